Background: an optimization exercise with open tools, aiming at small area and a short achievable clock period. Do not read the settings as production practice.
RTL that was checked went through simulation tests only; none was proved equivalent to the original.
Runs are listed by start time; runs that overlapped did not see each other's results, and the first one shown may already differ from the original design.
The series may have gaps, and a smaller design here may also do less where the tests do not look.
For runs 3, 4, 11, 13 and 14, only the layout was checked, not whether the RTL still works.
The flow treats the clock pin as an ideal source, which a real chip does not have.
Power and IR drop assume default switching activity.

==> design/flow/design.v <==
module pkt_fifo_sync #(
  parameter int DATA_W    = 32,
  parameter int DEPTH     = 64,
  parameter int AF_THRESH = DEPTH - 4
) (
  input  logic                       clk,
  input  logic                       rst_n,
  input  logic                       s_tvalid,
  output logic                       s_tready,
  input  logic [DATA_W-1:0]          s_tdata,
  input  logic                       s_tlast,
  input  logic                       s_tuser,
  output logic                       m_tvalid,
  input  logic                       m_tready,
  output logic [DATA_W-1:0]          m_tdata,
  output logic                       m_tlast,
  output logic [$clog2(DEPTH+1)-1:0] level,
  output logic [$clog2(DEPTH+1)-1:0] pkt_count,
  output logic                       almost_full,
  output logic                       drop_pulse
);
  localparam int PTR_W = $clog2(DEPTH);
  localparam int CNT_W = $clog2(DEPTH + 1);
  localparam logic [PTR_W-1:0] PTR_ONE  = PTR_W'(1);
  localparam logic [CNT_W-1:0] CNT_ONE  = CNT_W'(1);
  localparam logic [CNT_W-1:0] CNT_FULL = CNT_W'(DEPTH);
  typedef enum logic {PASS, DROP} state_t;
  state_t             state, state_n;
  logic [PTR_W-1:0]   wr_ptr, wr_ptr_n, cm_ptr, cm_ptr_n, rd_ptr;
  logic [CNT_W-1:0]   cm_cnt, un_cnt, un_cnt_n, cm_add, pkt_count_r;
  logic               accept, pop, commit, wr_en, drop_n;
  logic [DATA_W:0]    mem [DEPTH];
  logic [DATA_W:0]    rd_word;
  assign level       = cm_cnt + un_cnt;
  assign pkt_count   = pkt_count_r;
  assign almost_full = (level >= CNT_W'(AF_THRESH));
  assign m_tvalid    = (cm_cnt != '0);
  assign rd_word     = mem[rd_ptr];
  assign m_tdata     = rd_word[DATA_W-1:0];
  assign m_tlast     = rd_word[DATA_W];
  assign pop         = m_tvalid && m_tready;
  assign accept      = s_tvalid && s_tready;
  always_comb begin
    state_n  = state;
    wr_ptr_n = wr_ptr;
    cm_ptr_n = cm_ptr;
    un_cnt_n = un_cnt;
    cm_add   = '0;
    commit   = 1'b0;
    wr_en    = 1'b0;
    drop_n   = 1'b0;
    s_tready = (state == DROP) ? 1'b1 : (level < CNT_FULL);
    case (state)
      PASS: begin
        if (un_cnt == CNT_FULL) begin
          state_n  = DROP;
          wr_ptr_n = cm_ptr;
          un_cnt_n = '0;
          drop_n   = 1'b1;
        end else if (accept) begin
          wr_en = 1'b1;
          if (s_tlast && s_tuser) begin
            wr_ptr_n = cm_ptr;
            un_cnt_n = '0;
            drop_n   = 1'b1;
          end else if (s_tlast) begin
            commit   = 1'b1;
            wr_ptr_n = wr_ptr + PTR_ONE;
            cm_ptr_n = wr_ptr + PTR_ONE;
            cm_add   = un_cnt + CNT_ONE;
            un_cnt_n = '0;
          end else begin
            wr_ptr_n = wr_ptr + PTR_ONE;
            un_cnt_n = un_cnt + CNT_ONE;
          end
        end
      end
      DROP: begin
        if (accept && s_tlast) state_n = PASS;
      end
      default: state_n = PASS;
    endcase
  end
  always_ff @(posedge clk or negedge rst_n) begin
    if (!rst_n) begin
      state       <= PASS;
      wr_ptr      <= '0;
      cm_ptr      <= '0;
      rd_ptr      <= '0;
      cm_cnt      <= '0;
      un_cnt      <= '0;
      pkt_count_r <= '0;
      drop_pulse  <= 1'b0;
    end else begin
      state       <= state_n;
      wr_ptr      <= wr_ptr_n;
      cm_ptr      <= cm_ptr_n;
      un_cnt      <= un_cnt_n;
      drop_pulse  <= drop_n;
      cm_cnt      <= cm_cnt + cm_add - CNT_W'(pop);
      pkt_count_r <= pkt_count_r + CNT_W'(commit) - CNT_W'(pop && m_tlast);
      if (pop) rd_ptr <= rd_ptr + PTR_ONE;
    end
  end
  always_ff @(posedge clk) begin
    if (wr_en) mem[wr_ptr] <= {s_tlast, s_tdata};
  end
endmodule
==> design/flow/run.sh <==
#!/bin/bash
# synth_recipe.tcl (not shown) runs the flow's synth.tcl, then flattens the netlist and writes it again
# the make line also repeats each setting of config.mk as NAME=value (left out here)
make -C /OpenROAD-flow-scripts/flow DESIGN_CONFIG=/design/flow/config.mk WORK_HOME=/design/flow/orfs CLKGATE_MAP_FILE= SYNTH_SCRIPT=/design/flow/synth_recipe.tcl finish
==> design/flow/config.mk <==
export PLATFORM = sky130hd
export DESIGN_NAME = pkt_fifo_sync
export DESIGN_NICKNAME = pkt_fifo_sync
export VERILOG_FILES = /design/flow/design.v
export SDC_FILE = /design/flow/constraint.sdc
export NUM_CORES = 4
export LEC_CHECK = 0
export CAP_MARGIN = 20
export CORE_MARGIN = 2
export CORE_UTILIZATION = 40
export SETUP_SLACK_MARGIN = 0.2
export SLEW_MARGIN = 20
==> design/flow/constraint.sdc <==
create_clock -name core_clock -period 5.5 [get_ports {clk}]
set_input_delay 1.1000 -clock core_clock [delete_from_list [all_inputs] [get_ports {clk}]]
set_output_delay 1.1000 -clock core_clock [all_outputs]
set_load 0.01 [all_outputs]
==> flow_metrics.py, run 1 <==
metrics = {
    "clocking": {
        "clk_pin_slew_ns": 0.06,
        "cts_tree": "done",
        "cts_max_level": 4,
        "clock_latency_ns": 0.86,
        "cts_sinks": 2153,
        "cts-root-buf": "clkbuf_16",
        "clk_path_buf_depth": 3,
        "cts_buffers": 214,
        "ctsHoldBuffers": 0,
    },
    "pwr": {
        "powerDensity_nw_per_um2": 501.9,
        "ir_drop_v": 0.0003591,
        "p_leak_nw": 30.79,
    },
    "min_path": {
        "hold_class": "input port to asynchronous set/reset pin",
    },
    "route": {
        "num_vias": 42500,
        "routed_wl_um": 238000,
        "ant_nets": 0,
        "routedWlPerCell_um": 33.43,
        "via_per_inst": 5.970,
        "drc": 0,
        "drtIter0Drc": 5723,
        "dr.pass1.iters": 5,
    },
    "sta": {
        "hold_viol_final": 0,
        "rsz0062_at_grt": "yes",
        "tns_ns": 0,
        "worst_pin_slew_ns": 1.120,
        "setup_viol": 0,
        "finalMaxSlewViolations": 0,
        "skew_ns": 0.05636,
        "max_slew_margin": 0.2533,
        "fmax_mhz": 187.7,
        "period_needed_ns": 5.328,
        "min_period_over_period": 0.9687,
    },
    "floorplanning": {
        "num_io_pins": 89,
        "fp-row-count": 167,
        "die_y_um": 461.3,
        "start_util": 0.4031,
        "die-area_um2": 212800,
        "core_um2": 207500,
        "die_w_um": 461.3,
    },
    "synth": {
        "synth_fp_nets": 3894,
        "synth_edf_count": 2112,
        "synthArstFlopShare": 0.01904,
        "yosys.cell_types.count": 66,
        "synth_cells": 3824,
        "syn_area_per_cell_um2": 21.87,
        "yosys_warnings": 1,
        "synthFlopType": "edfxtp_1",
        "synth_seq_cells": 2153,
        "ys_seq_area_frac": 0.7705,
        "netlist_area_um2": 83640,
    },
    "setup_path": {
        "cp-end-kind": "primary output",
        "cp_data_arrival_time_ns": 4.23,
        "path_class": "register to primary output",
        "reg2reg_depth": 20,
        "worstPathRequired_ns": 4.40,
        "worstPathMaxFanout": 14,
        "start_kind": "register",
    },
    "global_routing": {
        "grt.busiest_layer": "met2",
        "grt_usage": 0.2231,
        "grt_max_degree": 70,
        "use_met3": 0.04599,
        "first_global_vias": 42260,
        "overflow": 0,
        "antenna_found_initial": 15,
        "grt_pass1_wl_um": 331600,
        "grt_use_met1": 0.3151,
        "grtUsageMet2": 0.3511,
    },
    "finish": {
        "synthToLayoutAreaGrowth_pct": 15.55,
        "final_cells": 7120,
        "final_net_count": 4227,
        "final_layout_size_suffix_gt1_frac": 0.2737,
        "final_cell_mix": "edfxtp_1 (2112), mux4_2 (509), clkbuf_16 (218)",
        "final_common_cell": "edfxtp_1",
        "fillers": 17050,
        "final_util": 0.4658,
    },
    "job": {
        "drv_cap": 0,
    },
    "placement": {
        "place.detailed.instances": 6711,
        "hpwl_um": 135100,
        "port-buffer-count": 88,
        "gp_congestion": 0.8175,
    },
    "status": {
        "status": "finished clean",
    },
}
## synth_stat cells, types with 7 or more instances
| cell | n | area, um^2 |
|---|---|---|
| o22ai_1 | 47 | 294.0 |
| nand3_1 | 11 | 55.05 |
| nand4_1 | 13 | 81.33 |
| a211oi_1 | 16 | 120.1 |
| nand2_1 | 126 | 473.0 |
| mux2i_1 | 183 | 1832 |
| ha_1 | 29 | 362.9 |
| mux4_2 | 509 | 11460 |
| o21ai_1 | 28 | 140.1 |
| a221oi_1 | 24 | 210.2 |
| xnor2_1 | 23 | 201.4 |
| inv_1 | 37 | 138.9 |
| edfxtp_1 | 2112 | 63420 |
| xor2_1 | 8 | 70.07 |
| o221ai_1 | 38 | 332.8 |
| a21oi_1 | 70 | 350.3 |
| and3_1 | 7 | 43.79 |
| clkbuf_1 | 73 | 274.0 |
| o21ai_0 | 33 | 165.2 |
| o211ai_1 | 8 | 60.06 |
| a22oi_1 | 11 | 82.58 |
| a2111oi_0 | 10 | 87.58 |
| a211o_1 | 12 | 105.1 |
| buf_4 | 24 | 180.2 |
| buf_2 | 45 | 225.2 |
| buf_1 | 27 | 101.4 |
| buf_6 | 35 | 394.1 |
| dfrtp_1 | 41 | 1026 |
| nor3_1 | 13 | 65.06 |
| nor2_1 | 110 | 412.9 |
## what timing repair did
action | in CTS | in global routing
resized for setup | 19 | 18
pin swaps | 0 | 3
cloned | 1 | 2
endpoints found under the setup margin | 32 | 19
setup buffers | 8 | 6
## state kept, by name (all words and copies together) (netlist names)
signal	cells
mem	2112
cm_cnt	7
pkt_count_r	7
un_cnt	7
cm_ptr	6
rd_ptr	6
wr_ptr	6
drop_pulse	1
state	1
## cells by family after synthesis
| family | Yosys count | synth area share |
|---|---|---|
| compound gates | 344 | 0.02802 |
| flops | 2153 | 0.7705 |
| xor+xnor | 31 | 0.003246 |
| simple gates | 316 | 0.01659 |
| fa+ha+maj | 32 | 0.005056 |
| buf+inv | 251 | 0.01696 |
| mux | 697 | 0.1596 |
## area by class of cell
cell class,count,area [um^2],share of cell area
Tap cell,2788,3488,0.03609
Antenna cell,3,7.507,0.00007767
Multi-Input combinational cell,1420,18360,0.1899
Timing Repair Buffer,327,3386,0.03503
Inverter,41,166.4,0.001722
Sequential cell,2153,64470,0.6670
Clock inverter,130,1211,0.01253
Clock buffer,258,5563,0.05756
## metal layers
layer  routed length (um)  up-vias
met5                   59        -
met4                 6661       10
met3                21610      313
met2               112600     2068
met1                97040    23300
li1                     -    16820
## power by group
part	switching [mW]	total [mW]	internal, mW
registers	0.359	18.8	18.5
clock network	6.21	14.2	8.00
logic	8.56	15.5	6.91
total	15.1	48.5	33.4
## worst max-delay path, stage by stage, from the launching register on
cell and delay [ns]:
dfrtp_4 0.63, inv_2 0.46, buf_4 0.41, nand2_1 0.08, a21oi_1 0.28, o22ai_1 0.13
o21ai_1 0.68, clkdlybuf4s50_1 0.68
## final timing paths
path                                        to  startpoint  slack, ns
worst max register to register  pkt_count_r[6]   rd_ptr[0]       0.85
worst max-delay path                m_tdata[5]   rd_ptr[3]       0.17
worst min-delay path                 cm_cnt[1]       rst_n       0.33
max in group asynchronous            rd_ptr[5]       rst_n       4.67
worst min register to register       cm_ptr[2]   cm_ptr[2]       0.49
min in group core_clock              cm_ptr[2]   cm_ptr[2]       0.49
## through the flow
| stage | setup WS, ns | hold WS (ns) | cell area (um^2) | total power [mW] |
|---|---|---|---|---|
| 2_1_floorplan | 0.6214 | 0.4505 | 83640 | 28.50 |
| 3_3_place_gp | 0.4424 | 0.4701 | 89350 | 34.12 |
| 3_5_place_dp | 0.5189 | 0.4816 | 89350 | 34.18 |
| 4_1_cts | 0.1547 | 0.3013 | 96390 | 48.61 |
| 5_1_grt | 0.1849 | 0.3601 | 96650 | 50.19 |
| 6_report | 0.1719 | 0.3266 | 96650 | 48.51 |
==> run 2, diff against run 1 <==
==> design/flow/design.v (replaced) <==
module pkt_fifo_sync #(
  parameter int DATA_W    = 32,
  parameter int DEPTH     = 64,
  parameter int AF_THRESH = DEPTH - 4
) (
  input  logic                       clk,
  input  logic                       rst_n,
  input  logic                       s_tvalid,
  output logic                       s_tready,
  input  logic [DATA_W-1:0]          s_tdata,
  input  logic                       s_tlast,
  input  logic                       s_tuser,
  output logic                       m_tvalid,
  input  logic                       m_tready,
  output logic [DATA_W-1:0]          m_tdata,
  output logic                       m_tlast,
  output logic [$clog2(DEPTH+1)-1:0] level,
  output logic [$clog2(DEPTH+1)-1:0] pkt_count,
  output logic                       almost_full,
  output logic                       drop_pulse
);
  localparam int PTR_W = $clog2(DEPTH);
  localparam int CNT_W = $clog2(DEPTH + 1);
  localparam int W     = DATA_W + 1;
  logic               drop_m;           
  logic [CNT_W-1:0]   lvl, cm, pkt;
  logic [PTR_W-1:0]   wp, cp, rp1;      
  logic               mv_r, sr_r, af_r, dp_r;
  logic [W-1:0]       mem [DEPTH];
  logic [W-1:0]       head;
  logic               pop, accept, wr, full_unc, disc, commit, app;
  logic [CNT_W-1:0]   lvl_n, cm_n, pkt_n;
  logic [PTR_W-1:0]   wp_n, cp_n;
  logic               drop_n;
  logic [W-1:0]       din, rdata, head_n;
  logic [DEPTH-1:0]   rsel, wsel;
  logic               lvl0, lvl1, notfull;
  assign s_tready    = sr_r;
  assign m_tvalid    = mv_r;
  assign m_tdata     = head[DATA_W-1:0];
  assign m_tlast     = head[DATA_W];
  assign level       = lvl;
  assign pkt_count   = pkt;
  assign almost_full = af_r;
  assign drop_pulse  = dp_r;
  assign din      = {s_tlast, s_tdata};
  assign notfull  = ~lvl[CNT_W-1];
  assign lvl0     = (lvl == '0);
  assign lvl1     = (lvl == CNT_W'(1));
  assign pop      = mv_r & m_tready;
  assign accept   = s_tvalid & sr_r;
  assign wr       = ~drop_m & accept;
  assign full_unc = ~drop_m & lvl[CNT_W-1] & ~mv_r;
  assign disc     = full_unc | (wr & s_tlast & s_tuser);
  assign commit   = wr & s_tlast & ~s_tuser;
  assign app      = wr & ~(s_tlast & s_tuser);
  always_comb begin
    lvl_n  = disc ? (cm - CNT_W'(pop)) : (lvl + CNT_W'(app) - CNT_W'(pop));
    cm_n   = commit ? (lvl + CNT_W'(1) - CNT_W'(pop)) : (cm - CNT_W'(pop));
    pkt_n  = pkt + CNT_W'(commit) - CNT_W'(pop & head[DATA_W]);
    drop_n = drop_m ? ~(accept & s_tlast) : full_unc;
    wp_n   = disc ? cp : (wp + PTR_W'(app));
    cp_n   = commit ? (wp + PTR_W'(1)) : cp;
  end
  always_comb begin
    for (int i = 0; i < DEPTH; i++) begin
      rsel[i] = (rp1 == PTR_W'(i));
      wsel[i] = (wp == PTR_W'(i)) & notfull;
    end
    rdata = '0;
    for (int i = 0; i < DEPTH; i++) rdata = rdata | ({W{rsel[i]}} & mem[i]);
  end
  always_comb begin
    if (pop) head_n = lvl1 ? din : rdata;
    else     head_n = lvl0 ? din : head;
  end
  always_ff @(posedge clk or negedge rst_n) begin
    if (!rst_n) begin
      drop_m <= 1'b0;
      lvl    <= '0;
      cm     <= '0;
      pkt    <= '0;
      wp     <= '0;
      cp     <= '0;
      rp1    <= PTR_W'(1);
      mv_r   <= 1'b0;
      sr_r   <= 1'b1;
      af_r   <= 1'b0;
      dp_r   <= 1'b0;
    end else begin
      drop_m <= drop_n;
      lvl    <= lvl_n;
      cm     <= cm_n;
      pkt    <= pkt_n;
      wp     <= wp_n;
      cp     <= cp_n;
      rp1    <= rp1 + PTR_W'(pop);
      mv_r   <= (cm_n != '0);
      sr_r   <= drop_n | ~lvl_n[CNT_W-1];
      af_r   <= (lvl_n >= CNT_W'(AF_THRESH));
      dp_r   <= disc;
    end
  end
  always_ff @(posedge clk) begin
    head <= head_n;
    for (int i = 0; i < DEPTH; i++)
      if (wsel[i]) mem[i] <= din;
  end
endmodule
==> flow_metrics.py, run 2 <==
metrics = {
    "status": {
        "status": "finished clean",
    },
    "floorplanning": {
        "start_util": 0.4030,
        "die-area_um2": 202500,
        "fp-row-count": 163,
        "num_io_pins": 89,
        "core_um2": 197400,
        "die_w_um": 450.0,
        "die_y_um": 450.0,
    },
    "synth": {
        "synth_fp_nets": 4467,
        "synth_seq_cells": 2189,
        "synth_cells": 4397,
        "synthTopCellsByArea": "edfxtp_1 (81%), a22oi_1 (8.6%), dfrtp_1 (1.3%), nand4_1 (1.1%), clkbuf_1 (0.97%)",
        "netlist_area_um2": 79560,
        "synth_edf_count": 2145,
        "yosys.cell_types.count": 55,
        "synth_largest_area_cell": "edfxtp_1",
        "synth_common_cells": "edfxtp_1 (2145), a22oi_1 (908), clkbuf_1 (206)",
        "yosys_warnings": 2,
        "synthArstFlopShare": 0.02010,
        "synthDominantCellAreaShare": 0.8096,
        "synthFlopType": "edfxtp_1",
        "ys_seq_area_frac": 0.8234,
        "syn_area_per_cell_um2": 18.09,
        "synth_most_common_cell": "edfxtp_1",
    },
    "setup_path": {
        "crit_chain": "or4b_2 -> nor2_4 -> buf_4 -> a22oi_1 -> nand4_1 -> nor4_1 -> a41oi_1",
        "crit_family": "simple AND/OR/NAND/NOR gates",
        "worstPathRequired_ns": 6.20,
        "cp-end-kind": "register",
        "critPathMaxStageDelay_ns": 0.86,
        "path_class": "register to register",
        "start_kind": "register",
        "cp_num_buf_inv": 1,
        "cpMaxStageDelayCell": "buf_4",
        "worstPathMaxFanout": 26,
        "cp_data_arrival_time_ns": 4.76,
    },
    "sta": {
        "min_period_over_period": 0.7385,
        "fmax_mhz": 246.2,
        "worst_pin_slew_ns": 1.360,
        "rsz0062_at_grt": "no",
        "skew_ns": 0.05807,
        "finalMaxSlewViolations": 0,
        "setup_viol": 0,
        "hold_viol_final": 0,
        "max_slew_margin": 0.08126,
        "tns_ns": 0,
        "period_needed_ns": 4.062,
    },
    "finish": {
        "final_util": 0.4695,
        "final_cell_mix": "edfxtp_1 (2145), a22oi_1 (908), buf_4 (218)",
        "regMostFlops": "mem",
        "final_net_count": 4780,
        "largest_reg_flops": 2112,
        "synthToLayoutAreaGrowth_pct": 16.51,
        "fin_area_um2": 92700,
        "fillers": 16620,
        "final_layout_size_suffix_gt1_frac": 0.1438,
        "final_common_cell": "edfxtp_1",
        "top_regs": "mem (2112), head (33)",
    },
    "clocking": {
        "ctsHoldBuffers": 0,
        "clk_pin_slew_ns": 0.07,
        "cts-root-buf": "clkbuf_16",
        "cts_tree": "done",
        "cts_resized": 0,
        "clock_latency_ns": 0.88,
        "clk_path_buf_depth": 3,
        "cts_buffers": 214,
        "cts_max_level": 4,
        "cts_sinks": 2189,
        "post_cts_buffers": 0,
    },
    "pwr": {
        "ir_drop_v": 0.0003985,
        "p_leak_nw": 29.12,
        "powerDensity_nw_per_um2": 438.4,
        "power.total_mw": 40.64,
    },
    "route": {
        "routedWlPerCell_um": 43.73,
        "dr.pass1.iters": 7,
        "routed_wl_um": 330000,
        "drc": 0,
        "via_per_inst": 6.841,
        "ant_nets": 0,
        "drtIter0Drc": 11040,
        "num_vias": 51630,
    },
    "placement": {
        "port-buffer-count": 88,
        "postPlaceCellArea_um2": 85850,
        "hpwl_um": 184700,
        "gp_congestion": 0.8791,
    },
    "global_routing": {
        "grt_usage": 0.3190,
        "overflow": 0,
        "grt_max_degree": 66,
        "first_global_vias": 47400,
        "grt_pass1_wl_um": 432600,
        "antenna_found_initial": 16,
    },
    "job": {
        "drv_cap": 0,
    },
    "min_path": {
        "hold_class": "input port to asynchronous set/reset pin",
    },
}
run 2: cell count changes after synthesis, sizes merged, moves of 58 or more:
cell    change
a22oi     +897
mux4      -509
mux2i     -178
clkbuf    +133
nand4     +127
buf       -112
a22o       +67
nor2       +63
nor3       +58
run 2: per-layer routing:
layer,part of all wire,GRT usage,vias to the layer above,wire length [um]
li1,-,-,18950,-
met1,0.34,0.4159,26410,111700
met2,0.44,0.4754,5097,143600
met3,0.16,0.09584,1163,51390
met4,0.071,0.1823,15,23270
met5,0.00043,0.001657,-,141
run 2: worst paths after layout:
check | slack [ns] | endpoint | depth (start not counted) | start
setup / recovery | 1.44 | head[21] | 7 | rp1[4]
hold / removal | 0.24 | pkt[6] | 1 | rst_n
setup reg to reg | 1.44 | head[21] | 7 | rp1[4]
hold reg to reg | 0.45 | wp[0] | 2 | cp[0]
max in group asynchronous | 4.83 | rp1[0] | 1 | rst_n
min in group core_clock | 0.45 | wp[0] | 2 | cp[0]
run 2: worst register-to-register path, stage by stage (launching register included):
cell,delay (ns)
dfrtp_1,0.83
or4b_2,0.81
nor2_4,0.62
buf_4,0.87
a22oi_1,0.24
nand4_1,0.20
nor4_1,0.10
a41oi_1,0.24
run 2: area by class of cell:
class,count,area [um^2],area share
antenna,11,27.53,0.0002969
tap,2640,3303,0.03563
timing repair buffer,328,2953,0.03185
sequential,2189,65520,0.7068
clock inverter,123,1116,0.01204
clock buffer,279,5642,0.06086
inverter,30,112.6,0.001215
multi-input combinational,1947,14030,0.1513
run 2: per-stage QoR:
stage / setup WS, ns / hold slack (ns) / std cells
floorplan: 1.536 / 0.4331 / 4397
global placement: 1.200 / 0.4438 / 7121
detailed placement: 1.369 / 0.4569 / 7132
CTS: 1.605 / 0.4265 / 7534
global route: 1.473 / 0.2702 / 7536
finish: 1.438 / 0.2372 / 7547
run 2: power by group:
part           internal [mW]  switching (mW)  leakage (nW)  total, mW
clock                   7.96            6.40          3.29       14.4
combinational           1.91            4.67          5.98       6.58
sequential              19.1           0.560          19.9       19.7
run 2: logic make-up (layout without fill, tap and decap cells):
group / count (synthesis) / after routing / share of synthesized area
compound gates: 1149 / 1149 / 0.1087
xor+xnor: 32 / 32 / 0.003523
fa+ha+maj: 32 / 32 / 0.005221
buf+inv: 261 / 760 / 0.01269
flops: 2189 / 2189 / 0.8234
mux: 6 / 6 / 0.0007706
other cells: 0 / 11 / 0
simple gates: 728 / 728 / 0.04565
==> run 3, diff against run 2 <==
--- a/design/flow/design.v
+++ b/design/flow/design.v
@@ -19,22 +19,26 @@
   output logic                       almost_full,
   output logic                       drop_pulse
 );
-  localparam int PTR_W = $clog2(DEPTH);
   localparam int CNT_W = $clog2(DEPTH + 1);
+  localparam int RD    = DEPTH - 1;             
+  localparam int RP_W  = $clog2(RD);
   localparam int W     = DATA_W + 1;
+  function automatic logic [RP_W-1:0] rinc(input logic [RP_W-1:0] p);
+    rinc = (p == RP_W'(RD - 1)) ? '0 : p + RP_W'(1);
+  endfunction
   logic               drop_m;           
   logic [CNT_W-1:0]   lvl, cm, pkt;
-  logic [PTR_W-1:0]   wp, cp, rp1;      
+  logic [RP_W-1:0]    rwp, rcp, rrp;    
   logic               mv_r, sr_r, af_r, dp_r;
-  logic [W-1:0]       mem [DEPTH];
+  logic [W-1:0]       ring [RD];
   logic [W-1:0]       head;
   logic               pop, accept, wr, full_unc, disc, commit, app;
+  logic               lvl0, lvl1, cm1, notfull, to_ring, adv_rd, adv_cm;
   logic [CNT_W-1:0]   lvl_n, cm_n, pkt_n;
-  logic [PTR_W-1:0]   wp_n, cp_n;
+  logic [RP_W-1:0]    rwp_a, rwp_n, rcp_n;
   logic               drop_n;
   logic [W-1:0]       din, rdata, head_n;
-  logic [DEPTH-1:0]   rsel, wsel;
-  logic               lvl0, lvl1, notfull;
+  logic [RD-1:0]      rsel, wsel;
   assign s_tready    = sr_r;
   assign m_tvalid    = mv_r;
   assign m_tdata     = head[DATA_W-1:0];
@@ -47,6 +51,7 @@
   assign notfull  = ~lvl[CNT_W-1];
   assign lvl0     = (lvl == '0);
   assign lvl1     = (lvl == CNT_W'(1));
+  assign cm1      = (cm == CNT_W'(1));
   assign pop      = mv_r & m_tready;
   assign accept   = s_tvalid & sr_r;
   assign wr       = ~drop_m & accept;
@@ -54,21 +59,25 @@
   assign disc     = full_unc | (wr & s_tlast & s_tuser);
   assign commit   = wr & s_tlast & ~s_tuser;
   assign app      = wr & ~(s_tlast & s_tuser);
+  assign to_ring  = ~lvl0 & ~(pop & lvl1);
+  assign adv_rd   = pop & ~lvl1;
+  assign adv_cm   = pop & cm1 & ~lvl1;
   always_comb begin
     lvl_n  = disc ? (cm - CNT_W'(pop)) : (lvl + CNT_W'(app) - CNT_W'(pop));
     cm_n   = commit ? (lvl + CNT_W'(1) - CNT_W'(pop)) : (cm - CNT_W'(pop));
     pkt_n  = pkt + CNT_W'(commit) - CNT_W'(pop & head[DATA_W]);
     drop_n = drop_m ? ~(accept & s_tlast) : full_unc;
-    wp_n   = disc ? cp : (wp + PTR_W'(app));
-    cp_n   = commit ? (wp + PTR_W'(1)) : cp;
+    rwp_a  = (app & to_ring) ? rinc(rwp) : rwp;
+    rcp_n  = commit ? rwp_a : (adv_cm ? rinc(rcp) : rcp);
+    rwp_n  = disc ? rcp_n : rwp_a;
   end
   always_comb begin
-    for (int i = 0; i < DEPTH; i++) begin
-      rsel[i] = (rp1 == PTR_W'(i));
-      wsel[i] = (wp == PTR_W'(i)) & notfull;
+    for (int i = 0; i < RD; i++) begin
+      rsel[i] = (rrp == RP_W'(i));
+      wsel[i] = (rwp == RP_W'(i)) & notfull;
     end
     rdata = '0;
-    for (int i = 0; i < DEPTH; i++) rdata = rdata | ({W{rsel[i]}} & mem[i]);
+    for (int i = 0; i < RD; i++) rdata = rdata | ({W{rsel[i]}} & ring[i]);
   end
   always_comb begin
     if (pop) head_n = lvl1 ? din : rdata;
@@ -80,9 +89,9 @@
       lvl    <= '0;
       cm     <= '0;
       pkt    <= '0;
-      wp     <= '0;
-      cp     <= '0;
-      rp1    <= PTR_W'(1);
+      rwp    <= '0;
+      rcp    <= '0;
+      rrp    <= '0;
       mv_r   <= 1'b0;
       sr_r   <= 1'b1;
       af_r   <= 1'b0;
@@ -92,9 +101,9 @@
       lvl    <= lvl_n;
       cm     <= cm_n;
       pkt    <= pkt_n;
-      wp     <= wp_n;
-      cp     <= cp_n;
-      rp1    <= rp1 + PTR_W'(pop);
+      rwp    <= rwp_n;
+      rcp    <= rcp_n;
+      if (adv_rd) rrp <= rinc(rrp);
       mv_r   <= (cm_n != '0);
       sr_r   <= drop_n | ~lvl_n[CNT_W-1];
       af_r   <= (lvl_n >= CNT_W'(AF_THRESH));
@@ -103,7 +112,7 @@
   end
   always_ff @(posedge clk) begin
     head <= head_n;
-    for (int i = 0; i < DEPTH; i++)
-      if (wsel[i]) mem[i] <= din;
+    for (int i = 0; i < RD; i++)
+      if (wsel[i]) ring[i] <= din;
   end
 endmodule
--- a/design/flow/config.mk
+++ b/design/flow/config.mk
@@ -7,6 +7,7 @@
 export LEC_CHECK = 0
 export CAP_MARGIN = 20
 export CORE_MARGIN = 2
-export CORE_UTILIZATION = 40
+export CORE_UTILIZATION = 60
+export CTS_BUF_LIST = sky130_fd_sc_hd__clkbuf_8
 export SETUP_SLACK_MARGIN = 0.2
 export SLEW_MARGIN = 20
==> flow_metrics.py, run 3 <==
metrics = {
    "setup_path": {
        "cp_num_buf_inv": 1,
        "path_class": "register to register",
        "cp_data_arrival_time_ns": 5.23,
        "cpMaxStageDelayCell": "dfrtp_1",
        "worstPathRequired_ns": 6.35,
        "critPathMaxStageDelay_ns": 1.09,
        "crit_family": "simple AND/OR/NAND/NOR gates",
        "worstPathMaxFanout": 32,
        "start_kind": "register",
        "cp-end-kind": "register",
        "crit_chain": "nand3_1 -> nor2_4 -> buf_4 -> a22oi_1 -> nand2_1 -> nor4_1 -> a41oi_1",
    },
    "pwr": {
        "p_int_mw": 26.68,
        "p_leak_nw": 29.43,
        "clkPwrFrac": 0.323,
        "p_comb_frac": 0.172,
        "swShare": 0.2998,
        "pwr-share-seq": 0.505,
        "ir_drop_v": 0.0003065,
        "powerDensity_nw_per_um2": 422.5,
        "power_switching_mw": 11.43,
    },
    "synth": {
        "synthDominantCellAreaShare": 0.8016,
        "netlist_area_um2": 79120,
        "synth_edf_count": 2112,
        "syn_area_per_cell_um2": 17.68,
        "yosys.area_share.simple": 0.05362,
        "synth_most_common_cell": "edfxtp_1",
        "synth_fp_nets": 4548,
        "synthXorXnorAreaFrac": 0.001882,
        "synth_largest_area_cell": "edfxtp_1",
        "synth_cells": 4475,
        "synth_compound_area_frac": 0.1054,
        "yosys_warnings": 2,
        "synth_comb_area_leader": "compound AO/OA/AOI/OAI gates",
        "synth_seq_cells": 2156,
        "synth_common_cells": "edfxtp_1 (2112), a22oi_1 (932), nor2_1 (178)",
        "synth_fa_ha_area_frac": 0.005724,
        "synthArstFlopShare": 0.02041,
        "muxShareOfSynthArea": 0.003099,
        "synthTopCellsByArea": "edfxtp_1 (80%), a22oi_1 (8.8%), dfrtp_1 (1.4%), nand4_1 (1.3%), nor2_1 (0.84%)",
        "ys_seq_area_frac": 0.8155,
        "yosys.cell_types.count": 70,
        "synthFlopType": "edfxtp_1",
    },
    "route": {
        "drc": 0,
        "top_layer": "met5",
        "routed_wl_um": 337300,
        "routedWlPerCell_um": 48.73,
        "wl_met1_um": 111700,
        "routed-wl-met2_um": 140200,
        "wl_met3_um": 59050,
        "ant_nets": 0,
        "dr.pass1.iters": 12,
        "via_per_inst": 7.790,
        "drtIter0Drc": 12710,
        "num_vias": 53910,
    },
    "floorplanning": {
        "die_w_um": 367.1,
        "die-area_um2": 134800,
        "start_util": 0.6034,
        "num_io_pins": 89,
        "fp-row-count": 133,
        "die_y_um": 367.1,
        "core_um2": 131100,
    },
    "clocking": {
        "post_cts_buffers": 0,
        "cts_buffers": 351,
        "cts_sinks": 2156,
        "ctsHoldBuffers": 0,
        "cts_tree": "done",
        "clk_pin_slew_ns": 0.06,
        "cts_resized": 0,
        "cts-root-buf": "clkbuf_8",
        "clk_path_buf_depth": 4,
        "clock_latency_ns": 1.07,
        "cts_max_level": 5,
    },
    "job": {
        "drv_cap": 0,
    },
    "finish": {
        "final_layout_size_suffix_gt1_frac": 0.1613,
        "largest_reg_flops": 2079,
        "final_cell_mix": "edfxtp_1 (2112), a22oi_1 (932), clkbuf_8 (359)",
        "synthToLayoutAreaGrowth_pct": 13.99,
        "top_regs": "ring (2079), head (33)",
        "final_net_count": 4987,
        "final_util": 0.6878,
        "regMostFlops": "ring",
        "fillers": 8904,
        "final_common_cell": "edfxtp_1",
    },
    "sta": {
        "fmax_mhz": 228.7,
        "min_period_over_period": 0.7949,
        "setup_viol": 0,
        "finalMaxSlewViolations": 0,
        "tns_ns": 0,
        "period_needed_ns": 4.372,
        "hold_viol_final": 0,
        "rsz0062_at_grt": "no",
        "worst_pin_slew_ns": 1.338,
        "max_slew_margin": 0.1058,
        "skew_ns": 0.06987,
    },
    "global_routing": {
        "antenna_found_initial": 19,
        "grt_usage": 0.4970,
        "overflow": 0,
        "grt_pass1_wl_um": 437400,
        "grt_max_degree": 65,
        "first_global_vias": 48840,
    },
    "placement": {
        "hpwl_um": 187100,
        "port-buffer-count": 88,
        "gp_congestion": 0.9629,
    },
    "status": {
        "status": "finished clean",
    },
    "min_path": {
        "hold_class": "input port to asynchronous set/reset pin",
    },
}
-- run 3: cell count changes after synthesis, sizes merged, moves of 21 or more --
cell	delta
a211oi	-22
a22o	-62
a22oi	+24
a31oi	+24
a41oi	-23
and3	+61
buf	+56
clkbuf	-37
edfxtp	-33
nand4	+21
-- run 3: final cells by class --
class,instances,area [um^2],share of cell area
antenna,15,37.54,0.0004162
clock buffer,359,4941,0.05478
clock inverter,231,945.9,0.01049
inverter,35,131.4,0.001457
multi-input combinational,2034,14320,0.1588
sequential,2156,64520,0.7154
tap,1755,2196,0.02435
timing repair buffer,336,3100,0.03438
-- run 3: per-layer routing --
| metal | up-vias | track usage |
|---|---|---|
| met5 | - | 0 |
| met4 | 10 | 0.3011 |
| met3 | 1375 | 0.1798 |
| met2 | 6127 | 0.6960 |
| met1 | 26960 | 0.6709 |
| li1 | 19440 | - |
-- run 3: final timing paths --
path | slack (ns) | endpoint | startpoint | cells after the start
setup / recovery | 1.13 | head[31] | rrp[5] | 7
hold / removal | 0.22 | pkt[5] | rst_n | 2
setup reg to reg | 1.13 | head[31] | rrp[5] | 7
hold reg to reg | 0.51 | pkt[0] | pkt[0] | 1
max in group asynchronous | 4.81 | dp_r | rst_n | 2
min in group core_clock | 0.47 | ring[55][24] | s_tdata[24] | 1
-- run 3: kinds of logic after synthesis --
kind of cell / count (synthesis)
adders and majority gates: 35
muxes: 23
DFF: 2156
buffers and inverters: 285
AOI/OAI and AO/OA: 1132
xor gates and xnor gates: 17
and+or+nand+nor: 827
-- run 3: per-stage QoR --
stage          std cells  cell area (um^2)  power [mW]  hold WS [ns]  setup WS, ns
2_1_floorplan       4475             79120       22.33        0.5397         1.845
3_3_place_gp        6302             83910       25.70        0.5160         1.138
3_5_place_dp        6312             84150       25.76        0.5100         1.231
4_1_cts             6902             90040       37.64        0.1667         1.422
5_1_grt             6910             90170       38.82        0.2227         1.185
6_report            6921             90190       38.11        0.2233         1.128
-- run 3: power by group through the flow --
stage / Combinational, mW / Clock (mW) / Sequential [mW]
after CTS: 6.23 / 12.2 / 19.2
final: 6.56 / 12.3 / 19.2
after global routing: 6.63 / 12.9 / 19.3
after global placement: 6.16 / 0 / 19.5
after detailed placement: 6.22 / 0 / 19.5
after floorplan: 2.90 / 0 / 19.4
==> run 4, diff against run 3 <==
--- a/design/flow/design.v
+++ b/design/flow/design.v
@@ -32,11 +32,13 @@
   logic               mv_r, sr_r, af_r, dp_r;
   logic [W-1:0]       ring [RD];
   logic [W-1:0]       head;
-  logic               pop, accept, wr, full_unc, disc, commit, app;
-  logic               lvl0, lvl1, cm1, notfull, to_ring, adv_rd, adv_cm;
+  logic               pop, wr, disc, commit, app, full_unc, drop_n;
+  logic               lvl0, lvl1, cm1, notfull;
+  logic [CNT_W-1:0]   lvl_p1, lvl_m1, cm_m1, pkt_p1, pkt_m1;
+  logic [RP_W-1:0]    rwp_i, rcp_i, rrp_i;
   logic [CNT_W-1:0]   lvl_n, cm_n, pkt_n;
   logic [RP_W-1:0]    rwp_a, rwp_n, rcp_n;
-  logic               drop_n;
+  logic               mv_n, sr_n, af_n;
   logic [W-1:0]       din, rdata, head_n;
   logic [RD-1:0]      rsel, wsel;
   assign s_tready    = sr_r;
@@ -52,24 +54,35 @@
   assign lvl0     = (lvl == '0);
   assign lvl1     = (lvl == CNT_W'(1));
   assign cm1      = (cm == CNT_W'(1));
+  assign full_unc = ~drop_m & lvl[CNT_W-1] & ~mv_r;
+  assign lvl_p1   = lvl + CNT_W'(1);
+  assign lvl_m1   = lvl - CNT_W'(1);
+  assign cm_m1    = cm - CNT_W'(1);
+  assign pkt_p1   = pkt + CNT_W'(1);
+  assign pkt_m1   = pkt - CNT_W'(1);
+  assign rwp_i    = rinc(rwp);
+  assign rcp_i    = rinc(rcp);
+  assign rrp_i    = rinc(rrp);
   assign pop      = mv_r & m_tready;
-  assign accept   = s_tvalid & sr_r;
-  assign wr       = ~drop_m & accept;
-  assign full_unc = ~drop_m & lvl[CNT_W-1] & ~mv_r;
+  assign wr       = ~drop_m & s_tvalid & sr_r;
   assign disc     = full_unc | (wr & s_tlast & s_tuser);
   assign commit   = wr & s_tlast & ~s_tuser;
   assign app      = wr & ~(s_tlast & s_tuser);
-  assign to_ring  = ~lvl0 & ~(pop & lvl1);
-  assign adv_rd   = pop & ~lvl1;
-  assign adv_cm   = pop & cm1 & ~lvl1;
+  assign drop_n   = drop_m ? ~(s_tvalid & s_tlast) : full_unc;
   always_comb begin
-    lvl_n  = disc ? (cm - CNT_W'(pop)) : (lvl + CNT_W'(app) - CNT_W'(pop));
-    cm_n   = commit ? (lvl + CNT_W'(1) - CNT_W'(pop)) : (cm - CNT_W'(pop));
-    pkt_n  = pkt + CNT_W'(commit) - CNT_W'(pop & head[DATA_W]);
-    drop_n = drop_m ? ~(accept & s_tlast) : full_unc;
-    rwp_a  = (app & to_ring) ? rinc(rwp) : rwp;
-    rcp_n  = commit ? rwp_a : (adv_cm ? rinc(rcp) : rcp);
-    rwp_n  = disc ? rcp_n : rwp_a;
+    if (disc)           lvl_n = pop ? cm_m1 : cm;
+    else if (app)       lvl_n = pop ? lvl : lvl_p1;
+    else                lvl_n = pop ? lvl_m1 : lvl;
+    if (commit)         cm_n = pop ? lvl : lvl_p1;
+    else                cm_n = pop ? cm_m1 : cm;
+    if (commit)         pkt_n = (pop & head[DATA_W]) ? pkt : pkt_p1;
+    else                pkt_n = (pop & head[DATA_W]) ? pkt_m1 : pkt;
+    rwp_a = (app & ~lvl0 & ~(pop & lvl1)) ? rwp_i : rwp;
+    rcp_n = commit ? rwp_a : ((pop & cm1 & ~lvl1) ? rcp_i : rcp);
+    rwp_n = disc ? rcp_n : rwp_a;
+    mv_n  = (cm_n != '0);
+    sr_n  = drop_n | ~lvl_n[CNT_W-1];
+    af_n  = (lvl_n >= CNT_W'(AF_THRESH));
   end
   always_comb begin
     for (int i = 0; i < RD; i++) begin
@@ -103,10 +116,10 @@
       pkt    <= pkt_n;
       rwp    <= rwp_n;
       rcp    <= rcp_n;
-      if (adv_rd) rrp <= rinc(rrp);
-      mv_r   <= (cm_n != '0);
-      sr_r   <= drop_n | ~lvl_n[CNT_W-1];
-      af_r   <= (lvl_n >= CNT_W'(AF_THRESH));
+      if (pop & ~lvl1) rrp <= rrp_i;
+      mv_r   <= mv_n;
+      sr_r   <= sr_n;
+      af_r   <= af_n;
       dp_r   <= disc;
     end
   end
--- a/design/flow/config.mk
+++ b/design/flow/config.mk
@@ -8,6 +8,5 @@
 export CAP_MARGIN = 20
 export CORE_MARGIN = 2
 export CORE_UTILIZATION = 60
-export CTS_BUF_LIST = sky130_fd_sc_hd__clkbuf_8
-export SETUP_SLACK_MARGIN = 0.2
+export SETUP_SLACK_MARGIN = 3.0
 export SLEW_MARGIN = 20
==> flow_metrics.py, run 4 <==
metrics = {
    "setup_path": {
        "path_class": "register to register",
        "cp_data_arrival_time_ns": 3.83,
        "start_kind": "register",
        "cp-end-kind": "register",
        "worstPathMaxFanout": 6,
        "worstPathRequired_ns": 6.14,
    },
    "sta": {
        "tns_ns": 0,
        "max_slew_margin": 0.1804,
        "skew_ns": 0.05514,
        "holdWs_ns": 0.3420,
        "finalMaxSlewViolations": 0,
        "period_needed_ns": 3.190,
        "min_period_over_period": 0.5799,
        "fmax_mhz": 313.5,
        "setup_viol": 0,
        "fin_ws_ns": 2.310,
        "rsz0062_at_grt": "yes",
        "worst_pin_slew_ns": 1.220,
        "hold_viol_final": 0,
    },
    "finish": {
        "fin_area_um2": 101200,
        "synthToLayoutAreaGrowth_pct": 26.47,
        "final_util": 0.7614,
        "final_cells": 7383,
        "final_common_cell": "edfxtp_1",
        "final_layout_size_suffix_gt1_frac": 0.3099,
        "largest_reg_flops": 2079,
        "fillers": 7536,
        "top_regs": "ring (2079), head (33)",
        "regMostFlops": "ring",
        "final_net_count": 5470,
        "final_cell_mix": "edfxtp_1 (2112), a22oi_1 (678), buf_4 (479)",
    },
    "synth": {
        "synthDominantCellAreaShare": 0.7923,
        "yosys_warnings": 2,
        "synth_cells": 4547,
        "ys_seq_area_frac": 0.8061,
        "yosys.cell_types.count": 84,
        "synth_largest_area_cell": "edfxtp_1",
        "netlist_area_um2": 80040,
        "synthTopCellsByArea": "edfxtp_1 (79%), a22oi_1 (7.3%), dfrtp_1 (1.3%), nand4_1 (0.98%), and3_1 (0.95%)",
        "yosys.area_share.simple": 0.05745,
        "synth_common_cells": "edfxtp_1 (2112), a22oi_1 (782), nor2_1 (181)",
        "muxShareOfSynthArea": 0.008269,
        "synth_edf_count": 2112,
        "synth_most_common_cell": "edfxtp_1",
        "synth_comb_area_leader": "compound AO/OA/AOI/OAI gates",
        "synthXorXnorAreaFrac": 0.002954,
        "synthArstFlopShare": 0.02041,
        "synthFlopType": "edfxtp_1",
        "synth_fa_ha_area_frac": 0.003658,
        "synth_fp_nets": 4607,
        "synth_compound_area_frac": 0.1065,
        "syn_area_per_cell_um2": 17.60,
        "synth_seq_cells": 2156,
    },
    "clocking": {
        "cts-root-buf": "clkbuf_16",
        "cts_sinks": 2156,
        "clock_latency_ns": 0.91,
        "cts_buffers": 208,
        "cts_max_level": 4,
        "clk_pin_slew_ns": 0.08,
        "cts_tree": "done",
        "clk_path_buf_depth": 3,
    },
    "global_routing": {
        "grt_usage": 0.5529,
        "overflow": 0,
        "antenna_found_initial": 32,
        "first_global_vias": 53390,
        "grt_max_degree": 67,
        "grt_pass1_wl_um": 488000,
    },
    "placement": {
        "hpwl_um": 203900,
        "gp_congestion": 0.9829,
        "place.detailed.instances": 6426,
        "port-buffer-count": 88,
        "pre_cts_ws_ns": 0.8464,
        "postPlaceCellArea_um2": 85560,
    },
    "floorplanning": {
        "start_util": 0.6020,
        "die_y_um": 369.2,
        "core_um2": 133000,
        "num_io_pins": 89,
        "die-area_um2": 136300,
        "die_w_um": 369.2,
        "fp-row-count": 134,
    },
    "route": {
        "drtIter0Drc": 14660,
        "num_vias": 59970,
        "via_per_inst": 8.122,
        "routed_wl_um": 382200,
        "dr.pass1.iters": 17,
        "ant_nets": 0,
        "routedWlPerCell_um": 51.77,
        "drc": 0,
    },
    "pwr": {
        "powerDensity_nw_per_um2": 448.9,
        "p_leak_nw": 33.70,
        "power.total_mw": 45.44,
        "ir_drop_v": 0.0004220,
    },
    "min_path": {
        "hold_class": "input port to asynchronous set/reset pin",
    },
    "job": {
        "drv_cap": 0,
    },
    "status": {
        "status": "finished clean",
    },
}
## run 4: cell types whose count changed in the layout (fill, tap and decap cells not counted), moves of 44 or more
cell | before | now
a22oi_2 | 0 | 104
buf_12 | 29 | 137
buf_6 | 0 | 157
inv_1 | 156 | 13
a22oi_1 | 932 | 678
a22o_1 | 6 | 53
clkbuf_1 | 0 | 63
clkbuf_16 | 0 | 215
clkdlybuf4s50_1 | 54 | 0
buf_4 | 218 | 479
buf_8 | 1 | 45
clkbuf_8 | 359 | 2
## run 4: path summary, 6_finish.rpt
kind	cells past startpoint	slack, ns	start	end
min	2	0.34	rst_n	rrp[3]
min in group core_clock	1	0.51	s_tdata[15]	ring[29][15]
min reg2reg	1	0.56	pkt[5]	pkt[5]
max reg2reg	10	2.31	rrp[5]	head[9]
max in group asynchronous	2	4.63	rst_n	rrp[2]
max	10	2.31	rrp[5]	head[9]
## run 4: cells by family after synthesis
kind of cell             Yosys count
multiplexers                      63
XOR/XNOR                          27
adder cells (fa/ha/maj)           23
buffers and inverters            273
flip-flops                      2156
AND/OR/NAND/NOR                  884
AO/OA/AOI/OAI                   1121
## run 4: per-layer routing
layer  vias up  wire length [um]  GRT usage
met2      7734            150100     0.7280
met5         -               890    0.02386
li1      20670                 -          -
met1     29230            115300     0.6836
met4        37             38780     0.4049
met3      2294             77170     0.3007
## run 4: final cells by class
type                    count  area, um^2  share of cell area
clock buffers             278        5605             0.05537
repair buffers            906        9673             0.09555
repair inverters            1       7.507          0.00007416
well taps                1768        2212             0.02185
multi-input cells        2119       18130              0.1791
clock inverters           107       890.9            0.008800
inverters                  18       78.83           0.0007787
flip-flops and latches   2156       64550              0.6377
diodes                     30       75.07           0.0007416
## run 4: critical path: stages, from the launching register on
cell and delay (ns):
dfrtp_4 0.48, buf_6 0.18, buf_4 0.15, nand3b_4 0.17, buf_8 0.18, nor2_4 0.10
buf_6 0.22, a22oi_2 0.26, nand4_1 0.28, or4_1 0.58, o32a_1 0.29
## run 4: repair_timing
| action | 4_1_cts | 5_1_grt |
|---|---|---|
| gates cloned | 9 | 1 |
| setup endpoints to repair | 1779 | 553 |
| setup buffers | 434 | 97 |
| resized for setup | 851 | 231 |
| hold buffers | 0 | 0 |
| pin swaps | 260 | 172 |
## run 4: where the power goes
group | internal [mW] | switching (mW)
combinational | 4.39 | 7.70
clock | 7.74 | 6.29
sequential | 18.9 | 0.433
total | 31.0 | 14.4
==> run 5, diff against run 4 <==
--- a/design/flow/design.v
+++ b/design/flow/design.v
@@ -40,7 +40,9 @@
   logic [RP_W-1:0]    rwp_a, rwp_n, rcp_n;
   logic               mv_n, sr_n, af_n;
   logic [W-1:0]       din, rdata, head_n;
-  logic [RD-1:0]      rsel, wsel;
+  logic [RD-1:0]      rsel, wsel, rsel_n;
+  logic [RP_W-1:0]    rrp_n;
+  logic               adv_rd;
   assign s_tready    = sr_r;
   assign m_tvalid    = mv_r;
   assign m_tdata     = head[DATA_W-1:0];
@@ -84,13 +86,24 @@
     sr_n  = drop_n | ~lvl_n[CNT_W-1];
     af_n  = (lvl_n >= CNT_W'(AF_THRESH));
   end
+  assign adv_rd = pop & ~lvl1;
+  assign rrp_n  = adv_rd ? rrp_i : rrp;
   always_comb begin
     for (int i = 0; i < RD; i++) begin
-      rsel[i] = (rrp == RP_W'(i));
-      wsel[i] = (rwp == RP_W'(i)) & notfull;
+      rsel_n[i] = (rrp_n == RP_W'(i));
+      wsel[i]   = (rwp == RP_W'(i)) & notfull;
     end
-    rdata = '0;
-    for (int i = 0; i < RD; i++) rdata = rdata | ({W{rsel[i]}} & ring[i]);
+  end
+  for (genvar b = 0; b < W; b++) begin : g_rd
+    logic [RD/3-1:0] aoi;
+    for (genvar g = 0; g < RD / 3; g++) begin : g_aoi
+      pkt_fifo_aoi222 u_aoi (
+        .a1(rsel[3*g]),   .a2(ring[3*g][b]),
+        .b1(rsel[3*g+1]), .b2(ring[3*g+1][b]),
+        .c1(rsel[3*g+2]), .c2(ring[3*g+2][b]),
+        .y(aoi[g]));
+    end
+    assign rdata[b] = ~&aoi;
   end
   always_comb begin
     if (pop) head_n = lvl1 ? din : rdata;
@@ -116,7 +129,7 @@
       pkt    <= pkt_n;
       rwp    <= rwp_n;
       rcp    <= rcp_n;
-      if (pop & ~lvl1) rrp <= rrp_i;
+      rrp    <= rrp_n;
       mv_r   <= mv_n;
       sr_r   <= sr_n;
       af_r   <= af_n;
@@ -124,8 +137,15 @@
     end
   end
   always_ff @(posedge clk) begin
+    rsel <= rsel_n;
     head <= head_n;
     for (int i = 0; i < RD; i++)
       if (wsel[i]) ring[i] <= din;
   end
 endmodule
+module pkt_fifo_aoi222 (
+  input  logic a1, a2, b1, b2, c1, c2,
+  output logic y
+);
+  assign y = ~((a1 & a2) | (b1 & b2) | (c1 & c2));
+endmodule
--- a/design/flow/config.mk
+++ b/design/flow/config.mk
@@ -8,5 +8,9 @@
 export CAP_MARGIN = 20
 export CORE_MARGIN = 2
 export CORE_UTILIZATION = 60
+export CTS_CLUSTER_DIAMETER = 70
+export CTS_CLUSTER_SIZE = 25
 export SETUP_SLACK_MARGIN = 3.0
 export SLEW_MARGIN = 20
+export SYNTH_HIERARCHICAL = 1
+export SYNTH_MINIMUM_KEEP_SIZE = 0
==> flow_metrics.py, run 5 <==
metrics = {
    "clocking": {
        "cts_max_level": 3,
        "cts_buffers": 117,
        "clk_path_buf_depth": 3,
        "cts-root-buf": "clkbuf_16",
        "cts_sinks": 2219,
        "clk_pin_slew_ns": 0.09,
        "clock_latency_ns": 0.78,
        "cts_tree": "done",
    },
    "sta": {
        "fmax_mhz": 366.4,
        "hold_viol_final": 0,
        "period_needed_ns": 2.729,
        "rsz0062_at_grt": "yes",
        "worst_pin_slew_ns": 1.134,
        "min_period_over_period": 0.4962,
        "max_slew_margin": 0.2439,
        "skew_ns": 0.03315,
        "setup_viol": 0,
        "fin_ws_ns": 2.771,
        "finalMaxSlewViolations": 0,
        "tns_ns": 0,
    },
    "route": {
        "num_vias": 44530,
        "ant_nets": 0,
        "via_per_inst": 7.424,
        "dr.pass1.iters": 10,
        "routed_wl_um": 237100,
        "drtIter0Drc": 9723,
        "drc": 0,
        "routedWlPerCell_um": 39.54,
    },
    "synth": {
        "synthTopCellsByArea": "edfxtp_1 (82%), a222oi_1 (9.0%), dfxtp_1 (1.6%), dfrtp_1 (1.4%), nand4_1 (1.1%)",
        "synth_seq_cells": 2219,
        "synth_common_cells": "edfxtp_1 (2112), a222oi_1 (693), nor2_1 (212)",
        "synth_edf_count": 2112,
        "synthArstFlopShare": 0.01983,
        "syn_area_per_cell_um2": 20.82,
        "yosys.cell_types.count": 60,
        "ys_seq_area_frac": 0.8529,
        "synth_most_common_cell": "edfxtp_1",
        "synthFlopType": "edfxtp_1",
        "synth_cells": 3705,
        "yosys_warnings": 9,
        "synth_fp_nets": 3762,
        "netlist_area_um2": 77130,
        "synth_largest_area_cell": "edfxtp_1",
        "synthDominantCellAreaShare": 0.8223,
    },
    "finish": {
        "final_common_cell": "edfxtp_1",
        "fin_area_um2": 88610,
        "regMostFlops": "ring",
        "top_regs": "ring (2079), rsel (63), head (33)",
        "final_net_count": 4303,
        "synthToLayoutAreaGrowth_pct": 14.89,
        "largest_reg_flops": 2079,
        "final_layout_size_suffix_gt1_frac": 0.1958,
        "fillers": 7969,
        "multiInputGateArea_um2": 12580,
        "final_cell_mix": "edfxtp_1 (2112), a222oi_1 (693), buf_4 (245)",
        "final_util": 0.6949,
        "ff_latch_area_um2": 65830,
    },
    "setup_path": {
        "cp_data_arrival_time_ns": 3.14,
        "path_class": "register to register",
        "start_kind": "register",
        "worstPathRequired_ns": 5.91,
        "cp-end-kind": "register",
        "reg2reg_slack_ns": 2.77,
        "worstPathMaxFanout": 33,
    },
    "global_routing": {
        "grt_usage": 0.3570,
        "overflow": 0,
        "first_global_vias": 41800,
        "grt_max_degree": 69,
        "antenna_found_initial": 12,
        "grt_pass1_wl_um": 322900,
    },
    "job": {
        "drv_cap": 0,
    },
    "floorplanning": {
        "core_um2": 127500,
        "fp-row-count": 131,
        "start_util": 0.6048,
        "die_w_um": 362.5,
        "die_y_um": 362.5,
        "num_io_pins": 89,
        "die-area_um2": 131400,
    },
    "placement": {
        "gp_congestion": 0.8688,
        "hpwl_um": 127900,
        "postPlaceCellArea_um2": 81710,
        "port-buffer-count": 88,
        "pre_cts_ws_ns": 1.459,
    },
    "pwr": {
        "p_leak_nw": 27.96,
        "powerDensity_nw_per_um2": 427.8,
        "power.total_mw": 37.90,
        "ir_drop_v": 0.0002741,
    },
    "min_path": {
        "hold_class": "input port to asynchronous set/reset pin",
    },
    "status": {
        "status": "finished clean",
    },
}
[run 5: changes by cell type after synthesis, sizes merged, moves of 63 or more]
cell,change
dfxtp,+63
and3,-119
buf,-92
clkbuf,-126
nand2,-90
a22oi,-781
nor3,-64
a222oi,+684
[run 5: layout make-up]
cell class                      count  area share
Multi-Input combinational cell   1447      0.1420
Sequential cell                  2219      0.7429
Clock buffer                      135     0.03596
Clock inverter                     70    0.009249
Inverter                           17   0.0008190
Tap cell                         1662     0.02347
Antenna cell                        4   0.0001130
Timing Repair Buffer              444     0.04554
[run 5: cells by family (layout without fill, tap and decap cells)]
| logic type | Yosys count | count (layout) | synth area share |
|---|---|---|---|
| and+or+nand+nor | 559 | 574 | 0.03541 |
| other | 0 | 4 | 0 |
| buffers and inverters | 54 | 666 | 0.002887 |
| adders and majority gates | 20 | 20 | 0.003309 |
| AOI/OAI and AO/OA | 801 | 801 | 0.09897 |
| muxes | 26 | 26 | 0.003569 |
| xor gates and xnor gates | 26 | 26 | 0.002952 |
| DFF | 2219 | 2219 | 0.8529 |
[run 5: worst paths after layout]
path / start / endpoint / cells past startpoint
worst min-delay path: rst_n / pkt[2] / 1
worst min register to register: pkt[6] / pkt[6] / 2
worst max-delay path: rwp[4] / ring[24][22] / 4
max in group asynchronous: rst_n / rwp[3] / 1
min in group core_clock: pkt[6] / pkt[6] / 2
worst max register to register: rwp[4] / ring[24][22] / 4
[run 5: stage by stage]
step / instances / hold WS [ns]
global route: 5995 / 0.3862
CTS: 5964 / 0.5348
finish: 5998 / 0.3481
global placement: 5595 / 0.4738
detailed placement: 5596 / 0.4890
floorplan: 3705 / 0.5084
[run 5: Yosys stat by module, one instance, submodules excluded]
module | cell area, um^2 | times used | cells inside
pkt_fifo_aoi222 | 10.01 | 693 | 1
pkt_fifo_sync | 70190 | 1 | 3012
[run 5: routing by layer]
layer / part of all wire / up-vias / wire, um / global-route usage
li1: - / 17940 / - / -
met2: 0.47 / 3396 / 111000 / 0.5570
met4: 0.049 / 2 / 11540 / 0.1567
met1: 0.35 / 22770 / 83220 / 0.4935
met5: 0.000055 / - / 13 / 0
met3: 0.13 / 422 / 31340 / 0.07608
[run 5: critical path, cell delays in order (launching register included)]
cell and delay, ns:
dfrtp_1 0.50, inv_1 0.30, or3_2 0.93, nor2_4 0.19, buf_6 0.40
[run 5: what timing repair did]
item	in CTS	in global routing
hold buffers	0	0
gates cloned	19	2
pin swaps	106	83
setup endpoints to repair	1815	464
gates resized for setup	406	104
setup buffers	144	28
[run 5: power by group]
part           internal [mW]  switching (mW)  leakage (nW)  total (mW)
Sequential              19.3           0.443          20.1        19.7
Combinational           2.62            5.38          5.94        8.00
Clock                   4.70            5.50          1.96        10.2
==> run 6, diff against run 5 <==
--- a/design/flow/config.mk
+++ b/design/flow/config.mk
@@ -10,7 +10,7 @@
 export CORE_UTILIZATION = 60
 export CTS_CLUSTER_DIAMETER = 70
 export CTS_CLUSTER_SIZE = 25
-export SETUP_SLACK_MARGIN = 3.0
+export SETUP_SLACK_MARGIN = 3.3
 export SLEW_MARGIN = 20
 export SYNTH_HIERARCHICAL = 1
 export SYNTH_MINIMUM_KEEP_SIZE = 0
==> flow_metrics.py, run 6 <==
metrics = {
    "setup_path": {
        "path_class": "register to register",
        "start_kind": "register",
        "worstPathRequired_ns": 6.01,
        "cp_data_arrival_time_ns": 3.23,
        "reg2reg_depth": 6,
        "worstPathMaxFanout": 7,
        "cp-end-kind": "register",
        "r2r_end": "head[10]",
        "reg2reg_slack_ns": 2.78,
        "r2r_start": "rsel[30]",
    },
    "finish": {
        "final_common_cell": "edfxtp_1",
        "synthToLayoutAreaGrowth_pct": 18.02,
        "ff_latch_area_um2": 65850,
        "multiInputGateArea_um2": 13330,
        "final_cell_mix": "edfxtp_1 (2112), a222oi_1 (693), buf_4 (265)",
        "regMostFlops": "ring",
        "largest_reg_flops": 2079,
        "final_layout_size_suffix_gt1_frac": 0.2350,
        "final_net_count": 4409,
        "top_regs": "ring (2079), rsel (63), head (33)",
        "fillers": 7688,
    },
    "synth": {
        "synthDominantCellAreaShare": 0.8223,
        "synthArstFlopShare": 0.01983,
        "synth_edf_count": 2112,
        "syn_area_per_cell_um2": 20.82,
        "synth_seq_cells": 2219,
        "synth_common_cells": "edfxtp_1 (2112), a222oi_1 (693), nor2_1 (212)",
        "synth_cells": 3705,
        "synthFlopType": "edfxtp_1",
        "synth_fp_nets": 3762,
        "yosys_warnings": 9,
        "ys_seq_area_frac": 0.8529,
        "synth_largest_area_cell": "edfxtp_1",
        "synthTopCellsByArea": "edfxtp_1 (82%), a222oi_1 (9.0%), dfxtp_1 (1.6%), dfrtp_1 (1.4%), nand4_1 (1.1%)",
        "yosys.cell_types.count": 60,
        "synth_most_common_cell": "edfxtp_1",
        "netlist_area_um2": 77130,
    },
    "sta": {
        "holdWs_ns": 0.3379,
        "period_needed_ns": 2.725,
        "fin_ws_ns": 2.775,
        "finalMaxSlewViolations": 0,
        "max_slew_margin": 0.3639,
        "hold_viol_final": 0,
        "worst_pin_slew_ns": 0.9542,
        "min_period_over_period": 0.4954,
        "skew_ns": 0.03942,
        "tns_ns": 0,
        "setup_viol": 0,
        "rsz0062_at_grt": "yes",
        "fmax_mhz": 367.0,
    },
    "route": {
        "via_per_inst": 7.500,
        "dr.pass1.iters": 10,
        "ant_nets": 0,
        "routedWlPerCell_um": 39.97,
        "drtIter0Drc": 10300,
        "routed_wl_um": 243900,
        "routed-wl-met2_um": 113500,
        "wl_met3_um": 32260,
        "top_layer": "met5",
        "drc": 0,
        "num_vias": 45760,
        "wl_met1_um": 85050,
    },
    "global_routing": {
        "grt_max_degree": 67,
        "antenna_found_initial": 8,
        "grt_pass1_wl_um": 326200,
        "overflow": 0,
        "first_global_vias": 42870,
        "grt_usage": 0.3585,
    },
    "clocking": {
        "cts_tree": "done",
        "cts_buffers": 115,
        "clk_pin_slew_ns": 0.10,
        "cts_sinks": 2219,
        "clk_path_buf_depth": 3,
        "ctsHoldBuffers": 0,
        "cts_max_level": 3,
        "clock_latency_ns": 0.79,
        "cts-root-buf": "clkbuf_16",
    },
    "status": {
        "status": "finished clean",
    },
    "placement": {
        "hpwl_um": 128700,
        "port-buffer-count": 88,
        "pre_cts_ws_ns": 1.257,
        "gp_congestion": 0.8379,
    },
    "floorplanning": {
        "num_io_pins": 89,
        "die_w_um": 362.5,
        "die-area_um2": 131400,
        "die_y_um": 362.5,
        "core_um2": 127500,
        "start_util": 0.6048,
        "fp-row-count": 131,
    },
    "job": {
        "drv_cap": 0,
    },
    "pwr": {
        "ir_drop_v": 0.0003321,
        "p_leak_nw": 28.89,
        "powerDensity_nw_per_um2": 420.3,
    },
    "min_path": {
        "hold_class": "input port to asynchronous set/reset pin",
    },
}
run 6: critical path: stages, from the launching register on:
cell and delay [ns]:
dfxtp_4 0.37, buf_12 0.15, buf_8 0.14, a222oi_1 0.48, nand4_1 0.40, nor4_4 0.73, a31oi_1 0.17
run 6: worst max-delay path by stage:
stage / start / end / cells after the start
CTS: rsel[32] / head[18] / 5
finish: rsel[30] / head[10] / 6
detailed placement: s_tvalid / pkt[6] / 11
global placement: s_tvalid / pkt[6] / 11
floorplan: lvl[6] / ring[19][0] / 4
global route: rsel[32] / head[10] / 6
run 6: per-stage QoR:
step                        util  instances  area (um^2)  total power, mW
after floorplan                -       3705        77480            22.87
after global placement    0.6409       5584        81730            26.47
after detailed placement  0.6420       5588        81860            26.68
after CTS                 0.6983       5988        89050            37.24
after global routing      0.7138       6097        91020            39.15
final                     0.7139       6101        91030            38.26
run 6: metal layers:
layer / track usage / vias up
met2: 0.5627 / 3528
li1: - / 18180
met5: 0 / -
met1: 0.4941 / 23470
met3: 0.07249 / 577
met4: 0.1600 / 2
run 6: where the power goes:
group | switching [mW] | total, mW | internal [mW]
registers | 0.495 | 19.8 | 19.3
clock network | 5.39 | 10.1 | 4.66
logic | 5.58 | 8.46 | 2.88
total | 11.5 | 38.3 | 26.8
run 6: area by class of cell:
class | count | area share
Clock buffer | 137 | 0.03389
Multi-Input combinational cell | 1458 | 0.1464
Sequential cell | 2219 | 0.7234
Tap cell | 1662 | 0.02284
Timing Repair Buffer | 541 | 0.06317
Inverter | 17 | 0.0009621
Clock inverter | 62 | 0.009181
Antenna cell | 5 | 0.0001374
run 6: per-module statistics from Yosys (local to each module, per instance):
| module | flip-flops and latches | cells | area (um^2) | times used |
|---|---|---|---|---|
| pkt_fifo_aoi222 | 0 | 1 | 10.01 | 693 |
| pkt_fifo_sync | 2219 | 3012 | 70190 | 1 |
run 6: cells by family (layout without fill, tap and decap cells):
family / after synthesis / count (layout) / synth area share
flip-flops: 2219 / 2219 / 0.8529
AO/OA/AOI/OAI: 801 / 802 / 0.09897
AND/OR/NAND/NOR: 559 / 584 / 0.03541
buffers and inverters: 54 / 757 / 0.002887
XOR/XNOR: 26 / 26 / 0.002952
multiplexers: 26 / 26 / 0.003569
adder cells (fa/ha/maj): 20 / 20 / 0.003309
other: 0 / 5 / 0
run 6: what timing repair did:
item,CTS,global route
setup buffers,173,87
pin swaps,154,139
endpoints found under the setup margin,2294,1177
resized for setup,536,237
cloned,28,21
==> run 7, diff against run 6 <==
--- a/design/flow/design.v
+++ b/design/flow/design.v
@@ -136,9 +136,12 @@
       dp_r   <= disc;
     end
   end
+  always_ff @(posedge clk or negedge rst_n) begin
+    if (!rst_n) head <= '0;
+    else        head <= head_n;
+  end
   always_ff @(posedge clk) begin
     rsel <= rsel_n;
-    head <= head_n;
     for (int i = 0; i < RD; i++)
       if (wsel[i]) ring[i] <= din;
   end
--- a/design/flow/config.mk
+++ b/design/flow/config.mk
@@ -10,7 +10,7 @@
 export CORE_UTILIZATION = 60
 export CTS_CLUSTER_DIAMETER = 70
 export CTS_CLUSTER_SIZE = 25
-export SETUP_SLACK_MARGIN = 3.3
+export SETUP_SLACK_MARGIN = 2.9
 export SLEW_MARGIN = 20
 export SYNTH_HIERARCHICAL = 1
 export SYNTH_MINIMUM_KEEP_SIZE = 0
==> flow_metrics.py, run 7 <==
metrics = {
    "synth": {
        "synth_common_cells": "edfxtp_1 (2079), a222oi_1 (693), nor2_1 (183)",
        "synth_edf_count": 2079,
        "synth_largest_area_cell": "edfxtp_1",
        "synth_most_common_cell": "edfxtp_1",
        "synthFlopType": "edfxtp_1",
        "netlist_area_um2": 77250,
        "yosys.cell_types.count": 63,
        "synthDominantCellAreaShare": 0.8082,
        "synthTopCellsByArea": "edfxtp_1 (81%), a222oi_1 (9.0%), dfrtp_1 (2.5%), dfxtp_1 (1.6%), nand4_1 (1.1%)",
        "yosys_warnings": 9,
        "syn_area_per_cell_um2": 20.74,
        "ys_seq_area_frac": 0.8495,
        "synth_cells": 3725,
        "synth_seq_cells": 2219,
        "synth_fp_nets": 3782,
        "synthArstFlopShare": 0.03470,
    },
    "floorplanning": {
        "start_util": 0.6050,
        "core_um2": 127700,
        "die_y_um": 362.8,
        "fp-row-count": 131,
        "die_w_um": 362.8,
        "die-area_um2": 131600,
        "num_io_pins": 89,
    },
    "setup_path": {
        "path_class": "register to register",
        "r2r_end": "head[20]",
        "reg2reg_depth": 7,
        "cp_data_arrival_time_ns": 3.50,
        "worstPathRequired_ns": 6.18,
        "critPathMaxStageDelay_ns": 0.73,
        "crit_chain": "buf_12 -> buf_6 -> a222oi_1 -> nand4_1 -> nor4_4 -> a21oi_2 -> a221o_1",
        "cp-end-kind": "register",
        "cp_num_buf_inv": 2,
        "r2r_start": "rsel[27]",
        "crit_family": "simple AND/OR/NAND/NOR gates",
        "reg2reg_slack_ns": 2.68,
        "cpMaxStageDelayCell": "nand4_1",
        "worstPathMaxFanout": 7,
        "start_kind": "register",
    },
    "sta": {
        "max_slew_margin": 0.3791,
        "period_needed_ns": 2.821,
        "fmax_mhz": 354.5,
        "tns_ns": 0,
        "setup_viol": 0,
        "finalMaxSlewViolations": 0,
        "worst_pin_slew_ns": 0.9314,
        "skew_ns": 0.03441,
        "hold_viol_final": 0,
        "min_period_over_period": 0.5129,
        "rsz0062_at_grt": "yes",
    },
    "clocking": {
        "cts_buffers": 117,
        "cts-root-buf": "clkbuf_16",
        "cts_tree": "done",
        "clk_path_buf_depth": 3,
        "cts_max_level": 3,
        "cts_sinks": 2219,
        "clk_pin_slew_ns": 0.10,
        "clock_latency_ns": 0.78,
        "ctsHoldBuffers": 0,
    },
    "route": {
        "num_vias": 44830,
        "dr.pass1.iters": 9,
        "wl_met1_um": 85660,
        "routed_wl_um": 239500,
        "wl_met3_um": 33710,
        "routedWlPerCell_um": 39.96,
        "drc": 0,
        "top_layer": "met5",
        "ant_nets": 0,
        "routed-wl-met2_um": 110500,
        "drtIter0Drc": 10050,
        "via_per_inst": 7.478,
    },
    "pwr": {
        "p_comb_frac": 0.202,
        "swShare": 0.3029,
        "power_switching_mw": 11.32,
        "clkPwrFrac": 0.266,
        "powerDensity_nw_per_um2": 422.6,
        "p_int_mw": 26.05,
        "ir_drop_v": 0.0003146,
        "p_leak_nw": 27.86,
        "pwr-share-seq": 0.532,
    },
    "finish": {
        "regMostFlops": "ring",
        "ff_latch_area_um2": 65690,
        "fillers": 7984,
        "final_cell_mix": "edfxtp_1 (2079), a222oi_1 (693), buf_4 (256)",
        "synthToLayoutAreaGrowth_pct": 14.44,
        "final_layout_size_suffix_gt1_frac": 0.1821,
        "top_regs": "ring (2079), rsel (63), head (33)",
        "largest_reg_flops": 2079,
        "final_common_cell": "edfxtp_1",
        "multiInputGateArea_um2": 12620,
        "fin_area_um2": 88400,
        "final_net_count": 4303,
    },
    "placement": {
        "port-buffer-count": 88,
        "gp_congestion": 0.9013,
        "hpwl_um": 129200,
        "postPlaceCellArea_um2": 81840,
    },
    "status": {
        "status": "finished clean",
    },
    "global_routing": {
        "grt_usage": 0.3544,
        "antenna_found_initial": 13,
        "grt_max_degree": 67,
        "overflow": 0,
        "first_global_vias": 42120,
        "grt_pass1_wl_um": 321200,
    },
    "min_path": {
        "hold_class": "input port to asynchronous set/reset pin",
    },
    "job": {
        "drv_cap": 0,
    },
}
-- run 7: changes by cell type after synthesis, moves of 13 or more --
cell / before / now
a31oi_1: 36 / 7
dfrtp_1: 43 / 76
nor2_1: 212 / 183
a21oi_1: 23 / 54
edfxtp_1: 2112 / 2079
nand3_1: 62 / 49
nand2_1: 71 / 84
a221o_1: 0 / 33
-- run 7: metrics by stage --
step	util	hold WS (ns)	std cells	setup WS (ns)	power, mW
6_report	0.6923	0.2763	5995	2.679	37.36
3_5_place_dp	0.6410	0.5206	5608	1.471	26.86
4_1_cts	0.6823	0.2583	5915	2.498	36.91
5_1_grt	0.6923	0.2919	5994	2.655	38.22
3_3_place_gp	0.6395	0.5207	5599	1.491	26.65
2_1_floorplan	-	0.5084	3725	2.282	22.96
-- run 7: layout make-up --
type,count,area share
sequential,2219,0.7431
multi-input combinational,1466,0.1428
timing repair buffer,424,0.04593
clock buffer,138,0.03546
tap,1662,0.02352
clock inverter,67,0.008280
inverter,18,0.0009058
antenna,1,0.00002831
-- run 7: what timing repair did --
item | in CTS | in global routing
endpoints found under the setup margin | 1447 | 1051
setup buffers | 90 | 66
gates resized for setup | 286 | 123
pin swaps | 68 | 59
cloned | 12 | 13
-- run 7: worst max path at each step --
stage / slack [ns] / end / depth (start not counted) / startpoint
CTS: 2.50 / ring[11][9] / 4 / rwp[3]
floorplan: 2.28 / pkt[6] / 10 / s_tlast
detailed placement: 1.47 / rsel[53] / 8 / m_tready
global placement: 1.49 / pkt[6] / 12 / s_tvalid
global route: 2.65 / ring[58][20] / 4 / rwp[3]
finish: 2.68 / head[20] / 7 / rsel[27]
-- run 7: kinds of logic (layout without fill, tap and decap cells) --
group,Yosys count,after routing,synth area share
flops,2219,2219,0.8495
compound gates,854,854,0.1044
simple gates,531,543,0.03403
buf+inv,52,647,0.002689
xor+xnor,26,26,0.002948
mux,24,24,0.003223
fa+ha+maj,19,19,0.003175
other cells,0,1,0
-- run 7: layer usage --
| layer | vias up | GRT usage |
|---|---|---|
| met5 | - | 0 |
| met4 | 10 | 0.1439 |
| met3 | 418 | 0.09680 |
| met2 | 3406 | 0.5430 |
| met1 | 23010 | 0.4883 |
| li1 | 17990 | - |
-- run 7: worst register-to-register path, stage by stage (launching register included) --
cell,delay (ns)
dfxtp_4,0.37
buf_12,0.15
buf_6,0.14
a222oi_1,0.34
nand4_1,0.73
nor4_4,0.61
a21oi_2,0.11
a221o_1,0.27
-- run 7: power groups by stage --
stage | combinational, mW | sequential (mW) | clock [mW]
finish | 7.54 | 19.9 | 9.95
global route | 7.73 | 19.9 | 10.6
CTS | 7.07 | 19.8 | 10.0
detailed placement | 6.60 | 20.3 | 0
global placement | 6.41 | 20.2 | 0
floorplan | 2.63 | 20.3 | 0
-- run 7: modules after synthesis, one instance, submodules excluded --
| module | times used | cells | flip-flops and latches |
|---|---|---|---|
| pkt_fifo_aoi222 | 693 | 1 | 0 |
| pkt_fifo_sync | 1 | 3032 | 2219 |
==> run 8, diff against run 7 <==
--- a/design/flow/config.mk
+++ b/design/flow/config.mk
@@ -10,7 +10,7 @@
 export CORE_UTILIZATION = 60
 export CTS_CLUSTER_DIAMETER = 70
 export CTS_CLUSTER_SIZE = 25
-export SETUP_SLACK_MARGIN = 2.9
+export SETUP_SLACK_MARGIN = 3.1
 export SLEW_MARGIN = 20
 export SYNTH_HIERARCHICAL = 1
 export SYNTH_MINIMUM_KEEP_SIZE = 0
==> flow_metrics.py, run 8 <==
metrics = {
    "setup_path": {
        "reg2reg_slack_ns": 2.61,
        "crit_family": "simple AND/OR/NAND/NOR gates",
        "crit_chain": "buf_4 -> clkbuf_16 -> a222oi_1 -> nand4_1 -> nor4_2 -> a21oi_1 -> a221o_1",
        "cp-end-kind": "register",
        "cpMaxStageDelayCell": "nand4_1",
        "start_kind": "register",
        "path_class": "register to register",
        "cp_data_arrival_time_ns": 3.56,
        "worstPathMaxFanout": 16,
        "cp_num_buf_inv": 2,
        "critPathMaxStageDelay_ns": 0.74,
        "worstPathRequired_ns": 6.17,
    },
    "sta": {
        "fmax_mhz": 346.1,
        "holdWs_ns": 0.2384,
        "skew_ns": 0.02552,
        "rsz0062_at_grt": "yes",
        "max_slew_margin": 0.2504,
        "min_period_over_period": 0.5253,
        "hold_viol_final": 0,
        "worst_pin_slew_ns": 1.124,
        "finalMaxSlewViolations": 0,
        "period_needed_ns": 2.889,
        "setup_viol": 0,
        "tns_ns": 0,
    },
    "finish": {
        "regMostFlops": "ring",
        "final_util": 0.6899,
        "largest_reg_flops": 2079,
        "top_regs": "ring (2079), rsel (63), head (33)",
        "fillers": 8085,
        "final_common_cell": "edfxtp_1",
        "final_cell_mix": "edfxtp_1 (2079), a222oi_1 (693), buf_4 (221)",
        "final_layout_size_suffix_gt1_frac": 0.1864,
        "final_net_count": 4276,
        "synthToLayoutAreaGrowth_pct": 14.04,
    },
    "clocking": {
        "cts_buffers": 115,
        "clock_latency_ns": 0.79,
        "cts_tree": "done",
        "clk_pin_slew_ns": 0.10,
        "clk_path_buf_depth": 3,
        "cts_max_level": 3,
        "cts-root-buf": "clkbuf_16",
        "cts_sinks": 2219,
        "ctsHoldBuffers": 0,
    },
    "synth": {
        "synth_edf_count": 2079,
        "synth_largest_area_cell": "edfxtp_1",
        "synthArstFlopShare": 0.03470,
        "synth_cells": 3725,
        "synthDominantCellAreaShare": 0.8082,
        "synthFlopType": "edfxtp_1",
        "yosys.cell_types.count": 63,
        "synth_common_cells": "edfxtp_1 (2079), a222oi_1 (693), nor2_1 (183)",
        "synth_fp_nets": 3782,
        "synth_seq_cells": 2219,
        "ys_seq_area_frac": 0.8495,
        "netlist_area_um2": 77250,
        "syn_area_per_cell_um2": 20.74,
        "synth_most_common_cell": "edfxtp_1",
        "synthTopCellsByArea": "edfxtp_1 (81%), a222oi_1 (9.0%), dfrtp_1 (2.5%), dfxtp_1 (1.6%), nand4_1 (1.1%)",
        "yosys_warnings": 9,
    },
    "floorplanning": {
        "die_w_um": 362.8,
        "die-area_um2": 131600,
        "core_um2": 127700,
        "start_util": 0.6050,
        "die_y_um": 362.8,
        "num_io_pins": 89,
        "fp-row-count": 131,
    },
    "route": {
        "dr.pass1.iters": 10,
        "via_per_inst": 7.389,
        "drtIter0Drc": 9124,
        "routed_wl_um": 231400,
        "num_vias": 44150,
        "routedWlPerCell_um": 38.73,
        "drc": 0,
        "ant_nets": 0,
    },
    "placement": {
        "gp_congestion": 0.9501,
        "port-buffer-count": 88,
        "hpwl_um": 122200,
    },
    "global_routing": {
        "antenna_found_initial": 12,
        "overflow": 0,
        "grt_pass1_wl_um": 317900,
        "first_global_vias": 42510,
        "grt_max_degree": 67,
        "grt_usage": 0.3481,
    },
    "pwr": {
        "ir_drop_v": 0.0003882,
        "p_leak_nw": 27.67,
        "powerDensity_nw_per_um2": 422.4,
    },
    "min_path": {
        "hold_class": "input port to asynchronous set/reset pin",
    },
    "status": {
        "status": "finished clean",
    },
    "job": {
        "drv_cap": 0,
    },
}
-- run 8: cell type report --
type	count	area (um^2)	area share
sequential	2219	65680	0.7456
clock buffer	141	3059	0.03473
antenna	5	12.51	0.0001420
tap	1662	2079	0.02361
clock inverter	65	739.5	0.008394
multi-input combinational	1460	12650	0.1437
timing repair buffer	405	3787	0.04299
inverter	18	75.07	0.0008522
-- run 8: layer usage --
| metal | up-vias | track usage | wire (um) | share of wire |
|---|---|---|---|---|
| met2 | 3125 | 0.5428 | 107900 | 0.47 |
| li1 | 17940 | - | - | - |
| met4 | 18 | 0.1469 | 10910 | 0.047 |
| met3 | 459 | 0.08401 | 30940 | 0.13 |
| met5 | - | 0 | 115 | 0.00050 |
| met1 | 22610 | 0.4764 | 81580 | 0.35 |
-- run 8: power by group --
group          internal (mW)  switching, mW  total [mW]  leakage, nW
Sequential              19.3          0.701        20.0         20.1
Combinational           2.46           4.93        7.39         5.71
Clock                   4.31           5.47        9.78         1.83
-- run 8: logic make-up after synthesis --
kind of cell	share of synthesized area
simple gates	0.03403
compound gates	0.1044
mux	0.003223
fa+ha+maj	0.003175
flops	0.8495
buf+inv	0.002689
xor+xnor	0.002948
-- run 8: worst paths after layout --
kind                                  to      from  cells after the start
worst max-delay path             head[2]  rsel[33]                      7
worst min-delay path              pkt[4]     rst_n                      1
worst max register to register   head[2]  rsel[33]                      7
worst min register to register  head[25]  head[25]                      1
max in group asynchronous        head[8]     rst_n                      2
min in group core_clock         head[25]  head[25]                      1
-- run 8: per-stage QoR --
step	worst slack [ns]	power (mW)	area (um^2)	std cells
2_1_floorplan	2.282	23.01	77600	3725
3_3_place_gp	1.579	26.55	81800	5611
3_5_place_dp	1.505	26.64	81810	5611
4_1_cts	2.746	36.70	87360	5943
5_1_grt	2.611	38.19	88080	5971
6_report	2.611	37.21	88090	5975
-- run 8: repair_timing --
item	CTS	global route
cloned	8	4
endpoints found under the setup margin	2091	1557
pin swaps	94	79
resized for setup	403	103
setup buffers	118	23
-- run 8: Yosys stat by module (local to each module, per instance) --
module,area (um^2),cells,copies in the design
pkt_fifo_sync,70310,3032,1
pkt_fifo_aoi222,10.01,1,693
==> run 9, diff against run 8 <==
--- a/design/flow/config.mk
+++ b/design/flow/config.mk
@@ -10,7 +10,5 @@
 export CORE_UTILIZATION = 60
 export CTS_CLUSTER_DIAMETER = 70
 export CTS_CLUSTER_SIZE = 25
-export SETUP_SLACK_MARGIN = 3.1
+export SETUP_SLACK_MARGIN = 3.0
 export SLEW_MARGIN = 20
-export SYNTH_HIERARCHICAL = 1
-export SYNTH_MINIMUM_KEEP_SIZE = 0
==> flow_metrics.py, run 9 <==
metrics = {
    "finish": {
        "top_regs": "ring (2079), rsel (63), head (33)",
        "largest_reg_flops": 2079,
        "final_cell_mix": "edfxtp_1 (2079), a22o_1 (496), a221oi_1 (488)",
        "fin_area_um2": 91470,
        "final_layout_size_suffix_gt1_frac": 0.2070,
        "final_cells": 6427,
        "final_common_cell": "edfxtp_1",
        "fillers": 8330,
        "regMostFlops": "ring",
        "final_util": 0.6949,
        "synthToLayoutAreaGrowth_pct": 14.86,
        "final_net_count": 4610,
    },
    "sta": {
        "fmax_mhz": 376.6,
        "period_needed_ns": 2.656,
        "min_period_over_period": 0.4828,
        "finalMaxSlewViolations": 0,
        "worst_pin_slew_ns": 1.166,
        "setup_viol": 0,
        "tns_ns": 0,
        "skew_ns": 0.03423,
        "max_slew_margin": 0.2225,
        "rsz0062_at_grt": "yes",
        "hold_viol_final": 0,
        "fin_ws_ns": 2.844,
    },
    "synth": {
        "synthTopCellsByArea": "edfxtp_1 (78%), a22o_1 (5.5%), a221oi_1 (5.4%), dfrtp_1 (2.4%), dfxtp_1 (1.6%)",
        "yosys_warnings": 3,
        "netlist_area_um2": 79640,
        "synth_most_common_cell": "edfxtp_1",
        "synthDominantCellAreaShare": 0.7839,
        "syn_area_per_cell_um2": 19.03,
        "yosys.cell_types.count": 71,
        "synth_edf_count": 2079,
        "ys_seq_area_frac": 0.8240,
        "synth_largest_area_cell": "edfxtp_1",
        "synth_fp_nets": 4243,
        "synthFlopType": "edfxtp_1",
        "synth_common_cells": "edfxtp_1 (2079), a22o_1 (496), a221oi_1 (495)",
        "synth_cells": 4186,
        "synth_seq_cells": 2219,
        "synthArstFlopShare": 0.03470,
    },
    "pwr": {
        "swShare": 0.2935,
        "p_comb_frac": 0.178,
        "powerDensity_nw_per_um2": 419.3,
        "ir_drop_v": 0.0003956,
        "p_int_mw": 27.09,
        "power_switching_mw": 11.26,
        "p_leak_nw": 29.29,
        "clkPwrFrac": 0.295,
        "pwr-share-seq": 0.527,
    },
    "clocking": {
        "clk_path_buf_depth": 3,
        "ctsHoldBuffers": 0,
        "cts_tree": "done",
        "cts_buffers": 132,
        "cts_sinks": 2219,
        "cts-root-buf": "clkbuf_16",
        "clk_pin_slew_ns": 0.09,
        "cts_max_level": 4,
        "clock_latency_ns": 0.82,
    },
    "placement": {
        "place.detailed.instances": 5980,
        "port-buffer-count": 88,
        "gp_congestion": 0.8926,
        "hpwl_um": 181200,
        "pre_cts_ws_ns": 1.464,
        "postPlaceCellArea_um2": 84210,
    },
    "global_routing": {
        "grt.busiest_layer": "met2",
        "grt_pass1_wl_um": 435000,
        "grt_max_degree": 68,
        "antenna_found_initial": 19,
        "use_met3": 0.1914,
        "grt_usage": 0.4926,
        "grtUsageMet2": 0.6942,
        "first_global_vias": 47050,
        "overflow": 0,
        "grt_use_met1": 0.6584,
    },
    "floorplanning": {
        "die_y_um": 368.3,
        "fp-row-count": 133,
        "die-area_um2": 135700,
        "start_util": 0.6050,
        "die_w_um": 368.3,
        "core_um2": 131600,
        "num_io_pins": 89,
    },
    "status": {
        "status": "finished clean",
    },
    "min_path": {
        "hold_class": "input port to asynchronous set/reset pin",
    },
    "setup_path": {
        "worstPathRequired_ns": 4.40,
        "worstPathMaxFanout": 3,
        "reg2reg_slack_ns": 2.90,
        "cp_data_arrival_time_ns": 1.56,
        "cp-end-kind": "primary output",
        "start_kind": "register",
        "path_class": "register to primary output",
    },
    "route": {
        "drc": 0,
        "via_per_inst": 8.266,
        "routedWlPerCell_um": 52.03,
        "drtIter0Drc": 11780,
        "dr.pass1.iters": 9,
        "ant_nets": 0,
        "routed_wl_um": 334400,
        "num_vias": 53120,
    },
    "job": {
        "drv_cap": 0,
    },
}
[run 9: cells by family (layout without fill, tap and decap cells)]
family,count (synthesis),in the layout,synth area share
muxes,14,14,0.001948
DFF,2219,2219,0.8240
xor gates and xnor gates,29,29,0.003189
adders and majority gates,19,19,0.003079
and+or+nand+nor,439,439,0.02831
AOI/OAI and AO/OA,1180,1182,0.1258
buffers and inverters,286,754,0.01372
other,0,16,0
[run 9: routing by layer]
layer	vias up	share of wire
li1	18640	-
met1	27080	0.32
met2	6005	0.42
met3	1377	0.19
met4	20	0.077
met5	-	0.00045
[run 9: worst max-delay path, cell delays in order, from the launching register on]
cell and delay (ns):
dfrtp_2 0.42, buf_6 0.11, buf_6 0.11, buf_6 0.11
[run 9: layout make-up]
cell class / instances / area (um^2) / area share
clock inverters: 79 / 925.9 / 0.01012
flip-flops and latches: 2219 / 65770 / 0.7190
diodes: 16 / 40.04 / 0.0004377
repair buffers: 501 / 4858 / 0.05311
inverters: 16 / 66.31 / 0.0007250
well taps: 1755 / 2196 / 0.02401
clock buffers: 158 / 3685 / 0.04028
multi-input cells: 1683 / 13930 / 0.1523
[run 9: power groups by stage]
stage | clock, mW | sequential, mW | combinational (mW)
finish | 11.3 | 20.2 | 6.82
global route | 11.8 | 20.2 | 6.89
CTS | 11.2 | 20.1 | 6.20
detailed placement | 0 | 20.5 | 5.59
global placement | 0 | 20.5 | 5.56
floorplan | 0 | 20.1 | 2.94
[run 9: what timing repair did]
| item | 4_1_cts | 5_1_grt |
|---|---|---|
| setup buffers | 156 | 33 |
| pin swaps | 65 | 25 |
| gates resized for setup | 372 | 90 |
| setup endpoints to repair | 1652 | 323 |
| gates cloned | 2 | 1 |
[run 9: path summary, 6_finish.rpt]
check / from / to / depth (start not counted)
max: lvl[6] / level[6] / 3
min in group core_clock: pkt[6] / pkt[6] / 1
max reg2reg: rsel[7] / head[26] / 7
min: rst_n / rrp[5] / 1
min reg2reg: pkt[6] / pkt[6] / 1
max in group asynchronous: rst_n / mv_r / 2
[run 9: metrics by stage]
stage	total power [mW]	hold WS [ns]
global route	38.92	0.4468
floorplan	23.01	0.4986
global placement	26.09	0.4797
CTS	37.57	0.4208
finish	38.35	0.4121
detailed placement	26.14	0.4861
==> run 10, diff against run 9 <==
==> design/flow/flow/run.sh (new file) <==
#!/bin/bash
# Standard ORFS layout, with timing repair after CTS and after global routing
# run repeatedly (see repair.tcl).  Full tool output goes to flow_standard.log.
set -euo pipefail
W=$(pwd)
bash standard.sh PRE_CTS_TCL=$W/flow/repair.tcl PRE_GLOBAL_ROUTE_TCL=$W/flow/repair.tcl finish > $W/flow_standard.log 2>&1
==> design/flow/flow/repair.tcl (new file) <==
# Sourced before the CTS and global-route steps: the steps' timing repair
# (repair_timing_helper) is run several times instead of once, since one
# repair_timing call often stops well short of its setup margin.
proc repair_timing_helper { args } {
  set additional_args {}
  append_env_var additional_args SETUP_SLACK_MARGIN -setup_margin 1
  append_env_var additional_args HOLD_SLACK_MARGIN -hold_margin 1
  append_env_var additional_args SETUP_MOVE_SEQUENCE -sequence 1
  append_env_var additional_args TNS_END_PERCENT -repair_tns 1
  append_env_var additional_args SKIP_PIN_SWAP -skip_pin_swap 0
  append_env_var additional_args SKIP_GATE_CLONING -skip_gate_cloning 0
  append_env_var additional_args SKIP_BUFFER_REMOVAL -skip_buffer_removal 0
  append_env_var additional_args SKIP_LAST_GASP -skip_last_gasp 0
  append_env_var additional_args SKIP_VT_SWAP -skip_vt_swap 0
  append_env_var additional_args SKIP_CRIT_VT_SWAP -skip_crit_vt_swap 0
  append_env_var additional_args MATCH_CELL_FOOTPRINT -match_cell_footprint 0
  lappend additional_args {*}$args -verbose
  for {set i 0} {$i < 3} {incr i} {
    log_cmd repair_timing {*}$additional_args
  }
}
==> design/flow/standard.sh (new file) <==
#!/bin/bash
# synth_recipe.tcl (not shown) runs the flow's synth.tcl, then flattens the netlist and writes it again
# the make line also repeats each setting of config.mk as NAME=value (left out here)
make -C /OpenROAD-flow-scripts/flow DESIGN_CONFIG=/design/flow/config.mk WORK_HOME=/design/flow/orfs CLKGATE_MAP_FILE= SYNTH_SCRIPT=/design/flow/synth_recipe.tcl "${@:-finish}"
removed: design/flow/run.sh
==> flow_metrics.py, run 10 <==
metrics = {
    "global_routing": {
        "antenna_found_initial": 22,
        "grt_usage": 0.4930,
        "first_global_vias": 47090,
        "grt_pass1_wl_um": 435300,
        "overflow": 0,
        "grt_max_degree": 68,
    },
    "sta": {
        "max_slew_margin": 0.2002,
        "setup_viol": 0,
        "period_needed_ns": 2.783,
        "rsz0062_at_grt": "yes",
        "tns_ns": 0,
        "worst_pin_slew_ns": 1.200,
        "finalMaxSlewViolations": 0,
        "skew_ns": 0.02666,
        "fin_ws_ns": 2.717,
        "hold_viol_final": 0,
        "min_period_over_period": 0.5061,
        "fmax_mhz": 359.3,
    },
    "synth": {
        "synthFlopType": "edfxtp_1",
        "yosys_warnings": 3,
        "synthDominantCellAreaShare": 0.7839,
        "yosys.cell_types.count": 71,
        "syn_area_per_cell_um2": 19.03,
        "synth_edf_count": 2079,
        "synth_fp_nets": 4243,
        "synthArstFlopShare": 0.03470,
        "synthTopCellsByArea": "edfxtp_1 (78%), a22o_1 (5.5%), a221oi_1 (5.4%), dfrtp_1 (2.4%), dfxtp_1 (1.6%)",
        "synth_seq_cells": 2219,
        "ys_seq_area_frac": 0.8240,
        "synth_most_common_cell": "edfxtp_1",
        "synth_cells": 4186,
        "synth_largest_area_cell": "edfxtp_1",
        "netlist_area_um2": 79640,
        "synth_common_cells": "edfxtp_1 (2079), a22o_1 (496), a221oi_1 (495)",
    },
    "route": {
        "ant_nets": 0,
        "drc": 0,
        "routedWlPerCell_um": 52.07,
        "dr.pass1.iters": 7,
        "via_per_inst": 8.244,
        "num_vias": 52960,
        "routed_wl_um": 334500,
        "drtIter0Drc": 11880,
    },
    "placement": {
        "pre_cts_ws_ns": 1.464,
        "postPlaceCellArea_um2": 84210,
        "port-buffer-count": 88,
        "hpwl_um": 181200,
        "gp_congestion": 0.8926,
    },
    "finish": {
        "fin_area_um2": 91580,
        "synthToLayoutAreaGrowth_pct": 14.99,
        "final_net_count": 4605,
        "final_layout_size_suffix_gt1_frac": 0.2107,
        "final_common_cell": "edfxtp_1",
        "final_cell_mix": "edfxtp_1 (2079), a22o_1 (496), a221oi_1 (488)",
        "top_regs": "ring (2079), rsel (63), head (33)",
        "regMostFlops": "ring",
        "largest_reg_flops": 2079,
    },
    "job": {
        "drv_cap": 0,
    },
    "floorplanning": {
        "die-area_um2": 135700,
        "start_util": 0.6050,
        "fp-row-count": 133,
        "core_um2": 131600,
        "num_io_pins": 89,
        "die_y_um": 368.3,
        "die_w_um": 368.3,
    },
    "pwr": {
        "powerDensity_nw_per_um2": 420.0,
        "p_leak_nw": 29.31,
        "ir_drop_v": 0.0003959,
        "power.total_mw": 38.47,
    },
    "setup_path": {
        "critPathLaunch": "rsel[4]",
        "worstPathRequired_ns": 6.13,
        "r2r_start": "rsel[4]",
        "path_class": "register to register",
        "start_kind": "register",
        "cp-end-kind": "register",
        "cp_data_arrival_time_ns": 3.42,
        "worstPathMaxFanout": 18,
    },
    "clocking": {
        "cts_buffers": 132,
        "clock_latency_ns": 0.81,
        "cts_sinks": 2219,
        "clk_pin_slew_ns": 0.09,
        "cts_tree": "done",
    },
    "min_path": {
        "hold_class": "input port to asynchronous set/reset pin",
    },
    "status": {
        "status": "finished clean",
    },
}
==> run 10: worst paths after layout <==
kind	end	slack, ns	depth (start not counted)
max	head[2]	2.72	5
min	rrp[5]	0.41	1
max reg2reg	head[2]	2.72	5
min reg2reg	pkt[6]	0.50	1
max in group asynchronous	head[32]	3.59	2
min in group core_clock	pkt[6]	0.50	1
==> run 10: critical path, cell delays in order (launching register included) <==
cell and delay [ns]:
dfxtp_2 0.58, buf_4 0.47, a221oi_2 0.81, nand4_1 0.26, nor4_2 0.33, o21ai_0 0.15
==> run 10: final cells by class <==
class | instances | area (um^2)
flip-flops and latches | 2219 | 65770
fillers | 8319 | 40050
multi-input cells | 1684 | 14060
repair buffers | 495 | 4825
clock buffers | 158 | 3685
well taps | 1755 | 2196
clock inverters | 79 | 925.9
inverters | 16 | 70.07
diodes | 18 | 45.04
==> run 10: power breakdown <==
part           switching, mW  internal (mW)
clock                   5.90           5.42
sequential             0.889           19.3
combinational           4.53           2.40
total                   11.3           27.1
==> run 10: cells by family (layout without fill, tap and decap cells) <==
kind of cell             after synthesis  count (layout)  share of synthesized area
flip-flops                          2219            2219                     0.8240
other                                  0              18                          0
XOR/XNOR                              29              29                   0.003189
AO/OA/AOI/OAI                       1180            1183                     0.1258
multiplexers                          14              14                   0.001948
adder cells (fa/ha/maj)               19              19                   0.003079
AND/OR/NAND/NOR                      439             439                    0.02831
buffers and inverters                286             748                    0.01372
==> run 10: per-stage QoR <==
step	hold WS (ns)	std cells	utilization
6_report	0.4104	6424	0.6957
5_1_grt	0.4474	6408	0.6954
4_1_cts	0.4208	6379	0.6900
3_5_place_dp	0.4861	5980	0.6397
3_3_place_gp	0.4797	5968	0.6373
2_1_floorplan	0.4986	4186	-
==> run 10: repair_timing <==
item	CTS	global route
resized for setup	383	116
hold buffers	0	0
pin swaps	67	40
gates cloned	2	1
setup endpoints to repair	1652	334
setup buffers	160	25
==> run 10: per-layer routing <==
layer | up-vias | share of wire | GRT usage
li1 | 18650 | - | -
met1 | 27060 | 0.32 | 0.6617
met5 | - | 0.00065 | 0
met3 | 1406 | 0.18 | 0.1901
met4 | 28 | 0.077 | 0.2738
met2 | 5824 | 0.42 | 0.6969
==> run 11, diff against run 10 <==
--- a/design/flow/design.v
+++ b/design/flow/design.v
@@ -30,6 +30,10 @@
   logic [CNT_W-1:0]   lvl, cm, pkt;
   logic [RP_W-1:0]    rwp, rcp, rrp;    
   logic               mv_r, sr_r, af_r, dp_r;
+  logic [CNT_W-1:0]   lvl_ni, pkt_ni;       
+  logic               mv_ni, sr_ni, tl_ni;
+  logic [CNT_W-1:0]   lv, pk;               
+  logic               mv, sr, tl;           
   logic [W-1:0]       ring [RD];
   logic [W-1:0]       head;
   logic               pop, wr, disc, commit, app, full_unc, drop_n;
@@ -52,33 +56,38 @@
   assign almost_full = af_r;
   assign drop_pulse  = dp_r;
   assign din      = {s_tlast, s_tdata};
-  assign notfull  = ~lvl[CNT_W-1];
-  assign lvl0     = (lvl == '0);
-  assign lvl1     = (lvl == CNT_W'(1));
+  assign lv       = ~lvl_ni;
+  assign pk       = ~pkt_ni;
+  assign mv       = ~mv_ni;
+  assign sr       = ~sr_ni;
+  assign tl       = ~tl_ni;
+  assign notfull  = ~lv[CNT_W-1];
+  assign lvl0     = (lv == '0);
+  assign lvl1     = (lv == CNT_W'(1));
   assign cm1      = (cm == CNT_W'(1));
-  assign full_unc = ~drop_m & lvl[CNT_W-1] & ~mv_r;
-  assign lvl_p1   = lvl + CNT_W'(1);
-  assign lvl_m1   = lvl - CNT_W'(1);
+  assign full_unc = ~drop_m & lv[CNT_W-1] & ~mv;
+  assign lvl_p1   = lv + CNT_W'(1);
+  assign lvl_m1   = lv - CNT_W'(1);
   assign cm_m1    = cm - CNT_W'(1);
-  assign pkt_p1   = pkt + CNT_W'(1);
-  assign pkt_m1   = pkt - CNT_W'(1);
+  assign pkt_p1   = pk + CNT_W'(1);
+  assign pkt_m1   = pk - CNT_W'(1);
   assign rwp_i    = rinc(rwp);
   assign rcp_i    = rinc(rcp);
   assign rrp_i    = rinc(rrp);
-  assign pop      = mv_r & m_tready;
-  assign wr       = ~drop_m & s_tvalid & sr_r;
+  assign pop      = mv & m_tready;
+  assign wr       = ~drop_m & s_tvalid & sr;
   assign disc     = full_unc | (wr & s_tlast & s_tuser);
   assign commit   = wr & s_tlast & ~s_tuser;
   assign app      = wr & ~(s_tlast & s_tuser);
   assign drop_n   = drop_m ? ~(s_tvalid & s_tlast) : full_unc;
   always_comb begin
     if (disc)           lvl_n = pop ? cm_m1 : cm;
-    else if (app)       lvl_n = pop ? lvl : lvl_p1;
-    else                lvl_n = pop ? lvl_m1 : lvl;
-    if (commit)         cm_n = pop ? lvl : lvl_p1;
+    else if (app)       lvl_n = pop ? lv : lvl_p1;
+    else                lvl_n = pop ? lvl_m1 : lv;
+    if (commit)         cm_n = pop ? lv : lvl_p1;
     else                cm_n = pop ? cm_m1 : cm;
-    if (commit)         pkt_n = (pop & head[DATA_W]) ? pkt : pkt_p1;
-    else                pkt_n = (pop & head[DATA_W]) ? pkt_m1 : pkt;
+    if (commit)         pkt_n = (pop & tl) ? pk : pkt_p1;
+    else                pkt_n = (pop & tl) ? pkt_m1 : pk;
     rwp_a = (app & ~lvl0 & ~(pop & lvl1)) ? rwp_i : rwp;
     rcp_n = commit ? rwp_a : ((pop & cm1 & ~lvl1) ? rcp_i : rcp);
     rwp_n = disc ? rcp_n : rwp_a;
@@ -120,6 +129,11 @@
       rrp    <= '0;
       mv_r   <= 1'b0;
       sr_r   <= 1'b1;
+      lvl_ni <= '1;
+      pkt_ni <= '1;
+      mv_ni  <= 1'b1;
+      sr_ni  <= 1'b0;
+      tl_ni  <= 1'b1;
       af_r   <= 1'b0;
       dp_r   <= 1'b0;
     end else begin
@@ -132,6 +146,11 @@
       rrp    <= rrp_n;
       mv_r   <= mv_n;
       sr_r   <= sr_n;
+      lvl_ni <= ~lvl_n;
+      pkt_ni <= ~pkt_n;
+      mv_ni  <= ~mv_n;
+      sr_ni  <= ~sr_n;
+      tl_ni  <= ~head_n[DATA_W];
       af_r   <= af_n;
       dp_r   <= disc;
     end
==> flow_metrics.py, run 11 <==
metrics = {
    "synth": {
        "synthDominantCellAreaShare": 0.7781,
        "yosys.cell_types.count": 67,
        "synth_common_cells": "edfxtp_1 (2079), a22oi_1 (388), a221oi_1 (302), a22o_1 (302), clkbuf_1 (183)",
        "synthArstFlopShare": 0.04204,
        "synthTopCellsByArea": "edfxtp_1 (78%), a22oi_1 (3.6%), a221oi_1 (3.3%), a22o_1 (3.3%), dfrtp_1 (2.4%)",
        "synth_cells": 4301,
        "synth_fp_nets": 4355,
        "synthFlopType": "edfxtp_1",
        "synth_seq_cells": 2236,
        "syn_area_per_cell_um2": 18.66,
        "synth_most_common_cell": "edfxtp_1",
        "netlist_area_um2": 80240,
        "synth_largest_area_cell": "edfxtp_1",
        "synth_edf_count": 2079,
        "ys_seq_area_frac": 0.8234,
        "yosys_warnings": 3,
    },
    "placement": {
        "pre_cts_ws_ns": 1.302,
        "postPlaceCellArea_um2": 84870,
        "hpwl_um": 174200,
        "port-buffer-count": 88,
        "gp_congestion": 0.8691,
    },
    "floorplanning": {
        "die_w_um": 369.7,
        "fp-row-count": 134,
        "start_util": 0.6027,
        "die-area_um2": 136700,
        "num_io_pins": 89,
        "core_um2": 133100,
        "die_y_um": 369.7,
    },
    "setup_path": {
        "crit_family": "flip-flops",
        "cp-end-kind": "primary output",
        "start_kind": "register",
        "worstPathMaxFanout": 2,
        "critPathMaxStageDelay_ns": 0.55,
        "crit_chain": "buf_6",
        "worstPathRequired_ns": 4.40,
        "cpMaxStageDelayCell": "dfrtp_2",
        "cp_data_arrival_time_ns": 1.51,
        "path_class": "register to primary output",
        "cp_num_buf_inv": 1,
    },
    "route": {
        "num_vias": 52410,
        "ant_nets": 0,
        "via_per_inst": 8.106,
        "routedWlPerCell_um": 50.99,
        "drtIter0Drc": 12240,
        "routed_wl_um": 329600,
        "dr.pass1.iters": 8,
        "drc": 0,
    },
    "pwr": {
        "power.total_mw": 38.79,
        "powerDensity_nw_per_um2": 426.7,
        "p_leak_nw": 28.73,
        "ir_drop_v": 0.0003643,
    },
    "sta": {
        "max_slew_margin": 0.2006,
        "min_period_over_period": 0.4745,
        "worst_pin_slew_ns": 1.199,
        "finalMaxSlewViolations": 0,
        "skew_ns": 0.02650,
        "tns_ns": 0,
        "fmax_mhz": 383.2,
        "hold_viol_final": 0,
        "rsz0062_at_grt": "yes",
        "fin_ws_ns": 2.890,
        "period_needed_ns": 2.610,
        "setup_viol": 0,
    },
    "global_routing": {
        "overflow": 0,
        "grt_usage": 0.4827,
        "antenna_found_initial": 27,
        "first_global_vias": 47340,
        "grt_pass1_wl_um": 431100,
        "grt_max_degree": 67,
    },
    "finish": {
        "final_net_count": 4642,
        "largest_reg_flops": 2079,
        "top_regs": "ring (2079), rsel (63), head (33)",
        "synthToLayoutAreaGrowth_pct": 13.31,
        "fillers": 8722,
        "final_common_cell": "edfxtp_1",
        "regMostFlops": "ring",
        "fin_area_um2": 90920,
        "final_cell_mix": "edfxtp_1 (2079), a22oi_1 (388), a22o_1 (302)",
        "final_util": 0.6829,
        "final_layout_size_suffix_gt1_frac": 0.1821,
    },
    "status": {
        "status": "finished clean",
    },
    "clocking": {
        "cts_tree": "done",
        "clk_pin_slew_ns": 0.09,
        "clock_latency_ns": 0.79,
        "cts_buffers": 120,
        "ctsHoldBuffers": 0,
        "cts_sinks": 2236,
    },
    "job": {
        "drv_cap": 0,
    },
    "min_path": {
        "hold_class": "input port to asynchronous set/reset pin",
    },
}
-- run 11: changes by cell type in the layout (fill, tap and decap cells not counted), moves of 20 or more --
cell	delta
a21o_1	+28
a221oi_1	-201
a22o_1	-194
a22oi_1	+354
a311oi_1	+32
buf_4	-89
nand3_1	+67
nor2_1	+35
nor3_1	+45
nor3_2	+20
o21ai_0	-42
-- run 11: timing repair --
item                       4_1_cts  5_1_grt
resized for setup              403       73
setup buffers                  100       13
cloned                           1        2
setup endpoints to repair     2243      392
pin swaps                       51       10
-- run 11: worst paths after layout --
| check | startpoint | endpoint | slack (ns) | depth (start not counted) |
|---|---|---|---|---|
| max in group asynchronous | rst_n | head[29] | 4.00 | 2 |
| min | rst_n | head[20] | 0.33 | 1 |
| min in group core_clock | pkt_ni[6] | pkt_ni[6] | 0.50 | 1 |
| min reg2reg | pkt_ni[6] | pkt_ni[6] | 0.50 | 1 |
| max | head[3] | m_tdata[3] | 2.89 | 1 |
| max reg2reg | rsel[19] | head[6] | 2.95 | 7 |
-- run 11: stage by stage --
step                cells  hold slack, ns
floorplan            4301          0.4767
global placement     6118          0.4602
detailed placement   6118          0.4663
CTS                  6438          0.3312
global route         6456          0.3496
finish               6465          0.3335
-- run 11: kinds of logic (layout without fill, tap and decap cells) --
kind of cell | after synthesis | in the layout | synth area share
multiplexers | 16 | 16 | 0.002152
AO/OA/AOI/OAI | 1173 | 1173 | 0.1200
AND/OR/NAND/NOR | 562 | 562 | 0.03538
XOR/XNOR | 35 | 35 | 0.003820
other | 0 | 12 | 0
buffers and inverters | 261 | 645 | 0.01255
flip-flops | 2236 | 2236 | 0.8234
adder cells (fa/ha/maj) | 18 | 18 | 0.002745
-- run 11: layer usage --
layer	GRT usage	share of wire
met3	0.1632	0.17
met2	0.6952	0.43
met5	0	0.00012
met1	0.6523	0.32
met4	0.2666	0.074
-- run 11: where the power goes --
group / total (mW) / switching (mW) / internal, mW / leakage (nW)
combinational: 7.36 / 5.01 / 2.35 / 6.42
sequential: 20.9 / 1.22 / 19.7 / 20.3
clock: 10.5 / 5.78 / 4.70 / 1.97
-- run 11: final cells by class --
cell class | count | area [um^2] | area share
Antenna cell | 12 | 30.03 | 0.0003303
Multi-Input combinational cell | 1804 | 14130 | 0.1554
Sequential cell | 2236 | 66260 | 0.7288
Clock inverter | 83 | 948.4 | 0.01043
Timing Repair Buffer | 399 | 4094 | 0.04503
Clock buffer | 136 | 3147 | 0.03461
Tap cell | 1768 | 2212 | 0.02433
Inverter | 27 | 101.3 | 0.001115
==> run 12, diff against run 11 <==
--- a/design/flow/design.v
+++ b/design/flow/design.v
@@ -30,10 +30,6 @@
   logic [CNT_W-1:0]   lvl, cm, pkt;
   logic [RP_W-1:0]    rwp, rcp, rrp;    
   logic               mv_r, sr_r, af_r, dp_r;
-  logic [CNT_W-1:0]   lvl_ni, pkt_ni;       
-  logic               mv_ni, sr_ni, tl_ni;
-  logic [CNT_W-1:0]   lv, pk;               
-  logic               mv, sr, tl;           
   logic [W-1:0]       ring [RD];
   logic [W-1:0]       head;
   logic               pop, wr, disc, commit, app, full_unc, drop_n;
@@ -56,38 +52,33 @@
   assign almost_full = af_r;
   assign drop_pulse  = dp_r;
   assign din      = {s_tlast, s_tdata};
-  assign lv       = ~lvl_ni;
-  assign pk       = ~pkt_ni;
-  assign mv       = ~mv_ni;
-  assign sr       = ~sr_ni;
-  assign tl       = ~tl_ni;
-  assign notfull  = ~lv[CNT_W-1];
-  assign lvl0     = (lv == '0);
-  assign lvl1     = (lv == CNT_W'(1));
+  assign notfull  = ~lvl[CNT_W-1];
+  assign lvl0     = (lvl == '0);
+  assign lvl1     = (lvl == CNT_W'(1));
   assign cm1      = (cm == CNT_W'(1));
-  assign full_unc = ~drop_m & lv[CNT_W-1] & ~mv;
-  assign lvl_p1   = lv + CNT_W'(1);
-  assign lvl_m1   = lv - CNT_W'(1);
+  assign full_unc = ~drop_m & lvl[CNT_W-1] & ~mv_r;
+  assign lvl_p1   = lvl + CNT_W'(1);
+  assign lvl_m1   = lvl - CNT_W'(1);
   assign cm_m1    = cm - CNT_W'(1);
-  assign pkt_p1   = pk + CNT_W'(1);
-  assign pkt_m1   = pk - CNT_W'(1);
+  assign pkt_p1   = pkt + CNT_W'(1);
+  assign pkt_m1   = pkt - CNT_W'(1);
   assign rwp_i    = rinc(rwp);
   assign rcp_i    = rinc(rcp);
   assign rrp_i    = rinc(rrp);
-  assign pop      = mv & m_tready;
-  assign wr       = ~drop_m & s_tvalid & sr;
+  assign pop      = mv_r & m_tready;
+  assign wr       = ~drop_m & s_tvalid & sr_r;
   assign disc     = full_unc | (wr & s_tlast & s_tuser);
   assign commit   = wr & s_tlast & ~s_tuser;
   assign app      = wr & ~(s_tlast & s_tuser);
   assign drop_n   = drop_m ? ~(s_tvalid & s_tlast) : full_unc;
   always_comb begin
     if (disc)           lvl_n = pop ? cm_m1 : cm;
-    else if (app)       lvl_n = pop ? lv : lvl_p1;
-    else                lvl_n = pop ? lvl_m1 : lv;
-    if (commit)         cm_n = pop ? lv : lvl_p1;
+    else if (app)       lvl_n = pop ? lvl : lvl_p1;
+    else                lvl_n = pop ? lvl_m1 : lvl;
+    if (commit)         cm_n = pop ? lvl : lvl_p1;
     else                cm_n = pop ? cm_m1 : cm;
-    if (commit)         pkt_n = (pop & tl) ? pk : pkt_p1;
-    else                pkt_n = (pop & tl) ? pkt_m1 : pk;
+    if (commit)         pkt_n = (pop & head[DATA_W]) ? pkt : pkt_p1;
+    else                pkt_n = (pop & head[DATA_W]) ? pkt_m1 : pkt;
     rwp_a = (app & ~lvl0 & ~(pop & lvl1)) ? rwp_i : rwp;
     rcp_n = commit ? rwp_a : ((pop & cm1 & ~lvl1) ? rcp_i : rcp);
     rwp_n = disc ? rcp_n : rwp_a;
@@ -102,17 +93,8 @@
       rsel_n[i] = (rrp_n == RP_W'(i));
       wsel[i]   = (rwp == RP_W'(i)) & notfull;
     end
-  end
-  for (genvar b = 0; b < W; b++) begin : g_rd
-    logic [RD/3-1:0] aoi;
-    for (genvar g = 0; g < RD / 3; g++) begin : g_aoi
-      pkt_fifo_aoi222 u_aoi (
-        .a1(rsel[3*g]),   .a2(ring[3*g][b]),
-        .b1(rsel[3*g+1]), .b2(ring[3*g+1][b]),
-        .c1(rsel[3*g+2]), .c2(ring[3*g+2][b]),
-        .y(aoi[g]));
-    end
-    assign rdata[b] = ~&aoi;
+    rdata = '0;
+    for (int i = 0; i < RD; i++) rdata = rdata | ({W{rsel[i]}} & ring[i]);
   end
   always_comb begin
     if (pop) head_n = lvl1 ? din : rdata;
@@ -129,11 +111,6 @@
       rrp    <= '0;
       mv_r   <= 1'b0;
       sr_r   <= 1'b1;
-      lvl_ni <= '1;
-      pkt_ni <= '1;
-      mv_ni  <= 1'b1;
-      sr_ni  <= 1'b0;
-      tl_ni  <= 1'b1;
       af_r   <= 1'b0;
       dp_r   <= 1'b0;
     end else begin
@@ -146,28 +123,14 @@
       rrp    <= rrp_n;
       mv_r   <= mv_n;
       sr_r   <= sr_n;
-      lvl_ni <= ~lvl_n;
-      pkt_ni <= ~pkt_n;
-      mv_ni  <= ~mv_n;
-      sr_ni  <= ~sr_n;
-      tl_ni  <= ~head_n[DATA_W];
       af_r   <= af_n;
       dp_r   <= disc;
     end
   end
-  always_ff @(posedge clk or negedge rst_n) begin
-    if (!rst_n) head <= '0;
-    else        head <= head_n;
-  end
   always_ff @(posedge clk) begin
     rsel <= rsel_n;
+    head <= head_n;
     for (int i = 0; i < RD; i++)
       if (wsel[i]) ring[i] <= din;
   end
 endmodule
-module pkt_fifo_aoi222 (
-  input  logic a1, a2, b1, b2, c1, c2,
-  output logic y
-);
-  assign y = ~((a1 & a2) | (b1 & b2) | (c1 & c2));
-endmodule
==> design/flow/run.sh (new file) <==
#!/bin/bash
# synth_recipe.tcl (not shown) runs the flow's synth.tcl, then flattens the netlist and writes it again
# the make line also repeats each setting of config.mk as NAME=value (left out here)
make -C /OpenROAD-flow-scripts/flow DESIGN_CONFIG=/design/flow/config.mk WORK_HOME=/design/flow/orfs CLKGATE_MAP_FILE= SYNTH_SCRIPT=/design/flow/synth_recipe.tcl finish
--- a/design/flow/config.mk
+++ b/design/flow/config.mk
@@ -8,7 +8,7 @@
 export CAP_MARGIN = 20
 export CORE_MARGIN = 2
 export CORE_UTILIZATION = 60
-export CTS_CLUSTER_DIAMETER = 70
-export CTS_CLUSTER_SIZE = 25
+export CTS_CLUSTER_DIAMETER = 80
+export CTS_CLUSTER_SIZE = 30
 export SETUP_SLACK_MARGIN = 3.0
 export SLEW_MARGIN = 20
removed: design/flow/flow/run.sh
removed: design/flow/flow/repair.tcl
removed: design/flow/standard.sh
==> flow_metrics.py, run 12 <==
metrics = {
    "placement": {
        "place.detailed.instances": 5962,
        "gp_congestion": 0.8895,
        "hpwl_um": 177800,
        "port-buffer-count": 88,
    },
    "sta": {
        "period_needed_ns": 2.628,
        "skew_ns": 0.02299,
        "holdWs_ns": 0.3275,
        "min_period_over_period": 0.4778,
        "worst_pin_slew_ns": 1.160,
        "hold_viol_final": 0,
        "tns_ns": 0,
        "max_slew_margin": 0.2269,
        "fmax_mhz": 380.5,
        "finalMaxSlewViolations": 0,
        "rsz0062_at_grt": "yes",
        "setup_viol": 0,
    },
    "finish": {
        "final_layout_size_suffix_gt1_frac": 0.1934,
        "final_net_count": 4550,
        "multiInputGateArea_um2": 14100,
        "top_regs": "ring (2079), rsel (63), head (33)",
        "fillers": 8516,
        "final_cell_mix": "edfxtp_1 (2112), a22o_1 (495), a221oi_1 (480)",
        "ff_latch_area_um2": 65990,
        "largest_reg_flops": 2079,
        "final_cells": 6317,
        "synthToLayoutAreaGrowth_pct": 12.99,
        "final_util": 0.6844,
        "regMostFlops": "ring",
        "final_common_cell": "edfxtp_1",
    },
    "synth": {
        "synthTopCellsByArea": "edfxtp_1 (80%), a221oi_1 (5.4%), a22o_1 (5.4%), dfxtp_1 (1.6%), dfrtp_1 (1.3%)",
        "netlist_area_um2": 79730,
        "synth_fp_nets": 4234,
        "synth_most_common_cell": "edfxtp_1",
        "synth_seq_cells": 2219,
        "ys_seq_area_frac": 0.8251,
        "synth_cells": 4176,
        "synth_edf_count": 2112,
        "synthArstFlopShare": 0.01983,
        "yosys_warnings": 2,
        "synth_compound_area_frac": 0.1213,
        "synthDominantCellAreaShare": 0.7955,
        "syn_area_per_cell_um2": 19.09,
        "synthFlopType": "edfxtp_1",
        "yosys.area_share.simple": 0.02977,
        "synthXorXnorAreaFrac": 0.002856,
        "yosys.cell_types.count": 62,
        "synth_fa_ha_area_frac": 0.003358,
        "muxShareOfSynthArea": 0.003672,
        "synth_largest_area_cell": "edfxtp_1",
        "synth_common_cells": "edfxtp_1 (2112), a221oi_1 (495), a22o_1 (495)",
        "synth_comb_area_leader": "compound AO/OA/AOI/OAI gates",
    },
    "setup_path": {
        "cp_num_cells": 1,
        "cp_num_buf_inv": 1,
        "start_kind": "register",
        "path_class": "register to primary output",
        "cp_data_arrival_time_ns": 1.53,
        "crit_family": "flip-flops",
        "worstPathRequired_ns": 4.40,
        "reg2reg_depth": 11,
        "worstPathMaxFanout": 1,
        "cp-end-kind": "primary output",
        "crit_chain": "buf_6",
        "cpMaxStageDelayCell": "edfxtp_1",
        "critPathMaxStageDelay_ns": 0.56,
    },
    "floorplanning": {
        "core_um2": 131600,
        "die_w_um": 368.5,
        "die_y_um": 368.5,
        "start_util": 0.6057,
        "die-area_um2": 135800,
        "fp-row-count": 133,
        "num_io_pins": 89,
    },
    "global_routing": {
        "antenna_found_initial": 29,
        "overflow": 0,
        "grt_usage": 0.4872,
        "grt_pass1_wl_um": 430300,
        "first_global_vias": 46270,
        "grt_max_degree": 67,
    },
    "pwr": {
        "ir_drop_v": 0.0004004,
        "powerDensity_nw_per_um2": 411.1,
        "power.total_mw": 37.04,
        "p_leak_nw": 28.41,
    },
    "route": {
        "ant_nets": 0,
        "num_vias": 52100,
        "routedWlPerCell_um": 52.92,
        "drtIter0Drc": 12750,
        "via_per_inst": 8.248,
        "routed_wl_um": 334300,
        "drc": 0,
        "dr.pass1.iters": 8,
    },
    "clocking": {
        "cts-root-buf": "clkbuf_16",
        "clk_pin_slew_ns": 0.12,
        "ctsHoldBuffers": 0,
        "cts_sinks": 2219,
        "clk_path_buf_depth": 3,
        "clock_latency_ns": 0.77,
        "cts_max_level": 3,
        "cts_tree": "done",
        "cts_buffers": 92,
    },
    "job": {
        "drv_cap": 0,
    },
    "min_path": {
        "hold_class": "input port to asynchronous set/reset pin",
    },
    "status": {
        "status": "finished clean",
    },
}
## run 12: cell types whose count changed in the layout (fill, tap and decap cells not counted), sizes merged, moves of 33 or more
cell,change
edfxtp,+33
nor2,-46
a311oi,-33
dfrtp,-34
a221oi,+193
nand3,-65
buf,+85
a22o,+193
a22oi,-387
nor3,-41
nand2,+33
o21ai,+34
## run 12: cell type report
| cell class | count | area share |
|---|---|---|
| antenna | 18 | 0.0005000 |
| clock buffer | 107 | 0.02665 |
| clock inverter | 39 | 0.004736 |
| inverter | 16 | 0.0007223 |
| multi-input combinational | 1670 | 0.1565 |
| sequential | 2219 | 0.7325 |
| tap | 1755 | 0.02438 |
| timing repair buffer | 493 | 0.05400 |
## run 12: power breakdown
group	internal [mW]	switching [mW]	leakage (nW)
registers	19.4	0.925	20.1
logic	2.81	5.23	6.91
clock network	3.32	5.31	1.37
total	25.6	11.5	28.4
## run 12: logic make-up after synthesis
group | Yosys count
muxes | 27
buffers and inverters | 289
AOI/OAI and AO/OA | 1131
adders and majority gates | 21
xor gates and xnor gates | 26
DFF | 2219
and+or+nand+nor | 463
## run 12: what timing repair did
| item | 4_1_cts | 5_1_grt |
|---|---|---|
| setup buffers | 120 | 65 |
| pin swaps | 55 | 28 |
| hold endpoints to repair | 0 | 0 |
| cloned | 3 | 2 |
| setup endpoints to repair | 2034 | 289 |
| gates resized for setup | 386 | 115 |
## run 12: per-layer routing
layer	vias to the layer above	global-route usage	share of wire	wire, um
met5	-	0	0.00026	86
met4	14	0.2998	0.081	27080
met3	1301	0.1666	0.18	61500
met2	5997	0.6790	0.42	139100
met1	26410	0.6661	0.32	106600
li1	18380	-	-	-
## run 12: worst paths after layout
kind / slack (ns) / from / to
worst min register to register: 0.57 / pkt[6] / pkt[6]
worst max register to register: 2.94 / lvl[2] / rsel[5]
worst min-delay path: 0.33 / rst_n / rrp[4]
max in group asynchronous: 4.74 / rst_n / mv_r
min in group core_clock: 0.57 / pkt[6] / pkt[6]
worst max-delay path: 2.87 / head[13] / m_tdata[13]
## run 12: stage by stage
step           cell area, um^2  worst slack (ns)
3_3_place_gp             84180             1.400
3_5_place_dp             84330             1.451
2_1_floorplan            80150             2.393
6_report                 90080             2.872
5_1_grt                  90050             2.881
4_1_cts                  89040             2.894
==> run 13, diff against run 12 <==
--- a/design/flow/design.v
+++ b/design/flow/design.v
@@ -30,8 +30,13 @@
   logic [CNT_W-1:0]   lvl, cm, pkt;
   logic [RP_W-1:0]    rwp, rcp, rrp;    
   logic               mv_r, sr_r, af_r, dp_r;
+  logic [CNT_W-1:0]   lvl_ni, pkt_ni;       
+  logic               mv_ni, sr_ni;
+  logic [CNT_W-1:0]   lv, pk;               
+  logic               mv, sr, tl;           
   logic [W-1:0]       ring [RD];
-  logic [W-1:0]       head;
+  logic [W-1:0]       head;             
+  logic [W-1:0]       head_ni, hd;      
   logic               pop, wr, disc, commit, app, full_unc, drop_n;
   logic               lvl0, lvl1, cm1, notfull;
   logic [CNT_W-1:0]   lvl_p1, lvl_m1, cm_m1, pkt_p1, pkt_m1;
@@ -47,38 +52,44 @@
   assign m_tvalid    = mv_r;
   assign m_tdata     = head[DATA_W-1:0];
   assign m_tlast     = head[DATA_W];
+  assign hd          = ~head_ni;
   assign level       = lvl;
   assign pkt_count   = pkt;
   assign almost_full = af_r;
   assign drop_pulse  = dp_r;
   assign din      = {s_tlast, s_tdata};
-  assign notfull  = ~lvl[CNT_W-1];
-  assign lvl0     = (lvl == '0);
-  assign lvl1     = (lvl == CNT_W'(1));
+  assign lv       = ~lvl_ni;
+  assign pk       = ~pkt_ni;
+  assign mv       = ~mv_ni;
+  assign sr       = ~sr_ni;
+  assign tl       = hd[DATA_W];
+  assign notfull  = ~lv[CNT_W-1];
+  assign lvl0     = (lv == '0);
+  assign lvl1     = (lv == CNT_W'(1));
   assign cm1      = (cm == CNT_W'(1));
-  assign full_unc = ~drop_m & lvl[CNT_W-1] & ~mv_r;
-  assign lvl_p1   = lvl + CNT_W'(1);
-  assign lvl_m1   = lvl - CNT_W'(1);
+  assign full_unc = ~drop_m & lv[CNT_W-1] & ~mv;
+  assign lvl_p1   = lv + CNT_W'(1);
+  assign lvl_m1   = lv - CNT_W'(1);
   assign cm_m1    = cm - CNT_W'(1);
-  assign pkt_p1   = pkt + CNT_W'(1);
-  assign pkt_m1   = pkt - CNT_W'(1);
+  assign pkt_p1   = pk + CNT_W'(1);
+  assign pkt_m1   = pk - CNT_W'(1);
   assign rwp_i    = rinc(rwp);
   assign rcp_i    = rinc(rcp);
   assign rrp_i    = rinc(rrp);
-  assign pop      = mv_r & m_tready;
-  assign wr       = ~drop_m & s_tvalid & sr_r;
+  assign pop      = mv & m_tready;
+  assign wr       = ~drop_m & s_tvalid & sr;
   assign disc     = full_unc | (wr & s_tlast & s_tuser);
   assign commit   = wr & s_tlast & ~s_tuser;
   assign app      = wr & ~(s_tlast & s_tuser);
   assign drop_n   = drop_m ? ~(s_tvalid & s_tlast) : full_unc;
   always_comb begin
     if (disc)           lvl_n = pop ? cm_m1 : cm;
-    else if (app)       lvl_n = pop ? lvl : lvl_p1;
-    else                lvl_n = pop ? lvl_m1 : lvl;
-    if (commit)         cm_n = pop ? lvl : lvl_p1;
+    else if (app)       lvl_n = pop ? lv : lvl_p1;
+    else                lvl_n = pop ? lvl_m1 : lv;
+    if (commit)         cm_n = pop ? lv : lvl_p1;
     else                cm_n = pop ? cm_m1 : cm;
-    if (commit)         pkt_n = (pop & head[DATA_W]) ? pkt : pkt_p1;
-    else                pkt_n = (pop & head[DATA_W]) ? pkt_m1 : pkt;
+    if (commit)         pkt_n = (pop & tl) ? pk : pkt_p1;
+    else                pkt_n = (pop & tl) ? pkt_m1 : pk;
     rwp_a = (app & ~lvl0 & ~(pop & lvl1)) ? rwp_i : rwp;
     rcp_n = commit ? rwp_a : ((pop & cm1 & ~lvl1) ? rcp_i : rcp);
     rwp_n = disc ? rcp_n : rwp_a;
@@ -93,12 +104,21 @@
       rsel_n[i] = (rrp_n == RP_W'(i));
       wsel[i]   = (rwp == RP_W'(i)) & notfull;
     end
-    rdata = '0;
-    for (int i = 0; i < RD; i++) rdata = rdata | ({W{rsel[i]}} & ring[i]);
+  end
+  for (genvar b = 0; b < W; b++) begin : g_rd
+    logic [RD/3-1:0] aoi;
+    for (genvar g = 0; g < RD / 3; g++) begin : g_aoi
+      pkt_fifo_aoi222 u_aoi (
+        .a1(rsel[3*g]),   .a2(ring[3*g][b]),
+        .b1(rsel[3*g+1]), .b2(ring[3*g+1][b]),
+        .c1(rsel[3*g+2]), .c2(ring[3*g+2][b]),
+        .y(aoi[g]));
+    end
+    assign rdata[b] = ~&aoi;
   end
   always_comb begin
     if (pop) head_n = lvl1 ? din : rdata;
-    else     head_n = lvl0 ? din : head;
+    else     head_n = lvl0 ? din : hd;
   end
   always_ff @(posedge clk or negedge rst_n) begin
     if (!rst_n) begin
@@ -111,6 +131,10 @@
       rrp    <= '0;
       mv_r   <= 1'b0;
       sr_r   <= 1'b1;
+      lvl_ni <= '1;
+      pkt_ni <= '1;
+      mv_ni  <= 1'b1;
+      sr_ni  <= 1'b0;
       af_r   <= 1'b0;
       dp_r   <= 1'b0;
     end else begin
@@ -123,14 +147,27 @@
       rrp    <= rrp_n;
       mv_r   <= mv_n;
       sr_r   <= sr_n;
+      lvl_ni <= ~lvl_n;
+      pkt_ni <= ~pkt_n;
+      mv_ni  <= ~mv_n;
+      sr_ni  <= ~sr_n;
       af_r   <= af_n;
       dp_r   <= disc;
     end
   end
   always_ff @(posedge clk) begin
+    head    <= head_n;
+    head_ni <= ~head_n;
+  end
+  always_ff @(posedge clk) begin
     rsel <= rsel_n;
-    head <= head_n;
     for (int i = 0; i < RD; i++)
       if (wsel[i]) ring[i] <= din;
   end
 endmodule
+module pkt_fifo_aoi222 (
+  input  logic a1, a2, b1, b2, c1, c2,
+  output logic y
+);
+  assign y = ~((a1 & a2) | (b1 & b2) | (c1 & c2));
+endmodule
==> design/flow/flow/run.sh (new file) <==
#!/bin/bash
# Standard ORFS layout, with timing repair after CTS and after global routing
# run repeatedly (see repair.tcl).  Full tool output goes to flow_standard.log.
set -euo pipefail
W=$(pwd)
bash standard.sh PRE_CTS_TCL=$W/flow/repair.tcl PRE_GLOBAL_ROUTE_TCL=$W/flow/repair.tcl finish > $W/flow_standard.log 2>&1
==> design/flow/flow/repair.tcl (new file) <==
# Sourced before the CTS and global-route steps: the steps' timing repair
# (repair_timing_helper) is run several times instead of once, since one
# repair_timing call often stops well short of its setup margin.
proc repair_timing_helper { args } {
  set additional_args {}
  append_env_var additional_args SETUP_SLACK_MARGIN -setup_margin 1
  append_env_var additional_args HOLD_SLACK_MARGIN -hold_margin 1
  append_env_var additional_args SETUP_MOVE_SEQUENCE -sequence 1
  append_env_var additional_args TNS_END_PERCENT -repair_tns 1
  append_env_var additional_args SKIP_PIN_SWAP -skip_pin_swap 0
  append_env_var additional_args SKIP_GATE_CLONING -skip_gate_cloning 0
  append_env_var additional_args SKIP_BUFFER_REMOVAL -skip_buffer_removal 0
  append_env_var additional_args SKIP_LAST_GASP -skip_last_gasp 0
  append_env_var additional_args SKIP_VT_SWAP -skip_vt_swap 0
  append_env_var additional_args SKIP_CRIT_VT_SWAP -skip_crit_vt_swap 0
  append_env_var additional_args MATCH_CELL_FOOTPRINT -match_cell_footprint 0
  lappend additional_args {*}$args -verbose
  for {set i 0} {$i < 3} {incr i} {
    log_cmd repair_timing {*}$additional_args
  }
}
==> design/flow/standard.sh (new file) <==
#!/bin/bash
# synth_recipe.tcl (not shown) runs the flow's synth.tcl, then flattens the netlist and writes it again
# the make line also repeats each setting of config.mk as NAME=value (left out here)
make -C /OpenROAD-flow-scripts/flow DESIGN_CONFIG=/design/flow/config.mk WORK_HOME=/design/flow/orfs CLKGATE_MAP_FILE= SYNTH_SCRIPT=/design/flow/synth_recipe.tcl "${@:-finish}"
removed: design/flow/run.sh
==> flow_metrics.py, run 13 <==
metrics = {
    "floorplanning": {
        "die-area_um2": 137600,
        "core_um2": 133600,
        "fp-row-count": 134,
        "die_y_um": 371.0,
        "start_util": 0.6046,
        "num_io_pins": 89,
        "die_w_um": 371.0,
    },
    "sta": {
        "fmax_mhz": 385.1,
        "rsz0062_at_grt": "yes",
        "max_slew_margin": 0.2335,
        "tns_ns": 0,
        "min_period_over_period": 0.4721,
        "skew_ns": 0.02362,
        "setup_viol": 0,
        "finalMaxSlewViolations": 0,
        "period_needed_ns": 2.597,
        "worst_pin_slew_ns": 1.150,
        "hold_viol_final": 0,
    },
    "route": {
        "via_per_inst": 8.132,
        "dr.pass1.iters": 8,
        "drtIter0Drc": 12010,
        "drc": 0,
        "routedWlPerCell_um": 51.49,
        "num_vias": 52870,
        "ant_nets": 0,
        "routed_wl_um": 334700,
    },
    "synth": {
        "synthDominantCellAreaShare": 0.7727,
        "synth_common_cells": "edfxtp_1 (2079), a22o_1 (332), a22oi_1 (332)",
        "ys_seq_area_frac": 0.8235,
        "synth_largest_area_cell": "edfxtp_1",
        "synth_seq_cells": 2268,
        "synth_fp_nets": 4384,
        "synth_cells": 4330,
        "synth_edf_count": 2079,
        "synthFlopType": "edfxtp_1",
        "synthArstFlopShare": 0.02646,
        "yosys.cell_types.count": 67,
        "syn_area_per_cell_um2": 18.66,
        "synth_most_common_cell": "edfxtp_1",
        "netlist_area_um2": 80790,
        "yosys_warnings": 3,
        "synthTopCellsByArea": "edfxtp_1 (77%), a22o_1 (3.6%), a221oi_1 (3.6%), dfxtp_1 (3.2%), a22oi_1 (3.1%)",
    },
    "setup_path": {
        "worstPathRequired_ns": 5.89,
        "cp-end-kind": "register",
        "reg2reg_slack_ns": 2.90,
        "start_kind": "register",
        "worstPathMaxFanout": 26,
        "r2r_start": "rwp[2]",
        "reg2reg_depth": 4,
        "path_class": "register to register",
        "critPathLaunch": "rwp[2]",
        "cp_data_arrival_time_ns": 2.99,
        "r2r_end": "ring[45][7]",
    },
    "clocking": {
        "cts_buffers": 96,
        "cts_tree": "done",
        "cts_sinks": 2268,
        "clk_pin_slew_ns": 0.12,
        "clock_latency_ns": 0.77,
        "ctsHoldBuffers": 0,
    },
    "placement": {
        "port-buffer-count": 88,
        "hpwl_um": 175100,
        "gp_congestion": 0.8866,
        "postPlaceCellArea_um2": 85360,
    },
    "pwr": {
        "power_switching_mw": 11.97,
        "powerDensity_nw_per_um2": 421.7,
        "ir_drop_v": 0.0003279,
        "power.total_mw": 38.37,
        "p_leak_nw": 28.88,
        "p_int_mw": 26.39,
        "clkPwrFrac": 0.238,
        "pwr-share-seq": 0.551,
        "p_comb_frac": 0.211,
        "swShare": 0.3121,
    },
    "finish": {
        "largest_reg_flops": 2079,
        "final_common_cell": "edfxtp_1",
        "regMostFlops": "ring",
        "top_regs": "ring (2079), rsel (63)",
        "multiInputGateArea_um2": 14330,
        "synthToLayoutAreaGrowth_pct": 12.61,
        "final_layout_size_suffix_gt1_frac": 0.1779,
        "final_net_count": 4690,
        "ff_latch_area_um2": 66790,
        "final_cell_mix": "edfxtp_1 (2079), a22o_1 (332), a22oi_1 (332)",
        "fillers": 8671,
        "fin_area_um2": 90980,
    },
    "min_path": {
        "hold_start": "head_ni[5]",
        "min_to": "head[5]",
        "hold_class": "register to register",
        "hold_depth": 1,
    },
    "job": {
        "drv_cap": 0,
    },
    "global_routing": {
        "grt_max_degree": 65,
        "first_global_vias": 47410,
        "grt_pass1_wl_um": 434200,
        "grt_usage": 0.4859,
        "overflow": 0,
        "antenna_found_initial": 18,
    },
    "status": {
        "status": "finished clean",
    },
}
[run 13: changes by cell type in the layout (fill, tap and decap cells not counted), moves of 34 or more]
cell      change
buf_4        -50
a221oi_1    -159
nor2_1       +46
nand3_1     +103
a22o_1      -163
a22oi_1     +331
dfxtp_1      +41
a211o_1      +34
[run 13: logic make-up after synthesis]
family / count (synthesis) / synth area share
flip-flops: 2268 / 0.8235
AO/OA/AOI/OAI: 1171 / 0.1195
AND/OR/NAND/NOR: 562 / 0.03613
buffers and inverters: 261 / 0.01233
XOR/XNOR: 42 / 0.004553
adder cells (fa/ha/maj): 17 / 0.002602
multiplexers: 9 / 0.001332
[run 13: how the worst max path moves through the flow]
stage                       end  slack [ns]  cells past startpoint
global placement    head_ni[16]        1.49                      9
detailed placement  head_ni[13]        1.45                      9
floorplan                  mv_r        2.58                      4
finish              ring[45][7]        2.90                      4
CTS                    s_tready        2.96                      1
global route           s_tready        2.96                      1
[run 13: per-layer routing]
layer	GRT usage	part of all wire	vias up
met1	0.6488	0.32	26780
met3	0.1679	0.18	1375
met4	0.2983	0.081	14
li1	-	-	18900
met2	0.6921	0.42	5792
met5	0	0.00048	-
[run 13: through the flow]
stage          utilization  hold WS, ns  instances  worst slack (ns)
6_report            0.6809       0.4412       6501             2.903
5_1_grt             0.6806       0.4548       6489             2.956
2_1_floorplan            -       0.4176       4330             2.575
3_5_place_dp        0.6388       0.4326       6161             1.454
4_1_cts             0.6754       0.4334       6449             2.960
3_3_place_gp        0.6386       0.4329       6160             1.493
[run 13: cell type report]
| cell class | instances | share of cell area |
|---|---|---|
| Sequential cell | 2268 | 0.7341 |
| Clock inverter | 40 | 0.005047 |
| Tap cell | 1768 | 0.02431 |
| Antenna cell | 16 | 0.0004401 |
| Timing Repair Buffer | 443 | 0.04830 |
| Multi-Input combinational cell | 1802 | 0.1575 |
| Clock buffer | 139 | 0.02932 |
| Inverter | 25 | 0.001031 |
[run 13: what timing repair did]
action	4_1_cts	5_1_grt
gates resized for setup	410	102
setup endpoints to repair	2010	315
gates cloned	4	3
setup buffers	105	33
pin swaps	46	11
[run 13: worst max-delay path, stage by stage (launching register included)]
cell,delay (ns)
dfrtp_1,0.49
and2_0,0.41
nand2_1,0.39
nor2_4,0.27
clkbuf_8,0.58
[run 13: power by group through the flow]
stage               combinational, mW  sequential (mW)  clock, mW
floorplan                        3.45             21.0          0
global placement                 6.68             21.5          0
detailed placement               6.71             21.5          0
CTS                              7.18             21.1       9.05
global route                     8.13             21.2       9.59
finish                           8.08             21.2       9.14
==> run 14, diff against run 13 <==
--- a/design/flow/design.v
+++ b/design/flow/design.v
@@ -44,8 +44,9 @@
   logic [CNT_W-1:0]   lvl_n, cm_n, pkt_n;
   logic [RP_W-1:0]    rwp_a, rwp_n, rcp_n;
   logic               mv_n, sr_n, af_n;
-  logic [W-1:0]       din, rdata, head_n;
-  logic [RD-1:0]      rsel, wsel, rsel_n;
+  logic [W-1:0]       din, head_n;
+  logic [RD-1:0]      rsel, wsel, rsel_n, rsel_g;
+  logic               h_hold, h_byp;
   logic [RP_W-1:0]    rrp_n;
   logic               adv_rd;
   assign s_tready    = sr_r;
@@ -105,20 +106,12 @@
       wsel[i]   = (rwp == RP_W'(i)) & notfull;
     end
   end
-  for (genvar b = 0; b < W; b++) begin : g_rd
-    logic [RD/3-1:0] aoi;
-    for (genvar g = 0; g < RD / 3; g++) begin : g_aoi
-      pkt_fifo_aoi222 u_aoi (
-        .a1(rsel[3*g]),   .a2(ring[3*g][b]),
-        .b1(rsel[3*g+1]), .b2(ring[3*g+1][b]),
-        .c1(rsel[3*g+2]), .c2(ring[3*g+2][b]),
-        .y(aoi[g]));
-    end
-    assign rdata[b] = ~&aoi;
-  end
+  assign rsel_g = rsel & {RD{adv_rd}};
+  assign h_hold = ~pop & ~lvl0;
+  assign h_byp  = pop ? lvl1 : lvl0;
   always_comb begin
-    if (pop) head_n = lvl1 ? din : rdata;
-    else     head_n = lvl0 ? din : hd;
+    head_n = ({W{h_hold}} & hd) | ({W{h_byp}} & din);
+    for (int i = 0; i < RD; i++) head_n = head_n | ({W{rsel_g[i]}} & ring[i]);
   end
   always_ff @(posedge clk or negedge rst_n) begin
     if (!rst_n) begin
@@ -165,9 +158,3 @@
       if (wsel[i]) ring[i] <= din;
   end
 endmodule
-module pkt_fifo_aoi222 (
-  input  logic a1, a2, b1, b2, c1, c2,
-  output logic y
-);
-  assign y = ~((a1 & a2) | (b1 & b2) | (c1 & c2));
-endmodule
==> flow_metrics.py, run 14 <==
metrics = {
    "status": {
        "status": "finished clean",
    },
    "synth": {
        "synth_fp_nets": 4323,
        "synthFlopType": "edfxtp_1",
        "ys_seq_area_frac": 0.8239,
        "synth_largest_area_cell": "edfxtp_1",
        "yosys.cell_types.count": 63,
        "synthDominantCellAreaShare": 0.7731,
        "netlist_area_um2": 80760,
        "yosys_warnings": 2,
        "synthArstFlopShare": 0.02646,
        "synth_edf_count": 2079,
        "synthTopCellsByArea": "edfxtp_1 (77%), a221oi_1 (5.7%), a22o_1 (5.4%), dfxtp_1 (3.2%), dfrtp_1 (1.4%)",
        "synth_cells": 4269,
        "synth_common_cells": "edfxtp_1 (2079), a221oi_1 (528), a22o_1 (495)",
        "syn_area_per_cell_um2": 18.92,
        "synth_most_common_cell": "edfxtp_1",
        "synth_seq_cells": 2268,
    },
    "finish": {
        "ff_latch_area_um2": 66790,
        "top_regs": "ring (2079), rsel (63)",
        "final_net_count": 4645,
        "multiInputGateArea_um2": 15240,
        "final_common_cell": "edfxtp_1",
        "final_layout_size_suffix_gt1_frac": 0.2277,
        "final_cell_mix": "edfxtp_1 (2079), a22o_1 (495), a221oi_1 (335)",
        "largest_reg_flops": 2079,
        "synthToLayoutAreaGrowth_pct": 15.91,
        "regMostFlops": "ring",
        "fillers": 8402,
    },
    "sta": {
        "max_slew_margin": 0.2188,
        "holdWs_ns": 0.4695,
        "hold_viol_final": 0,
        "worst_pin_slew_ns": 1.172,
        "min_period_over_period": 0.4659,
        "skew_ns": 0.04074,
        "finalMaxSlewViolations": 0,
        "period_needed_ns": 2.562,
        "tns_ns": 0,
        "setup_viol": 0,
        "rsz0062_at_grt": "yes",
        "fmax_mhz": 390.3,
    },
    "route": {
        "routed_wl_um": 348500,
        "drtIter0Drc": 12310,
        "via_per_inst": 8.275,
        "dr.pass1.iters": 9,
        "ant_nets": 0,
        "drc": 0,
        "routedWlPerCell_um": 54.09,
        "num_vias": 53310,
    },
    "min_path": {
        "hold_class": "input port to asynchronous set/reset pin",
    },
    "pwr": {
        "p_leak_nw": 30.01,
        "ir_drop_v": 0.0003623,
        "power.total_mw": 39.07,
        "pwr-share-seq": 0.528,
        "power_switching_mw": 12.22,
        "clkPwrFrac": 0.233,
        "p_int_mw": 26.85,
        "p_comb_frac": 0.239,
        "powerDensity_nw_per_um2": 417.4,
        "swShare": 0.3128,
    },
    "clocking": {
        "cts_tree": "done",
        "clk_pin_slew_ns": 0.11,
        "cts_sinks": 2268,
        "ctsHoldBuffers": 0,
        "cts_buffers": 96,
        "clock_latency_ns": 0.81,
    },
    "global_routing": {
        "first_global_vias": 47080,
        "grt_max_degree": 68,
        "antenna_found_initial": 29,
        "grt_pass1_wl_um": 444800,
        "overflow": 0,
        "grt_usage": 0.5029,
    },
    "setup_path": {
        "crit_chain": "nor2b_1 -> nand2_1 -> nor2_4 -> buf_12",
        "cp-end-kind": "register",
        "reg2reg_depth": 4,
        "path_class": "register to register",
        "r2r_end": "ring[27][15]",
        "critPathMaxStageDelay_ns": 0.60,
        "cpMaxStageDelayCell": "dfrtp_1",
        "cp_data_arrival_time_ns": 2.99,
        "reg2reg_slack_ns": 2.94,
        "worstPathRequired_ns": 5.93,
        "worstPathMaxFanout": 29,
        "start_kind": "register",
        "r2r_start": "rwp[3]",
    },
    "floorplanning": {
        "start_util": 0.6051,
        "core_um2": 133500,
        "num_io_pins": 89,
        "fp-row-count": 134,
        "die-area_um2": 137500,
        "die_y_um": 370.9,
        "die_w_um": 370.9,
    },
    "job": {
        "drv_cap": 0,
    },
    "placement": {
        "port-buffer-count": 88,
        "gp_congestion": 0.8828,
        "hpwl_um": 168700,
    },
}
## run 14: cells by family (layout without fill, tap and decap cells)
group | Yosys count | count (layout) | share of synthesized area
DFF | 2268 | 2268 | 0.8239
muxes | 12 | 12 | 0.001658
AOI/OAI and AO/OA | 1137 | 1137 | 0.1216
buffers and inverters | 325 | 715 | 0.01545
adders and majority gates | 16 | 16 | 0.002479
other | 0 | 16 | 0
and+or+nand+nor | 472 | 472 | 0.03068
xor gates and xnor gates | 39 | 39 | 0.004230
## run 14: timing repair
| action | CTS | global route |
|---|---|---|
| cloned | 18 | 5 |
| setup endpoints to repair | 1920 | 414 |
| resized for setup | 650 | 207 |
| pin swaps | 78 | 91 |
| setup buffers | 157 | 48 |
## run 14: critical path, delay by kind of cell (launching register included)
| kind | cells | cell delay, ns |
|---|---|---|
| AND/OR/NAND/NOR | 3 | 1.07 |
| buffers and inverters | 1 | 0.34 |
| flip-flops | 1 | 0.60 |
## run 14: layout make-up
type | count | area share
Antenna cell | 16 | 0.0004277
Multi-Input combinational cell | 1676 | 0.1628
Clock buffer | 123 | 0.02754
Inverter | 58 | 0.002326
Clock inverter | 43 | 0.005520
Timing Repair Buffer | 491 | 0.06423
Sequential cell | 2268 | 0.7135
Tap cell | 1768 | 0.02363
## run 14: power groups by stage
stage / Clock (mW) / Combinational, mW / Sequential, mW
detailed placement: 0 / 6.94 / 21.1
global placement: 0 / 6.90 / 21.1
CTS: 9.03 / 8.29 / 20.6
floorplan: 0 / 3.70 / 20.6
global route: 9.56 / 9.35 / 20.7
finish: 9.12 / 9.32 / 20.6
## run 14: how the worst max path moves through the flow
stage,from,to,slack (ns),cells after the start
floorplan,lvl_ni[6],ring[12][0],2.53,3
global placement,m_tready,head_ni[8],1.69,6
detailed placement,m_tready,head_ni[8],1.62,6
CTS,sr_r,s_tready,2.95,1
global route,sr_r,s_tready,2.94,1
finish,rwp[3],ring[27][15],2.94,4
## run 14: layer usage
metal  GRT usage  vias to the layer above  wire length, um
met4      0.3346                       32            30450
met1      0.6559                    26900           109100
met5    0.004895                        -              231
met3      0.2096                     1488            65540
met2      0.6931                     6162           143200
li1            -                    18740                -
## run 14: metrics by stage
| stage | utilization | cells | setup slack (ns) | instance area (um^2) |
|---|---|---|---|---|
| 6_report | 0.7014 | 6443 | 2.938 | 93610 |
| 3_5_place_dp | 0.6364 | 6032 | 1.619 | 84930 |
| 5_1_grt | 0.7011 | 6428 | 2.935 | 93570 |
| 3_3_place_gp | 0.6354 | 6027 | 1.694 | 84800 |
| 4_1_cts | 0.6900 | 6373 | 2.948 | 92080 |
| 2_1_floorplan | - | 4269 | 2.531 | 81210 |
==> run 15, diff against run 14 <==
--- a/design/flow/design.v
+++ b/design/flow/design.v
@@ -44,9 +44,9 @@
   logic [CNT_W-1:0]   lvl_n, cm_n, pkt_n;
   logic [RP_W-1:0]    rwp_a, rwp_n, rcp_n;
   logic               mv_n, sr_n, af_n;
-  logic [W-1:0]       din, head_n;
-  logic [RD-1:0]      rsel, wsel, rsel_n, rsel_g;
-  logic               h_hold, h_byp;
+  logic [W-1:0]       din, rdata, head_n;
+  logic [RD-1:0]      rsel, wsel, rsel_n;
+  logic [7:0]         whi, wlo, whi_n, wlo_n;    
   logic [RP_W-1:0]    rrp_n;
   logic               adv_rd;
   assign s_tready    = sr_r;
@@ -103,15 +103,27 @@
   always_comb begin
     for (int i = 0; i < RD; i++) begin
       rsel_n[i] = (rrp_n == RP_W'(i));
-      wsel[i]   = (rwp == RP_W'(i)) & notfull;
+      wsel[i]   = whi[i / 8] & wlo[i % 8];
+    end
+    for (int j = 0; j < 8; j++) begin
+      whi_n[j] = (rwp_n[5:3] == 3'(j));
+      wlo_n[j] = (rwp_n[2:0] == 3'(j)) & ~lvl_n[CNT_W-1];
     end
   end
-  assign rsel_g = rsel & {RD{adv_rd}};
-  assign h_hold = ~pop & ~lvl0;
-  assign h_byp  = pop ? lvl1 : lvl0;
+  for (genvar b = 0; b < W; b++) begin : g_rd
+    logic [RD/3-1:0] aoi;
+    for (genvar g = 0; g < RD / 3; g++) begin : g_aoi
+      pkt_fifo_aoi222 u_aoi (
+        .a1(rsel[3*g]),   .a2(ring[3*g][b]),
+        .b1(rsel[3*g+1]), .b2(ring[3*g+1][b]),
+        .c1(rsel[3*g+2]), .c2(ring[3*g+2][b]),
+        .y(aoi[g]));
+    end
+    assign rdata[b] = ~&aoi;
+  end
   always_comb begin
-    head_n = ({W{h_hold}} & hd) | ({W{h_byp}} & din);
-    for (int i = 0; i < RD; i++) head_n = head_n | ({W{rsel_g[i]}} & ring[i]);
+    if (pop) head_n = lvl1 ? din : rdata;
+    else     head_n = lvl0 ? din : hd;
   end
   always_ff @(posedge clk or negedge rst_n) begin
     if (!rst_n) begin
@@ -149,6 +161,8 @@
     end
   end
   always_ff @(posedge clk) begin
+    whi     <= whi_n;
+    wlo     <= wlo_n;
     head    <= head_n;
     head_ni <= ~head_n;
   end
@@ -158,3 +172,9 @@
       if (wsel[i]) ring[i] <= din;
   end
 endmodule
+module pkt_fifo_aoi222 (
+  input  logic a1, a2, b1, b2, c1, c2,
+  output logic y
+);
+  assign y = ~((a1 & a2) | (b1 & b2) | (c1 & c2));
+endmodule
==> flow_metrics.py, run 15 <==
metrics = {
    "status": {
        "status": "finished clean",
    },
    "finish": {
        "fin_area_um2": 90190,
        "final_common_cell": "edfxtp_1",
        "final_layout_size_suffix_gt1_frac": 0.1694,
        "fillers": 9083,
        "largest_reg_flops": 2079,
        "regMostFlops": "ring",
        "final_net_count": 4659,
        "top_regs": "ring (2079), rsel (63)",
        "synthToLayoutAreaGrowth_pct": 10.77,
        "final_cell_mix": "edfxtp_1 (2079), a22oi_1 (464), a22o_1 (264)",
    },
    "sta": {
        "skew_ns": 0.03142,
        "worst_pin_slew_ns": 1.337,
        "min_period_over_period": 0.4585,
        "hold_viol_final": 0,
        "fin_ws_ns": 2.978,
        "rsz0062_at_grt": "yes",
        "finalMaxSlewViolations": 0,
        "tns_ns": 0,
        "fmax_mhz": 396.5,
        "max_slew_margin": 0.1088,
        "setup_viol": 0,
        "period_needed_ns": 2.522,
    },
    "clocking": {
        "cts_sinks": 2284,
        "clock_latency_ns": 0.78,
        "clk_pin_slew_ns": 0.11,
        "cts_buffers": 100,
        "ctsHoldBuffers": 0,
        "cts_tree": "done",
    },
    "setup_path": {
        "path_class": "register to register",
        "reg2reg_depth": 7,
        "cp_data_arrival_time_ns": 3.18,
        "worstPathMaxFanout": 17,
        "reg2reg_slack_ns": 2.98,
        "cp-end-kind": "register",
        "worstPathRequired_ns": 6.16,
        "start_kind": "register",
        "r2r_end": "head_ni[12]",
        "r2r_start": "rsel[41]",
    },
    "global_routing": {
        "grt_max_degree": 67,
        "antenna_found_initial": 25,
        "grt_usage": 0.4858,
        "overflow": 0,
        "grt_pass1_wl_um": 435300,
        "first_global_vias": 46420,
    },
    "synth": {
        "synth_fp_nets": 4438,
        "ys_seq_area_frac": 0.8211,
        "synth_most_common_cell": "edfxtp_1",
        "synth_largest_area_cell": "edfxtp_1",
        "synthArstFlopShare": 0.02627,
        "synthFlopType": "edfxtp_1",
        "synth_common_cells": "edfxtp_1 (2079), a22oi_1 (464), a221oi_1 (264), a22o_1 (264), clkbuf_1 (176)",
        "synthTopCellsByArea": "edfxtp_1 (77%), a22oi_1 (4.3%), dfxtp_1 (3.6%), a221oi_1 (2.8%), a22o_1 (2.8%)",
        "synthDominantCellAreaShare": 0.7668,
        "synth_cells": 4386,
        "syn_area_per_cell_um2": 18.56,
        "synth_seq_cells": 2284,
        "yosys.cell_types.count": 79,
        "synth_edf_count": 2079,
        "yosys_warnings": 3,
        "netlist_area_um2": 81420,
    },
    "route": {
        "drc": 0,
        "routed_wl_um": 338100,
        "via_per_inst": 8.151,
        "wl_met1_um": 109100,
        "ant_nets": 0,
        "wl_met3_um": 58730,
        "top_layer": "met5",
        "num_vias": 52870,
        "drtIter0Drc": 11640,
        "routedWlPerCell_um": 52.13,
        "dr.pass1.iters": 9,
        "routed-wl-met2_um": 144000,
    },
    "floorplanning": {
        "die_y_um": 372.4,
        "die-area_um2": 138700,
        "die_w_um": 372.4,
        "start_util": 0.6025,
        "num_io_pins": 89,
        "core_um2": 135100,
        "fp-row-count": 135,
    },
    "pwr": {
        "swShare": 0.2966,
        "powerDensity_nw_per_um2": 409.6,
        "p_comb_frac": 0.169,
        "ir_drop_v": 0.0004335,
        "clkPwrFrac": 0.256,
        "power_switching_mw": 10.96,
        "pwr-share-seq": 0.574,
        "p_leak_nw": 28.44,
        "p_int_mw": 25.98,
    },
    "placement": {
        "pre_cts_ws_ns": 1.588,
        "hpwl_um": 172000,
        "postPlaceCellArea_um2": 85370,
        "port-buffer-count": 88,
        "gp_congestion": 0.8606,
    },
    "min_path": {
        "hold_class": "input port to asynchronous set/reset pin",
    },
    "job": {
        "drv_cap": 0,
    },
}
## run 15: layer usage
layer  global-route usage  vias to the layer above
met5             0.002797                        -
met4               0.2895                       22
met3               0.1583                     1297
met2               0.6945                     5695
met1               0.6554                    26980
li1                     -                    18870
## run 15: layout make-up
| class | instances | area (um^2) | area share |
|---|---|---|---|
| Tap cell | 1781 | 2228 | 0.02471 |
| Antenna cell | 18 | 45.04 | 0.0004994 |
| Sequential cell | 2284 | 67120 | 0.7442 |
| Timing Repair Buffer | 336 | 2994 | 0.03320 |
| Clock inverter | 48 | 600.6 | 0.006659 |
| Multi-Input combinational cell | 1864 | 14420 | 0.1598 |
| Inverter | 21 | 82.58 | 0.0009156 |
| Clock buffer | 134 | 2704 | 0.02998 |
## run 15: how the worst max path moves through the flow
| stage | cells after the start | endpoint | from |
|---|---|---|---|
| CTS | 1 | s_tready | sr_r |
| global placement | 8 | head_ni[12] | m_tready |
| floorplan | 5 | wlo[7] | s_tlast |
| global route | 7 | mv_r | mv_ni |
| detailed placement | 8 | head[5] | m_tready |
| finish | 7 | head_ni[12] | rsel[41] |
## run 15: cells by family after synthesis
group	Yosys count	synth area share
mux	20	0.002950
flops	2284	0.8211
simple gates	650	0.04535
xor+xnor	34	0.003658
fa+ha+maj	15	0.002274
compound gates	1143	0.1132
buf+inv	240	0.01148
## run 15: timing repair
action                     4_1_cts  5_1_grt
setup buffers                   36       43
pin swaps                       13       17
resized for setup              333       93
setup endpoints to repair      219      141
gates cloned                     2        1
## run 15: power by group through the flow
stage               clock network, mW  logic, mW  registers (mW)
detailed placement                  0       5.56            21.5
global route                     9.94       6.42            21.2
floorplan                           0       2.99            20.8
CTS                              9.39       5.65            21.2
global placement                    0       5.51            21.5
finish                           9.47       6.26            21.2
## run 15: through the flow
stage          power [mW]  hold slack, ns  cells  utilization
2_1_floorplan       23.83          0.4906   4386            -
3_3_place_gp        27.04          0.5014   6203       0.6318
3_5_place_dp        27.09          0.5096   6203       0.6318
4_1_cts             36.22          0.5020   6423       0.6616
5_1_grt             37.58          0.5388   6471       0.6671
6_report            36.94          0.4800   6486       0.6674
## run 15: worst max-delay path, stage by stage, from the launching register on
cell	delay [ns]
dfxtp_4	0.80
buf_4	0.47
buf_4	0.33
a22o_1	0.17
a221oi_1	0.06
nand4_1	0.22
nor4_2	0.07
or2_2	0.29
==> run 16, diff against run 15 <==
==> design/flow/run.sh (new file) <==
#!/bin/bash
# synth_recipe.tcl (not shown) runs the flow's synth.tcl, then flattens the netlist and writes it again
# the make line also repeats each setting of config.mk as NAME=value (left out here)
make -C /OpenROAD-flow-scripts/flow DESIGN_CONFIG=/design/flow/config.mk WORK_HOME=/design/flow/orfs CLKGATE_MAP_FILE= SYNTH_SCRIPT=/design/flow/synth_recipe.tcl finish
removed: design/flow/flow/run.sh
removed: design/flow/flow/repair.tcl
removed: design/flow/standard.sh
==> flow_metrics.py, run 16 <==
metrics = {
    "status": {
        "status": "finished clean",
    },
    "floorplanning": {
        "die_y_um": 372.4,
        "core_um2": 135100,
        "die-area_um2": 138700,
        "fp-row-count": 135,
        "num_io_pins": 89,
        "die_w_um": 372.4,
        "start_util": 0.6025,
    },
    "sta": {
        "worst_pin_slew_ns": 1.334,
        "skew_ns": 0.03056,
        "period_needed_ns": 2.518,
        "fmax_mhz": 397.2,
        "hold_viol_final": 0,
        "rsz0062_at_grt": "yes",
        "min_period_over_period": 0.4578,
        "tns_ns": 0,
        "max_slew_margin": 0.1104,
        "finalMaxSlewViolations": 0,
        "setup_viol": 0,
    },
    "finish": {
        "top_regs": "ring (2079), rsel (63)",
        "final_layout_size_suffix_gt1_frac": 0.1692,
        "final_cells": 6489,
        "largest_reg_flops": 2079,
        "final_common_cell": "edfxtp_1",
        "final_net_count": 4659,
        "synthToLayoutAreaGrowth_pct": 10.78,
        "final_cell_mix": "edfxtp_1 (2079), a22oi_1 (464), a22o_1 (264)",
        "regMostFlops": "ring",
    },
    "pwr": {
        "p_leak_nw": 28.43,
        "p_comb_frac": 0.170,
        "pwr-share-seq": 0.574,
        "power_switching_mw": 10.97,
        "ir_drop_v": 0.0004333,
        "powerDensity_nw_per_um2": 409.7,
        "p_int_mw": 25.98,
        "clkPwrFrac": 0.256,
        "swShare": 0.2968,
    },
    "global_routing": {
        "grt_use_met1": 0.6554,
        "first_global_vias": 46420,
        "antenna_found_initial": 25,
        "grt_usage": 0.4858,
        "overflow": 0,
        "grt.busiest_layer": "met2",
        "use_met3": 0.1583,
        "grt_max_degree": 67,
        "grt_pass1_wl_um": 435300,
        "grtUsageMet2": 0.6945,
    },
    "synth": {
        "ys_seq_area_frac": 0.8211,
        "synthArstFlopShare": 0.02627,
        "synthTopCellsByArea": "edfxtp_1 (77%), a22oi_1 (4.3%), dfxtp_1 (3.6%), a221oi_1 (2.8%), a22o_1 (2.8%)",
        "synth_common_cells": "edfxtp_1 (2079), a22oi_1 (464), a221oi_1 (264), a22o_1 (264), clkbuf_1 (176)",
        "yosys.cell_types.count": 79,
        "synth_most_common_cell": "edfxtp_1",
        "synth_seq_cells": 2284,
        "yosys_warnings": 3,
        "syn_area_per_cell_um2": 18.56,
        "synth_edf_count": 2079,
        "synth_fp_nets": 4438,
        "synth_cells": 4386,
        "synthFlopType": "edfxtp_1",
        "synthDominantCellAreaShare": 0.7668,
        "netlist_area_um2": 81420,
        "synth_largest_area_cell": "edfxtp_1",
    },
    "placement": {
        "gp_congestion": 0.8606,
        "place.detailed.instances": 6203,
        "port-buffer-count": 88,
        "hpwl_um": 172000,
    },
    "route": {
        "dr.pass1.iters": 8,
        "routedWlPerCell_um": 52.11,
        "drc": 0,
        "num_vias": 53030,
        "via_per_inst": 8.172,
        "routed_wl_um": 338200,
        "ant_nets": 0,
        "drtIter0Drc": 11730,
    },
    "min_path": {
        "hold_class": "input port to asynchronous set/reset pin",
    },
    "job": {
        "drv_cap": 0,
    },
    "clocking": {
        "cts-root-buf": "clkbuf_16",
        "cts_buffers": 100,
        "clock_latency_ns": 0.78,
        "clk_pin_slew_ns": 0.10,
        "clk_path_buf_depth": 3,
        "cts_max_level": 3,
        "cts_tree": "done",
        "ctsHoldBuffers": 0,
        "cts_sinks": 2284,
    },
    "setup_path": {
        "path_class": "register to primary output",
        "worstPathMaxFanout": 1,
        "crit_family": "flip-flops",
        "start_kind": "register",
        "cpMaxStageDelayCell": "dfstp_2",
        "critPathMaxStageDelay_ns": 0.56,
        "cp-end-kind": "primary output",
        "cp_data_arrival_time_ns": 1.42,
        "cp_num_buf_inv": 1,
        "worstPathRequired_ns": 4.40,
        "crit_chain": "buf_6",
    },
}
run 16: cell counts after synthesis:
Identical to the previous run, type by type.
run 16: cell type report:
class | count | area, um^2
flip-flops and latches | 2284 | 67120
fillers | 9082 | 44940
multi-input cells | 1864 | 14410
repair buffers | 336 | 2994
clock buffers | 134 | 2704
well taps | 1781 | 2228
clock inverters | 48 | 600.6
inverters | 21 | 82.58
diodes | 21 | 52.55
run 16: what timing repair did:
action / 4_1_cts / 5_1_grt
endpoints found under the setup margin: 219 / 141
setup buffers: 36 / 43
cloned: 2 / 1
endpoints found under the hold margin: 0 / 0
pin swaps: 13 / 14
gates resized for setup: 333 / 91
run 16: cells by family after synthesis:
family,after synthesis,synth area share
xor gates and xnor gates,34,0.003658
AOI/OAI and AO/OA,1143,0.1132
and+or+nand+nor,650,0.04535
adders and majority gates,15,0.002274
muxes,20,0.002950
buffers and inverters,240,0.01148
DFF,2284,0.8211
run 16: per-stage QoR:
step	utilization	power [mW]	hold slack, ns	area [um^2]	setup WS, ns
5_1_grt	0.6671	37.58	0.5388	90150	2.954
2_1_floorplan	-	23.83	0.4906	81640	2.762
4_1_cts	0.6616	36.22	0.5020	89400	2.952
6_report	0.6674	36.95	0.4869	90190	2.982
3_5_place_dp	0.6318	27.09	0.5096	85370	1.588
3_3_place_gp	0.6318	27.04	0.5014	85370	1.645
run 16: per-layer routing:
layer | vias up | routed length (um)
li1 | 18890 | -
met1 | 27030 | 109300
met2 | 5782 | 144300
met3 | 1307 | 58580
met4 | 18 | 25650
met5 | - | 318
run 16: path summary, 6_finish.rpt:
| check | start | endpoint | slack [ns] | cells past startpoint |
|---|---|---|---|---|
| min in group core_clock | head_ni[6] | head[6] | 0.52 | 3 |
| max reg2reg | cm[3] | mv_r | 3.01 | 6 |
| max in group asynchronous | rst_n | cm[0] | 4.45 | 2 |
| min | rst_n | lvl[2] | 0.49 | 2 |
| max | sr_r | s_tready | 2.98 | 1 |
| min reg2reg | head_ni[6] | head[6] | 0.52 | 3 |
run 16: power groups by stage:
stage | clock, mW | combinational (mW) | sequential, mW
floorplan | 0 | 2.99 | 20.8
global placement | 0 | 5.51 | 21.5
detailed placement | 0 | 5.56 | 21.5
CTS | 9.39 | 5.65 | 21.2
global route | 9.94 | 6.42 | 21.2
finish | 9.47 | 6.26 | 21.2
==> run 17, diff against run 16 <==
--- a/design/flow/config.mk
+++ b/design/flow/config.mk
@@ -5,10 +5,10 @@
 export SDC_FILE = /design/flow/constraint.sdc
 export NUM_CORES = 4
 export LEC_CHECK = 0
-export CAP_MARGIN = 20
+export CAP_MARGIN = 5
 export CORE_MARGIN = 2
 export CORE_UTILIZATION = 60
 export CTS_CLUSTER_DIAMETER = 80
 export CTS_CLUSTER_SIZE = 30
 export SETUP_SLACK_MARGIN = 3.0
-export SLEW_MARGIN = 20
+export SLEW_MARGIN = 5
==> flow_metrics.py, run 17 <==
metrics = {
    "route": {
        "ant_nets": 0,
        "drtIter0Drc": 11750,
        "num_vias": 52800,
        "drc": 0,
        "dr.pass1.iters": 8,
        "via_per_inst": 8.145,
        "routed_wl_um": 337600,
        "routedWlPerCell_um": 52.07,
    },
    "setup_path": {
        "cpMaxStageDelayCell": "dfstp_2",
        "start_kind": "register",
        "cp_num_cells": 1,
        "crit_family": "flip-flops",
        "worstPathMaxFanout": 1,
        "reg2reg_depth": 7,
        "cp_num_buf_inv": 1,
        "crit_chain": "buf_6",
        "worstPathRequired_ns": 4.40,
        "critPathMaxStageDelay_ns": 0.55,
        "r2r_end": "head_ni[12]",
        "r2r_start": "rsel[41]",
        "cp-end-kind": "primary output",
        "reg2reg_slack_ns": 2.99,
        "path_class": "register to primary output",
        "cp_data_arrival_time_ns": 1.42,
    },
    "sta": {
        "skew_ns": 0.03255,
        "worst_pin_slew_ns": 1.344,
        "holdWs_ns": 0.4867,
        "rsz0062_at_grt": "yes",
        "hold_viol_final": 0,
        "setup_viol": 0,
        "period_needed_ns": 2.516,
        "tns_ns": 0,
        "fmax_mhz": 397.5,
        "finalMaxSlewViolations": 0,
        "min_period_over_period": 0.4574,
        "max_slew_margin": 0.1037,
    },
    "synth": {
        "synthArstFlopShare": 0.02627,
        "synthDominantCellAreaShare": 0.7668,
        "synthTopCellsByArea": "edfxtp_1 (77%), a22oi_1 (4.3%), dfxtp_1 (3.6%), a221oi_1 (2.8%), a22o_1 (2.8%)",
        "synth_most_common_cell": "edfxtp_1",
        "ys_seq_area_frac": 0.8211,
        "synth_cells": 4386,
        "syn_area_per_cell_um2": 18.56,
        "muxShareOfSynthArea": 0.002951,
        "synthFlopType": "edfxtp_1",
        "yosys_warnings": 3,
        "netlist_area_um2": 81420,
        "synth_largest_area_cell": "edfxtp_1",
        "synth_common_cells": "edfxtp_1 (2079), a22oi_1 (464), a221oi_1 (264), a22o_1 (264), clkbuf_1 (176)",
        "synth_comb_area_leader": "compound AO/OA/AOI/OAI gates",
        "synth_fa_ha_area_frac": 0.002274,
        "yosys.cell_types.count": 79,
        "synth_fp_nets": 4438,
        "synth_compound_area_frac": 0.1132,
        "yosys.area_share.simple": 0.04535,
        "synth_seq_cells": 2284,
        "synth_edf_count": 2079,
        "synthXorXnorAreaFrac": 0.003657,
    },
    "finish": {
        "synthToLayoutAreaGrowth_pct": 10.73,
        "regMostFlops": "ring",
        "final_cell_mix": "edfxtp_1 (2079), a22oi_1 (464), a22o_1 (264)",
        "final_common_cell": "edfxtp_1",
        "final_layout_size_suffix_gt1_frac": 0.1690,
        "largest_reg_flops": 2079,
        "top_regs": "ring (2079), rsel (63)",
        "final_net_count": 4658,
    },
    "clocking": {
        "cts_max_level": 3,
        "clk_pin_slew_ns": 0.10,
        "cts-root-buf": "clkbuf_16",
        "clk_path_buf_depth": 3,
        "cts_sinks": 2284,
        "cts_tree": "done",
        "clock_latency_ns": 0.78,
        "cts_buffers": 100,
        "ctsHoldBuffers": 0,
    },
    "job": {
        "drv_cap": 0,
    },
    "floorplanning": {
        "fp-row-count": 135,
        "die-area_um2": 138700,
        "die_y_um": 372.4,
        "num_io_pins": 89,
        "die_w_um": 372.4,
        "core_um2": 135100,
        "start_util": 0.6025,
    },
    "pwr": {
        "ir_drop_v": 0.0004341,
        "powerDensity_nw_per_um2": 409.4,
        "p_leak_nw": 28.42,
    },
    "placement": {
        "port-buffer-count": 88,
        "hpwl_um": 172000,
        "gp_congestion": 0.8606,
    },
    "global_routing": {
        "grt_usage": 0.4858,
        "overflow": 0,
        "grt_pass1_wl_um": 435300,
        "first_global_vias": 46420,
        "grt_max_degree": 67,
        "antenna_found_initial": 26,
    },
    "min_path": {
        "hold_class": "input port to asynchronous set/reset pin",
    },
    "status": {
        "status": "finished clean",
    },
}
[run 17: cell counts after synthesis]
Identical to the previous run, type by type.
[run 17: logic make-up after synthesis]
logic type | after synthesis
AOI/OAI and AO/OA | 1143
xor gates and xnor gates | 34
adders and majority gates | 15
buffers and inverters | 240
DFF | 2284
muxes | 20
and+or+nand+nor | 650
[run 17: worst register-to-register path, stage by stage (launching register included)]
cell and delay (ns):
dfxtp_4 0.80, buf_4 0.47, buf_4 0.32, a22o_1 0.18, a221oi_1 0.06, nand4_1 0.23, nor4_2 0.08, or2_2 0.29
[run 17: report_power, final]
part	internal (mW)	switching, mW
clock network	3.78	5.68
logic	2.15	4.09
registers	20.1	1.15
[run 17: repair_timing]
item | in CTS | in global routing
resized for setup | 333 | 91
setup buffers | 36 | 43
endpoints found under the setup margin | 219 | 141
cloned | 2 | 1
pin swaps | 13 | 14
[run 17: final cells by class]
class / count / area [um^2]
Sequential cell: 2284 / 67120
Clock inverter: 48 / 600.6
Inverter: 21 / 82.58
Tap cell: 1781 / 2228
Fill cell: 9083 / 44980
Antenna cell: 16 / 40.04
Multi-Input combinational cell: 1864 / 14410
Timing Repair Buffer: 335 / 2967
Clock buffer: 134 / 2704
[run 17: layer usage]
| metal | vias to the layer above | part of all wire | track usage |
|---|---|---|---|
| li1 | 18880 | - | - |
| met1 | 26840 | 0.32 | 0.6554 |
| met2 | 5772 | 0.43 | 0.6945 |
| met3 | 1294 | 0.18 | 0.1583 |
| met4 | 20 | 0.077 | 0.2895 |
| met5 | - | 0.00049 | 0.002797 |
[run 17: worst max path at each step]
stage              from     endpoint  slack, ns
4_1_cts            sr_r     s_tready       2.95
3_3_place_gp   m_tready  head_ni[12]       1.65
2_1_floorplan   s_tlast       wlo[7]       2.76
3_5_place_dp   m_tready      head[5]       1.59
5_1_grt           cm[1]         mv_r       2.95
6_report           sr_r     s_tready       2.98
[run 17: metrics by stage]
stage	area [um^2]	utilization	setup slack (ns)	cells	power [mW]
2_1_floorplan	81640	-	2.762	4386	23.83
3_3_place_gp	85370	0.6318	1.645	6203	27.04
3_5_place_dp	85370	0.6318	1.588	6203	27.09
4_1_cts	89400	0.6616	2.952	6423	36.22
5_1_grt	90120	0.6669	2.954	6470	37.58
6_report	90150	0.6671	2.985	6483	36.91
==> run 18, diff against run 17 <==
==> design/flow/config.mk (replaced) <==
export PLATFORM = sky130hd
export DESIGN_NAME = pkt_fifo_sync
export DESIGN_NICKNAME = pkt_fifo_sync
export VERILOG_FILES = /design/flow/design.v
export SDC_FILE = /design/flow/constraint.sdc
export NUM_CORES = 4
export LEC_CHECK = 0
export CAP_MARGIN = 20
export CORE_MARGIN = 2
export CORE_UTILIZATION = 70
export CTS_CLUSTER_DIAMETER = 80
export CTS_CLUSTER_SIZE = 30
export SETUP_SLACK_MARGIN = 3.0
export SLEW_MARGIN = 20
==> flow_metrics.py, run 18 <==
metrics = {
    "status": {
        "status": "finished clean",
    },
    "finish": {
        "fin_area_um2": 89120,
        "final_cell_mix": "edfxtp_1 (2079), a22oi_1 (463), a22o_1 (264)",
        "final_common_cell": "edfxtp_1",
        "largest_reg_flops": 2079,
        "synthToLayoutAreaGrowth_pct": 9.457,
        "regMostFlops": "ring",
        "top_regs": "ring (2079), rsel (63)",
        "final_net_count": 4632,
        "final_cells": 6217,
        "final_layout_size_suffix_gt1_frac": 0.1532,
    },
    "route": {
        "ant_nets": 0,
        "via_per_inst": 8.556,
        "drtIter0Drc": 12240,
        "dr.pass1.iters": 8,
        "drc": 0,
        "routed_wl_um": 316200,
        "num_vias": 53190,
        "routedWlPerCell_um": 50.86,
    },
    "setup_path": {
        "worstPathMaxFanout": 19,
        "cp_data_arrival_time_ns": 3.06,
        "path_class": "register to register",
        "critPathMaxStageDelay_ns": 1.02,
        "cp-end-kind": "register",
        "worstPathRequired_ns": 5.87,
        "start_kind": "register",
        "r2r_end": "ring[36][23]",
        "crit_chain": "and2_2 -> buf_4",
        "cpMaxStageDelayCell": "and2_2",
        "r2r_start": "wlo[4]",
        "reg2reg_depth": 2,
        "reg2reg_slack_ns": 2.81,
    },
    "floorplanning": {
        "fp-row-count": 125,
        "start_util": 0.7035,
        "num_io_pins": 89,
        "die-area_um2": 119100,
        "core_um2": 115700,
        "die_y_um": 345.0,
        "die_w_um": 345.0,
    },
    "clocking": {
        "clock_latency_ns": 0.76,
        "cts_sinks": 2284,
        "cts_buffers": 89,
        "clk_path_buf_depth": 3,
        "cts-root-buf": "clkbuf_16",
        "cts_tree": "done",
        "cts_max_level": 3,
        "clk_pin_slew_ns": 0.11,
    },
    "synth": {
        "synth_cells": 4386,
        "yosys.cell_types.count": 79,
        "synthTopCellsByArea": "edfxtp_1 (77%), a22oi_1 (4.3%), dfxtp_1 (3.6%), a221oi_1 (2.8%), a22o_1 (2.8%)",
        "syn_area_per_cell_um2": 18.56,
        "synthDominantCellAreaShare": 0.7668,
        "synth_common_cells": "edfxtp_1 (2079), a22oi_1 (464), a221oi_1 (264), a22o_1 (264), clkbuf_1 (176)",
        "synth_fp_nets": 4438,
        "ys_seq_area_frac": 0.8211,
        "synth_seq_cells": 2284,
        "synth_largest_area_cell": "edfxtp_1",
        "synth_edf_count": 2079,
        "yosys_warnings": 3,
        "netlist_area_um2": 81420,
        "synth_most_common_cell": "edfxtp_1",
        "synthArstFlopShare": 0.02627,
        "synthFlopType": "edfxtp_1",
    },
    "pwr": {
        "ir_drop_v": 0.0003291,
        "p_leak_nw": 27.99,
        "powerDensity_nw_per_um2": 401.9,
        "power.total_mw": 35.82,
    },
    "sta": {
        "max_slew_margin": 0.1024,
        "skew_ns": 0.05230,
        "setup_viol": 0,
        "min_period_over_period": 0.4899,
        "tns_ns": 0,
        "fmax_mhz": 371.1,
        "worst_pin_slew_ns": 1.346,
        "finalMaxSlewViolations": 0,
        "rsz0062_at_grt": "yes",
        "period_needed_ns": 2.695,
        "hold_viol_final": 0,
        "fin_ws_ns": 2.805,
    },
    "placement": {
        "postPlaceCellArea_um2": 84890,
        "hpwl_um": 161000,
        "port-buffer-count": 88,
        "pre_cts_ws_ns": 1.594,
        "gp_congestion": 0.8884,
        "place.detailed.instances": 5930,
    },
    "global_routing": {
        "antenna_found_initial": 29,
        "first_global_vias": 47600,
        "overflow": 0,
        "grt_usage": 0.5290,
        "grt_pass1_wl_um": 413800,
        "grt_max_degree": 67,
    },
    "min_path": {
        "hold_class": "input port to asynchronous set/reset pin",
    },
    "job": {
        "drv_cap": 0,
    },
}
run 18: area by class of cell:
type                            count  area [um^2]
Fill cell                        6407        26620
Inverter                           21        85.08
Clock inverter                     15        170.2
Multi-Input combinational cell   1865        14360
Sequential cell                  2284        67090
Tap cell                         1524         1907
Timing Repair Buffer              319         2848
Clock buffer                      151         2555
Antenna cell                       38        95.09
run 18: how the worst max path moves through the flow:
stage               startpoint      endpoint  slack (ns)  depth (start not counted)
floorplan              s_tlast        wlo[7]        2.76                          5
global placement      m_tready   head_ni[14]        1.75                          8
detailed placement    m_tready      rsel[61]        1.59                          8
CTS                    head[4]    m_tdata[4]        2.89                          1
global route             cm[1]          mv_r        2.95                          8
finish                  wlo[4]  ring[36][23]        2.81                          2
run 18: where the power goes:
group | internal [mW] | total, mW | switching [mW]
clock | 3.28 | 8.46 | 5.18
combinational | 2.10 | 6.19 | 4.09
sequential | 20.0 | 21.2 | 1.12
run 18: worst max-delay path, delay by kind of cell (launching register included):
kind	cells	cell delay, ns
DFF	1	0.53
buffers and inverters	1	0.75
and+or+nand+nor	1	1.02
run 18: kinds of logic after synthesis:
group           synth area share
flops                     0.8211
compound gates            0.1132
simple gates             0.04535
buf+inv                  0.01148
xor+xnor                0.003658
mux                     0.002950
fa+ha+maj               0.002274
run 18: timing repair:
item	CTS	global route
resized for setup	257	81
pin swaps	8	6
setup buffers	35	44
hold buffers	0	0
endpoints found under the hold margin	0	0
gates cloned	2	2
setup endpoints to repair	220	147
run 18: metal layers:
metal	track usage	vias to the layer above	share of wire
met5	0.01281	-	0.0010
met4	0.3735	16	0.095
met3	0.2453	1752	0.21
met2	0.7321	6635	0.41
met1	0.6643	25990	0.29
li1	-	18800	-
run 18: per-stage QoR:
step	hold WS (ns)	utilization
6_report	0.5071	0.7700
3_5_place_dp	0.5135	0.7335
2_1_floorplan	0.4906	-
5_1_grt	0.5353	0.7694
4_1_cts	0.4952	0.7626
3_3_place_gp	0.5025	0.7335
==> run 19, diff against run 18 <==
--- a/design/flow/config.mk
+++ b/design/flow/config.mk
@@ -7,8 +7,8 @@
 export LEC_CHECK = 0
 export CAP_MARGIN = 20
 export CORE_MARGIN = 2
-export CORE_UTILIZATION = 70
+export CORE_UTILIZATION = 60
 export CTS_CLUSTER_DIAMETER = 80
 export CTS_CLUSTER_SIZE = 30
-export SETUP_SLACK_MARGIN = 3.0
+export SETUP_SLACK_MARGIN = 3.2
 export SLEW_MARGIN = 20
==> flow_metrics.py, run 19 <==
metrics = {
    "setup_path": {
        "critPathLaunch": "sr_r",
        "crit_family": "flip-flops",
        "worstPathRequired_ns": 4.40,
        "r2r_start": "whi[1]",
        "start_kind": "register",
        "crit_chain": "buf_6",
        "critPathMaxStageDelay_ns": 0.55,
        "cp_data_arrival_time_ns": 1.40,
        "worstPathMaxFanout": 1,
        "cp-end-kind": "primary output",
        "cp_num_buf_inv": 1,
        "cpMaxStageDelayCell": "dfstp_2",
        "path_class": "register to primary output",
    },
    "status": {
        "status": "finished clean",
    },
    "route": {
        "drtIter0Drc": 12120,
        "ant_nets": 0,
        "routedWlPerCell_um": 52.14,
        "routed_wl_um": 345700,
        "via_per_inst": 8.127,
        "drc": 0,
        "dr.pass1.iters": 9,
        "num_vias": 53880,
    },
    "floorplanning": {
        "die_y_um": 372.4,
        "die_w_um": 372.4,
        "start_util": 0.6025,
        "core_um2": 135100,
        "die-area_um2": 138700,
        "num_io_pins": 89,
        "fp-row-count": 135,
    },
    "sta": {
        "setup_viol": 0,
        "skew_ns": 0.03843,
        "fmax_mhz": 400.1,
        "period_needed_ns": 2.499,
        "max_slew_margin": 0.1040,
        "min_period_over_period": 0.4544,
        "finalMaxSlewViolations": 0,
        "tns_ns": 0,
        "rsz0062_at_grt": "yes",
        "hold_viol_final": 0,
        "worst_pin_slew_ns": 1.344,
    },
    "placement": {
        "postPlaceCellArea_um2": 85590,
        "port-buffer-count": 88,
        "gp_congestion": 0.8528,
        "hpwl_um": 174600,
    },
    "pwr": {
        "p_leak_nw": 29.54,
        "p_comb_frac": 0.210,
        "ir_drop_v": 0.0003952,
        "pwr-share-seq": 0.551,
        "power_switching_mw": 11.36,
        "powerDensity_nw_per_um2": 409.9,
        "swShare": 0.2986,
        "clkPwrFrac": 0.239,
        "p_int_mw": 26.68,
    },
    "global_routing": {
        "grt_usage": 0.4925,
        "grt_max_degree": 65,
        "first_global_vias": 47360,
        "grt_pass1_wl_um": 441200,
        "antenna_found_initial": 24,
        "overflow": 0,
    },
    "clocking": {
        "clk_pin_slew_ns": 0.11,
        "cts-root-buf": "clkbuf_16",
        "cts_max_level": 3,
        "cts_tree": "done",
        "cts_sinks": 2284,
        "cts_buffers": 93,
        "ctsHoldBuffers": 0,
        "clock_latency_ns": 0.78,
        "clk_path_buf_depth": 3,
    },
    "finish": {
        "final_cell_mix": "edfxtp_1 (2079), a22oi_1 (455), buf_4 (266)",
        "final_net_count": 4806,
        "fillers": 8728,
        "final_layout_size_suffix_gt1_frac": 0.2150,
        "fin_area_um2": 92820,
        "regMostFlops": "ring",
        "top_regs": "ring (2079), rsel (63)",
        "synthToLayoutAreaGrowth_pct": 14.00,
        "largest_reg_flops": 2079,
        "multiInputGateArea_um2": 15310,
        "ff_latch_area_um2": 67150,
        "final_common_cell": "edfxtp_1",
    },
    "synth": {
        "syn_area_per_cell_um2": 18.56,
        "synth_largest_area_cell": "edfxtp_1",
        "synth_fp_nets": 4438,
        "synth_common_cells": "edfxtp_1 (2079), a22oi_1 (464), a221oi_1 (264), a22o_1 (264), clkbuf_1 (176)",
        "synthFlopType": "edfxtp_1",
        "synthTopCellsByArea": "edfxtp_1 (77%), a22oi_1 (4.3%), dfxtp_1 (3.6%), a221oi_1 (2.8%), a22o_1 (2.8%)",
        "synth_edf_count": 2079,
        "netlist_area_um2": 81420,
        "yosys.cell_types.count": 79,
        "synth_most_common_cell": "edfxtp_1",
        "synth_cells": 4386,
        "synthDominantCellAreaShare": 0.7668,
        "synth_seq_cells": 2284,
        "synthArstFlopShare": 0.02627,
        "ys_seq_area_frac": 0.8211,
        "yosys_warnings": 3,
    },
    "min_path": {
        "hold_class": "input port to asynchronous set/reset pin",
    },
    "job": {
        "drv_cap": 0,
    },
}
run 19: cell types whose count changed in the layout (fill, tap and decap cells not counted), moves of 22 or more:
cell	previous run	this run
and2_2	29	1
and2_4	34	63
buf_12	25	51
buf_4	174	266
buf_6	26	83
nor4_4	4	26
or4_1	34	12
or4_4	3	25
run 19: cells by family (layout without fill, tap and decap cells):
logic type	count (synthesis)	count (layout)	share of synthesized area
AOI/OAI and AO/OA	1143	1144	0.1132
xor gates and xnor gates	34	34	0.003658
adders and majority gates	15	15	0.002274
buffers and inverters	240	677	0.01148
DFF	2284	2284	0.8211
muxes	20	23	0.002950
other	0	20	0
and+or+nand+nor	650	651	0.04535
run 19: final cells by class:
class,instances,area share
tap,1781,0.02401
inverter,21,0.0009436
timing repair buffer,487,0.05353
antenna,20,0.0005392
multi-input combinational,1867,0.1650
clock buffer,136,0.02798
clock inverter,33,0.004610
sequential,2284,0.7234
run 19: timing repair:
item	CTS	global route
setup endpoints to repair	263	220
setup buffers	116	102
pin swaps	30	68
resized for setup	546	169
cloned	8	6
endpoints found under the hold margin	0	0
run 19: per-stage QoR:
stage | instances | worst slack (ns) | power, mW | hold WS, ns | utilization
2_1_floorplan | 4386 | 2.762 | 24.04 | 0.4906 | -
3_3_place_gp | 6206 | 1.548 | 27.33 | 0.5029 | 0.6329
3_5_place_dp | 6208 | 1.495 | 27.38 | 0.5143 | 0.6334
4_1_cts | 6501 | 2.968 | 36.76 | 0.4990 | 0.6727
5_1_grt | 6612 | 2.973 | 38.61 | 0.5309 | 0.6866
6_report | 6629 | 3.001 | 38.04 | 0.4726 | 0.6869
run 19: routing by layer:
| metal | track usage | wire, um | vias up |
|---|---|---|---|
| met5 | 0.01014 | 258 | - |
| met1 | 0.6574 | 109000 | 27360 |
| met2 | 0.6950 | 144800 | 5918 |
| li1 | - | - | 19180 |
| met3 | 0.1666 | 61920 | 1401 |
| met4 | 0.3188 | 29670 | 21 |
run 19: final timing paths:
check	cells after the start	to	slack [ns]
worst max-delay path	1	s_tready	3.00
worst min-delay path	2	lvl[3]	0.47
worst max register to register	2	ring[9][28]	3.04
worst min register to register	1	pkt_ni[5]	0.52
max in group asynchronous	2	cm[0]	4.42
min in group core_clock	1	pkt_ni[5]	0.52
run 19: worst reg2reg max path: stages (launching register included):
cell and delay (ns):
dfxtp_2 0.63, and2_4 0.80, buf_4 0.66
run 19: power by group through the flow:
stage | Clock (mW) | Combinational [mW] | Sequential, mW
2_1_floorplan | 0 | 3.20 | 20.8
3_5_place_dp | 0 | 5.93 | 21.5
4_1_cts | 8.99 | 6.82 | 21.0
5_1_grt | 9.52 | 8.09 | 21.0
3_3_place_gp | 0 | 5.89 | 21.4
6_report | 9.08 | 7.99 | 21.0
==> run 20, diff against run 19 <==
--- a/design/flow/config.mk
+++ b/design/flow/config.mk
@@ -10,5 +10,6 @@
 export CORE_UTILIZATION = 60
 export CTS_CLUSTER_DIAMETER = 80
 export CTS_CLUSTER_SIZE = 30
-export SETUP_SLACK_MARGIN = 3.2
+export GPL_TIMING_DRIVEN = 0
+export SETUP_SLACK_MARGIN = 3.0
 export SLEW_MARGIN = 20
==> flow_metrics.py, run 20 <==
metrics = {
    "min_path": {
        "hold_class": "input port to asynchronous set/reset pin",
    },
    "clocking": {
        "cts_sinks": 2284,
        "clock_latency_ns": 0.79,
        "ctsHoldBuffers": 0,
        "clk_path_buf_depth": 3,
        "cts-root-buf": "clkbuf_16",
        "cts_tree": "done",
        "cts_max_level": 3,
        "cts_buffers": 99,
        "clk_pin_slew_ns": 0.12,
    },
    "synth": {
        "synthArstFlopShare": 0.02627,
        "synth_common_cells": "edfxtp_1 (2079), a22oi_1 (464), a221oi_1 (264), a22o_1 (264), clkbuf_1 (176)",
        "yosys_warnings": 3,
        "synthTopCellsByArea": "edfxtp_1 (77%), a22oi_1 (4.3%), dfxtp_1 (3.6%), a221oi_1 (2.8%), a22o_1 (2.8%)",
        "synth_most_common_cell": "edfxtp_1",
        "syn_area_per_cell_um2": 18.56,
        "synth_seq_cells": 2284,
        "ys_seq_area_frac": 0.8211,
        "yosys.cell_types.count": 79,
        "synthFlopType": "edfxtp_1",
        "synth_cells": 4386,
        "synthDominantCellAreaShare": 0.7668,
        "synth_edf_count": 2079,
        "netlist_area_um2": 81420,
        "synth_largest_area_cell": "edfxtp_1",
        "synth_fp_nets": 4438,
    },
    "sta": {
        "worst_pin_slew_ns": 0.8939,
        "fin_ws_ns": 2.851,
        "min_period_over_period": 0.4816,
        "max_slew_margin": 0.4041,
        "finalMaxSlewViolations": 0,
        "hold_viol_final": 0,
        "rsz0062_at_grt": "yes",
        "period_needed_ns": 2.649,
        "skew_ns": 0.04025,
        "fmax_mhz": 377.6,
        "tns_ns": 0,
        "setup_viol": 0,
    },
    "setup_path": {
        "worstPathMaxFanout": 10,
        "path_class": "register to register",
        "start_kind": "register",
        "cp_data_arrival_time_ns": 3.40,
        "cp-end-kind": "register",
        "r2r_end": "head_ni[0]",
        "reg2reg_depth": 6,
        "crit_chain": "clkbuf_8 -> a22oi_2 -> nand4_1 -> or4_4 -> nor4_4 -> or2_4",
        "r2r_start": "rsel[0]",
        "worstPathRequired_ns": 6.25,
        "reg2reg_slack_ns": 2.85,
        "cpMaxStageDelayCell": "or4_4",
        "critPathMaxStageDelay_ns": 0.76,
    },
    "placement": {
        "port-buffer-count": 88,
        "hpwl_um": 222400,
        "pre_cts_ws_ns": 0.8658,
        "place.detailed.instances": 6371,
        "gp_congestion": 0.9149,
    },
    "finish": {
        "final_common_cell": "edfxtp_1",
        "largest_reg_flops": 2079,
        "final_cell_mix": "edfxtp_1 (2079), a22oi_1 (452), a22o_1 (263)",
        "final_layout_size_suffix_gt1_frac": 0.2097,
        "final_cells": 6684,
        "regMostFlops": "ring",
        "synthToLayoutAreaGrowth_pct": 16.81,
        "top_regs": "ring (2079), rsel (63)",
        "final_net_count": 4862,
    },
    "pwr": {
        "swShare": 0.3158,
        "powerDensity_nw_per_um2": 411.2,
        "pwr-share-seq": 0.528,
        "p_leak_nw": 30.48,
        "clkPwrFrac": 0.241,
        "p_comb_frac": 0.232,
        "p_int_mw": 26.76,
        "ir_drop_v": 0.0003847,
        "power_switching_mw": 12.35,
    },
    "status": {
        "status": "finished clean",
    },
    "floorplanning": {
        "fp-row-count": 135,
        "die-area_um2": 138700,
        "num_io_pins": 89,
        "die_w_um": 372.4,
        "core_um2": 135100,
        "die_y_um": 372.4,
        "start_util": 0.6025,
    },
    "route": {
        "drc": 0,
        "routed_wl_um": 359800,
        "drtIter0Drc": 12780,
        "dr.pass1.iters": 7,
        "routedWlPerCell_um": 53.83,
        "ant_nets": 0,
        "via_per_inst": 8.167,
        "num_vias": 54590,
    },
    "global_routing": {
        "grt_pass1_wl_um": 457400,
        "grt_usage": 0.5183,
        "grt_max_degree": 65,
        "antenna_found_initial": 22,
        "first_global_vias": 48200,
        "overflow": 0,
    },
    "job": {
        "drv_cap": 0,
    },
}
==> run 20: cell counts after synthesis <==
Identical to the previous run, type by type.
==> run 20: timing repair <==
action	4_1_cts	5_1_grt
endpoints found under the hold margin	0	0
setup buffers	58	56
endpoints found under the setup margin	225	143
gates resized for setup	738	127
pin swaps	57	64
cloned	3	2
==> run 20: how the worst max path moves through the flow <==
| stage | startpoint | to | cells past startpoint |
|---|---|---|---|
| 2_1_floorplan | s_tlast | wlo[7] | 5 |
| 3_3_place_gp | rsel[51] | head_ni[15] | 7 |
| 3_5_place_dp | m_tready | head_ni[5] | 8 |
| 4_1_cts | sr_r | s_tready | 1 |
| 5_1_grt | rsel[0] | head_ni[0] | 6 |
| 6_report | rsel[0] | head_ni[0] | 6 |
==> run 20: worst max-delay path, delay by kind of cell, from the launching register on <==
| kind | cells | cell delay (ns) |
|---|---|---|
| AND/OR/NAND/NOR | 4 | 1.66 |
| flip-flops | 1 | 0.46 |
| buffers and inverters | 1 | 0.28 |
| AO/OA/AOI/OAI | 1 | 0.18 |
==> run 20: logic make-up after synthesis <==
group | after synthesis | synth area share
buf+inv | 240 | 0.01148
flops | 2284 | 0.8211
mux | 20 | 0.002950
xor+xnor | 34 | 0.003658
simple gates | 650 | 0.04535
fa+ha+maj | 15 | 0.002274
compound gates | 1143 | 0.1132
==> run 20: power by group through the flow <==
stage	sequential [mW]	combinational, mW	clock (mW)
2_1_floorplan	20.8	2.99	0
3_3_place_gp	21.1	6.77	0
3_5_place_dp	21.0	7.11	0
4_1_cts	20.6	8.20	9.26
5_1_grt	20.7	8.96	9.81
6_report	20.6	9.06	9.41
==> run 20: per-layer routing <==
metal,vias up,share of wire,global-route usage
met2,6401,0.40,0.6963
met5,-,0.0012,0.009790
met3,1460,0.20,0.2531
met1,27380,0.31,0.6648
li1,19320,-,-
met4,28,0.089,0.3455
==> run 20: cell type report <==
| class | instances | area (um^2) |
|---|---|---|
| Antenna cell | 16 | 40.04 |
| Buffer | 219 | 2826 |
| Clock buffer | 133 | 2700 |
| Clock inverter | 45 | 543.0 |
| Fill cell | 8525 | 40020 |
| Inverter | 21 | 82.58 |
| Multi-Input combinational cell | 1865 | 15170 |
| Sequential cell | 2284 | 67030 |
| Tap cell | 1781 | 2228 |
| Timing Repair Buffer | 320 | 4489 |
==> run 20: per-stage QoR <==
stage | power (mW) | util | hold slack [ns] | area [um^2]
after floorplan | 23.83 | - | 0.4906 | 81640
after global placement | 27.83 | 0.6272 | 0.4964 | 84750
after detailed placement | 28.12 | 0.6492 | 0.5089 | 87730
after CTS | 38.06 | 0.6970 | 0.2050 | 94190
after global routing | 39.47 | 0.7036 | 0.2290 | 95070
final | 39.11 | 0.7038 | 0.2035 | 95110

## port drivers added, routing unchanged
The flow's constraints put no driver on any port. The routed layouts listed below were extracted and timed again, unchanged, in two steps.
Step 1 (the two cells are an assumption about what drives the block):
set clk [get_ports {clk}]
set_driving_cell -lib_cell sky130_fd_sc_hd__clkbuf_16 $clk
set_driving_cell -lib_cell sky130_fd_sc_hd__buf_2 [delete_from_list [all_inputs] $clk]
Step 2 also shifts input and output timing later by t, the mid clock arrival at the registers, as if the neighbouring blocks saw the same clock.
a / b / c = ideal ports / drivers / drivers and shift; a / b = the first two.
| run | shift t [ns] | slack for setup (ns) | worst setup path at the end | slew at the worst register clock pin (ns) | worst data-port slew with drivers (ns) |
|---|---|---|---|---|---|
| run 1 | 0.920 | 0.172 / 0.081 / 0.846 | register to register | 0.07 / 0.07 | 0.25 |
| run 2 | 0.944 | 1.438 / 1.438 / 1.356 | input to register | 0.07 / 0.07 | 0.31 |
| run 3 | 1.121 | 1.128 / 1.128 / 1.128 | register to register | 0.07 / 0.07 | 0.30 |
| run 4 | 0.965 | 2.310 / 2.310 / 1.788 | input to register | 0.08 / 0.08 | 0.24 |
| run 5 | 0.849 | 2.771 / 2.771 / 2.107 | input to register | 0.10 / 0.10 | 0.07 |
| run 6 | 0.855 | 2.775 / 2.775 / 2.078 | input to register | 0.10 / 0.10 | 0.16 |
| run 7 | 0.843 | 2.679 / 2.679 / 2.210 | input to register | 0.10 / 0.10 | 0.05 |
| run 8 | 0.855 | 2.611 / 2.611 / 2.188 | input to register | 0.10 / 0.10 | 0.05 |
| run 9 | 0.885 | 2.844 / 2.763 / 2.188 | input to register | 0.10 / 0.10 | 0.21 |
| run 10 | 0.884 | 2.717 / 2.717 / 2.190 | input to register | 0.10 / 0.10 | 0.22 |
| run 11 | 0.869 | 2.890 / 2.802 / 2.264 | input to register | 0.10 / 0.10 | 0.29 |
| run 12 | 0.846 | 2.872 / 2.784 / 2.246 | input to register | 0.12 / 0.12 | 0.22 |
| run 13 | 0.845 | 2.903 / 2.903 / 2.229 | input to register | 0.12 / 0.12 | 0.19 |
| run 14 | 0.875 | 2.938 / 2.886 / 2.202 | input to register | 0.12 / 0.12 | 0.22 |
| run 15 | 0.851 | 2.978 / 2.899 / 2.295 | input to register | 0.12 / 0.12 | 0.25 |
| run 16 | 0.850 | 2.982 / 2.900 / 2.289 | input to register | 0.12 / 0.12 | 0.25 |
| run 17 | 0.847 | 2.985 / 2.902 / 2.297 | input to register | 0.12 / 0.12 | 0.24 |
| run 18 | 0.822 | 2.805 / 2.805 / 2.319 | input to register | 0.12 / 0.12 | 0.26 |
| run 19 | 0.845 | 3.001 / 2.914 / 2.169 | input to register | 0.12 / 0.12 | 0.29 |
| run 20 | 0.858 | 2.851 / 2.851 / 2.215 | input to register | 0.12 / 0.12 | 0.05 |
After both steps setup and hold are still met in every run listed. For run 19, which loses most, drivers alone change the setup slack by -0.087 ns; drivers and shift together by -0.832 ns.
